Source: an optimization exercise on an open RTL-to-GDS flow (aim: small area, a short achievable clock period and few clock cycles per item). Production flows keep margins and buffers that such runs may drop.
Function was checked by simulation only, so behaviour that the tests miss may differ from the original.
Order is by start time. A run may have started before the one above it ended, and the first run may already hold edits.
Some runs may be left out. An edit can pass the tests and still lose a function that they never use.
Power and IR drop assume default switching activity.

==> flow/design.v <==
module mobius_inv_seq #(
   parameter int N      = 512,
   parameter int log2_N = 9,
   parameter int PRE    = 4
) (
   input  logic         clk,
   input  logic         rst_n,
   input  logic         start,
   input  logic [0:N-1] inputs,
   output logic         busy,
   output logic         done,
   output logic [0:N-1] outputs
);
   function automatic logic [0:N-1] levels(input logic [0:N-1] v, input int lo, input int hi);
      logic [0:N-1] a;
      a = v;
      for (int s = lo; s < hi; s++)
         for (int i = 0; i < N; i++)
            if (((i >> s) & 1) != 0) a[i] = a[i] ^ a[i - (1 << s)];
      levels = a;
   endfunction
   logic         done_q;
   logic         accept;
   logic [0:N-1] pre;
   logic [0:N-1] mid_q;
   assign accept = start & ~done_q;
   assign pre    = levels(inputs, 0, PRE);
   always_ff @(posedge clk or negedge rst_n) begin
      if (!rst_n) done_q <= 1'b0;
      else        done_q <= accept;
   end
   always_ff @(posedge clk) begin
      if (accept) mid_q <= pre;
   end
   assign busy    = 1'b0;
   assign done    = done_q;
   assign outputs = levels(mid_q, PRE, log2_N);
endmodule
==> flow/run.sh <==
#!/bin/bash
# synth_recipe.tcl (not shown) runs the flow's synth.tcl, then flattens the netlist and writes it again
# the make line also repeats each setting of config.mk as NAME=value (left out here)
make -C /OpenROAD-flow-scripts/flow DESIGN_CONFIG=/design/flow/config.mk WORK_HOME=/design/flow/orfs CLKGATE_MAP_FILE= SYNTH_SCRIPT=/design/flow/synth_recipe.tcl finish
==> flow/config.mk <==
export PLATFORM = sky130hd
export DESIGN_NAME = mobius_inv_seq
export DESIGN_NICKNAME = mobius_inv_seq
export VERILOG_FILES = /design/flow/design.v
export SDC_FILE = /design/flow/constraint.sdc
export NUM_CORES = 4
export LEC_CHECK = 0
export CAP_MARGIN = 20
export CORE_MARGIN = 2
export CORE_UTILIZATION = 40
export SLEW_MARGIN = 20
==> flow/constraint.sdc <==
create_clock -name core_clock -period 4.0 [get_ports {clk}]
set_input_delay 0.8000 -clock core_clock [delete_from_list [all_inputs] [get_ports {clk}]]
set_output_delay 0.8000 -clock core_clock [all_outputs]
set_load 0.01 [all_outputs]
==> notes.md, run 1 <==
- The worst max-slew margin expressed relative to the limit is 18.0%.
- IR analysis of the VDD net gives a maximum drop of 852 uV.
- The number of hold buffers added after CTS was 0.
- For this run, design rule violations remaining after detail routing come to 0.
- In this run the clock root is driven by a clkbuf_16.
- After global routing the overflow that remains totals 0.
- During placement, the flow inserted port buffers numbering 1027.
- The cell type with the largest total area after synthesis is edfxtp_1.
- The post-synthesis register bit count is 513.
- The TritonCTS buffer count is 60.
- The placed wire-length estimate is 198000 um.
- After the flow finishes, the layout carries non-filler instances totaling 5686.
- The cell count after synthesis came out at 2958.
- At the end of routability-driven placement, the weighted congestion stood at 1.18.
- The post-route fraction of the period consumed by the critical path is 101%.
- The count of maximum capacitance violations is 0.
- The number of routed nets with antenna violations is 0.
- The count of flip-flops with a built-in enable after synthesis is 512.
- Clock latency on the worst-skew pair, taken at its later pin, is 0.64 ns.
- STA classifies the critical path startpoint as a flip-flop.
- Once routing completed, OpenROAD measured the worst setup slack at -0.0459 ns.
- In this run, the combinational gates consume 73.3% of the power.
- The largest net degree at the start of global routing is 101.
- The synthesized design devotes to its leading area cell type 41.4% of total area.
- Yosys attributes the largest share of cell area to edfxtp_1, xnor2_1, xor2_1.
- The number of clock sinks is 513.
- The number of H-tree levels is 2.
- The floorplan has 111 rows.
- STA classifies the critical path endpoint as a primary output.
- The die outline height is 309 um.
- The number of global-route vias before repair is 30600.
- The number of vias in the routed layout is 30400.
- A synthesized cell averages 12.6 um^2.
- The die width is 309 um.
- By count the netlist is led by xnor2_1, xor2_1, edfxtp_1.
- The worst path in the final design needs a cycle of 4.05 ns, including I/O delays and setup.
- After detailed routing, the number of vias per cell comes to 5.34.
- In this run the count of I/O pins placed on the die edge is 1029.
- The number of distinct library cell variants in the gate-level netlist after synthesis is 15.
- The fraction of power spent switching nets is 46.2%.
- The power consumption is 0.0504 W.
- Setup repair after global routing could not meet its margin everywhere.
- The synthesized netlist occupies a cell area of 37200 um^2.
- For this block, the initial DRC count from the detailed router was 4042.
- The share of final-layout standard cells stronger than drive strength 1 is 16.2%.
- The run finished, with violations left.
- Cell internal power was estimated by the tool at 0.0272 W.
- The most frequently used flop master after synthesis is edfxtp_1.
- The number of endpoints failing setup at the final stage is 9.
- The highest fanout seen on the critical path is 4.
- The initial utilization of the core area, before any placement, comes to 40.4%.
- Summing the sequential cell areas from Yosys gives 41.4% of the chip area.
- After detailed routing, the average wire length per cell comes to 39.6 um.
- The TritonCTS clock tree is built.
- The share of flip-flops with an asynchronous set or reset is 0.195%.
- The clock transition time at the flip-flop clock pins of the worst setup and hold paths is 0.06 ns.
- The overall global routing resource usage is 45.9%.
- The register share of total power is 15.6%.
- For this run, the number of Yosys warnings is 1.
- The number of hold violations in the final report is 0.
- Yosys instantiated no cell more often than xnor2_1.
- The total count of max-transition violations in the final report is 0.
- For the worst setup path, the data arrival time is 3.25 ns.
- The number of placed cells counting well taps is 5504.
- The number of iterations in the first detailed-routing pass is 5.
- The number of antenna violations at the first check in global routing is 13.
- The switching power summed over all nets is 0.0233 W.
- Relative to the synthesized area, the layout overhead comes to 48.9%.
- The floorplan step defined a die boundary enclosing 95400 um^2.
- In this run the static leakage power is 19.3 nW.
- The worst setup path is of the reg -> out kind.
- The path category of the worst min-delay check is in -> async.
- The layout net count is 4906.
- Data on the critical path is required at its endpoint by 3.20 ns.
- Across the routed clock network, the largest skew measured is 0.0190 ns.
- The slew at the pin closest to its max-slew limit is 1.22 ns.
- The synthesized net count is 3473.
- The achievable clock frequency is 247 MHz.
- The layout checks failed on setup timing.
- The first global-routing pass estimated 285000 um of wire.
- The clock network fraction of total power is 11.1%.
- The clock passes through at most 3 buffers.
- The total detailed-routing wirelength is 225000 um.
- Dividing total power by cell area gives a power density of 911 nW/um^2.
- The floorplan step defined a core boundary enclosing 91900 um^2.
final timing paths:
kind                       slack [ns]      from      endpoint  depth (start not counted)
max in group asynchronous        3.60     rst_n        done_q                          1
max                             -0.05  mid_q[2]  outputs[482]                          8
min in group core_clock          0.85    done_q    mid_q[201]                          2
min reg2reg                      0.85    done_q    mid_q[201]                          2
max reg2reg                      2.10    done_q    mid_q[415]                          3
min                              0.30     rst_n        done_q                          1
layer usage:
metal	GRT usage [%]	part of all wire (%)	up-vias
met2	73.1	45	2323
met5	0	0.020	-
li1	-	-	12200
met3	12.8	10	550
met1	54.6	36	15300
met4	29.7	7.9	6
cell families (layout without fill, tap and decap cells):
logic type / Yosys count / in the layout / share of synthesized area [%]
xor gates and xnor gates: 2332 / 2332 / 57.0
DFF: 513 / 513 / 41.4
buffers and inverters: 111 / 1592 / 1.59
other: 1 / 5 / 0.0101
and+or+nand+nor: 1 / 1 / 0.0168
cell usage in the layout (no fill, tap or decap), types with 2 or more instances in the layout:
cell / netlist / routed
clkinvlp_4: 0 / 8
edfxtp_1: 512 / 512
dlygate4sd2_1: 0 / 2
xnor2_2: 36 / 112
clkdlybuf4s50_1: 0 / 1022
buf_12: 0 / 9
xnor2_4: 4 / 37
clkinv_2: 0 / 10
inv_6: 0 / 4
bufinv_16: 0 / 5
xor2_1: 566 / 520
clkbuf_1: 6 / 9
diode_2: 0 / 4
clkinv_1: 0 / 8
xor2_4: 15 / 26
xnor2_1: 1694 / 1585
buf_4: 25 / 391
inv_1: 55 / 55
clkinv_4: 0 / 5
clkbuf_16: 0 / 61
xor2_2: 17 / 52
dlymetal6s2s_1: 0 / 3
cell type report:
type	instances	area, um^2
sequential	513	15400
antenna	4	10.0
fill	7584	36600
inverter	55	206
tap	1243	1560
clock buffer	70	1560
multi-input combinational	2334	22900
clock inverter	40	369
timing repair buffer	1427	13400
power groups by stage:
stage                     combinational, W  sequential [W]  clock, W
final                               0.0370         0.00788   0.00558
after floorplan                     0.0136         0.00764         0
after CTS                           0.0355         0.00785   0.00557
after detailed placement            0.0340         0.00792         0
after global routing                0.0373         0.00793   0.00576
after global placement              0.0341         0.00791         0
registers in the layout, indices dropped and copies added, names as in the netlist:
| register | cells |
|---|---|
| mid_q | 512 |
| done_q | 1 |
through the flow:
stage | area [um^2] | hold WS (ns) | util (%) | TNS [ns] | setup slack (ns)
final | 55400 | 0.299 | 60.2 | -0.211 | -0.0459
after global routing | 55300 | 0.287 | 60.2 | -0.0961 | -0.0369
after CTS | 54500 | 0.276 | 59.3 | -0.0947 | -0.0358
after detailed placement | 51200 | 0.830 | 55.7 | 0 | 0.0263
after global placement | 51200 | 0.820 | 55.7 | -0.0215 | -0.0215
after floorplan | 37200 | 0.504 | - | -2508.26 | -5.06
repair_timing:
item,4_1_cts,5_1_grt
setup buffers,32,36
resized for setup,135,68
setup endpoints to repair,73,33
pin swaps,28,26
endpoints found under the hold margin,0,0
critical path, cell delays in order (launching register included):
cell,delay (ns)
edfxtp_1,0.41
buf_12,0.17
buf_4,0.17
xor2_1,0.26
xnor2_1,0.11
buf_4,0.20
xnor2_2,0.46
xnor2_1,0.23
clkdlybuf4s50_1,0.60
Testbench counts, summed over its fixed seeds: cycles 3,200, items 1,600.
==> inputs of run 2 (changes only) <==
--- a/flow/design.v
+++ b/flow/design.v
@@ -1,7 +1,7 @@
 module mobius_inv_seq #(
    parameter int N      = 512,
    parameter int log2_N = 9,
-   parameter int PRE    = 4
+   parameter int PRE    = 8
 ) (
    input  logic         clk,
    input  logic         rst_n,
==> flow/flow/run.sh (new file) <==
#!/bin/bash
# The standard layout, except that the port buffers are the smallest plain
# buffer (buf_1) instead of the delay buffer buffer_ports picks by default.
set -euo pipefail
export BUFFER_PORTS_ARGS="-buffer_cell sky130_fd_sc_hd__buf_1"
bash standard.sh > standard.log 2>&1
==> flow/standard.sh (new file) <==
#!/bin/bash
# synth_recipe.tcl (not shown) runs the flow's synth.tcl, then flattens the netlist and writes it again
# the make line also repeats each setting of config.mk as NAME=value (left out here)
make -C /OpenROAD-flow-scripts/flow DESIGN_CONFIG=/design/flow/config.mk WORK_HOME=/design/flow/orfs CLKGATE_MAP_FILE= SYNTH_SCRIPT=/design/flow/synth_recipe.tcl "${@:-finish}"
removed: flow/run.sh
==> notes.md, run 2 <==
- For this run, the leading register cell type out of synthesis is edfxtp_1.
- The mean cell area of the mapped netlist is 12.2 um^2 (-3.0%).
- The post-route fraction of the period consumed by the critical path was 86.4% (-15 points).
- The global placement routability congestion is 1.04 (-12%).
- The layout net count is 4884 (-0.45%).
- The clock tree root buffer cell is clkbuf_16.
- The die width was 314 um (+1.7%).
- The latest clock arrival within the worst-skew pair is 0.66 ns (+0.02 ns).
- The area of the die is 98700 um^2 (+3.4%).
- The worst setup path is captured at a flip-flop.
- The kind of start point of the critical path is a primary input.
- The worst flop-to-flop path startpoint is done_q.
- The number of distinct library cell variants in the gate-level netlist after synthesis is 17 (+2).
- The share of final-layout standard cells stronger than drive strength 1 is 12.3% (-4.0 points).
- The run finished with no timing, DRC or antenna violations.
- The worst reg2reg path endpoint is mid_q[108].
- The number of endpoints failing setup at the final stage was 0 (-9).
- The worst IR drop on VDD is 667 uV (-22%).
- The number of clock sinks is 513 (unchanged).
- The number of violations reported at the end of detailed-routing iteration 0 is 3288 (-19%).
- The library cell used most frequently in the layout, excluding fill and tap cells, is xnor2_1.
- The most instantiated library cell after synthesis is xnor2_1.
- The number of vias in the routed layout is 29000 (-4.7%).
- The final core utilization is 49.6% (-11 points).
- The power consumption is 0.0453 W (-10%).
- The synthesized instance count is 3156 (+6.7%).
- The complex-gate fraction of the synthesized area is 0% (unchanged).
- The via density per instance is 5.10 (-4.6%).
- The adder and majority gate portion of the synthesized area is 0% (unchanged).
- The synthesized net count came to 3671 (+5.7%).
- The count of boundary I/O pins is 1029 (unchanged).
- The number of iterations in the first detailed-routing pass is 5 (unchanged).
- By area the synthesized netlist is led by edfxtp_1, xnor2_1, xor2_1.
- The critical path class is in -> reg.
- The number of hold violations in the final report is 0 (unchanged).
- The commonest cells after synthesis are xnor2_1, xor2_1, edfxtp_1.
- The main combinational cell family by area after synthesis is XOR/XNOR gates.
- The number of H-tree levels came to 2 (unchanged).
- The first-pass GRT wire length came to 263000 um (-7.5%).
- The Yosys warning count is 1 (unchanged).
- The clock network fraction of total power was 13.6% (+2.5 points).
- The data required time of the worst path is 4.39 ns (+1.19 ns).
- The setup slack of the most critical reg-to-reg path is 1.91 ns (-0.19 ns).
- The cell type with the largest total area after synthesis is edfxtp_1.
- The total detailed-routing wirelength is 206000 um (-8.6%).
- The share of flip-flops with an asynchronous set or reset is 0.195% (unchanged).
- The overall global routing resource usage is 40.4% (-5.6 points).
- The average routed wire per standard cell is 36.2 um (-8.5%).
- The sum of overflow across all layers after global routing is 0 (unchanged).
- The fraction of power spent switching nets is 44.5% (-1.7 points).
- The minimum clock period after layout is 3.46 ns (-0.589 ns).
- The xor and xnor fraction of the mapped netlist area is 54.2% (-2.8 points).
- The switching power summed over all nets is 0.0201 W (-13%).
- The worst max-slew margin expressed relative to the limit was 27.7% (+9.6 points).
- The count of flip-flops with a built-in enable after synthesis was 512 (unchanged).
- The number of routed nets with antenna violations is 0 (unchanged).
- The power density over the cells is 959 nW/um^2 (+5.3%).
- The post-route clock skew is 0.0238 ns (+0.00475 ns).
- The number of antenna violations at the first check in global routing is 2 (-11).
- The worst-case clock buffer depth is 3 (unchanged).
- The number of placed cells counting well taps is 5571 (+1.2%).
- The post-route DRC violation count is 0 (unchanged).
- The simple logic cell fraction of the synthesized area is 0.0163% (-0.00056 points).
- The count of maximum capacitance violations is 0 (unchanged).
- The depth of the worst register-to-register path is 2 (-1).
- The number of antenna repair diodes came to 0 (-4).
- The floorplan core area is 95200 um^2 (+3.5%).
- The final design area excluding fillers is 47200 um^2 (-15%).
- The leakage power total was 15.9 nW (-18%).
- The count of input and output buffers is 1027 (unchanged).
- The largest net degree at the start of global routing is 63 (-38%).
- The total count of max-transition violations in the final report is 0 (unchanged).
- The site row count is 113 (+1.8%).
- The area growth from synthesis to final layout is 22.7%.
- The number of flip-flops under the largest register name came to 512 (unchanged).
- The largest registers in the layout are mid_q x512, done_q x1.
- The TritonCTS buffer count is 60 (unchanged).
- The slew at the pin closest to its max-slew limit is 1.08 ns (-0.143 ns).
- Ranked by flip-flop count, first place goes to mid_q.
- The critical path starts at inputs[32].
- The post-synthesis cell area was 38500 um^2 (+3.5%).
- The count of cells resized by post-cts repair is 0 (-100%).
- The data arrival time of the critical path is 3.84 ns (+0.59 ns).
- The register area share after synthesis is 40.0% (-1.4 points).
- The library cells used most frequently in the layout, excluding fill and tap cells, are xnor2_1, buf_1, xor2_1, edfxtp_1, buf_4.
- The achievable clock frequency is 289 MHz (+17%).
- The internal power contribution is 0.0251 W (-7.4%).
- The part of the total power dissipated in combinational logic is 58.8% (-15 points).
- The placed instance area came to 45000 um^2 (-12%).
- The die outline height was 314 um (+1.7%).
- The placed wire-length estimate is 184000 um (-7.4%).
- The share of the synthesized area in the top cell type is 40.0% (-1.4 points).
- The number of global-route vias before repair came to 28700 (-6.2%).
- The number of standard cells in the final layout excluding fillers was 5683 (-0.053%).
- The effective utilization at floorplan is 40.4% (about the same).
- The register share of total power is 27.7% (+12 points).
- The share of cell area taken by muxes after synthesis is 0% (unchanged).
- The post-synthesis register bit count came to 513 (unchanged).
- The highest fanout seen on the critical path is 6 (+2).
- The TritonCTS clock tree is built.
- Setup repair after global routing left no endpoint under its margin.
- The clock transition time at the flip-flop clock pins of the worst setup and hold paths is 0.06 ns (about the same).
- The path class of the tightest hold or removal check is in -> async.
-- run 2: cell count changes after synthesis, sizes merged, moves of 8 or more --
cell	change
buf	+219
clkbuf	+19
inv	-25
xnor2	-83
xnor3	+8
xor2	+56
-- run 2: final cells by class --
| type | count | area [um^2] |
|---|---|---|
| fill | 9185 | 48000 |
| inverter | 30 | 113 |
| tap | 1265 | 1580 |
| clock buffer | 64 | 1520 |
| sequential | 513 | 15400 |
| multi-input combinational | 2319 | 20900 |
| timing repair buffer | 1445 | 7100 |
| clock inverter | 47 | 627 |
-- run 2: cell families after synthesis --
| family | after synthesis |
|---|---|
| xor+xnor | 2317 |
| flops | 513 |
| buf+inv | 324 |
| simple gates | 1 |
| other cells | 1 |
-- run 2: critical path, stage by stage --
cell and delay [ns]:
buf_1 0.30, buf_4 0.33, xnor2_1 0.75, xnor2_1 0.38
xnor2_1 0.44, xnor2_1 0.19, xor2_1 0.29, xor2_1 0.26
xor2_1 0.10
-- run 2: metal layers --
layer	up-vias	part of all wire (%)	wire length, um	global-route usage, %
met5	-	0.010	21	0
met4	4	4.6	9450	15.9
met3	298	7.5	15400	6.50
met2	1666	48	99000	68.0
met1	14800	40	82100	51.8
li1	12200	-	-	-
-- run 2: power by group through the flow --
| stage | logic [W] | registers (W) | clock network [W] |
|---|---|---|---|
| floorplan | 0.0173 | 0.0109 | 0 |
| global placement | 0.0261 | 0.0126 | 0 |
| detailed placement | 0.0262 | 0.0126 | 0 |
| CTS | 0.0264 | 0.0125 | 0.00615 |
| global route | 0.0279 | 0.0125 | 0.00632 |
| finish | 0.0266 | 0.0125 | 0.00614 |
-- run 2: timing repair --
item,CTS,global route
setup buffers,0,0
hold buffers,1,0
endpoints found under the hold margin,1,0
-- run 2: stage by stage --
stage / TNS [ns] / hold slack (ns) / setup WS, ns
global route: 0 / 0.476 / 0.560
global placement: 0 / 0.570 / 0.00716
detailed placement: 0 / 0.569 / 0.0332
finish: 0 / 0.462 / 0.543
CTS: 0 / 0.435 / 0.715
floorplan: -2508.26 / 0.504 / -5.06
-- run 2: how the worst max path moves through the flow --
stage,end,cells past startpoint
2_1_floorplan,done_q,1
3_3_place_gp,mid_q[254],9
3_5_place_dp,mid_q[254],9
4_1_cts,mid_q[254],9
5_1_grt,mid_q[254],9
6_report,mid_q[254],9
Testbench counts for the RTL of run 2, summed over its fixed seeds: cycles 3,200, items 1,600.
==> inputs of run 3 (changes only) <==
==> flow/design.v (replaced) <==
module mobius_inv_seq #(
   parameter int N      = 512,
   parameter int log2_N = 9,
   parameter int PRE    = 8
) (
   input  logic         clk,
   input  logic         rst_n,
   input  logic         start,
   input  logic [0:N-1] inputs,
   output logic         busy,
   output logic         done,
   output logic [0:N-1] outputs
);
   logic [0:(log2_N+1)*N-1] lv;
   logic [0:N-1]            mid_q;
   logic                    done_q;
   logic                    accept;
   assign lv[0 +: N] = inputs;
   for (genvar s = 0; s < log2_N; s++) begin : g_lvl
      localparam int D = 1 << s;
      logic [0:N-1] cur;
      logic [0:N-1] nxt;
      if (s == PRE) begin : g_reg
         assign cur = mid_q;
      end else begin : g_comb
         assign cur = lv[s*N +: N];
      end
      for (genvar i = 0; i < N; i++) begin : g_el
         if (((i >> s) & 1) != 0) begin : g_x
            mobius_xor2 u_x (.a(cur[i]), .b(cur[i - D]), .y(nxt[i]));
         end else begin : g_p
            assign nxt[i] = cur[i];
         end
      end
      assign lv[(s+1)*N +: N] = nxt;
   end
   assign accept = start & ~done_q;
   always_ff @(posedge clk or negedge rst_n) begin
      if (!rst_n) done_q <= 1'b0;
      else        done_q <= accept;
   end
   always_ff @(posedge clk) begin
      if (accept) mid_q <= lv[PRE*N +: N];
   end
   assign busy    = 1'b0;
   assign done    = done_q;
   assign outputs = (PRE == log2_N) ? mid_q : lv[log2_N*N +: N];
endmodule
module mobius_xor2 (
   input  logic a,
   input  logic b,
   output logic y
);
   assign y = a ^ b;
endmodule
--- a/flow/config.mk
+++ b/flow/config.mk
@@ -7,5 +7,7 @@
 export LEC_CHECK = 0
 export CAP_MARGIN = 20
 export CORE_MARGIN = 2
-export CORE_UTILIZATION = 40
+export CORE_UTILIZATION = 60
 export SLEW_MARGIN = 20
+export SYNTH_HIERARCHICAL = 1
+export SYNTH_MINIMUM_KEEP_SIZE = 0
==> notes.md, run 3 <==
- The site row count is 91 (-19%).
- The die width is 254 um (-19%).
- The cell type with the largest total area after synthesis is xor2_1.
- The Yosys warning count is 7 (+6).
- The most instantiated library cell after synthesis is xor2_1.
- The die outline height is 254 um (-19%).
- The synthesized net count is 3591 (-2.2%).
- The share of the synthesized area in the top cell type was 53.8% (+14 points).
- Ranked by instance count, the synthesized netlist is headed by xor2_1, edfxtp_1, buf_4.
- The register area share after synthesis is 41.0% (+1.0 points).
- The first error in the log reads "[ERROR PPL-0024] Number of IO pins (1029) exceeds maximum number of available positions (914). Increase the die perimeter from 1016.34um to 1399.44um".
- The mean cell area of the mapped netlist is 12.2 um^2 (about the same).
- The post-synthesis register bit count is 513 (unchanged).
- The flow did not finish.
- The post-synthesis cell area came to 37500 um^2 (-2.4%).
- The count of flip-flops with a built-in enable after synthesis is 512 (unchanged).
- In the synthesized netlist the dominant register cell turns out to be edfxtp_1.
- The number of distinct library cell variants in the gate-level netlist after synthesis is 6 (-11).
- In the post-synthesis netlist, the biggest area contributors are xor2_1, edfxtp_1, buf_4.
- The run ended at I/O pin placement (3_2_place_iop).
- The synthesized instance count is 3076 (-2.5%).
- The effective utilization at floorplan is 60.7% (+20 points).
- The share of flip-flops with an asynchronous set or reset is 0.195% (unchanged).
## run 3: cells by family after synthesis
logic type    after synthesis  synth area share, %
xor+xnor                 2304                 53.8
flops                     513                 41.0
buf+inv                   257                 5.14
simple gates                1               0.0367
other cells                 1              0.00999
## run 3: Yosys stat by module, one instance, submodules excluded
| module | copies in the design | cells |
|---|---|---|
| mobius_xor2 | 2304 | 1 |
| mobius_inv_seq | 1 | 772 |
Testbench counts for the RTL of run 3, summed over its fixed seeds: cycles 3,200, items 1,600.
==> inputs of run 4 (changes only) <==
--- a/flow/config.mk
+++ b/flow/config.mk
@@ -8,6 +8,7 @@
 export CAP_MARGIN = 20
 export CORE_MARGIN = 2
 export CORE_UTILIZATION = 60
+export SETUP_SLACK_MARGIN = 1.5
 export SLEW_MARGIN = 20
 export SYNTH_HIERARCHICAL = 1
 export SYNTH_MINIMUM_KEEP_SIZE = 0
==> notes.md, run 4 <==
- The flow did not finish.
- The failing step is I/O pin placement (3_2_place_iop).
- The first error in the log reads "[ERROR PPL-0024] Number of IO pins (1029) exceeds maximum number of available positions (914). Increase the die perimeter from 1016.34um to 1399.44um".
- The Yosys warning count is 7 (unchanged).
- The site row count was 91 (unchanged).
- The share of flip-flops with an asynchronous set or reset is 0.195% (unchanged).
- The count of flip-flops with a built-in enable after synthesis is 512 (unchanged).
- The number of distinct library cell variants in the gate-level netlist after synthesis was 6 (unchanged).
- The share of the synthesized area in the top cell type is 53.8% (unchanged).
- The die outline height is 254 um (unchanged).
- The register area share after synthesis is 41.0% (unchanged).
- The die width is 254 um (unchanged).
- The post-synthesis register bit count is 513 (unchanged).
- The most frequently used flop master after synthesis is edfxtp_1.
- In the post-synthesis netlist, the cell with the most instances is xor2_1.
- By area the synthesized netlist is led by xor2_1, edfxtp_1, buf_4.
- The effective utilization at floorplan was 60.7% (unchanged).
- The cell type with the largest total area after synthesis is xor2_1.
- The synthesized instance count is 3076 (unchanged).
- The mean cell area of the mapped netlist is 12.2 um^2 (unchanged).
- The synthesized net count is 3591 (unchanged).
- The post-synthesis cell area is 37500 um^2 (unchanged).
- By count the netlist is led by xor2_1, edfxtp_1, buf_4.
-- run 4: cell counts after synthesis --
No cell type changed its count.
-- run 4: cells by family after synthesis --
logic type             Yosys count  share of synthesized area (%)
XOR/XNOR                      2304                           53.8
flip-flops                     513                           41.0
buffers and inverters          257                           5.14
AND/OR/NAND/NOR                  1                         0.0367
other                            1                        0.00999
-- run 4: per-module statistics from Yosys (local to each module, per instance) --
module	times used	flops+latches	area [um^2]	cells inside
mobius_xor2	2304	0	8.76	1
mobius_inv_seq	1	513	17300	772
==> inputs of run 5 (changes only) <==
==> flow/flow/run.sh (replaced) <==
#!/bin/bash
# The standard layout, except that:
# - the port buffers are the smallest plain buffer (buf_1) instead of the
#   delay buffer buffer_ports picks by default;
# - pins may sit one routing track apart, so that the 1029 ports fit on the
#   edge of a die sized by the cells rather than by the pin count.
set -euo pipefail
export BUFFER_PORTS_ARGS="-buffer_cell sky130_fd_sc_hd__buf_1"
export PLACE_PINS_ARGS="-min_distance 1 -min_distance_in_tracks"
bash standard.sh > standard.log 2>&1
==> notes.md, run 5 <==
- The Yosys warning count is 7 (unchanged).
- The kind of start point of the critical path is a primary input.
- The register with the most flip-flops in the layout has 512 of them.
- The number of distinct library cell variants in the gate-level netlist after synthesis came to 6 (unchanged).
- The layout checks failed on capacitance limit, slew limit.
- The area of the multi-input gates is 27500 um^2.
- The minimum clock period after layout is 3.30 ns.
- For this run, the top clock speed supported by timing is 303 MHz.
- For this run, the post-layout net count is 4944.
- The data arrival time of the critical path is 3.65 ns.
- The critical path's largest stage delay is 1.16 ns.
- The part of the total power dissipated in combinational logic is 61.7%.
- The switching power summed over all nets is 0.0235 W.
- The clock transition time at the flip-flop clock pins of the worst setup and hold paths is 0.07 ns.
- The average routed wire per standard cell is 38.8 um.
- The tightest min-delay check is of the in -> async type.
- The number of clock sinks is 513.
- The library cell used most frequently in the layout, excluding fill and tap cells, is xor2_1.
- For this run, design rule violations remaining after detail routing come to 0.
- The largest individual stage delay along the critical path comes from the cell xor2_1.
- In the final layout, the registers with the most flip-flops are mid_q x512, done_q x1.
- Clock tree synthesis inserted a total of 54 buffers.
- The mean cell area of the mapped netlist is 12.2 um^2 (unchanged).
- The via density per instance is 6.40.
- At the later pin of the worst-skew pair, clock insertion delay measures 0.67 ns.
- The effective utilization at floorplan is 60.7% (unchanged).
- In the layout the commonest cells are xor2_1, buf_1, edfxtp_1, buf_4, xor2_2.
- Across the routed clock network, the largest skew measured is 0.0377 ns.
- The worst flop-to-flop path startpoint is done_q.
- The clock network accounts for 12.0% of the total power.
- The number of antenna violations at the first check in global routing is 14.
- For this run, the leading register cell type out of synthesis is edfxtp_1.
- The placed wire-length estimate is 150000 um.
- By count the netlist is led by xor2_1, edfxtp_1, buf_4.
- The internal power contribution is 0.0238 W.
- The worst reg2reg path endpoint is mid_q[143].
- The number of standard cells in the final layout excluding fillers is 5323.
- The die width was 254 um (unchanged).
- The element type at the critical path end is a flip-flop.
- The routed layout has 34100 vias.
- The total count of max-transition violations in the final report came to 2.
- The count of maximum capacitance violations is 1.
- Summing all flip-flop and latch instances after layout gives 15400 um^2.
- The worst hold slack is 0.466 ns.
- The number of hold violations in the final report came to 0.
- The congestion estimate from routability-driven global placement came to 1.30.
- Net switching is 49.8% of the power.
- The die outline height is 254 um (unchanged).
- From synthesis to final layout, the design area changed by 45.3%.
- By area the synthesized netlist is led by xor2_1, edfxtp_1, buf_4.
- The first TritonRoute pass finished after 15 iterations.
- The routed design has 207000 um of wire.
- The number of global-route vias before repair is 31600.
- The area of the die is 64600 um^2.
- The run finished, with violations left.
- The largest net degree at the start of global routing is 106.
- The share of the synthesized area in the top cell type is 53.8% (unchanged).
- Prior to clock tree synthesis, the placed netlist has a worst setup slack of 0.0372 ns.
- The number of H-tree levels is 2.
- In this run, placement finished with an instance count of 5019.
- The register area share after synthesis is 41.0% (unchanged).
- After layout, the worst path uses 82.5% of the clock period.
- Headroom to the max-slew limit came out at -1.88%.
- The data required time of the worst path is 4.35 ns.
- In this run the worst path has a maximum fanout of 3.
- The TritonCTS clock tree is built.
- Per report_power, the sequential group accounts for 26.3% of the total.
- Setup repair after global routing could not meet its margin everywhere.
- The register with the most flip-flops in the final layout is mid_q.
- The overall global routing resource usage is 56.4%.
- The detail route stage leaves a number of antenna-violating nets equal to 0.
- The clock tree root buffer cell is clkbuf_16.
- The share of flip-flops with an asynchronous set or reset is 0.195% (unchanged).
- By instance count, the leading cell after synthesis is xor2_1.
- The leakage power total is 21.4 nW.
- Walking the worst path, the cells encountered are buf_1, xor2_1, xor2_2, xor2_2, buf_4, buf_4, xor2_1, xor2_1.
- The number of endpoints failing setup at the final stage is 0.
- The synthesized net count is 3591 (unchanged).
- The detailed router finished its first iteration with 5720 violations.
- The critical path in this run is classified as in -> reg.
- The worst IR drop on VDD is 631 uV.
- The share of final-layout standard cells stronger than drive strength 1 is 32.6%.
- The count of flip-flops with a built-in enable after synthesis is 512 (unchanged).
- The count of boundary I/O pins is 1029.
- The first-pass GRT wire length is 243000 um.
- Measured in cells, the most critical reg-to-reg path has a length of 2.
- The synthesized instance count is 3076 (unchanged).
- The post-synthesis cell area was 37500 um^2 (unchanged).
- For the pin with the worst max-slew slack, the measured transition is 1.52 ns.
- The setup slack of the most critical reg-to-reg path is 1.88 ns.
- The post-synthesis register bit count came to 513 (unchanged).
- The cell repeated most along the worst path is xor2_1.
- The power density over the cells is 868 nW/um^2.
- After global routing the overflow that remains totals 0.
- The floorplan core area is 61800 um^2.
- During placement, the flow inserted port buffers numbering 1027.
- The site row count was 91 (unchanged).
- No sink is reached through more buffers than the 3 on the longest clock path.
- The largest total area in the synthesized netlist belongs to xor2_1.
- Setup slack on the critical path of the routed design comes to 0.701 ns.
- Counting the fill cells in the layout gives 2655.
-- run 5: logic make-up after synthesis --
group | Yosys count | share of synthesized area, %
xor gates and xnor gates | 2304 | 53.8
and+or+nand+nor | 1 | 0.0367
buffers and inverters | 257 | 5.14
other | 1 | 0.00999
DFF | 513 | 41.0
-- run 5: how the worst max path moves through the flow --
stage / from / cells after the start / to / slack, ns
2_1_floorplan: start / 1 / done_q / -5.06
3_3_place_gp: inputs[420] / 10 / mid_q[511] / 0.08
3_5_place_dp: inputs[420] / 10 / mid_q[511] / 0.04
4_1_cts: inputs[400] / 7 / mid_q[498] / 1.38
5_1_grt: inputs[195] / 8 / mid_q[199] / 0.89
6_report: inputs[195] / 8 / mid_q[199] / 0.70
-- run 5: per-layer routing --
metal	share of wire (%)	GRT usage, %	wire length (um)
met1	29	63.8	59600
met2	38	77.3	79500
met3	19	29.2	39300
met4	13	49.8	26900
met5	0.55	2.16	1140
-- run 5: Yosys stat by module (local to each module, per instance) --
module          flops+latches  cells inside
mobius_inv_seq            513           772
mobius_xor2                 0             1
-- run 5: critical path: cells and delay by family --
kind / cells / cell delay [ns]
xor+xnor: 5 / 2.32
buf+inv: 3 / 0.51
-- run 5: area by class of cell --
type / count / share of cell area [%]
sequential: 513 / 28.2
multi-input combinational: 2306 / 50.5
antenna: 13 / 0.0597
clock inverter: 44 / 1.04
tap: 837 / 1.92
timing repair buffer: 1554 / 15.7
clock buffer: 56 / 2.49
-- run 5: stage by stage --
step / setup TNS [ns] / utilization (%) / power [W] / instance area (um^2)
after floorplan: -2508.26 / - / 0.0258 / 39800
after global placement: 0 / 73.4 / 0.0339 / 45400
after detailed placement: 0 / 73.4 / 0.0343 / 45400
after CTS: 0 / 82.5 / 0.0414 / 51000
after global routing: 0 / 88.2 / 0.0477 / 54500
final: 0 / 88.2 / 0.0473 / 54500
-- run 5: timing repair --
| item | 4_1_cts | 5_1_grt |
|---|---|---|
| pin swaps | 106 | 151 |
| endpoints found under the hold margin | 1 | 0 |
| endpoints found under the setup margin | 137 | 87 |
| hold buffers | 1 | 0 |
| setup buffers | 87 | 103 |
| gates resized for setup | 441 | 382 |
-- run 5: power by group through the flow --
stage / clock, W / combinational (W) / sequential, W
2_1_floorplan: 0 / 0.0149 / 0.0109
3_3_place_gp: 0 / 0.0219 / 0.0120
3_5_place_dp: 0 / 0.0224 / 0.0120
4_1_cts: 0.00556 / 0.0239 / 0.0119
5_1_grt: 0.00580 / 0.0296 / 0.0123
6_report: 0.00569 / 0.0292 / 0.0125
==> inputs of run 6 (changes only) <==
--- a/flow/design.v
+++ b/flow/design.v
@@ -1,7 +1,7 @@
 module mobius_inv_seq #(
    parameter int N      = 512,
    parameter int log2_N = 9,
-   parameter int PRE    = 8
+   parameter int PRE    = 7
 ) (
    input  logic         clk,
    input  logic         rst_n,
==> flow/flow/run.sh (replaced) <==
#!/bin/bash
# The standard layout, except that the port buffers are the smallest plain
# buffer (buf_1) instead of the delay buffer buffer_ports picks by default.
set -euo pipefail
export BUFFER_PORTS_ARGS="-buffer_cell sky130_fd_sc_hd__buf_1"
bash standard.sh > standard.log 2>&1
--- a/flow/config.mk
+++ b/flow/config.mk
@@ -7,8 +7,7 @@
 export LEC_CHECK = 0
 export CAP_MARGIN = 20
 export CORE_MARGIN = 2
-export CORE_UTILIZATION = 60
-export SETUP_SLACK_MARGIN = 1.5
+export CORE_UTILIZATION = 40
 export SLEW_MARGIN = 20
 export SYNTH_HIERARCHICAL = 1
 export SYNTH_MINIMUM_KEEP_SIZE = 0
==> notes.md, run 6 <==
- The library cell used most frequently in the layout, excluding fill and tap cells, is xor2_1.
- The global placement routability congestion was 1.04 (-20%).
- The clock transition time at the flip-flop clock pins of the worst setup and hold paths came to 0.06 ns (about the same).
- The kind of start point of the critical path is a flip-flop.
- The effective utilization at floorplan is 40.3% (-20 points).
- The post-route DRC violation count is 0 (unchanged).
- The part of the total power dissipated in combinational logic is 54.2% (-7.5 points).
- The site row count is 112 (+23%).
- The fraction of power spent switching nets is 48.7% (-1.1 points).
- The leakage power total is 18.5 nW (-14%).
- The share of final-layout standard cells stronger than drive strength 1 is 9.43% (-23 points).
- In the layout the commonest cells are xor2_1, buf_1, edfxtp_1, buf_4, clkbuf_16.
- The mean cell area of the mapped netlist is 12.2 um^2 (unchanged).
- The via density per instance is 5.09 (-20%).
- The achievable clock frequency is 282 MHz (-7.0%).
- The post-synthesis cell area is 37500 um^2 (unchanged).
- The largest net degree at the start of global routing is 97 (-8.5%).
- The sum of overflow across all layers after global routing came to 0 (unchanged).
- The area growth from synthesis to layout is 21.3%.
- The register share of total power is 29.9% (+3.6 points).
- The count of input and output buffers is 1027 (unchanged).
- The data arrival time of the critical path came to 2.75 ns (-0.90 ns).
- The number of iterations in the first detailed-routing pass is 5 (-10).
- The worst setup path is of the reg -> out kind.
- The most used flip-flop cell after synthesis is edfxtp_1.
- The register with the most flip-flops is mid_q.
- The overall global routing resource usage is 41.4% (-15 points).
- The latest clock arrival within the worst-skew pair was 0.69 ns (+0.02 ns).
- The worst setup path is captured at a primary output.
- The total negative slack is 0 ns (unchanged).
- The number of vias in the routed layout is 28100 (-17%).
- The total detailed-routing wirelength is 206000 um (-0.19%).
- The minimum clock period after layout was 3.55 ns (+0.249 ns).
- The number of routed nets with antenna violations came to 0 (unchanged).
- The worst-case clock buffer depth was 3 (unchanged).
- The power density over the cells came to 821 nW/um^2 (-5.4%).
- The area of all sequential standard cells came to 15400 um^2 (unchanged).
- The synthesized design spends more area on one cell type than any other, namely xor2_1.
- The share of the synthesized area in the top cell type is 53.8% (unchanged).
- The number of antenna violations at the first check in global routing is 7 (-7).
- The power consumption is 0.0374 W (-21%).
- In the synthesized netlist, the cells that appear most often are xor2_1, edfxtp_1, buf_4.
- The placed wire-length estimate was 183000 um (+22%).
- Ranked by total cell area, the synthesized netlist is headed by xor2_1, edfxtp_1, buf_4.
- The count of boundary I/O pins was 1029 (unchanged).
- The root buffer cell chosen for the clock tree is clkbuf_16.
- The flow ran to the end and the layout has no timing, DRC or antenna violations.
- The internal power contribution is 0.0192 W (-19%).
- The first-pass GRT wire length is 257000 um (+6.0%).
- The data required time of the worst path is 3.20 ns (-1.15 ns).
- The number of distinct library cell variants in the gate-level netlist after synthesis is 6 (unchanged).
- The post-route clock skew is 0.0191 ns (-0.0186 ns).
- The filler cell count is 9019 (+240%).
- The area of the die was 96300 um^2 (+49%).
- The synthesized instance count is 3076 (unchanged).
- The Yosys warning count came to 7 (unchanged).
- The worst reg2reg path endpoint is mid_q[395].
- The average routed wire per standard cell is 37.3 um (-3.8%).
- The switching power summed over all nets is 0.0182 W (-23%).
- The path class of the tightest hold or removal check is in -> async.
- The number of flip-flops under the largest register name is 512 (unchanged).
- The total count of max-transition violations in the final report is 0 (-2).
- The number of violations reported at the end of detailed-routing iteration 0 is 2980 (-48%).
- The worst IR drop on VDD was 426 uV (-33%).
- The number of hold violations in the final report is 0 (unchanged).
- The number of standard cells in the final layout excluding fillers is 5521 (+3.7%).
- The layout net count is 4729 (-4.3%).
- The number of global-route vias before repair is 27500 (-13%).
- Setup repair after global routing left no endpoint under its margin.
- The largest registers in the layout are mid_q x512, done_q x1.
- By instance count, the leading cell after synthesis is xor2_1.
- The area of the multi-input gates was 20200 um^2 (-27%).
- The TritonCTS buffer count is 61 (+13%).
- The register area share after synthesis is 41.0% (unchanged).
- The clock network fraction of total power came to 15.9% (+3.9 points).
- The count of maximum capacitance violations is 0 (-1).
- The worst flop-to-flop path startpoint is done_q.
- The die outline height is 310 um (+22%).
- The post-synthesis register bit count came to 513 (unchanged).
- The slew at the pin closest to its max-slew limit is 1.09 ns (-0.430 ns).
- The die width was 310 um (+22%).
- The count of flip-flops with a built-in enable after synthesis came to 512 (unchanged).
- The number of clock sinks is 513 (unchanged).
- The number of placed cells counting well taps came to 5404 (+7.7%).
- The count of cells resized by post-cts repair is 0 (-100%).
- The number of endpoints failing setup at the final stage is 0 (unchanged).
- The depth of the worst register-to-register path is 3 (+1).
- The synthesized net count was 3591 (unchanged).
- The highest fanout seen on the critical path was 3 (unchanged).
- The share of flip-flops with an asynchronous set or reset is 0.195% (unchanged).
- The TritonCTS clock tree is built.
- The setup slack of the most critical reg-to-reg path is 1.99 ns (+0.11 ns).
- The number of H-tree levels is 2 (unchanged).
- The floorplan core area came to 93200 um^2 (+51%).
- The post-route fraction of the period consumed by the critical path is 88.7% (+6.2 points).
- The worst max-slew margin expressed relative to the limit was 26.9% (+29 points).
[run 6: cell counts after synthesis]
Identical to the previous run, type by type.
[run 6: how the worst max path moves through the flow]
stage / slack, ns / endpoint / startpoint / cells after the start
after floorplan: -5.06 / done_q / start / 1
after global routing: 0.57 / outputs[385] / mid_q[1] / 3
final: 0.45 / outputs[385] / mid_q[1] / 3
after global placement: 0.34 / mid_q[127] / inputs[80] / 9
after detailed placement: 0.23 / mid_q[511] / inputs[432] / 8
after CTS: 0.54 / outputs[385] / mid_q[1] / 3
[run 6: logic make-up (layout without fill, tap and decap cells)]
logic type             after synthesis  count (layout)  share of synthesized area (%)
XOR/XNOR                          2304            2304                           53.8
flip-flops                         513             513                           41.0
buffers and inverters              257            1446                           5.14
other                                1               3                        0.00999
AND/OR/NAND/NOR                      1               1                         0.0367
[run 6: layer usage]
layer	vias to the layer above	routed length [um]	track usage, %
met3	326	15900	7.51
met2	1640	96700	67.2
li1	11800	-	-
met5	-	54	0
met1	14300	82300	53.3
met4	8	11200	19.7
[run 6: power by group through the flow]
stage	sequential (W)	combinational, W	clock, W
2_1_floorplan	0.00990	0.0124	0
3_5_place_dp	0.0112	0.0199	0
5_1_grt	0.0111	0.0212	0.00617
6_report	0.0112	0.0203	0.00594
4_1_cts	0.0111	0.0200	0.00598
3_3_place_gp	0.0112	0.0198	0
[run 6: critical path, stage by stage (launching register included)]
cell and delay (ns):
edfxtp_1 0.54, xor2_1 0.61, xor2_1 0.70, buf_1 0.22
[run 6: final cells by class]
cell class / count / share of cell area [%]
repair buffers: 1332 / 13.7
diodes: 2 / 0.0110
clock inverters: 46 / 1.16
well taps: 1254 / 3.45
flip-flops and latches: 513 / 33.8
clock buffers: 68 / 3.46
multi-input cells: 2306 / 44.4
[run 6: what timing repair did]
action	in CTS	in global routing
setup buffers	0	0
endpoints found under the hold margin	1	0
hold buffers	1	0
[run 6: per-stage QoR]
| stage | setup slack, ns | util [%] | area (um^2) | hold WS [ns] |
|---|---|---|---|---|
| after floorplan | -5.06 | - | 37500 | 0.504 |
| after global placement | 0.338 | 46.6 | 43400 | 0.565 |
| after detailed placement | 0.232 | 46.6 | 43400 | 0.564 |
| after CTS | 0.536 | 48.8 | 45500 | 0.380 |
| after global routing | 0.567 | 48.8 | 45500 | 0.419 |
| final | 0.452 | 48.8 | 45500 | 0.415 |
[run 6: modules after synthesis, one instance, submodules excluded]
module / flops+latches / area (um^2) / copies in the design
mobius_xor2: 0 / 8.76 / 2304
mobius_inv_seq: 513 / 17300 / 1
Testbench counts for the RTL of run 6, summed over its fixed seeds: cycles 3,200, items 1,600.
==> inputs of run 7 (changes only) <==
--- a/flow/config.mk
+++ b/flow/config.mk
@@ -8,6 +8,7 @@
 export CAP_MARGIN = 20
 export CORE_MARGIN = 2
 export CORE_UTILIZATION = 40
+export SETUP_SLACK_MARGIN = 1.0
 export SLEW_MARGIN = 20
 export SYNTH_HIERARCHICAL = 1
 export SYNTH_MINIMUM_KEEP_SIZE = 0
==> notes.md, run 7 <==
- The cell type with the largest total area after synthesis is xor2_1.
- The number of clock sinks came to 513 (unchanged).
- In the final layout, the registers with the most flip-flops are mid_q x512, done_q x1.
- The share of flip-flops with an asynchronous set or reset came to 0.195% (unchanged).
- The clock transition time at the flip-flop clock pins of the worst setup and hold paths was 0.07 ns (about the same).
- The final design area excluding fillers is 46000 um^2 (+1.0%).
- The number of H-tree levels was 2 (unchanged).
- Among all flip-flop cells after synthesis, the most frequent one is edfxtp_1.
- The site row count is 112 (unchanged).
- The number of routed nets with antenna violations came to 0 (unchanged).
- The area growth from synthesis to final layout is 22.5%.
- The most instantiated library cell after synthesis is xor2_1.
- The commonest non-fill, non-tap cell in the layout is xor2_1.
- The TritonCTS buffer count was 57 (-6.6%).
- The latest clock arrival within the worst-skew pair is 0.68 ns (about the same).
- The critical path's largest stage delay is 0.72 ns (+0.02 ns).
- The average routed wire per standard cell was 37.4 um (+0.28%).
- The number of global-route vias before repair is 27900 (+1.3%).
- The area of all sequential standard cells was 15400 um^2 (unchanged).
- The worst IR drop on VDD is 541 uV (+27%).
- The area of the multi-input gates is 20800 um^2 (+3.1%).
- The mean cell area of the mapped netlist is 12.2 um^2 (unchanged).
- By instance count, the cell type seen most on the critical path is xor2_1.
- The count of input and output buffers is 1027 (unchanged).
- The minimum clock period after layout came to 3.06 ns (-0.489 ns).
- The area of the die was 96300 um^2 (unchanged).
- The top cell types in the final layout, fill and taps aside, are xor2_1, buf_1, edfxtp_1, buf_4, clkbuf_16.
- The worst setup path is captured at a flip-flop.
- The count of maximum capacitance violations is 0 (unchanged).
- The slew at the pin closest to its max-slew limit came to 0.919 ns (-0.174 ns).
- The layout net count was 4721 (-0.17%).
- The largest net degree at the start of global routing is 92 (-5.2%).
- The first-pass GRT wire length is 259000 um (+0.62%).
- The share of the synthesized area in the top cell type is 53.8% (unchanged).
- The floorplan core area is 93200 um^2 (unchanged).
- The number of endpoints failing setup at the final stage came to 0 (unchanged).
- The die width came to 310 um (unchanged).
- Traced cell by cell, the critical path runs through buf_1, buf_4, xor2_1, xor2_1, xor2_1, xor2_1, xor2_1.
- The number of iterations in the first detailed-routing pass is 5 (unchanged).
- The post-synthesis register bit count is 513 (unchanged).
- The power density over the cells is 822 nW/um^2 (+0.11%).
- The count of flip-flops with a built-in enable after synthesis is 512 (unchanged).
- The number of antenna violations at the first check in global routing was 3 (-4).
- The leakage power total is 18.5 nW (+0.12%).
- The die outline height is 310 um (unchanged).
- The synthesized net count is 3591 (unchanged).
- The register area share after synthesis was 41.0% (unchanged).
- The flow ran to the end and the layout has no timing, DRC or antenna violations.
- The number of vias in the routed layout came to 28400 (+1.2%).
- After synthesis, the cell types taking the most area are xor2_1, edfxtp_1, buf_4.
- The overall global routing resource usage is 41.5% (+0.11 points).
- The via density per instance is 5.17 (+1.4%).
- The placed wire-length estimate came to 182000 um (about the same).
- The total count of max-transition violations in the final report was 0 (unchanged).
- The critical path class is in -> reg.
- The share of final-layout standard cells stronger than drive strength 1 is 10.5% (+1.1 points).
- The data arrival time of the critical path came to 3.44 ns (+0.69 ns).
- The global placement routability congestion is 1.13 (+8.7%).
- The synthesized instance count is 3076 (unchanged).
- TritonCTS built the clock tree.
- The post-route fraction of the period consumed by the critical path was 76.5% (-12 points).
- The final core utilization is 49.3% (+0.50 points).
- The path category of the worst min-delay check is in -> async.
- The number of hold violations in the final report came to 0 (unchanged).
- The post-synthesis cell area came to 37500 um^2 (unchanged).
- The data required time of the worst path is 4.38 ns (+1.18 ns).
- The effective utilization at floorplan came to 40.3% (unchanged).
- The filler cell count is 8875 (-1.6%).
- The number of flip-flops under the largest register name is 512 (unchanged).
- The largest individual stage delay along the critical path comes from the cell xor2_1.
- The sum of overflow across all layers after global routing is 0 (unchanged).
- The achievable clock frequency is 327 MHz (+16%).
- The highest fanout seen on the critical path is 6 (+3).
- The number of distinct library cell variants in the gate-level netlist after synthesis is 6 (unchanged).
- After synthesis, the most frequently instantiated cells are xor2_1, edfxtp_1, buf_4.
- The post-route DRC violation count is 0 (unchanged).
- The placed instance area came to 43600 um^2 (+0.35%).
- The post-route clock skew was 0.0696 ns (+0.0505 ns).
- The number of violations reported at the end of detailed-routing iteration 0 is 3193 (+7.1%).
- Ranked by flip-flop count, first place goes to mid_q.
- The count of boundary I/O pins is 1029 (unchanged).
- STA classifies the critical path startpoint as a primary input.
- The worst hold slack is 0.500 ns (+0.0849 ns).
- The Yosys warning count came to 7 (unchanged).
- The clock tree root buffer cell is clkbuf_16.
- Setup repair after global routing could not meet its margin everywhere.
- The worst-case clock buffer depth was 3 (unchanged).
- The total detailed-routing wirelength was 206000 um (about the same).
- The worst max-slew margin expressed relative to the limit is 38.5% (+12 points).
## run 7: cell counts after synthesis
No cell type changed its count.
## run 7: layout make-up
class,count,share of cell area (%)
Clock inverter,39,0.988
Timing Repair Buffer,1328,13.6
Multi-Input combinational cell,2306,45.3
Antenna cell,1,0.00544
Sequential cell,513,33.5
Clock buffer,66,3.18
Tap cell,1254,3.41
## run 7: worst paths after layout
| check | slack (ns) | to | startpoint | cells after the start |
|---|---|---|---|---|
| min in group core_clock | 0.60 | mid_q[0] | inputs[0] | 2 |
| max in group asynchronous | 3.39 | done_q | rst_n | 2 |
| hold reg to reg | 0.79 | mid_q[245] | done_q | 1 |
| setup / recovery | 0.94 | mid_q[508] | inputs[448] | 7 |
| hold / removal | 0.50 | done_q | rst_n | 2 |
| setup reg to reg | 1.96 | mid_q[187] | done_q | 2 |
## run 7: stage by stage
stage	TNS (ns)	setup slack (ns)	instances	total power, W
final	0	0.941	5507	0.0378
after global routing	0	0.998	5506	0.0389
after CTS	0	0.818	5505	0.0374
after detailed placement	0	0.232	5393	0.0315
after global placement	0	0.238	5393	0.0316
after floorplan	-2508.26	-5.06	3076	0.0223
## run 7: repair_timing
action                     CTS  global route
hold buffers                 1             0
pin swaps                    1             0
setup endpoints to repair   32            10
setup buffers                6             1
hold endpoints to repair     1             0
resized for setup           42            11
## run 7: metal layers
layer / vias up / track usage [%] / share of wire [%]
met4: 0 / 19.4 / 5.5
met3: 299 / 5.44 / 7.0
li1: 11800 / - / -
met5: - / 0 / 0
met1: 14600 / 54.2 / 40
met2: 1756 / 68.2 / 47
## run 7: where the power goes
| part | switching, W | total (W) | internal [W] |
|---|---|---|---|
| clock | 0.00241 | 0.00550 | 0.00309 |
| combinational | 0.0141 | 0.0210 | 0.00687 |
| sequential | 0.00236 | 0.0113 | 0.00897 |
## run 7: Yosys stat by module, one instance, submodules excluded
module          cells  times used
mobius_inv_seq    772           1
mobius_xor2         1        2304
## run 7: cell families (layout without fill, tap and decap cells)
kind of cell | Yosys count | after routing | share of synthesized area (%)
xor gates and xnor gates | 2304 | 2304 | 53.8
other | 1 | 2 | 0.00999
DFF | 513 | 513 | 41.0
and+or+nand+nor | 1 | 1 | 0.0367
buffers and inverters | 257 | 1433 | 5.14
## run 7: worst max-delay path, delay by kind of cell
family	cells	cell delay, ns
xor gates and xnor gates	5	2.14
buffers and inverters	2	0.49
==> inputs of run 8 (changes only) <==
==> flow/flow/run.sh (replaced) <==
#!/bin/bash
# The standard layout, except that:
# - the port buffers are the smallest plain buffer (buf_1) instead of the
#   delay buffer buffer_ports picks by default;
# - pins may sit one routing track apart, so that the 1029 ports fit on the
#   edge of a die sized by the cells rather than by the pin count.
set -euo pipefail
export BUFFER_PORTS_ARGS="-buffer_cell sky130_fd_sc_hd__buf_1"
export PLACE_PINS_ARGS="-min_distance 1 -min_distance_in_tracks"
bash standard.sh > standard.log 2>&1
--- a/flow/config.mk
+++ b/flow/config.mk
@@ -7,8 +7,7 @@
 export LEC_CHECK = 0
 export CAP_MARGIN = 20
 export CORE_MARGIN = 2
-export CORE_UTILIZATION = 40
-export SETUP_SLACK_MARGIN = 1.0
+export CORE_UTILIZATION = 50
 export SLEW_MARGIN = 20
 export SYNTH_HIERARCHICAL = 1
 export SYNTH_MINIMUM_KEEP_SIZE = 0
==> notes.md, run 8 <==
- The run finished with no timing, DRC or antenna violations.
- The effective utilization at floorplan is 50.5% (+10 points).
- Compared with the post-synthesis result, the final layout area differs by 19.7%.
- The path category of the worst min-delay check is in -> async.
- The number of hold violations in the final report came to 0 (unchanged).
- The number of iterations in the first detailed-routing pass came to 6 (+1).
- The worst setup path is of the in -> reg kind.
- The largest registers in the layout are mid_q x512, done_q x1.
- The met2 track utilization from global routing is 68.9% (+0.70 points).
- The number of violations reported at the end of detailed-routing iteration 0 was 4132 (+29%).
- After global routing, the most crowded layer is met2.
- The number of clock sinks was 513 (unchanged).
- The floorplan core area came to 74300 um^2 (-20%).
- The number of endpoints failing setup at the final stage is 0 (unchanged).
- The die outline height is 278 um (-10%).
- The area of the die came to 77300 um^2 (-20%).
- STA classifies the critical path startpoint as a primary input.
- By count the netlist is led by xor2_1, edfxtp_1, buf_4.
- The register area share after synthesis is 41.0% (unchanged).
- The startpoint identified for the worst register-to-register timing path is done_q.
- The clock transition time at the flip-flop clock pins of the worst setup and hold paths is 0.07 ns (about the same).
- The latest clock arrival within the worst-skew pair is 0.66 ns (-0.02 ns).
- For this run, the leading register cell type out of synthesis is edfxtp_1.
- Tracing the worst setup path back leads to its startpoint at inputs[300].
- The via density per instance is 5.72 (+11%).
- The element type at the critical path end is a flip-flop.
- Setup repair after global routing left no endpoint under its margin.
- The total count of max-transition violations in the final report is 0 (unchanged).
- The most instantiated library cell after synthesis is xor2_1.
- The commonest non-fill, non-tap cell in the layout is xor2_1.
- The final core utilization was 60.4% (+11 points).
- The power consumption is 0.0362 W (-4.2%).
- The clock tree root buffer cell is clkbuf_16.
- The placed wire-length estimate came to 159000 um (-13%).
- The number of flip-flops under the largest register name is 512 (unchanged).
- The data arrival time of the critical path was 3.69 ns (+0.25 ns).
- The total detailed-routing wirelength is 187000 um (-9.3%).
- The worst-case clock buffer depth was 3 (unchanged).
- Traced cell by cell, the critical path runs through buf_1, xor2_1, xor2_1, xor2_1, xor2_1, buf_4, xor2_1, xor2_1, xor2_1.
- The power density over the cells is 807 nW/um^2 (-1.9%).
- The share of flip-flops with an asynchronous set or reset is 0.195% (unchanged).
- The number of distinct library cell variants in the gate-level netlist after synthesis is 6 (unchanged).
- The post-route clock skew is 0.0360 ns (-0.0336 ns).
- The count of maximum capacitance violations came to 0 (unchanged).
- The number of H-tree levels came to 2 (unchanged).
- The critical path's largest stage delay came to 0.86 ns (+0.14 ns).
- The first-pass GRT wire length is 245000 um (-5.4%).
- The leakage power total is 18.3 nW (-0.92%).
- The global placement routability congestion is 1.17 (+4.1%).
- The Yosys warning count came to 7 (unchanged).
- The TritonCTS buffer count was 56 (-1.8%).
- The total negative slack is 0 ns (unchanged).
- The met3 demand-to-capacity share in global routing is 13.6% (+8.1 points).
- The mean cell area of the mapped netlist was 12.2 um^2 (unchanged).
- The number of antenna violations at the first check in global routing came to 12 (+9).
- The highest fanout seen on the critical path is 3 (-3).
- The number of routed nets with antenna violations came to 0 (unchanged).
- The count of flip-flops with a built-in enable after synthesis is 512 (unchanged).
- The layout net count is 4702 (-0.40%).
- The post-route fraction of the period consumed by the critical path is 82.2% (+5.7 points).
- The count of boundary I/O pins is 1029 (unchanged).
- The worst max-slew margin expressed relative to the limit is 28.8% (-9.7 points).
- The average routed wire per standard cell is 35.9 um (-4.1%).
- The site row count is 100 (-11%).
- The data required time of the worst path came to 4.40 ns (+0.02 ns).
- Counting flops per register, the top entry is mid_q.
- The count of input and output buffers is 1027 (unchanged).
- The achievable clock frequency is 304 MHz (-7.0%).
- The number of vias in the routed layout came to 29800 (+4.7%).
- The share of final-layout standard cells stronger than drive strength 1 is 8.84% (-1.7 points).
- The cell repeated most along the worst path is xor2_1.
- The number of setup buffers added after CTS came to 0 (-6).
- The pre-CTS worst setup slack is 0.245 ns (+0.0126 ns).
- The overall global routing resource usage is 46.9% (+5.4 points).
- The critical path buffer and inverter count came to 2 (unchanged).
- The share of the synthesized area in the top cell type is 53.8% (unchanged).
- The top cell types in the final layout, fill and taps aside, are xor2_1, buf_1, edfxtp_1, buf_4, clkbuf_16.
- The die width is 278 um (-10%).
- The largest individual stage delay along the critical path comes from the cell xor2_1.
- The number of global-route vias before repair is 29400 (+5.5%).
- The worst setup slack after layout is 0.712 ns (-0.229 ns).
- The synthesized instance count is 3076 (unchanged).
- Ranked by total cell area, the synthesized netlist is headed by xor2_1, edfxtp_1, buf_4.
- The cell type with the largest total area after synthesis is xor2_1.
- The TritonCTS clock tree is built.
- The post-synthesis register bit count was 513 (unchanged).
- The slew at the pin closest to its max-slew limit was 1.07 ns (+0.149 ns).
- The minimum clock period after layout was 3.29 ns (+0.229 ns).
- The synthesized net count is 3591 (unchanged).
- The sum of overflow across all layers after global routing is 0 (unchanged).
- On the critical path the largest part of the delay comes from XOR/XNOR gates.
- The post-route DRC violation count is 0 (unchanged).
- The largest net degree at the start of global routing is 54 (-41%).
- The met1 track demand over resource in global routing came to 59.9% (+5.7 points).
- The post-synthesis cell area came to 37500 um^2 (unchanged).
- The worst IR drop on VDD is 482 uV (-11%).
## run 8: final cells by class
cell class	instances	area (um^2)
antenna	7	17.5
clock buffer	65	1450
clock inverter	38	494
fill	6170	29400
multi-input combinational	2306	20200
sequential	513	15400
tap	969	1210
timing repair buffer	1310	6140
## run 8: kinds of logic after synthesis
kind of cell           synth area share [%]
other                               0.00999
AND/OR/NAND/NOR                      0.0367
buffers and inverters                  5.14
flip-flops                             41.0
XOR/XNOR                               53.8
## run 8: metal layers
metal  share of wire [%]  up-vias
li1                    -    11800
met1                  37    14600
met2                  42     2749
met3                  12      600
met4                 8.1        8
met5               0.029        -
## run 8: worst reg2reg max path, delay by kind of cell, from the launching register on
kind,cells,cell delay [ns]
AND/OR/NAND/NOR,1,0.81
buffers and inverters,2,0.65
flip-flops,1,0.42
## run 8: stage by stage
step	cells	hold slack, ns	instance area [um^2]
CTS	5201	0.467	44900
detailed placement	5097	0.574	42900
global placement	5097	0.564	42900
floorplan	3076	0.504	37500
global route	5204	0.473	44900
finish	5208	0.467	44900
## run 8: timing repair
action / 4_1_cts / 5_1_grt
hold endpoints to repair: 1 / 0
hold buffers: 1 / 0
resized for setup: 0 / 0
## run 8: Yosys stat by module (local to each module, per instance)
module          flops+latches  cells inside
mobius_xor2                 0             1
mobius_inv_seq            513           772
## run 8: report_power, final
group	internal, W	switching, W
logic	0.00661	0.0130
clock network	0.00321	0.00244
registers	0.00897	0.00200
## run 8: final timing paths
path	to	slack, ns	depth (start not counted)
setup / recovery	mid_q[383]	0.71	9
setup reg to reg	mid_q[186]	1.79	3
hold reg to reg	mid_q[214]	0.83	1
hold / removal	done_q	0.47	2
min in group core_clock	mid_q[0]	0.59	2
max in group asynchronous	done_q	3.43	2
==> inputs of run 9 (changes only) <==
==> flow/design.v (replaced) <==
module mobius_inv_seq #(
   parameter int N      = 512,
   parameter int log2_N = 9,
   parameter int PRE    = 7
) (
   input  logic         clk,
   input  logic         rst_n,
   input  logic         start,
   input  logic [0:N-1] inputs,
   output logic         busy,
   output logic         done,
   output logic [0:N-1] outputs
);
   logic [0:N-1] lv [0:log2_N];
   logic [0:N-1] mid_q;
   logic         done_q;
   logic         accept;
   assign lv[0] = inputs;
   for (genvar s = 0; s < log2_N; s++) begin : g_lvl
      localparam int D = 1 << s;
      logic [0:N-1]   v;
      logic [0:N-1]   w;
      logic [0:N/2-1] hi;
      logic [0:N/2-1] lo;
      logic [0:N/2-1] x;
      if (s == PRE) begin : g_reg
         assign v = mid_q;
      end else begin : g_comb
         assign v = lv[s];
      end
      always_comb begin
         for (int k = 0; k < N / 2; k++) begin
            hi[k] = v[((k >> s) << (s + 1)) + D + (k & (D - 1))];
            lo[k] = v[((k >> s) << (s + 1)) + (k & (D - 1))];
         end
      end
      mobius_xor_vec #(.W(N / 2)) u_x (.a(hi), .b(lo), .y(x));
      always_comb begin
         w = v;
         for (int k = 0; k < N / 2; k++)
            w[((k >> s) << (s + 1)) + D + (k & (D - 1))] = x[k];
      end
      assign lv[s+1] = w;
   end
   assign accept = start & ~done_q;
   always_ff @(posedge clk or negedge rst_n) begin
      if (!rst_n) done_q <= 1'b0;
      else        done_q <= accept;
   end
   always_ff @(posedge clk) begin
      if (accept) mid_q <= lv[PRE];
   end
   assign busy    = 1'b0;
   assign done    = done_q;
   assign outputs = (PRE == log2_N) ? mid_q : lv[log2_N];
endmodule
module mobius_xor_vec #(
   parameter int W = 256
) (
   input  logic [0:W-1] a,
   input  logic [0:W-1] b,
   output logic [0:W-1] y
);
   assign y = a ^ b;
endmodule
--- a/flow/config.mk
+++ b/flow/config.mk
@@ -8,6 +8,7 @@
 export CAP_MARGIN = 20
 export CORE_MARGIN = 2
 export CORE_UTILIZATION = 50
+export SETUP_SLACK_MARGIN = 2.0
 export SLEW_MARGIN = 20
 export SYNTH_HIERARCHICAL = 1
 export SYNTH_MINIMUM_KEEP_SIZE = 0
==> notes.md, run 9 <==
- The root buffer cell chosen for the clock tree is clkbuf_16.
- The placed wire-length estimate was 154000 um (-3.4%).
- The TritonCTS buffer count is 55 (-1.8%).
- The most instantiated library cell after synthesis is xor2_1.
- The post-synthesis cell area was 36600 um^2 (-2.6%).
- The Yosys warning count is 8 (+1).
- After the last repair the worst path ends at an output port.
- The number of H-tree levels was 2 (unchanged).
- Sorting the synthesized cells by how often they occur yields xor2_1, edfxtp_1, buf_4.
- The run ended at global routing (5_1_grt).
- The count of boundary I/O pins is 1029 (unchanged).
- The site row count was 99 (-1.0%).
- The synthesized instance count is 2948 (-4.2%).
- For this run, the leading register cell type out of synthesis is edfxtp_1.
- The worst-case clock buffer depth was 3 (unchanged).
- The die width is 274 um (-1.3%).
- The count of flip-flops with a built-in enable after synthesis is 512 (unchanged).
- Entering global routing, the biggest net connects 81 pins.
- The count of input and output buffers was 1027 (unchanged).
- The number of distinct library cell variants in the gate-level netlist after synthesis came to 6 (unchanged).
- The post-synthesis register bit count came to 513 (unchanged).
- Ranked by total cell area, the synthesized netlist is headed by xor2_1, edfxtp_1, buf_4.
- The global placement routability congestion was 1.14 (-3.1%).
- The share of flip-flops with an asynchronous set or reset is 0.195% (unchanged).
- The flow did not finish.
- The share of the synthesized area in the top cell type is 55.2% (+1.4 points).
- The register area share after synthesis was 42.1% (+1.1 points).
- The synthesized net count came to 3463 (-3.6%).
- The number of placed cells counting well taps is 4953 (-2.8%).
- The cell type with the largest total area after synthesis is xor2_1.
- The first error in the log reads "[ERROR DPL-0038] Utilization greater than 100%, impossible to legalize".
- The effective utilization at floorplan is 50.3% (-0.20 points).
- The number of clock sinks is 513 (unchanged).
- The mean cell area of the mapped netlist is 12.4 um^2 (+1.7%).
- When the global-route repair_timing finished, the worst setup path ended at outputs[399].
- The placed instance area is 44100 um^2 (+2.7%).
- The die outline height came to 274 um (-1.3%).
[run 9: cell count changes after synthesis]
cell	delta
buf_4	-128
[run 9: per-stage QoR]
step	setup slack, ns	setup TNS [ns]	total power [W]	utilization (%)	hold slack (ns)
floorplan	-5.06	-2508.26	0.0220	-	0.504
global placement	0.440	0	0.0293	60.6	0.563
detailed placement	0.462	0	0.0296	60.6	0.564
CTS	1.29	0	0.0434	88.0	0.446
[run 9: what timing repair did]
item | in CTS
endpoints found under the hold margin | 1
hold buffers | 1
endpoints found under the setup margin | 1135
pin swaps | 645
resized for setup | 2342
setup buffers | 655
[run 9: how the worst min path moves through the flow]
| stage | to | startpoint |
|---|---|---|
| global placement | done_q | rst_n |
| CTS | done_q | rst_n |
| floorplan | done_q | rst_n |
| detailed placement | done_q | rst_n |
[run 9: kinds of logic after synthesis]
family                    synth area share [%]
buffers and inverters                     2.65
and+or+nand+nor                         0.0376
other                                   0.0103
DFF                                       42.1
xor gates and xnor gates                  55.2
[run 9: power by group through the flow]
stage | sequential [W] | combinational (W) | clock (W)
4_1_cts | 0.0110 | 0.0271 | 0.00526
3_5_place_dp | 0.0112 | 0.0184 | 0
2_1_floorplan | 0.00990 | 0.0121 | 0
3_3_place_gp | 0.0112 | 0.0181 | 0
Testbench counts for the RTL of run 9, summed over its fixed seeds: cycles 3,200, items 1,600.
==> inputs of run 10 (changes only) <==
==> flow/flow/run.sh (replaced) <==
#!/bin/bash
# The standard layout, except that the port buffers are the smallest plain
# buffer (buf_1) instead of the delay buffer buffer_ports picks by default.
set -euo pipefail
export BUFFER_PORTS_ARGS="-buffer_cell sky130_fd_sc_hd__buf_1"
bash standard.sh > standard.log 2>&1
--- a/flow/config.mk
+++ b/flow/config.mk
@@ -7,8 +7,8 @@
 export LEC_CHECK = 0
 export CAP_MARGIN = 20
 export CORE_MARGIN = 2
-export CORE_UTILIZATION = 50
-export SETUP_SLACK_MARGIN = 2.0
+export CORE_UTILIZATION = 40
+export SETUP_SLACK_MARGIN = 1.25
 export SLEW_MARGIN = 20
 export SYNTH_HIERARCHICAL = 1
 export SYNTH_MINIMUM_KEEP_SIZE = 0
==> notes.md, run 10 <==
- The register area share after synthesis came to 42.1% (unchanged).
- The run finished with no timing, DRC or antenna violations.
- For the pin with the worst max-slew slack, the measured transition is 0.892 ns.
- For this design the ratio of total power to cell area is 780 nW/um^2.
- Dividing the detail-routed wire length by the instance count gives 37.0 um.
- The count of flip-flops with a built-in enable after synthesis is 512 (unchanged).
- The die width was 306 um (+12%).
- In the synthesized netlist, the cells that appear most often are xor2_1, edfxtp_1, buf_4.
- The count of maximum capacitance violations is 0.
- In the routed design, unresolved DRC markers number 0.
- The share of the synthesized area in the top cell type is 55.2% (unchanged).
- After layout, the minimum clock period comes to 2.83 ns.
- The simple logic cell fraction of the synthesized area is 0.0376% (unchanged).
- The commonest non-fill, non-tap cell in the layout is xor2_1.
- The switching power summed over all nets is 0.0185 W.
- The post-synthesis cell area came to 36600 um^2 (unchanged).
- The count of input and output buffers is 1027 (unchanged).
- The die outline height is 306 um (+12%).
- The highest fanout seen on the critical path is 4.
- The register with the most flip-flops is mid_q.
- Setup total negative slack on the finished layout was measured at 0 ns.
- The most frequently used flop master after synthesis is edfxtp_1.
- In this run the worst hold path is classified as in -> async.
- The area of the die is 93800 um^2.
- For this design the static power due to leakage is 19.2 nW.
- Once layout is complete, the cells apart from fillers number 5490.
- The number of hold violations in the final report is 0.
- Headroom to the max-slew limit came out at 40.3%.
- Registers take 15400 um^2.
- The number of flip-flops under the largest register name is 512.
- The count of boundary I/O pins is 1029 (unchanged).
- The fraction of power spent switching nets is 48.8%.
- IR analysis of the VDD net gives a maximum drop of 418 uV.
- The critical path is of the in -> reg type.
- The achievable clock frequency is 353 MHz.
- The number of clock sinks is 513 (unchanged).
- The via density per instance is 5.19.
- The latest clock arrival within the worst-skew pair is 0.63 ns.
- At the worst endpoint, the arrival time is 3.20 ns.
- The xor and xnor fraction of the mapped netlist area is 55.2% (unchanged).
- The site row count is 110 (+11%).
- The most instantiated library cell after synthesis is xor2_1.
- The effective utilization at floorplan is 40.5% (-9.8 points).
- The adder and majority gate portion of the synthesized area is 0% (unchanged).
- The worst-case clock buffer depth was 3 (unchanged).
- Final hold analysis gives a worst-case slack of 0.472 ns.
- The TritonCTS buffer count came to 58 (+5.5%).
- Cell internal power was estimated by the tool at 0.0194 W.
- Leaving out fill and tap cells, the most frequent cells in the layout are xor2_1, buf_1, edfxtp_1, buf_4, xor2_2.
- The mean cell area of the mapped netlist came to 12.4 um^2 (unchanged).
- The largest registers in the layout are mid_q x512, done_q x1.
- After clock tree synthesis, the clock-pin slew on the worst setup and hold paths is 0.06 ns.
- The number of antenna violations at the first check in global routing is 7.
- Sequential cells account for 29.2% of the total power.
- The placed wire-length estimate was 179000 um (+17%).
- The global placement routability congestion is 1.02 (-9.9%).
- The first-pass GRT wire length is 259000 um.
- Setup repair after global routing could not meet its margin everywhere.
- The number of placed cells counting well taps is 5303 (+7.1%).
- STA classifies the critical path endpoint as a flip-flop.
- By area the synthesized netlist is led by xor2_1, edfxtp_1, buf_4.
- The layout net count is 4780.
- The power consumption is 0.0379 W.
- Summed over all layers, the routed wires come to 203000 um.
- The area of the multi-input gates is 23200 um^2.
- The clock network fraction of total power is 14.4%.
- Global routing used 42.0% of the available tracks.
- The clock tree root buffer cell is clkbuf_16.
- The main combinational cell family by area after synthesis is XOR/XNOR gates.
- The number of distinct library cell variants in the gate-level netlist after synthesis is 6 (unchanged).
- The final core utilization is 53.9%.
- The total count of max-transition violations in the final report is 0.
- The number of violations reported at the end of detailed-routing iteration 0 is 3122.
- The floorplan core area is 90300 um^2.
- STA classifies the critical path startpoint as a primary input.
- The post-route clock skew is 0.0289 ns.
- The share of flip-flops with an asynchronous set or reset was 0.195% (unchanged).
- Setup violations remaining at the end of the flow were counted as 0.
- The share of cell area taken by muxes after synthesis was 0% (unchanged).
- The cell type with the largest total area after synthesis is xor2_1.
- The Yosys warning count is 8 (unchanged).
- For the worst setup path, the data required time is 4.37 ns.
- The number of H-tree levels is 2 (unchanged).
- The worst path uses 70.7% of the clock period.
- The post-synthesis register bit count is 513 (unchanged).
- The synthesized instance count was 2948 (unchanged).
- The complex-gate fraction of the synthesized area is 0% (unchanged).
- The part of the total power dissipated in combinational logic is 56.3%.
- TritonCTS built the clock tree.
- The post-route netlist has 16.4% of its cells at a drive strength greater than 1.
- Entering global routing, the biggest net connects 101 pins.
- In this run the remaining antenna-violating nets after routing total 0.
- The number of vias in the routed layout is 28500.
- The filler cell count is 8288.
- The synthesized net count was 3463 (unchanged).
- The first detailed-routing pass took 5 iterations.
- The area growth from synthesis to final layout is 33.1%.
- The sum of overflow across all layers after global routing is 0.
- The number of global-route vias before repair was 28200.
## run 10: cell counts after synthesis
Identical to the previous run, type by type.
## run 10: layout make-up
cell class,instances,share of cell area [%]
antenna,3,0.0154
clock buffer,65,3.08
clock inverter,41,0.810
multi-input combinational,2306,47.7
sequential,513,31.7
tap,1176,3.02
timing repair buffer,1386,13.8
## run 10: layer usage
metal	global-route usage, %	share of wire, %	vias to the layer above
met5	0	0.020	-
met4	19.5	5.5	6
met3	8.00	8.5	362
met2	68.4	47	1817
met1	54.1	39	14600
li1	-	-	11800
## run 10: cell families (layout without fill, tap and decap cells)
kind of cell | Yosys count | count (layout)
xor+xnor | 2304 | 2304
simple gates | 1 | 1
flops | 513 | 513
other cells | 1 | 4
buf+inv | 129 | 1492
## run 10: power by group through the flow
stage          Sequential [W]  Combinational, W  Clock, W
2_1_floorplan         0.00990            0.0116         0
3_3_place_gp           0.0111            0.0197         0
3_5_place_dp           0.0111            0.0198         0
4_1_cts                0.0111            0.0209   0.00548
5_1_grt                0.0111            0.0222   0.00566
6_report               0.0111            0.0214   0.00547
## run 10: repair_timing
item / in CTS / in global routing
setup buffers: 61 / 16
pin swaps: 25 / 10
cloned: 0 / 0
setup endpoints to repair: 150 / 40
gates resized for setup: 211 / 74
hold buffers: 1 / 0
endpoints found under the hold margin: 1 / 0
## run 10: worst paths after layout
check / startpoint / endpoint / cells past startpoint / slack, ns
worst max-delay path: inputs[168] / mid_q[255] / 8 / 1.17
worst min-delay path: rst_n / done_q / 2 / 0.47
worst max register to register: done_q / mid_q[506] / 3 / 2.00
worst min register to register: done_q / done_q / 2 / 0.81
max in group asynchronous: rst_n / done_q / 2 / 3.42
min in group core_clock: inputs[256] / mid_q[256] / 2 / 0.68
## run 10: stage by stage
step                area, um^2  setup WS (ns)
floorplan                37200          -5.06
global placement         43800          0.318
detailed placement       43800          0.253
CTS                      48000           1.14
global route             48600           1.13
finish                   48700           1.17
## run 10: critical path: stages
cell and delay [ns]:
buf_1 0.32, xor2_2 0.32, xor2_1 0.35, xor2_1 0.34, xor2_2 0.34, xor2_1 0.38, xor2_1 0.15, xor2_1 0.18
==> inputs of run 11 (changes only) <==
==> flow/flow/run.sh (replaced) <==
#!/bin/bash
# The standard layout, except that:
# - the port buffers are the smallest plain buffer (buf_1) instead of the
#   delay buffer buffer_ports picks by default;
# - pins may sit one routing track apart, so that the 1029 ports fit on the
#   edge of a die sized by the cells rather than by the pin count.
set -euo pipefail
export BUFFER_PORTS_ARGS="-buffer_cell sky130_fd_sc_hd__buf_1"
export PLACE_PINS_ARGS="-min_distance 1 -min_distance_in_tracks"
bash standard.sh > standard.log 2>&1
--- a/flow/config.mk
+++ b/flow/config.mk
@@ -7,7 +7,7 @@
 export LEC_CHECK = 0
 export CAP_MARGIN = 20
 export CORE_MARGIN = 2
-export CORE_UTILIZATION = 40
+export CORE_UTILIZATION = 50
 export SETUP_SLACK_MARGIN = 1.25
 export SLEW_MARGIN = 20
 export SYNTH_HIERARCHICAL = 1
==> notes.md, run 11 <==
- The sum of overflow across all layers after global routing is 0 (unchanged).
- The number of H-tree levels came to 2 (unchanged).
- The TritonCTS clock tree is built.
- The layout net count is 4631 (-3.1%).
- The share of final-layout standard cells stronger than drive strength 1 is 11.6% (-4.9 points).
- The count of input and output buffers is 1027 (unchanged).
- The area of all sequential standard cells is 15400 um^2 (unchanged).
- The worst reg2reg path endpoint is mid_q[207].
- The final design area excluding fillers is 45900 um^2 (-5.6%).
- The floorplan core area is 72700 um^2 (-19%).
- The effective utilization at floorplan is 50.3% (+9.8 points).
- The die width is 274 um (-10%).
- The power density over the cells is 777 nW/um^2 (-0.33%).
- The register area share after synthesis is 42.1% (unchanged).
- The slew at the pin closest to its max-slew limit is 0.903 ns (+0.0107 ns).
- The average routed wire per standard cell is 34.7 um (-6.1%).
- The minimum clock period after layout is 2.86 ns (+0.0298 ns).
- The die outline height is 274 um (-10%).
- The mean cell area of the mapped netlist is 12.4 um^2 (unchanged).
- The highest fanout seen on the critical path is 3 (-1).
- The achievable clock frequency is 350 MHz (-1.0%).
- The overall global routing resource usage is 45.9% (+3.9 points).
- The number of distinct library cell variants in the gate-level netlist after synthesis is 6 (unchanged).
- The cell repeated most along the worst path is xor2_1.
- The placed instance area is 42900 um^2 (-2.1%).
- More flip-flops sit in one register than any other, and that register is mid_q.
- The post-route fraction of the period consumed by the critical path is 71.5% (+0.74 points).
- Setup repair after global routing could not meet its margin everywhere.
- The latest clock arrival within the worst-skew pair is 0.66 ns (+0.03 ns).
- The total count of max-transition violations in the final report is 0 (unchanged).
- The worst register-to-register path begins at done_q.
- The setup slack of the most critical reg-to-reg path is 1.91 ns (-0.09 ns).
- The library cell used most frequently in the layout, excluding fill and tap cells, is xor2_1.
- The clock tree root buffer cell is clkbuf_16.
- The cell type with the largest total area after synthesis is xor2_1.
- The number of clock sinks is 513 (unchanged).
- The worst hold slack came to 0.480 ns (+0.00849 ns).
- The data arrival time of the critical path is 3.23 ns (+0.03 ns).
- The post-route clock skew is 0.0353 ns (+0.00636 ns).
- The number of antenna violations at the first check in global routing is 28 (+21).
- The synthesized net count is 3463 (unchanged).
- In the synthesized netlist the dominant register cell turns out to be edfxtp_1.
- The number of routed nets with antenna violations came to 0 (unchanged).
- The post-route DRC violation count is 0 (unchanged).
- Ranked by total cell area, the synthesized netlist is headed by xor2_1, edfxtp_1, buf_4.
- The largest registers in the layout are mid_q x512, done_q x1.
- The critical path's largest stage delay was 0.52 ns (+0.14 ns).
- The number of global-route vias before repair was 28000 (-0.64%).
- The global placement routability congestion is 1.20 (+18%).
- The site row count is 99 (-10%).
- The count of boundary I/O pins is 1029 (unchanged).
- The largest individual stage delay along the critical path comes from the cell xor2_1.
- The flow ran to the end and the layout has no timing, DRC or antenna violations.
- The leakage power total came to 18.3 nW (-4.9%).
- The worst IR drop on VDD came to 739 uV (+77%).
- The share of flip-flops with an asynchronous set or reset is 0.195% (unchanged).
- Leaving out fill and tap cells, the most frequent cells in the layout are xor2_1, buf_1, edfxtp_1, buf_4, xor2_2.
- The final core utilization is 63.2% (+9.3 points).
- The largest net degree at the start of global routing is 124 (+23%).
- The worst-case clock buffer depth is 3 (unchanged).
- The post-synthesis register bit count was 513 (unchanged).
- The cell family with the largest share of critical-path delay is XOR/XNOR gates.
- The first-pass GRT wire length is 231000 um (-11%).
- Among all cell types in the netlist, the one instantiated most often is xor2_1.
- The number of endpoints failing setup at the final stage is 0 (unchanged).
- The filler cell count was 5881 (-29%).
- The number of violations reported at the end of detailed-routing iteration 0 is 4063 (+30%).
- The post-synthesis cell area is 36600 um^2 (unchanged).
- The placed wire-length estimate is 154000 um (-14%).
- Counting instances in the post-synthesis netlist gives the leading cell types as xor2_1, edfxtp_1, buf_4.
- The area of the multi-input gates is 21800 um^2 (-6.0%).
- The area of the die was 75300 um^2 (-20%).
- The count of maximum capacitance violations is 0 (unchanged).
- Walking the worst path, the cells encountered are buf_1, xor2_1, xor2_1, xor2_1, xor2_1, xor2_1, xor2_1, xor2_1.
- The worst max-slew margin expressed relative to the limit was 39.6% (-0.71 points).
- The data required time of the worst path is 4.37 ns (about the same).
- The via density per instance was 5.63 (+8.4%).
- The kind of start point of the critical path is a primary input.
- The TritonCTS buffer count is 55 (-5.2%).
- The number of hold violations in the final report is 0 (unchanged).
- The number of flip-flops under the largest register name is 512 (unchanged).
- The share of the synthesized area in the top cell type came to 55.2% (unchanged).
- The synthesized instance count came to 2948 (unchanged).
- The number of iterations in the first detailed-routing pass is 8 (+3).
- The total detailed-routing wirelength is 179000 um (-12%).
- The element type at the critical path end is a flip-flop.
- The count of flip-flops with a built-in enable after synthesis is 512 (unchanged).
- The clock transition time at the flip-flop clock pins of the worst setup and hold paths was 0.07 ns (about the same).
- The area growth from synthesis to final layout is 25.6%.
- The depth of the worst register-to-register path is 3 (unchanged).
- The number of vias in the routed layout is 29000 (+1.8%).
- The path category of the worst min-delay check is in -> async.
- The setup path with the least slack is of type in -> reg.
- The critical path buffer and inverter count is 1 (unchanged).
- The Yosys warning count was 8 (unchanged).
==> run 11: cell counts after synthesis <==
No cell type changed its count.
==> run 11: final cells by class <==
class / count / share of cell area (%)
Timing Repair Buffer: 1240 / 12.0
Multi-Input combinational cell: 2306 / 47.4
Tap cell: 959 / 2.61
Sequential cell: 513 / 33.5
Antenna cell: 31 / 0.169
Clock inverter: 37 / 1.05
Clock buffer: 66 / 3.18
==> run 11: cell families after synthesis <==
| group | share of synthesized area [%] |
|---|---|
| and+or+nand+nor | 0.0376 |
| xor gates and xnor gates | 55.2 |
| other | 0.0103 |
| buffers and inverters | 2.65 |
| DFF | 42.1 |
==> run 11: metal layers <==
metal,track usage [%],vias to the layer above,wire length (um)
li1,-,11600,-
met1,59.0,14300,66100
met2,68.0,2557,77000
met3,11.1,539,20300
met4,32.8,10,15300
met5,0,-,98
==> run 11: how the worst max path moves through the flow <==
| stage | depth (start not counted) | endpoint | start |
|---|---|---|---|
| finish | 8 | mid_q[127] | inputs[88] |
| global route | 8 | mid_q[127] | inputs[68] |
| CTS | 3 | outputs[510] | mid_q[126] |
| detailed placement | 8 | mid_q[255] | inputs[176] |
| global placement | 8 | mid_q[255] | inputs[240] |
| floorplan | 1 | done_q | start |
==> run 11: metrics by stage <==
stage	total power (W)	setup TNS, ns	std cells	worst slack [ns]
finish	0.0357	0	5152	1.14
global route	0.0368	0	5144	1.18
CTS	0.0350	0	5115	1.25
detailed placement	0.0291	0	5003	0.374
global placement	0.0288	0	5003	0.444
floorplan	0.0215	-2508.26	2948	-5.06
==> run 11: where the power goes <==
group / switching, W / internal (W)
clock network: 0.00235 / 0.00316
logic: 0.0124 / 0.00656
registers: 0.00223 / 0.00897
==> run 11: worst register-to-register path: stages, from the launching register on <==
cell and delay (ns):
dfrtp_1 0.41, nor2b_4 0.52, buf_12 0.33, buf_12 0.42
==> run 11: what timing repair did <==
item,4_1_cts,5_1_grt
setup buffers,8,6
setup endpoints to repair,49,32
hold buffers,1,0
endpoints found under the hold margin,1,0
pin swaps,10,7
gates resized for setup,73,61
==> inputs of run 12 (changes only) <==
--- a/flow/config.mk
+++ b/flow/config.mk
@@ -7,7 +7,7 @@
 export LEC_CHECK = 0
 export CAP_MARGIN = 20
 export CORE_MARGIN = 2
-export CORE_UTILIZATION = 50
+export CORE_UTILIZATION = 58
 export SETUP_SLACK_MARGIN = 1.25
 export SLEW_MARGIN = 20
 export SYNTH_HIERARCHICAL = 1
==> notes.md, run 12 <==
- The flow ran to the end and the layout has no timing, DRC or antenna violations.
- The number of routed nets with antenna violations is 0 (unchanged).
- The number of hold violations in the final report is 0 (unchanged).
- The placed wire-length estimate is 143000 um (-7.2%).
- The TritonCTS clock tree is built.
- The largest registers in the layout are mid_q x512, done_q x1.
- The critical path's largest stage delay came to 0.40 ns (-0.12 ns).
- The leakage power total is 18.1 nW (-0.78%).
- From synthesis to final layout, the design area changed by 25.2%.
- The floorplan core area is 62700 um^2 (-14%).
- The total negative slack is 0 ns (unchanged).
- The data required time of the worst path is 4.41 ns (+0.04 ns).
- The register with the most flip-flops in the final layout is mid_q.
- The register area share after synthesis is 42.1% (unchanged).
- Ranked by instance count, the synthesized netlist is headed by xor2_1, edfxtp_1, buf_4.
- The site row count was 92 (-7.1%).
- The clock tree root buffer cell is clkbuf_16.
- The effective utilization at floorplan was 58.3% (+8.0 points).
- The post-synthesis register bit count is 513 (unchanged).
- The via density per instance is 5.90 (+4.8%).
- The post-synthesis cell area is 36600 um^2 (unchanged).
- The first-pass GRT wire length was 220000 um (-4.8%).
- The power density over the cells was 781 nW/um^2 (+0.49%).
- The cell type with the largest total area after synthesis is xor2_1.
- The fraction of power spent switching nets is 48.8% (+1.1 points).
- The achievable clock frequency is 348 MHz (-0.43%).
- The largest net degree at the start of global routing is 111 (-10%).
- The slew at the pin closest to its max-slew limit came to 0.873 ns (-0.0299 ns).
- The critical path class is in -> reg.
- The worst IR drop on VDD is 549 uV (-26%).
- The count of maximum capacitance violations is 0 (unchanged).
- The overall global routing resource usage is 50.5% (+4.6 points).
- The total detailed-routing wirelength was 170000 um (-4.7%).
- The minimum clock period after layout was 2.87 ns (+0.0123 ns).
- The count of input and output buffers came to 1027 (unchanged).
- The filler cell count was 4326 (-26%).
- The count of flip-flops with a built-in enable after synthesis came to 512 (unchanged).
- The number of H-tree levels is 2 (unchanged).
- The critical path buffer and inverter count is 2 (+1).
- The count of boundary I/O pins was 1029 (unchanged).
- The number of flip-flops under the largest register name was 512 (unchanged).
- The number of endpoints failing setup at the final stage was 0 (unchanged).
- The switching power summed over all nets was 0.0174 W (+2.6%).
- The die width is 255 um (-7.0%).
- The synthesized net count is 3463 (unchanged).
- By area the synthesized netlist is led by xor2_1, edfxtp_1, buf_4.
- The most frequently used flop master after synthesis is edfxtp_1.
- The clock network fraction of total power is 14.3% (-1.1 points).
- The slowest cell on the critical path is xor2_1.
- The post-route DRC violation count is 0 (unchanged).
- By instance count, the leading cell after synthesis is xor2_1.
- The number of global-route vias before repair was 28300 (+0.98%).
- The area of the die is 65100 um^2 (-14%).
- The kind of start point of the critical path is a primary input.
- The number of vias in the routed layout is 29500 (+1.8%).
- The layout net count is 4606 (-0.54%).
- Leaving out fill and tap cells, the most frequent cells in the layout are xor2_1, buf_1, edfxtp_1, buf_4, xor2_2.
- The clock transition time at the flip-flop clock pins of the worst setup and hold paths is 0.06 ns (about the same).
- The die outline height is 255 um (-7.0%).
- The post-route clock skew is 0.0222 ns (-0.0131 ns).
- The synthesized instance count is 2948 (unchanged).
- The worst hold slack is 0.469 ns (-0.0115 ns).
- Setup repair after global routing could not meet its margin everywhere.
- The internal power contribution is 0.0183 W (-2.0%).
- The TritonCTS buffer count is 54 (-1.8%).
- The post-route fraction of the period consumed by the critical path is 71.8% (+0.31 points).
- The share of final-layout standard cells stronger than drive strength 1 was 11.3% (-0.21 points).
- The share of flip-flops with an asynchronous set or reset came to 0.195% (unchanged).
- The number of clock sinks came to 513 (unchanged).
- The library cell used most frequently in the layout, excluding fill and tap cells, is xor2_1.
- The share of the synthesized area in the top cell type is 55.2% (unchanged).
- The worst max-slew margin expressed relative to the limit is 41.6% (+2.0 points).
- The number of antenna violations at the first check in global routing is 19 (-32%).
- In this run the worst hold path is classified as in -> async.
- The data arrival time of the critical path is 3.28 ns (+0.05 ns).
- The cell family with the largest share of critical-path delay is XOR/XNOR gates.
- The final core utilization is 73.0% (+9.8 points).
- The latest clock arrival within the worst-skew pair is 0.65 ns (about the same).
- The cell repeated most along the worst path is xor2_1.
- The sum of overflow across all layers after global routing is 0 (unchanged).
- The Yosys warning count came to 8 (unchanged).
- The register share of total power is 31.0% (-0.4 points).
- Walking the worst path, the cells encountered are buf_1, xor2_1, buf_4, xor2_4, xor2_2, xor2_2, xor2_1, xor2_1.
- The global placement routability congestion is 1.24 (+2.9%).
- The number of violations reported at the end of detailed-routing iteration 0 came to 4252 (+4.7%).
- The total count of max-transition violations in the final report is 0 (unchanged).
- The number of distinct library cell variants in the gate-level netlist after synthesis is 6 (unchanged).
- The average routed wire per standard cell is 34.1 um (-1.8%).
- The mean cell area of the mapped netlist was 12.4 um^2 (unchanged).
- The worst-case clock buffer depth is 3 (unchanged).
- The element type at the critical path end is a flip-flop.
- The part of the total power dissipated in combinational logic is 54.7% (+1.5 points).
- The number of iterations in the first detailed-routing pass is 5 (-3).
- The highest fanout seen on the critical path is 5 (+2).
## run 12: worst paths after layout
| check | from | endpoint | slack, ns | depth (start not counted) |
|---|---|---|---|---|
| max | inputs[67] | mid_q[95] | 1.13 | 8 |
| min | rst_n | done_q | 0.47 | 2 |
| max reg2reg | done_q | mid_q[262] | 1.88 | 3 |
| min reg2reg | done_q | done_q | 0.59 | 1 |
| max in group asynchronous | rst_n | done_q | 3.43 | 2 |
| min in group core_clock | start | done_q | 0.51 | 2 |
## run 12: cells by family after synthesis
| logic type | count (synthesis) | share of synthesized area [%] |
|---|---|---|
| flip-flops | 513 | 42.1 |
| AND/OR/NAND/NOR | 1 | 0.0376 |
| XOR/XNOR | 2304 | 55.2 |
| buffers and inverters | 129 | 2.65 |
| other | 1 | 0.0103 |
## run 12: layout make-up
class | count | area (um^2) | area share (%)
clock inverters | 40 | 395 | 0.863
diodes | 20 | 50.0 | 0.109
multi-input cells | 2306 | 22100 | 48.3
repair buffers | 1216 | 5400 | 11.8
well taps | 846 | 1060 | 2.31
clock buffers | 59 | 1370 | 2.99
flip-flops and latches | 513 | 15400 | 33.6
## run 12: layer usage
metal | vias up | share of wire, % | GRT usage, %
li1 | 11500 | - | -
met1 | 14300 | 34 | 61.0
met2 | 2974 | 42 | 73.4
met3 | 798 | 13 | 15.8
met4 | 6 | 10 | 43.5
met5 | - | 0.023 | 0
## run 12: through the flow
step	power (W)	instance area, um^2	setup WS [ns]	std cells
floorplan	0.0215	37200	-5.06	2948
global placement	0.0286	42500	0.352	4852
detailed placement	0.0291	42500	0.398	4852
CTS	0.0346	44900	1.15	4958
global route	0.0367	45800	1.16	4995
finish	0.0358	45800	1.13	5000
## run 12: power by group through the flow
stage / clock network, W / registers (W) / logic (W)
floorplan: 0 / 0.00990 / 0.0116
global placement: 0 / 0.0109 / 0.0177
detailed placement: 0 / 0.0109 / 0.0181
CTS: 0.00509 / 0.0109 / 0.0186
global route: 0.00529 / 0.0111 / 0.0203
finish: 0.00512 / 0.0111 / 0.0196
## run 12: repair_timing
action	CTS	global route
hold buffers	1	0
gates resized for setup	74	87
pin swaps	4	13
setup endpoints to repair	52	40
hold endpoints to repair	1	0
cloned	0	0
setup buffers	6	22
==> inputs of run 13 (changes only) <==
--- a/flow/config.mk
+++ b/flow/config.mk
@@ -7,8 +7,8 @@
 export LEC_CHECK = 0
 export CAP_MARGIN = 20
 export CORE_MARGIN = 2
-export CORE_UTILIZATION = 58
-export SETUP_SLACK_MARGIN = 1.25
+export CORE_UTILIZATION = 50
+export SETUP_SLACK_MARGIN = 1.5
 export SLEW_MARGIN = 20
 export SYNTH_HIERARCHICAL = 1
 export SYNTH_MINIMUM_KEEP_SIZE = 0
==> notes.md, run 13 <==
- The kind of start point of the critical path is a flip-flop.
- The placed wire-length estimate was 155000 um (+8.6%).
- The post-route fraction of the period consumed by the critical path is 67.5% (-4.3 points).
- The die outline height came to 274 um (+7.6%).
- The number of global-route vias before repair is 29700 (+5.1%).
- The overall global routing resource usage is 48.1% (-2.4 points).
- The number of iterations in the first detailed-routing pass is 6 (+1).
- The total negative slack came to 0 ns (unchanged).
- Setup repair after global routing could not meet its margin everywhere.
- The number of flip-flops under the largest register name is 512 (unchanged).
- The leakage power total is 21.2 nW (+17%).
- The share of final-layout standard cells stronger than drive strength 1 is 32.5% (+21 points).
- The number of antenna violations at the first check in global routing is 24 (+5).
- The critical path's largest stage delay came to 0.55 ns (+0.15 ns).
- The average routed wire per standard cell is 35.3 um (+3.5%).
- The count of boundary I/O pins is 1029 (unchanged).
- The data arrival time of the critical path came to 1.90 ns (-1.38 ns).
- xor2_1 is the most common cell in the netlist.
- Ranked by flip-flop count, first place goes to mid_q.
- The pre-CTS worst setup slack is 0.316 ns (-0.0814 ns).
- The area of all sequential standard cells is 15400 um^2 (unchanged).
- The mean cell area of the mapped netlist is 12.4 um^2 (unchanged).
- The data required time of the worst path came to 3.20 ns (-1.21 ns).
- The flow ran to the end and the layout has no timing, DRC or antenna violations.
- The worst-case clock buffer depth is 3 (unchanged).
- The total count of max-transition violations in the final report is 0 (unchanged).
- The filler cell count is 4895 (+13%).
- The largest registers in the layout are mid_q x512, done_q x1.
- The site row count is 99 (+7.6%).
- The power density over the cells is 745 nW/um^2 (-4.7%).
- The number of placed cells counting well taps is 5010 (+3.3%).
- The number of vias in the routed layout is 30900 (+4.6%).
- The post-synthesis cell area is 36600 um^2 (unchanged).
- The number of clock sinks is 513 (unchanged).
- The achievable clock frequency is 371 MHz (+6.4%).
- The worst max-slew margin expressed relative to the limit was 39.7% (-1.9 points).
- The slew at the pin closest to its max-slew limit is 0.902 ns (+0.0289 ns).
- The count of flip-flops with a built-in enable after synthesis came to 512 (unchanged).
- The floorplan core area is 72700 um^2 (+16%).
- The number of H-tree levels was 2 (unchanged).
- The number of violations reported at the end of detailed-routing iteration 0 is 4673 (+9.9%).
- The number of standard cells in the final layout excluding fillers was 5414 (+8.3%).
- Broken down by cell family, the worst path's largest delay share belongs to flip-flops.
- The share of flip-flops with an asynchronous set or reset is 0.195% (unchanged).
- The post-synthesis register bit count is 513 (unchanged).
- The die width is 274 um (+7.6%).
- STA classifies the critical path endpoint as a primary output.
- The power consumption was 0.0397 W (+11%).
- The critical path class is reg -> out.
- The Yosys warning count is 8 (unchanged).
- The synthesized instance count is 2948 (unchanged).
- The via density per instance came to 5.70 (-3.4%).
- xor2_1 takes more of the synthesized area than any other cell.
- The number of hold violations in the final report came to 0 (unchanged).
- By area the synthesized netlist is led by xor2_1, edfxtp_1, buf_4.
- The worst IR drop on VDD is 815 uV (+48%).
- The TritonCTS buffer count is 57 (+5.6%).
- The minimum clock period after layout is 2.70 ns (-0.173 ns).
- The critical path buffer and inverter count is 1 (-1).
- The sum of overflow across all layers after global routing was 0 (unchanged).
- The highest fanout seen on the critical path is 3 (-2).
- The register area share after synthesis came to 42.1% (unchanged).
- The latest clock arrival within the worst-skew pair came to 0.64 ns (about the same).
- From synthesis to final layout, the design area changed by 45.8%.
- The final core utilization was 73.3% (+0.31 points).
- The total detailed-routing wirelength is 191000 um (+12%).
- The largest net degree at the start of global routing is 107 (-3.6%).
- By count the netlist is led by xor2_1, edfxtp_1, buf_4.
- The TritonCTS clock tree is built.
- The effective utilization at floorplan is 50.3% (-8.0 points).
- The path category of the worst min-delay check is in -> async.
- The area of the die is 75300 um^2 (+16%).
- The post-route DRC violation count is 0 (unchanged).
- The clock transition time at the flip-flop clock pins of the worst setup and hold paths came to 0.06 ns (about the same).
- The count of input and output buffers is 1027 (unchanged).
- The tree is rooted in a clkbuf_16.
- The layout net count is 4904 (+6.5%).
- The synthesized net count is 3463 (unchanged).
- The global placement routability congestion came to 1.16 (-5.9%).
- The first-pass GRT wire length is 241000 um (+9.4%).
- The number of routed nets with antenna violations is 0 (unchanged).
- The share of the synthesized area in the top cell type is 55.2% (unchanged).
- The top cell types in the final layout, fill and taps aside, are xor2_1, buf_1, edfxtp_1, xor2_2, buf_4.
- The number of distinct library cell variants in the gate-level netlist after synthesis is 6 (unchanged).
- The most frequently used flop master after synthesis is edfxtp_1.
- Traced cell by cell, the critical path runs through xor2_2, xor2_1, buf_2.
- The worst setup slack after layout was 1.30 ns (+0.173 ns).
- The number of endpoints failing setup at the final stage is 0 (unchanged).
- The commonest non-fill, non-tap cell in the layout is xor2_1.
- The slowest cell on the critical path is edfxtp_1.
- The area of the multi-input gates is 26500 um^2 (+20%).
- The post-route clock skew is 0.0296 ns (+0.00741 ns).
- The count of maximum capacitance violations is 0 (unchanged).
## run 13: cell counts after synthesis
Identical to the previous run, type by type.
## run 13: path summary, 6_finish.rpt
| kind | startpoint | to | slack [ns] | depth (start not counted) |
|---|---|---|---|---|
| max in group asynchronous | rst_n | done_q | 3.46 | 2 |
| min in group core_clock | inputs[128] | mid_q[128] | 0.60 | 2 |
| min reg2reg | done_q | done_q | 0.87 | 2 |
| min | rst_n | done_q | 0.45 | 2 |
| max | mid_q[52] | outputs[436] | 1.30 | 3 |
| max reg2reg | done_q | mid_q[505] | 2.02 | 2 |
## run 13: timing repair
action / CTS / global route
hold buffers: 1 / 0
hold endpoints to repair: 1 / 0
pin swaps: 175 / 132
resized for setup: 541 / 419
endpoints found under the setup margin: 265 / 235
setup buffers: 186 / 92
## run 13: report_power, final
part	internal, W	total, W	switching [W]	leakage (nW)
registers	0.00897	0.0109	0.00196	4.89
clock network	0.00297	0.00542	0.00245	0.910
logic	0.00892	0.0233	0.0144	15.4
## run 13: stage by stage
stage | hold slack, ns | instance area (um^2)
final | 0.449 | 53300
after global routing | 0.467 | 53300
after CTS | 0.431 | 50300
after detailed placement | 0.565 | 43600
after global placement | 0.562 | 43600
after floorplan | 0.504 | 37900
## run 13: cell families (layout without fill, tap and decap cells)
kind of cell              Yosys count  in the layout  share of synthesized area (%)
buffers and inverters             129           1618                           2.65
DFF                               513            513                           42.1
other                               1             19                         0.0103
xor gates and xnor gates         2304           2304                           55.2
and+or+nand+nor                     1              1                         0.0376
## run 13: cell type report
type	count	share of cell area, %
clock inverters	46	0.831
multi-input cells	2306	49.8
clock buffers	61	2.70
flip-flops and latches	513	28.9
diodes	18	0.0845
repair buffers	1511	15.5
well taps	959	2.25
## run 13: routing by layer
metal | share of wire [%] | track usage (%) | up-vias
met1 | 35 | 60.5 | 15300
met5 | 0.033 | 0 | -
li1 | - | - | 11800
met2 | 43 | 70.2 | 2985
met3 | 13 | 14.1 | 779
met4 | 9.7 | 36.1 | 10
==> inputs of run 14 (changes only) <==
==> flow/config.mk (replaced) <==
export PLATFORM = sky130hd
export DESIGN_NAME = mobius_inv_seq
export DESIGN_NICKNAME = mobius_inv_seq
export VERILOG_FILES = /design/flow/design.v
export SDC_FILE = /design/flow/constraint.sdc
export NUM_CORES = 4
export LEC_CHECK = 0
export CAP_MARGIN = 10
export CORE_MARGIN = 2
export CORE_UTILIZATION = 58
export CTS_BUF_LIST = sky130_fd_sc_hd__clkbuf_4 sky130_fd_sc_hd__clkbuf_8
export SETUP_SLACK_MARGIN = 1.25
export SLEW_MARGIN = 10
export SYNTH_HIERARCHICAL = 1
export SYNTH_MINIMUM_KEEP_SIZE = 0
==> notes.md, run 14 <==
- The count of boundary I/O pins was 1029 (unchanged).
- The share of final-layout standard cells stronger than drive strength 1 is 12.7% (-20 points).
- The run finished with no timing, DRC or antenna violations.
- The die outline height is 255 um (-7.0%).
- The average routed wire per standard cell came to 34.1 um (-3.5%).
- The synthesized net count was 3463 (unchanged).
- The overall global routing resource usage was 51.4% (+3.3 points).
- The floorplan core area was 62700 um^2 (-14%).
- The number of standard cells in the final layout excluding fillers came to 5081 (-6.2%).
- The power density over the cells is 783 nW/um^2 (+5.2%).
- The via density per instance is 5.91 (+3.7%).
- The count of flip-flops with a built-in enable after synthesis is 512 (unchanged).
- The highest fanout seen on the critical path was 5 (+2).
- The most instantiated library cell after synthesis is xor2_1.
- The count of maximum capacitance violations is 0 (unchanged).
- By startpoint and endpoint, the worst setup path is classified as in -> reg.
- The slew at the pin closest to its max-slew limit was 1.04 ns (+0.142 ns).
- After synthesis, the most frequently instantiated cells are xor2_1, edfxtp_1, buf_4.
- The number of flip-flops under the largest register name is 512 (unchanged).
- The worst register-to-register path begins at done_q.
- The synthesized instance count was 2948 (unchanged).
- The final core utilization is 73.3% (about the same).
- The filler cell count is 4316 (-12%).
- The mean cell area of the mapped netlist is 12.4 um^2 (unchanged).
- TritonCTS built the clock tree.
- The total negative slack is 0 ns (unchanged).
- The share of the synthesized area in the top cell type is 55.2% (unchanged).
- The global placement routability congestion is 1.24 (+6.2%).
- The area growth from synthesis to final layout is 25.7%.
- The setup slack of the most critical reg-to-reg path is 1.89 ns (-0.13 ns).
- The total detailed-routing wirelength is 173000 um (-9.4%).
- The cell type with the largest total area after synthesis is xor2_1.
- The number of antenna violations at the first check in global routing is 19 (-21%).
- The number of global-route vias before repair is 28900 (-2.8%).
- The minimum clock period after layout is 2.84 ns (+0.146 ns).
- The post-synthesis cell area is 36600 um^2 (unchanged).
- The tree is rooted in a clkbuf_8.
- The register with the most flip-flops is mid_q.
- The number of clock sinks is 513 (unchanged).
- The post-route clock skew is 0.0455 ns (+0.0159 ns).
- The number of H-tree levels was 3 (+1).
- The depth of the worst register-to-register path is 3 (+1).
- The library cells used most frequently in the layout, excluding fill and tap cells, are xor2_1, buf_1, edfxtp_1, buf_4, xor2_2.
- The sum of overflow across all layers after global routing is 0 (unchanged).
- Leaving out fill and tap cells, the most frequent cell in the layout is xor2_1.
- The register area share after synthesis is 42.1% (unchanged).
- The first-pass GRT wire length came to 224000 um (-6.9%).
- The placed instance area is 42500 um^2 (-2.6%).
- The final design area excluding fillers is 46000 um^2 (-14%).
- The critical path starts at inputs[66].
- The post-synthesis register bit count is 513 (unchanged).
- The placed wire-length estimate was 143000 um (-8.0%).
- The number of violations reported at the end of detailed-routing iteration 0 was 4738 (+1.4%).
- The TritonCTS buffer count is 87 (+53%).
- The largest net degree at the start of global routing is 111 (+3.7%).
- The worst max-slew margin expressed relative to the limit was 30.2% (-9.5 points).
- The post-route fraction of the period consumed by the critical path is 71.1% (+3.6 points).
- The die width was 255 um (-7.0%).
- The number of iterations in the first detailed-routing pass was 9 (+3).
- The share of flip-flops with an asynchronous set or reset came to 0.195% (unchanged).
- The area of all sequential standard cells is 15400 um^2 (unchanged).
- The clock transition time at the flip-flop clock pins of the worst setup and hold paths was 0.07 ns (about the same).
- The worst-case clock buffer depth was 3 (unchanged).
- The area of the die came to 65100 um^2 (-14%).
- The largest registers in the layout are mid_q x512, done_q x1.
- The number of routed nets with antenna violations is 0 (unchanged).
- The data arrival time of the critical path is 3.32 ns (+1.42 ns).
- The layout net count is 4661 (-5.0%).
- The number of distinct library cell variants in the gate-level netlist after synthesis is 6 (unchanged).
- The number of hold violations in the final report was 0 (unchanged).
- The most critical setup path has its endpoint at mid_q[95].
- The leakage power total came to 18.3 nW (-14%).
- Yosys attributes the largest share of cell area to xor2_1, edfxtp_1, buf_4.
- The count of input and output buffers is 1027 (unchanged).
- The post-route DRC violation count is 0 (unchanged).
- The achievable clock frequency is 352 MHz (-5.1%).
- The total count of max-transition violations in the final report is 0 (unchanged).
- The kind of start point of the critical path is a primary input.
- The site row count is 92 (-7.1%).
- Setup repair after global routing could not meet its margin everywhere.
- In the synthesized netlist the dominant register cell turns out to be edfxtp_1.
- The number of endpoints failing setup at the final stage is 0 (unchanged).
- The worst IR drop on VDD is 502 uV (-38%).
- The effective utilization at floorplan came to 58.3% (+8.0 points).
- The worst reg2reg path endpoint is mid_q[438].
- The number of placed cells counting well taps was 4852 (-3.2%).
- The min-delay analysis places its worst path in the category in -> async.
- The data required time of the worst path was 4.47 ns (+1.27 ns).
- The number of vias in the routed layout is 30000 (-2.7%).
- The area of the multi-input gates is 22100 um^2 (-17%).
- The Yosys warning count is 8 (unchanged).
- The latest clock arrival within the worst-skew pair is 0.72 ns (+0.08 ns).
- STA classifies the critical path endpoint as a flip-flop.
[run 14: cell counts after synthesis]
No cell type changed its count.
[run 14: kinds of logic after synthesis]
kind of cell | after synthesis | share of synthesized area, %
xor gates and xnor gates | 2304 | 55.2
DFF | 513 | 42.1
buffers and inverters | 129 | 2.65
and+or+nand+nor | 1 | 0.0376
other | 1 | 0.0103
[run 14: cell type report]
type	count	share of cell area [%]
antenna	21	0.114
multi-input combinational	2306	48.2
clock buffer	107	2.93
clock inverter	50	0.871
sequential	513	33.5
timing repair buffer	1238	12.1
tap	846	2.30
[run 14: timing repair]
action / 4_1_cts / 5_1_grt
pin swaps: 19 / 20
hold buffers: 1 / 0
setup buffers: 29 / 21
endpoints found under the hold margin: 1 / 0
setup endpoints to repair: 69 / 55
resized for setup: 83 / 87
[run 14: how the worst min path moves through the flow]
stage / startpoint / to / slack (ns)
detailed placement: rst_n / done_q / 0.57
global route: rst_n / done_q / 0.43
floorplan: rst_n / done_q / 0.50
CTS: rst_n / done_q / 0.40
finish: rst_n / done_q / 0.42
global placement: rst_n / done_q / 0.56
[run 14: per-layer routing]
layer	GRT usage [%]	wire [um]	share of wire [%]
met2	74.1	72800	42
met1	61.3	58100	34
met5	0	34	0.020
met4	44.9	18600	11
met3	17.7	23600	14
[run 14: critical path, cell delays in order]
cell and delay (ns):
buf_1 0.25, xor2_1 0.37, buf_4 0.21, xor2_4 0.28
xor2_2 0.36, xor2_2 0.34, xor2_1 0.30, xor2_1 0.41
[run 14: power by group]
| part | total (W) | switching (W) | leakage (nW) | internal [W] |
|---|---|---|---|---|
| clock | 0.00496 | 0.00243 | 0.908 | 0.00253 |
| combinational | 0.0200 | 0.0132 | 12.5 | 0.00676 |
| sequential | 0.0111 | 0.00210 | 4.89 | 0.00897 |
[run 14: per-stage QoR]
stage / hold slack [ns] / power [W] / setup WS (ns)
floorplan: 0.504 / 0.0215 / -5.06
global placement: 0.563 / 0.0286 / 0.352
detailed placement: 0.574 / 0.0291 / 0.398
CTS: 0.405 / 0.0346 / 1.21
global route: 0.429 / 0.0369 / 1.15
finish: 0.421 / 0.0360 / 1.16
==> inputs of run 15 (changes only) <==
==> flow/config.mk (replaced) <==
export PLATFORM = sky130hd
export DESIGN_NAME = mobius_inv_seq
export DESIGN_NICKNAME = mobius_inv_seq
export VERILOG_FILES = /design/flow/design.v
export SDC_FILE = /design/flow/constraint.sdc
export NUM_CORES = 4
export LEC_CHECK = 0
export CAP_MARGIN = 20
export CORE_MARGIN = 2
export CORE_UTILIZATION = 65
export SETUP_SLACK_MARGIN = 1.25
export SLEW_MARGIN = 20
export SYNTH_HIERARCHICAL = 1
export SYNTH_MINIMUM_KEEP_SIZE = 0
==> notes.md, run 15 <==
- The flow did not finish.
- It got as far as global routing (5_1_grt) and failed there.
- The tool reported: "[ERROR GRT-0116] Global routing finished with congestion. Check the congestion regions in the DRC Viewer".
- The share of the synthesized area in the top cell type came to 55.2% (unchanged).
- The sum of overflow across all layers after global routing is 2.
- The share of flip-flops with an asynchronous set or reset came to 0.195% (unchanged).
- The largest net degree at the start of global routing is 120.
- Among all flip-flop cells after synthesis, the most frequent one is edfxtp_1.
- The synthesized net count was 3463 (unchanged).
- Ranked by total cell area, the synthesized netlist is headed by xor2_1, edfxtp_1, buf_4.
- The number of global-route vias before repair was 30300.
- In the global route stage, overall resource usage came out at 58.2%.
- The die outline height is 241 um (-5.5%).
- The number of clock sinks is 513 (unchanged).
- The global placement routability congestion is 1.25 (+0.89%).
- The register area share after synthesis is 42.1% (unchanged).
- The number of H-tree levels came to 2 (-1).
- The effective utilization at floorplan is 66.1% (+7.8 points).
- The synthesized design spends more area on one cell type than any other, namely xor2_1.
- In the synthesized netlist, the cells that appear most often are xor2_1, edfxtp_1, buf_4.
- CTS placed an instance of clkbuf_16 at the clock tree root.
- The count of boundary I/O pins is 1029 (unchanged).
- The post-synthesis register bit count came to 513 (unchanged).
- The placed instance area is 42300 um^2 (-0.42%).
- The die width was 241 um (-5.5%).
- The most common cell in the synthesized netlist is xor2_1.
- The count of input and output buffers is 1027 (unchanged).
- The mean cell area of the mapped netlist is 12.4 um^2 (unchanged).
- The pre-CTS worst setup slack came to 0.0759 ns (-0.322 ns).
- The TritonCTS buffer count is 53 (-39%).
- The Yosys warning count is 8 (unchanged).
- The number of distinct library cell variants in the gate-level netlist after synthesis is 6 (unchanged).
- The first global-routing pass estimated 228000 um of wire.
- The site row count came to 86 (-6.5%).
- The post-synthesis cell area is 36600 um^2 (unchanged).
- The count of flip-flops with a built-in enable after synthesis is 512 (unchanged).
- The placed wire-length estimate is 138000 um (-3.2%).
- The worst-case clock buffer depth is 3 (unchanged).
- The synthesized instance count is 2948 (unchanged).
==> run 15: how the worst max path moves through the flow <==
stage	to	slack, ns	cells past startpoint
after floorplan	done_q	-5.06	1
after global placement	mid_q[118]	0.12	7
after detailed placement	mid_q[118]	0.08	7
after CTS	outputs[336]	1.25	3
==> run 15: power by group through the flow <==
stage,combinational [W],clock (W),sequential (W)
floorplan,0.0116,0,0.00990
global placement,0.0173,0,0.0110
detailed placement,0.0178,0,0.0110
CTS,0.0183,0.00508,0.0110
==> run 15: through the flow <==
| step | hold WS, ns | instances |
|---|---|---|
| after floorplan | 0.504 | 2948 |
| after global placement | 0.562 | 4750 |
| after detailed placement | 0.565 | 4750 |
| after CTS | 0.497 | 4852 |
==> run 15: cells by family after synthesis <==
logic type	count (synthesis)	share of synthesized area [%]
flops	513	42.1
buf+inv	129	2.65
other cells	1	0.0103
xor+xnor	2304	55.2
simple gates	1	0.0376
==> run 15: layer usage <==
layer	overflow	global-route usage, %
met5	0	1.18
met3	0	26.9
met4	0	54.7
met2	2	79.9
met1	0	66.6
==> run 15: repair_timing <==
item / 4_1_cts
setup buffers: 7
gates resized for setup: 77
setup endpoints to repair: 54
pin swaps: 4
hold buffers: 1
endpoints found under the hold margin: 1
gates cloned: 0
==> inputs of run 16 (changes only) <==
--- a/flow/config.mk
+++ b/flow/config.mk
@@ -7,7 +7,8 @@
 export LEC_CHECK = 0
 export CAP_MARGIN = 20
 export CORE_MARGIN = 2
-export CORE_UTILIZATION = 65
+export CORE_UTILIZATION = 58
+export GPL_ROUTABILITY_DRIVEN = 0
 export SETUP_SLACK_MARGIN = 1.25
 export SLEW_MARGIN = 20
 export SYNTH_HIERARCHICAL = 1
==> notes.md, run 16 <==
- The critical path class is reg -> out.
- The TritonCTS buffer count is 56 (+5.7%).
- The number of hold violations in the final report is 0.
- The total negative slack is 0 ns.
- The post-synthesis register bit count is 513 (unchanged).
- The number of vias in the routed layout is 29000.
- On the critical path the largest part of the delay comes from XOR/XNOR gates.
- The synthesized instance count is 2948 (unchanged).
- The sum of overflow across all layers after global routing is 0.
- After floorplanning, the core was sized to cover 62700 um^2.
- The number of distinct library cell variants in the gate-level netlist after synthesis was 6 (unchanged).
- Once routing completed, OpenROAD measured the worst setup slack at 1.04 ns.
- The count of maximum capacitance violations is 0.
- The total count of max-transition violations in the final report is 0.
- The data arrival time of the critical path is 2.16 ns.
- For this run, the leading register cell type out of synthesis is edfxtp_1.
- The commonest non-fill, non-tap cell in the layout is xor2_1.
- The post-route clock skew is 0.0158 ns.
- The number of global-route vias before repair is 27800.
- The pre-antenna-repair detailed-routing pass consisted of 6 iterations.
- The via density per instance is 5.82.
- The count of flip-flops with a built-in enable after synthesis is 512 (unchanged).
- Ranked by instance count, the synthesized netlist is headed by xor2_1, edfxtp_1, buf_4.
- For the finished layout, the period the worst path requires is 2.96 ns.
- The worst hold path belongs to the class in -> async.
- The first global-routing pass estimated 212000 um of wire.
- The share of flip-flops with an asynchronous set or reset is 0.195% (unchanged).
- The effective utilization at floorplan came to 58.3% (-7.8 points).
- The critical path buffer and inverter count is 1.
- The flow ran to the end and the layout has no timing, DRC or antenna violations.
- The site row count is 92 (+7.0%).
- The slowest stage of the critical path is the xor2_1 cell.
- The synthesized design spends more area on one cell type than any other, namely xor2_1.
- The number of clock sinks is 513 (unchanged).
- The final critical path takes up 74.1% of the cycle.
- The register with the most flip-flops is mid_q.
- The placed wire-length estimate is 136000 um (-1.7%).
- Traced cell by cell, the critical path runs through xor2_1, buf_1.
- The achievable clock frequency is 337 MHz.
- The count of input and output buffers came to 1027 (unchanged).
- The Yosys warning count is 8 (unchanged).
- Setup repair after global routing could not meet its margin everywhere.
- In the routed design, unresolved DRC markers number 0.
- After synthesis, the cell types taking the most area are xor2_1, edfxtp_1, buf_4.
- VDD sags by at most 429 uV.
- Once detail routing completed, the nets flagged for antenna violations numbered 0.
- The largest net degree at the start of global routing is 197.
- The die covers 65100 um^2.
- After clock tree synthesis, the clock-pin slew on the worst setup and hold paths is 0.06 ns.
- The die outline height is 255 um (+5.8%).
- The die width came to 255 um (+5.8%).
- Registers take 15400 um^2.
- The highest fanout seen on the critical path is 3.
- The area growth from synthesis to layout is 25.3%.
- The number of antenna violations at the first check in global routing came to 8.
- The number of H-tree levels was 2 (unchanged).
- The library cells used most frequently in the layout, excluding fill and tap cells, are xor2_1, buf_1, edfxtp_1, buf_4, xor2_2.
- STA classifies the critical path startpoint as a flip-flop.
- The layout net count is 4603.
- The register area share after synthesis is 42.1% (unchanged).
- The share of final-layout standard cells stronger than drive strength 1 is 11.2%.
- The data required time of the worst path is 3.20 ns.
- The multi-input combinational cells in the finished layout cover a total of 22100 um^2.
- The number of endpoints failing setup at the final stage is 0.
- The mean cell area of the mapped netlist was 12.4 um^2 (unchanged).
- The synthesized net count came to 3463 (unchanged).
- The largest registers in the layout are mid_q x512, done_q x1.
- The leakage power total is 18.1 nW.
- For the pin with the worst max-slew slack, the measured transition is 1.05 ns.
- In this design, the stage delay of the slowest critical-path cell is 0.77 ns.
- The final layout contains routed wiring with a total length of 162000 um.
- The number of violations reported at the end of detailed-routing iteration 0 is 4376.
- The number of flip-flops under the largest register name is 512.
- The worst hold slack is 0.485 ns.
- Dividing the detail-routed wire length by the instance count gives 32.5 um.
- The count of boundary I/O pins is 1029 (unchanged).
- The completed layout was analyzed and its total power is 0.0356 W.
- The clock reaches the later pin of the worst-skew pair after 0.63 ns.
- The TritonCTS clock tree is built.
- For this design the ratio of total power to cell area is 778 nW/um^2.
- The share of the synthesized area in the top cell type is 55.2% (unchanged).
- The worst max-slew margin expressed relative to the limit is 30.0%.
- The filler cells instantiated in the layout total 4558.
- By instance count, the leading cell after synthesis is xor2_1.
- The clock tree root buffer cell is clkbuf_16.
- The overall global routing resource usage is 48.2%.
- The post-synthesis cell area was 36600 um^2 (unchanged).
- STA classifies the critical path endpoint as a primary output.
- The pre-CTS worst setup slack is 0.325 ns (+0.249 ns).
- The worst-case clock buffer depth came to 3 (unchanged).
-- run 16: cell counts after synthesis --
No cell type changed its count.
-- run 16: what timing repair did --
action	4_1_cts	5_1_grt
resized for setup	62	101
setup endpoints to repair	49	45
setup buffers	6	20
endpoints found under the hold margin	1	0
pin swaps	4	17
hold buffers	1	0
-- run 16: cell type report --
| cell class | count | area share (%) |
|---|---|---|
| Multi-Input combinational cell | 2306 | 48.2 |
| Sequential cell | 513 | 33.6 |
| Timing Repair Buffer | 1211 | 11.7 |
| Clock buffer | 65 | 3.13 |
| Tap cell | 846 | 2.31 |
| Clock inverter | 39 | 0.956 |
| Antenna cell | 8 | 0.0437 |
-- run 16: power breakdown --
part | switching, W | internal, W | leakage [nW]
Sequential | 0.00194 | 0.00897 | 4.89
Clock | 0.00230 | 0.00304 | 0.877
Combinational | 0.0128 | 0.00660 | 12.4
-- run 16: worst paths after layout --
| check | start | endpoint | slack [ns] | depth (start not counted) |
|---|---|---|---|---|
| worst max-delay path | mid_q[99] | outputs[355] | 1.04 | 2 |
| worst min-delay path | rst_n | done_q | 0.48 | 2 |
| worst max register to register | done_q | mid_q[471] | 2.06 | 3 |
| worst min register to register | done_q | done_q | 0.70 | 2 |
| max in group asynchronous | rst_n | done_q | 3.41 | 2 |
| min in group core_clock | start | done_q | 0.63 | 3 |
-- run 16: cell families (layout without fill, tap and decap cells) --
group | after synthesis | in the layout | synth area share [%]
xor gates and xnor gates | 2304 | 2304 | 55.2
buffers and inverters | 129 | 1315 | 2.65
DFF | 513 | 513 | 42.1
other | 1 | 9 | 0.0103
and+or+nand+nor | 1 | 1 | 0.0376
-- run 16: per-stage QoR --
stage | util (%) | instance area [um^2] | cells
finish | 73.0 | 45800 | 4988
global route | 73.0 | 45800 | 4986
CTS | 71.4 | 44800 | 4959
detailed placement | 67.6 | 42400 | 4848
global placement | 67.6 | 42400 | 4848
floorplan | - | 37200 | 2948
-- run 16: layer usage --
| layer | share of wire, % | track usage [%] | wire, um | vias to the layer above |
|---|---|---|---|---|
| li1 | - | - | - | 11500 |
| met2 | 43 | 70.2 | 69000 | 2779 |
| met1 | 34 | 58.2 | 54900 | 14000 |
| met3 | 14 | 17.6 | 22700 | 777 |
| met4 | 9.4 | 36.8 | 15300 | 4 |
| met5 | 0.014 | 0.226 | 23 | - |
==> inputs of run 17 (changes only) <==
--- a/flow/config.mk
+++ b/flow/config.mk
@@ -8,8 +8,8 @@
 export CAP_MARGIN = 20
 export CORE_MARGIN = 2
 export CORE_UTILIZATION = 58
-export GPL_ROUTABILITY_DRIVEN = 0
-export SETUP_SLACK_MARGIN = 1.25
+export SETUP_SLACK_MARGIN = 1.5
 export SLEW_MARGIN = 20
 export SYNTH_HIERARCHICAL = 1
 export SYNTH_MINIMUM_KEEP_SIZE = 0
+export TNS_END_PERCENT = 10
==> notes.md, run 17 <==
- The number of endpoints failing setup at the final stage came to 0 (unchanged).
- The total count of max-transition violations in the final report is 0 (unchanged).
- Setup repair after global routing could not meet its margin everywhere.
- After synthesis, the cell types taking the most area are xor2_1, edfxtp_1, buf_4.
- The cell type with the largest total area after synthesis is xor2_1.
- The overall global routing resource usage is 52.6% (+4.4 points).
- More flip-flops sit in one register than any other, and that register is mid_q.
- The critical path is of the in -> reg type.
- The average routed wire per standard cell came to 35.0 um (+8.0%).
- The worst flop-to-flop path startpoint is done_q.
- The count of input and output buffers came to 1027 (unchanged).
- The achievable clock frequency is 332 MHz (-1.5%).
- The end of the critical path is mid_q[255].
- The element type at the critical path end is a flip-flop.
- The mean cell area of the mapped netlist came to 12.4 um^2 (unchanged).
- The share of the synthesized area in the top cell type is 55.2% (unchanged).
- The data required time of the worst path is 4.37 ns (+1.17 ns).
- The total detailed-routing wirelength came to 178000 um (+10%).
- The layout net count came to 4697 (+2.0%).
- The number of standard cells in the final layout excluding fillers was 5085 (+1.9%).
- The number of vias in the routed layout is 30200 (+4.1%).
- The floorplan core area was 62700 um^2 (unchanged).
- Relative to the synthesized area, the layout overhead comes to 30.4%.
- The sum of overflow across all layers after global routing is 0 (unchanged).
- The share of final-layout standard cells stronger than drive strength 1 is 17.8% (+6.5 points).
- The number of routed nets with antenna violations is 0 (unchanged).
- The number of antenna violations at the first check in global routing is 16 (+8).
- The largest net degree at the start of global routing was 93 (-53%).
- The kind of start point of the critical path is a primary input.
- The synthesized net count is 3463 (unchanged).
- The number of distinct library cell variants in the gate-level netlist after synthesis is 6 (unchanged).
- The die width is 255 um (unchanged).
- The number of iterations in the first detailed-routing pass is 7 (+1).
- The number of placed cells counting well taps came to 4887 (+0.80%).
- In the layout the commonest cells are xor2_1, buf_1, edfxtp_1, buf_4, xor2_2.
- The clock transition time at the flip-flop clock pins of the worst setup and hold paths was 0.06 ns (about the same).
- The worst max-slew margin expressed relative to the limit is 25.0% (-5.0 points).
- The register area share after synthesis came to 42.1% (unchanged).
- The count of maximum capacitance violations was 0 (unchanged).
- The filler cell count is 4184 (-8.2%).
- The leakage power total is 19.0 nW (+4.5%).
- In the final layout, the registers with the most flip-flops are mid_q x512, done_q x1.
- The placed wire-length estimate is 143000 um (+5.2%).
- The depth of the worst register-to-register path came to 2 (-1).
- Counting instances in the post-synthesis netlist gives the leading cell types as xor2_1, edfxtp_1, buf_4.
- The number of global-route vias before repair is 29400 (+5.7%).
- The setup slack of the most critical reg-to-reg path is 1.77 ns (-0.29 ns).
- The clock tree root buffer cell is clkbuf_16.
- The latest clock arrival within the worst-skew pair came to 0.65 ns (+0.02 ns).
- The worst hold path belongs to the class in -> async.
- The number of violations reported at the end of detailed-routing iteration 0 was 4799 (+9.7%).
- The post-route clock skew was 0.0169 ns (+0.00113 ns).
- The number of hold violations in the final report is 0 (unchanged).
- The minimum clock period after layout is 3.01 ns (+0.0446 ns).
- The Yosys warning count was 8 (unchanged).
- The post-synthesis register bit count was 513 (unchanged).
- The synthesized instance count was 2948 (unchanged).
- The data arrival time of the critical path was 3.38 ns (+1.22 ns).
- The area of the die is 65100 um^2 (unchanged).
- The via density per instance is 5.94 (+2.1%).
- The TritonCTS buffer count is 54 (-3.6%).
- The TritonCTS clock tree is built.
- The number of clock sinks came to 513 (unchanged).
- Among all flip-flop cells after synthesis, the most frequent one is edfxtp_1.
- The worst IR drop on VDD is 662 uV (+54%).
- The worst hold slack is 0.460 ns (-0.0251 ns).
- The first-pass GRT wire length is 229000 um (+8.2%).
- The effective utilization at floorplan is 58.3% (unchanged).
- The number of H-tree levels is 2 (unchanged).
- The launching instance or port of the critical path is inputs[182].
- The flow ran to the end and the layout has no timing, DRC or antenna violations.
- The post-route fraction of the period consumed by the critical path came to 75.2% (+1.1 points).
- The slew at the pin closest to its max-slew limit is 1.12 ns (+0.0762 ns).
- The highest fanout seen on the critical path is 2 (-1).
- In the post-synthesis netlist, the cell with the most instances is xor2_1.
- The number of flip-flops under the largest register name is 512 (unchanged).
- The post-synthesis cell area is 36600 um^2 (unchanged).
- The share of flip-flops with an asynchronous set or reset came to 0.195% (unchanged).
- The post-route DRC violation count was 0 (unchanged).
- The site row count is 92 (unchanged).
- The total negative slack is 0 ns (unchanged).
- Leaving out fill and tap cells, the most frequent cell in the layout is xor2_1.
- The worst-case clock buffer depth came to 3 (unchanged).
- The count of flip-flops with a built-in enable after synthesis came to 512 (unchanged).
- The die outline height is 255 um (unchanged).
- The congestion estimate from routability-driven global placement came to 1.24.
- The power density over the cells came to 774 nW/um^2 (-0.44%).
- The count of boundary I/O pins is 1029 (unchanged).
- The power consumption is 0.0369 W (+3.7%).
- The worst reg2reg path endpoint is mid_q[395].
## run 17: what timing repair did
| action | CTS | global route |
|---|---|---|
| hold endpoints to repair | 1 | 0 |
| endpoints found under the setup margin | 241 | 273 |
| pin swaps | 51 | 58 |
| hold buffers | 1 | 0 |
| resized for setup | 217 | 250 |
| setup buffers | 52 | 32 |
## run 17: cells by family after synthesis
| group | after synthesis | synth area share, % |
|---|---|---|
| xor+xnor | 2304 | 55.2 |
| flops | 513 | 42.1 |
| buf+inv | 129 | 2.65 |
| simple gates | 1 | 0.0376 |
| other cells | 1 | 0.0103 |
## run 17: cell type report
class / instances / area [um^2] / area share, %
Clock inverter: 40 / 404 / 0.847
Clock buffer: 61 / 1400 / 2.93
Timing Repair Buffer: 1307 / 6170 / 12.9
Antenna cell: 12 / 30.0 / 0.0630
Multi-Input combinational cell: 2306 / 23200 / 48.7
Sequential cell: 513 / 15400 / 32.3
Tap cell: 846 / 1060 / 2.22
## run 17: how the worst min path moves through the flow
stage | slack (ns) | from | to
CTS | 0.46 | rst_n | done_q
floorplan | 0.50 | rst_n | done_q
finish | 0.46 | rst_n | done_q
global route | 0.47 | rst_n | done_q
detailed placement | 0.57 | rst_n | done_q
global placement | 0.56 | rst_n | done_q
## run 17: metrics by stage
stage	instance area (um^2)	worst slack, ns	util (%)
floorplan	36600	-5.06	-
global placement	42000	0.360	67.0
detailed placement	42000	0.307	67.0
CTS	45700	1.33	72.9
global route	47700	1.01	76.0
finish	47700	0.992	76.0
## run 17: critical path, cell delays in order
cell and delay, ns:
buf_1 0.17, xor2_1 0.88, xor2_2 0.27, xor2_4 0.31
xor2_2 0.25, xor2_1 0.31, xor2_2 0.25, xor2_1 0.12
## run 17: per-layer routing
metal / track usage (%) / wire length [um]
met5: 0.677 / 85
met4: 44.1 / 18300
met3: 21.1 / 27800
met2: 74.1 / 72900
met1: 62.9 / 59000
## run 17: power breakdown
part,switching (W),internal (W)
combinational,0.0136,0.00701
sequential,0.00206,0.00897
clock,0.00234,0.00292
==> inputs of run 18 (changes only) <==
--- a/flow/design.v
+++ b/flow/design.v
@@ -28,18 +28,13 @@
       end else begin : g_comb
          assign v = lv[s];
       end
-      always_comb begin
-         for (int k = 0; k < N / 2; k++) begin
-            hi[k] = v[((k >> s) << (s + 1)) + D + (k & (D - 1))];
-            lo[k] = v[((k >> s) << (s + 1)) + (k & (D - 1))];
-         end
+      for (genvar b = 0; b < N / (2 * D); b++) begin : g_blk
+         assign hi[b*D +: D]         = v[(2*b+1)*D +: D];
+         assign lo[b*D +: D]         = v[(2*b)*D +: D];
+         assign w[(2*b)*D +: D]      = v[(2*b)*D +: D];
+         assign w[(2*b+1)*D +: D]    = x[b*D +: D];
       end
       mobius_xor_vec #(.W(N / 2)) u_x (.a(hi), .b(lo), .y(x));
-      always_comb begin
-         w = v;
-         for (int k = 0; k < N / 2; k++)
-            w[((k >> s) << (s + 1)) + D + (k & (D - 1))] = x[k];
-      end
       assign lv[s+1] = w;
    end
    assign accept = start & ~done_q;
--- a/flow/config.mk
+++ b/flow/config.mk
@@ -8,8 +8,7 @@
 export CAP_MARGIN = 20
 export CORE_MARGIN = 2
 export CORE_UTILIZATION = 58
-export SETUP_SLACK_MARGIN = 1.5
+export SETUP_SLACK_MARGIN = 1.25
 export SLEW_MARGIN = 20
 export SYNTH_HIERARCHICAL = 1
 export SYNTH_MINIMUM_KEEP_SIZE = 0
-export TNS_END_PERCENT = 10
==> notes.md, run 18 <==
- The setup slack of the most critical reg-to-reg path is 1.88 ns (+0.11 ns).
- The number of iterations in the first detailed-routing pass is 5 (-2).
- The cell family contributing the most delay on the critical path is XOR/XNOR gates.
- The total detailed-routing wirelength came to 170000 um (-4.3%).
- The count of input and output buffers is 1027 (unchanged).
- After synthesis, the most frequently instantiated cells are xor2_1, edfxtp_1, buf_4.
- The area of the die is 65100 um^2 (unchanged).
- The Yosys warning count came to 8 (unchanged).
- The synthesized instance count is 2948 (unchanged).
- The slowest cell on the critical path is xor2_1.
- TritonCTS built the clock tree.
- The power consumption is 0.0358 W (-3.2%).
- The flow ran to the end and the layout has no timing, DRC or antenna violations.
- The critical path goes through buf_1, xor2_1, buf_4, xor2_4, xor2_2, xor2_2, xor2_1, xor2_1.
- The layout net count is 4606 (-1.9%).
- The total count of max-transition violations in the final report was 0 (unchanged).
- For this run, the leading register cell type out of synthesis is edfxtp_1.
- The critical path class is in -> reg.
- The data required time of the worst path is 4.41 ns (+0.04 ns).
- The mean cell area of the mapped netlist is 12.4 um^2 (unchanged).
- The register area share after synthesis is 42.1% (unchanged).
- The count of maximum capacitance violations is 0 (unchanged).
- The floorplan core area is 62700 um^2 (unchanged).
- The highest fanout seen on the critical path is 5 (+3).
- The data arrival time of the critical path was 3.28 ns (-0.10 ns).
- The number of H-tree levels is 2 (unchanged).
- The share of flip-flops with an asynchronous set or reset was 0.195% (unchanged).
- The number of antenna violations at the first check in global routing is 19 (+3).
- The overall global routing resource usage is 50.5% (-2.1 points).
- Setup repair after global routing could not meet its margin everywhere.
- The commonest non-fill, non-tap cell in the layout is xor2_1.
- The filler cell count is 4326 (+3.4%).
- The cell repeated most along the worst path is xor2_1.
- The share of final-layout standard cells stronger than drive strength 1 is 11.3% (-6.4 points).
- The number of violations reported at the end of detailed-routing iteration 0 is 4252 (-11%).
- The number of global-route vias before repair is 28300 (-3.7%).
- The first-pass GRT wire length came to 220000 um (-4.0%).
- The worst register-to-register path ends at mid_q[262].
- The synthesized net count is 3463 (unchanged).
- The post-route DRC violation count is 0 (unchanged).
- The latest clock arrival within the worst-skew pair came to 0.65 ns (about the same).
- The worst setup path is captured at a flip-flop.
- mid_q holds more flip-flops than any other register.
- The count of flip-flops with a built-in enable after synthesis came to 512 (unchanged).
- The post-synthesis register bit count was 513 (unchanged).
- The die outline height is 255 um (unchanged).
- The clock transition time at the flip-flop clock pins of the worst setup and hold paths is 0.06 ns (about the same).
- The die width is 255 um (unchanged).
- The post-synthesis cell area is 36600 um^2 (unchanged).
- The placed wire-length estimate is 143000 um (-0.14%).
- The via density per instance was 5.90 (-0.62%).
- In the layout the commonest cells are xor2_1, buf_1, edfxtp_1, buf_4, xor2_2.
- The most common cell in the synthesized netlist is xor2_1.
- The sum of overflow across all layers after global routing came to 0 (unchanged).
- The number of routed nets with antenna violations is 0 (unchanged).
- In this run the critical register-to-register path is launched from done_q.
- The worst max-slew margin expressed relative to the limit is 41.6% (+17 points).
- The number of vias in the routed layout is 29500 (-2.3%).
- The path class of the tightest hold or removal check is in -> async.
- The global placement routability congestion is 1.24 (-0.23%).
- The average routed wire per standard cell is 34.1 um (-2.7%).
- CTS placed an instance of clkbuf_16 at the clock tree root.
- The leakage power total is 18.1 nW (-4.4%).
- The worst IR drop on VDD is 549 uV (-17%).
- The minimum clock period after layout is 2.87 ns (-0.136 ns).
- The depth of the worst register-to-register path is 3 (+1).
- The placed instance area was 42500 um^2 (+1.0%).
- The number of distinct library cell variants in the gate-level netlist after synthesis was 6 (unchanged).
- The critical path buffer and inverter count is 2 (+1).
- The number of hold violations in the final report is 0 (unchanged).
- The critical path's largest stage delay is 0.40 ns (-0.48 ns).
- The area growth from synthesis to final layout is 25.2%.
- The worst-case clock buffer depth is 3 (unchanged).
- The final design area excluding fillers was 45800 um^2 (-4.0%).
- STA classifies the critical path startpoint as a primary input.
- The slew at the pin closest to its max-slew limit is 0.873 ns (-0.249 ns).
- The site row count is 92 (unchanged).
- The TritonCTS buffer count is 54 (unchanged).
- The number of flip-flops under the largest register name is 512 (unchanged).
- The post-route fraction of the period consumed by the critical path is 71.8% (-3.4 points).
- The number of endpoints failing setup at the final stage came to 0 (unchanged).
- The effective utilization at floorplan came to 58.3% (unchanged).
- The largest registers in the layout are mid_q x512, done_q x1.
- The achievable clock frequency came to 348 MHz (+4.7%).
- The share of the synthesized area in the top cell type was 55.2% (unchanged).
- Ranked by total cell area, the synthesized netlist is headed by xor2_1, edfxtp_1, buf_4.
- The count of boundary I/O pins is 1029 (unchanged).
- The number of clock sinks came to 513 (unchanged).
- The post-route clock skew is 0.0222 ns (+0.00525 ns).
- The power density over the cells is 781 nW/um^2 (+0.84%).
- The largest net degree at the start of global routing is 111 (+19%).
- The largest total area in the synthesized netlist belongs to xor2_1.
-- run 18: cell counts after synthesis --
Identical to the previous run, type by type.
-- run 18: cell type report --
| class | instances | area (um^2) | area share, % |
|---|---|---|---|
| well taps | 846 | 1060 | 2.31 |
| flip-flops and latches | 513 | 15400 | 33.6 |
| diodes | 20 | 50.0 | 0.109 |
| repair buffers | 1216 | 5400 | 11.8 |
| clock buffers | 59 | 1370 | 2.99 |
| clock inverters | 40 | 395 | 0.863 |
| multi-input cells | 2306 | 22100 | 48.3 |
-- run 18: worst max path at each step --
stage                from      endpoint  slack [ns]  depth (start not counted)
4_1_cts         mid_q[99]  outputs[483]        1.15                          3
3_5_place_dp   inputs[76]     mid_q[95]        0.40                          7
3_3_place_gp   inputs[76]     mid_q[95]        0.35                          7
2_1_floorplan       start        done_q       -5.06                          1
6_report       inputs[67]     mid_q[95]        1.13                          8
5_1_grt        inputs[32]    mid_q[127]        1.16                          8
-- run 18: logic make-up after synthesis --
kind of cell / after synthesis / synth area share (%)
xor+xnor: 2304 / 55.2
flops: 513 / 42.1
buf+inv: 129 / 2.65
simple gates: 1 / 0.0376
other cells: 1 / 0.0103
-- run 18: per-layer routing --
layer / global-route usage [%] / vias up / wire [um]
met1: 61.0 / 14300 / 57800
met3: 15.8 / 798 / 22500
met4: 43.5 / 6 / 17800
met5: 0 / - / 40
met2: 73.4 / 2974 / 72300
li1: - / 11500 / -
-- run 18: repair_timing --
item                                   in CTS  in global routing
hold buffers                                1                  0
setup buffers                               6                 22
pin swaps                                   4                 13
setup endpoints to repair                  52                 40
endpoints found under the hold margin       1                  0
gates resized for setup                    74                 87
-- run 18: report_power, final --
group | switching [W] | internal (W)
sequential | 0.00212 | 0.00897
combinational | 0.0130 | 0.00656
clock | 0.00233 | 0.00278
-- run 18: metrics by stage --
step	worst slack [ns]	utilization, %	instances	hold slack (ns)	setup TNS [ns]
2_1_floorplan	-5.06	-	2948	0.504	-2508.26
3_3_place_gp	0.352	67.7	4852	0.563	0
3_5_place_dp	0.398	67.7	4852	0.574	0
4_1_cts	1.15	71.6	4958	0.470	0
5_1_grt	1.16	73.0	4995	0.479	0
6_report	1.13	73.0	5000	0.469	0
Testbench counts for the RTL of run 18, summed over its fixed seeds: cycles 3,200, items 1,600.
==> inputs of run 19 (changes only) <==
--- a/flow/design.v
+++ b/flow/design.v
@@ -1,7 +1,7 @@
 module mobius_inv_seq #(
    parameter int N      = 512,
    parameter int log2_N = 9,
-   parameter int PRE    = 7
+   parameter int PRE    = 6
 ) (
    input  logic         clk,
    input  logic         rst_n,
==> notes.md, run 19 <==
- The effective utilization at floorplan came to 58.6% (+0.30 points).
- The number of clock sinks is 513 (unchanged).
- The TritonCTS buffer count is 54 (unchanged).
- The count of input and output buffers is 1027 (unchanged).
- The global placement routability congestion is 1.25 (+1.2%).
- In the synthesized netlist, the cells that appear most often are xor2_1, edfxtp_1, buf_4.
- The count of flip-flops with a built-in enable after synthesis is 512 (unchanged).
- The site row count was 91 (-1.1%).
- Entering global routing, the biggest net connects 94 pins.
- Global routing finished with a remaining overflow of 37.
- The share of the synthesized area in the top cell type is 55.9% (+0.73 points).
- The post-synthesis cell area was 36100 um^2 (-1.3%).
- The Yosys warning count is 8 (unchanged).
- The share of flip-flops with an asynchronous set or reset is 0.195% (unchanged).
- The register area share after synthesis was 42.7% (+0.56 points).
- The synthesized net count came to 3399 (-1.8%).
- The most instantiated library cell after synthesis is xor2_1.
- The placed wire-length estimate is 141000 um (-1.5%).
- The die width is 253 um (-0.65%).
- The flow did not finish.
- The die outline height is 253 um (-0.65%).
- The kind of pin the worst path terminates on is an output port.
- The most frequently used flop master after synthesis is edfxtp_1.
- The first error in the log reads "[ERROR GRT-0232] Routing congestion too high. Check the congestion heatmap in the GUI".
- The post-synthesis register bit count is 513 (unchanged).
- The synthesized instance count was 2884 (-2.2%).
- The overall global routing resource usage is 73.0%.
- When the last timing repair stopped, the worst path ended at outputs[448].
- The clock tree root buffer cell is clkbuf_16.
- By area the synthesized netlist is led by xor2_1, edfxtp_1, buf_4.
- The mean cell area of the mapped netlist came to 12.5 um^2 (+0.88%).
- The cell type with the largest total area after synthesis is xor2_1.
- The placed instance area is 41400 um^2 (-2.5%).
- The number of distinct library cell variants in the gate-level netlist after synthesis is 6 (unchanged).
- The failing step is global routing (5_1_grt).
- The number of H-tree levels was 2 (unchanged).
- The worst-case clock buffer depth was 3 (unchanged).
- The count of boundary I/O pins was 1029 (unchanged).
run 19: changes by cell type after synthesis, sizes merged:
| cell | before | now |
|---|---|---|
| buf | 129 | 65 |
run 19: worst max-delay path by stage:
stage	slack, ns	from	end	cells past startpoint
after CTS	1.11	mid_q[50]	outputs[498]	4
after detailed placement	0.41	inputs[480]	mid_q[510]	7
after global placement	0.40	inputs[480]	mid_q[510]	7
after floorplan	-5.06	start	done_q	1
run 19: stage by stage:
stage | power [W] | setup TNS (ns) | std cells | setup slack (ns) | hold WS [ns]
after global placement | 0.0270 | 0 | 4778 | 0.404 | 0.563
after floorplan | 0.0196 | -2508.26 | 2884 | -5.06 | 0.504
after detailed placement | 0.0273 | 0 | 4778 | 0.411 | 0.565
after CTS | 0.0352 | 0 | 5136 | 1.11 | 0.441
run 19: cell families after synthesis:
kind of cell	count (synthesis)	synth area share, %
xor+xnor	2304	55.9
flops	513	42.7
buf+inv	65	1.35
simple gates	1	0.0381
other cells	1	0.0104
run 19: routing by layer:
metal / overflow / track usage (%)
met5: 0 / 31.4
met4: 18 / 67.5
met3: 2 / 59.3
met2: 15 / 87.6
met1: 2 / 75.1
run 19: power groups by stage:
stage / combinational [W] / clock [W] / sequential, W
CTS: 0.0203 / 0.00521 / 0.00965
detailed placement: 0.0175 / 0 / 0.00975
global placement: 0.0172 / 0 / 0.00976
floorplan: 0.0106 / 0 / 0.00900
run 19: what timing repair did:
item | in CTS
resized for setup | 391
endpoints found under the setup margin | 207
setup buffers | 258
hold buffers | 1
hold endpoints to repair | 1
pin swaps | 181
Testbench counts for the RTL of run 19, summed over its fixed seeds: cycles 3,200, items 1,600.
==> inputs of run 20 (changes only) <==
--- a/flow/design.v
+++ b/flow/design.v
@@ -1,7 +1,7 @@
 module mobius_inv_seq #(
    parameter int N      = 512,
    parameter int log2_N = 9,
-   parameter int PRE    = 6
+   parameter int PRE    = 7
 ) (
    input  logic         clk,
    input  logic         rst_n,
--- a/flow/config.mk
+++ b/flow/config.mk
@@ -8,7 +8,7 @@
 export CAP_MARGIN = 20
 export CORE_MARGIN = 2
 export CORE_UTILIZATION = 58
-export SETUP_SLACK_MARGIN = 1.25
+export SETUP_SLACK_MARGIN = 1.35
 export SLEW_MARGIN = 20
 export SYNTH_HIERARCHICAL = 1
 export SYNTH_MINIMUM_KEEP_SIZE = 0
==> notes.md, run 20 <==
- The run finished with no timing, DRC or antenna violations.
- The path category of the worst min-delay check is in -> async.
- In the final layout, the registers with the most flip-flops are mid_q x512, done_q x1.
- The number of vias in the routed layout is 30600.
- The post-synthesis cell area is 36600 um^2 (+1.3%).
- The critical path goes through xor2_1, xor2_1, buf_1.
- The count of flip-flops with a built-in enable after synthesis is 512 (unchanged).
- The sum of overflow across all layers after global routing is 0.
- Of all nets on the critical path, the largest fanout is 3.
- After detailed routing, the met3 layer carries 26000 um of wire.
- The wire length on met1 is 57900 um.
- The synthesized instance count is 2948 (+2.2%).
- By area the synthesized netlist is led by xor2_1, edfxtp_1, buf_4.
- The slowest stage of the critical path belongs to the cell edfxtp_1.
- The critical path's largest stage delay is 0.82 ns.
- The power density over the cells is 768 nW/um^2.
- The share of flip-flops with an asynchronous set or reset is 0.195% (unchanged).
- The count of boundary I/O pins is 1029 (unchanged).
- The Yosys warning count is 8 (unchanged).
- The largest total area in the synthesized netlist belongs to xor2_1.
- The mean cell area of the mapped netlist is 12.4 um^2 (-0.87%).
- The post-route fraction of the period consumed by the critical path is 73.9%.
- The number of iterations in the first detailed-routing pass is 8.
- The number of H-tree levels was 2 (unchanged).
- The global placement routability congestion is 1.22 (-2.4%).
- The library cells used most frequently in the layout, excluding fill and tap cells, are xor2_1, buf_1, edfxtp_1, buf_4, xor2_2.
- The minimum clock period after layout is 2.96 ns.
- The worst setup path is launched from a flip-flop.
- Clock tree synthesis selected as its root buffer the cell clkbuf_16.
- The site row count is 92 (+1.1%).
- By count the netlist is led by xor2_1, edfxtp_1, buf_4.
- Setup repair after global routing could not meet its margin everywhere.
- Measured against its own limit, the worst slew margin works out to 37.9%.
- Dividing the detail-routed via count by the number of cells gives 6.02.
- The critical path is of the reg -> out type.
- The most instantiated library cell after synthesis is xor2_1.
- The share of final-layout standard cells stronger than drive strength 1 is 16.6%.
- The synthesized net count came to 3463 (+1.9%).
- The worst hold slack is 0.483 ns.
- Clock-pin slew was measured on the worst setup and hold paths at 0.06 ns.
- The worst-case clock buffer depth is 3 (unchanged).
- Tracing the worst setup path back leads to its startpoint at mid_q[67].
- The post-route clock skew is 0.0133 ns.
- The number of distinct library cell variants in the gate-level netlist after synthesis came to 6 (unchanged).
- The number of standard cells in the final layout excluding fillers is 5079.
- The total count of max-transition violations in the final report was 0.
- The overall global routing resource usage is 52.3%.
- The number of clock sinks is 513 (unchanged).
- The total detailed-routing wirelength is 179000 um.
- The number of antenna violations at the first check in global routing is 29.
- After detailed routing, the number of remaining DRC violations is 0.
- The placed wire-length estimate is 145000 um (+2.9%).
- In this run the critical register-to-register path is captured at mid_q[510].
- The worst flop-to-flop path startpoint is done_q.
- The slew at the pin closest to its max-slew limit is 0.929 ns.
- The pre-CTS worst setup slack is 0.358 ns (-0.0526 ns).
- The die covers 65100 um^2.
- The floorplan core area is 62700 um^2.
- The data arrival time of the critical path is 2.16 ns.
- After routing the design area is 47800 um^2.
- The number of endpoints failing setup at the final stage is 0.
- Leaving out fill and tap cells, the most frequent cell in the layout is xor2_1.
- The die outline height is 255 um (+0.65%).
- The die width was 255 um (+0.65%).
- The count of input and output buffers is 1027 (unchanged).
- At the end of the flow, the number of nets in the layout was 4675.
- The number of flip-flops under the largest register name is 512.
- The total length of routed met2 wires is 74700 um.
- The share of the synthesized area in the top cell type is 55.2% (-0.73 points).
- In this run the register-to-register setup slack is 1.85 ns.
- Summed over all cells, the static leakage comes to 18.8 nW.
- The TritonCTS clock tree is built.
- After detailed routing, the average wire length per cell comes to 35.2 um.
- The worst IR drop on VDD is 502 uV.
- For this run, the leading register cell type out of synthesis is edfxtp_1.
- The placed instance area was 42800 um^2 (+3.3%).
- The area growth from synthesis to final layout is 30.7%.
- The highest metal layer carrying signal wires in the routed design is met5.
- The number of placed cells counting well taps came to 4859 (+1.7%).
- The critical path buffer and inverter count is 1.
- In the post-route analysis, the smallest setup slack over all paths is 1.04 ns.
- The largest net degree at the start of global routing is 135.
- The first-pass GRT wire length is 226000 um.
- The count of maximum capacitance violations is 0.
- The cell repeated most along the worst path is xor2_1.
- The latest clock arrival within the worst-skew pair is 0.63 ns.
- The element type at the critical path end is a primary output.
- mid_q holds more flip-flops than any other register.
- The depth of the worst register-to-register path is 3.
- The number of global-route vias before repair is 28500.
- For the worst setup path, the data required time is 3.20 ns.
- The number of hold violations in the final report was 0.
- The effective utilization at floorplan came to 58.3% (-0.30 points).
- The post-synthesis register bit count is 513 (unchanged).
- The TritonCTS buffer count is 54 (unchanged).
- In this design, the largest share of critical-path delay is due to flip-flops.
- After the first detailed-routing iteration, the DRC count stood at 5001.
- For this run, the top clock speed supported by timing is 338 MHz.
- The number of routed nets with antenna violations is 0.
- The register area share after synthesis is 42.1% (-0.56 points).
run 20: cell types whose count changed after synthesis:
cell,change
buf_4,+64
run 20: through the flow:
| step | power [W] | utilization, % | TNS [ns] |
|---|---|---|---|
| 6_report | 0.0367 | 76.2 | 0 |
| 5_1_grt | 0.0377 | 76.1 | 0 |
| 4_1_cts | 0.0347 | 72.9 | 0 |
| 3_5_place_dp | 0.0290 | 68.2 | 0 |
| 3_3_place_gp | 0.0286 | 68.2 | 0 |
| 2_1_floorplan | 0.0216 | - | -2508.26 |
run 20: timing repair:
item / 4_1_cts / 5_1_grt
endpoints found under the hold margin: 1 / 0
gates resized for setup: 120 / 205
hold buffers: 1 / 0
gates cloned: 0 / 0
setup endpoints to repair: 84 / 91
pin swaps: 20 / 45
setup buffers: 33 / 57
run 20: worst max path at each step:
| stage | to | cells after the start |
|---|---|---|
| finish | outputs[451] | 3 |
| global route | outputs[451] | 3 |
| CTS | mid_q[255] | 8 |
| detailed placement | mid_q[127] | 8 |
| global placement | mid_q[127] | 8 |
| floorplan | done_q | 1 |
run 20: routing by layer:
layer  vias up  GRT usage, %
li1      11500             -
met1     14700          63.8
met2      3446          75.2
met3       914          16.5
met4         6          44.6
met5         -         0.677
run 20: logic make-up after synthesis:
logic type / after synthesis / synth area share, %
xor gates and xnor gates: 2304 / 55.2
DFF: 513 / 42.1
buffers and inverters: 129 / 2.65
and+or+nand+nor: 1 / 0.0376
other: 1 / 0.0103
run 20: area by class of cell:
cell class                 count  area (um^2)
multi-input combinational   2306        23600
sequential                   513        15400
fill                        3989        14900
timing repair buffer        1285         5910
clock buffer                  69         1470
tap                          846         1060
clock inverter                28          315
antenna                       32         80.1
run 20: where the power goes:
part / leakage, nW / internal, W / switching [W]
Sequential: 4.89 / 0.00897 / 0.00225
Clock: 0.866 / 0.00299 / 0.00229
Combinational: 13.0 / 0.00701 / 0.0132
Testbench counts for the RTL of run 20, summed over its fixed seeds: cycles 3,200, items 1,600.

==> separate check: timing with driven ports <==
How much do the figures lean on ideal ports? The routed layouts below were timed once more, with nothing changed but the port constraints.
Step 1 assumes that a clkbuf_16 drives the clock port and a buf_2 every other input.
Step 2 times the ports against the registers' clock, not the clock port: input delays grow and output delays shrink by t, the midpoint of the rising clock arrivals with the driver on.
a / b / c = no drivers / after step 1 / after step 2; a / b = the first two.
| run | t (ns) | setup WS [ns] | latest minus earliest clock arrival (ns) | pins driven straight from the clock port |
|---|---|---|---|---|
| run 1 | 0.718 | -0.046 / -0.129 / 0.421 | 0.020 / 0.020 | 1 |
| run 2 | 0.721 | 0.543 / 0.595 / -0.126 | 0.024 / 0.024 | 1 |
| run 5 | 0.718 | 0.701 / 0.741 / 0.023 | 0.041 / 0.041 | 1 |
| run 6 | 0.754 | 0.452 / 0.374 / 0.106 | 0.033 / 0.033 | 1 |
| run 7 | 0.712 | 0.941 / 0.908 / 0.280 | 0.085 / 0.084 | 1 |
| run 8 | 0.709 | 0.712 / 0.749 / 0.040 | 0.040 / 0.040 | 1 |
| run 10 | 0.702 | 1.170 / 1.129 / 0.502 | 0.048 / 0.049 | 1 |
| run 11 | 0.704 | 1.140 / 1.149 / 0.488 | 0.054 / 0.053 | 1 |
| run 12 | 0.706 | 1.128 / 1.116 / 0.461 | 0.026 / 0.027 | 1 |
| run 13 | 0.707 | 1.302 / 1.230 / 0.570 | 0.048 / 0.047 | 1 |
| run 14 | 0.762 | 1.156 / 1.123 / 0.416 | 0.050 / 0.051 | 1 |
| run 16 | 0.696 | 1.036 / 0.967 / 0.529 | 0.017 / 0.017 | 1 |
| run 17 | 0.703 | 0.992 / 1.037 / 0.334 | 0.026 / 0.026 | 1 |
| run 18 | 0.706 | 1.128 / 1.116 / 0.461 | 0.026 / 0.027 | 1 |
| run 20 | 0.691 | 1.042 / 0.972 / 0.347 | 0.022 / 0.022 | 1 |
With both steps, setup timing fails in run 2, where it was met with ideal ports. For run 14, which loses most, drivers alone change the setup slack by -0.033 ns; drivers and shift together by -0.740 ns.
